This is an optimization exercise on Yosys and OpenROAD, whose aim is small area, a short achievable clock period and few clock cycles, not a production implementation.
At most, simulation tests tie the RTL to the original design; equivalence was not proved.
The runs stand in the order in which they began. Some may have run side by side, so a run need not build on the results above it, and the first need not be the original design.
The series may have gaps, and a smaller design here may also do less where the tests do not look.
For runs 2 to 9, 12 to 15, 19 and 26, only the layout was checked, not whether the RTL still works.
No activity file was given, so power comes from the tool's default toggle rates.

<file path="design/flow/design.v">
package pool_pkg;
    typedef logic [31:0] word_t;
    typedef logic [7:0] dim_t;
    typedef logic [1:0] ksize_t;
    typedef enum logic {
        POOL_MAX = 1'b0,   
        POOL_SUM = 1'b1    
    } pool_mode_e;
    typedef enum logic [1:0] {
        OP_CONF = 2'd0,
        OP_DEST = 2'd1,
        OP_RUN  = 2'd2
    } cmd_op_e;
    typedef enum logic [1:0] {
        ST_IDLE,
        ST_RUN,
        ST_DRAIN
    } ctrl_state_e;
    localparam int CONF_KSIZE_LSB  = 0;
    localparam int CONF_STRIDE_LSB = 2;
    localparam int CONF_MODE_BIT   = 4;
    localparam int CONF_WIDTH_LSB  = 8;
    localparam int CONF_HEIGHT_LSB = 16;
endpackage
module pool_cmd_ctrl (
    input  logic       clk,
    input  logic       rst,
    input  logic       cmd_valid_i,
    input  pool_pkg::cmd_op_e    cmd_op_i,
    input  pool_pkg::word_t      cmd_rj_i,
    input  pool_pkg::word_t      cmd_rk_i,
    input  logic       writer_done_i,
    output logic       rsp_valid_o,
    output logic       start_o,
    output pool_pkg::ksize_t     ksize_o,
    output pool_pkg::ksize_t     stride_o,
    output pool_pkg::dim_t       width_o,
    output pool_pkg::dim_t       height_o,
    output pool_pkg::pool_mode_e mode_o,
    output pool_pkg::word_t      src_base_o,
    output pool_pkg::word_t      dst_base_o
);
    pool_pkg::ctrl_state_e state_q;
    logic        cmd_acc;
    logic        conf_acc;
    logic        dest_acc;
    logic        run_acc;
    pool_pkg::ksize_t      ksize_f;
    pool_pkg::ksize_t      stride_f;
    assign cmd_acc  = cmd_valid_i && (state_q == pool_pkg::ST_IDLE);   
    assign conf_acc = cmd_acc && (cmd_op_i == pool_pkg::OP_CONF);
    assign dest_acc = cmd_acc && (cmd_op_i == pool_pkg::OP_DEST);
    assign run_acc  = cmd_acc && (cmd_op_i == pool_pkg::OP_RUN);
    assign ksize_f  = cmd_rk_i[pool_pkg::CONF_KSIZE_LSB +: 2];
    assign stride_f = cmd_rk_i[pool_pkg::CONF_STRIDE_LSB +: 2];
    always_ff @(posedge clk) begin
        if (conf_acc) begin
            ksize_o    <= (ksize_f == 2'd0) ? 2'd1 : ksize_f;
            stride_o   <= (stride_f == 2'd0) ? 2'd1 : stride_f;
            mode_o     <= pool_pkg::pool_mode_e'(cmd_rk_i[pool_pkg::CONF_MODE_BIT]);
            width_o    <= cmd_rk_i[pool_pkg::CONF_WIDTH_LSB +: 8];
            height_o   <= cmd_rk_i[pool_pkg::CONF_HEIGHT_LSB +: 8];
            src_base_o <= cmd_rj_i;
        end
        if (dest_acc) begin
            dst_base_o <= cmd_rj_i;
        end
    end
    always_ff @(posedge clk) begin
        if (rst) begin
            state_q     <= pool_pkg::ST_IDLE;
            rsp_valid_o <= 1'b0;
        end else begin
            rsp_valid_o <= conf_acc || dest_acc || (state_q == pool_pkg::ST_DRAIN && writer_done_i);
            case (state_q)
                pool_pkg::ST_IDLE: begin
                    if (run_acc) begin
                        state_q <= pool_pkg::ST_RUN;
                    end
                end
                pool_pkg::ST_RUN: begin
                    state_q <= pool_pkg::ST_DRAIN;   
                end
                pool_pkg::ST_DRAIN: begin
                    if (writer_done_i) begin
                        state_q <= pool_pkg::ST_IDLE;
                    end
                end
                default: begin
                    state_q <= pool_pkg::ST_IDLE;
                end
            endcase
        end
    end
    assign start_o = (state_q == pool_pkg::ST_RUN);
endmodule
module window_reader (
    input  logic       clk,
    input  logic       rst,
    input  logic       start_i,
    input  pool_pkg::ksize_t     ksize_i,
    input  pool_pkg::ksize_t     stride_i,
    input  pool_pkg::dim_t       width_i,
    input  pool_pkg::dim_t       height_i,
    input  pool_pkg::pool_mode_e mode_i,
    input  pool_pkg::word_t      src_base_i,
    input  logic       fifo_full_i,
    input  logic       rd_ack_i,
    input  pool_pkg::word_t      rd_dat_i,
    output logic       rd_req_o,
    output pool_pkg::word_t      rd_adr_o,
    output logic       push_o,
    output pool_pkg::word_t      push_data_o,
    output logic       done_o
);
    pool_pkg::dim_t       x_q;
    pool_pkg::dim_t       y_q;
    pool_pkg::ksize_t     i_q;
    pool_pkg::ksize_t     j_q;
    logic       busy_q;
    logic       req_q;
    logic       push_q;
    logic       last_q;
    logic       done_q;
    pool_pkg::word_t      acc_q;
    pool_pkg::word_t      acc_nxt;
    logic       win_first;
    logic       i_last;
    logic       j_last;
    logic       fits;
    logic       fit_x;
    logic       fit_y;
    logic [9:0] nx_w;
    logic [9:0] ny_w;
    pool_pkg::word_t      row;
    pool_pkg::word_t      offs;
    assign win_first = (i_q == 2'd0) && (j_q == 2'd0);
    assign i_last    = (i_q == ksize_i - 2'd1);
    assign j_last    = (j_q == ksize_i - 2'd1);
    assign nx_w  = {2'b00, x_q} + 10'(stride_i);
    assign ny_w  = {2'b00, y_q} + 10'(stride_i);
    assign fit_x = (nx_w + 10'(ksize_i)) <= 10'(width_i);
    assign fit_y = (ny_w + 10'(ksize_i)) <= 10'(height_i);
    assign fits  = (10'(ksize_i) <= 10'(width_i)) && (10'(ksize_i) <= 10'(height_i));
    assign row      = pool_pkg::word_t'(y_q) + pool_pkg::word_t'(i_q);
    assign offs     = row * pool_pkg::word_t'(width_i) + pool_pkg::word_t'(x_q) + pool_pkg::word_t'(j_q);
    assign rd_adr_o = src_base_i + (offs << 2);
    always_comb begin
        if (mode_i == pool_pkg::POOL_MAX) begin
            acc_nxt = ($signed(rd_dat_i) > $signed(acc_q)) ? rd_dat_i : acc_q;
        end else begin
            acc_nxt = acc_q + rd_dat_i;
        end
    end
    always_ff @(posedge clk) begin
        if (req_q && rd_ack_i) begin
            acc_q <= win_first ? rd_dat_i : acc_nxt;   
        end
    end
    always_ff @(posedge clk) begin
        if (rst) begin
            busy_q <= 1'b0;
            req_q  <= 1'b0;
            push_q <= 1'b0;
            last_q <= 1'b0;
            done_q <= 1'b0;
            x_q    <= '0;
            y_q    <= '0;
            i_q    <= '0;
            j_q    <= '0;
        end else if (start_i) begin
            busy_q <= fits;
            done_q <= !fits;   
            req_q  <= 1'b0;
            push_q <= 1'b0;
            last_q <= 1'b0;
            x_q    <= '0;
            y_q    <= '0;
            i_q    <= '0;
            j_q    <= '0;
        end else begin
            if (req_q && rd_ack_i) begin
                req_q <= 1'b0;
                if (!j_last) begin
                    j_q <= j_q + 2'd1;
                end else if (!i_last) begin
                    j_q <= '0;
                    i_q <= i_q + 2'd1;
                end else begin
                    j_q    <= '0;
                    i_q    <= '0;
                    push_q <= 1'b1;
                    if (fit_x) begin
                        x_q <= nx_w[7:0];
                    end else begin
                        x_q <= '0;
                        if (fit_y) begin
                            y_q <= ny_w[7:0];
                        end else begin
                            last_q <= 1'b1;
                        end
                    end
                end
            end else if (busy_q && !req_q && !push_q && (!win_first || !fifo_full_i)) begin
                req_q <= 1'b1;
            end
            if (push_q) begin
                push_q <= 1'b0;
                if (last_q) begin
                    busy_q <= 1'b0;
                    done_q <= 1'b1;
                end
            end
        end
    end
    assign rd_req_o    = req_q;
    assign push_o      = push_q;
    assign push_data_o = acc_q;
    assign done_o      = done_q;
endmodule
module result_fifo #(
    parameter int FIFO_DEPTH = 4
) (
    input  logic  clk,
    input  logic  rst,
    input  logic  push_i,
    input  pool_pkg::word_t push_data_i,
    input  logic  pop_i,
    output pool_pkg::word_t head_data_o,
    output logic  full_o,
    output logic  empty_o
);
    localparam int AW = $clog2(FIFO_DEPTH);
    pool_pkg::word_t         mem [FIFO_DEPTH];
    logic [AW-1:0] head_q;
    logic [AW-1:0] tail_q;
    logic          hwrap_q;
    logic          twrap_q;
    logic          do_push;
    logic          do_pop;
    logic          ptr_eq;
    assign ptr_eq  = (head_q == tail_q);
    assign full_o  = ptr_eq && (hwrap_q != twrap_q);
    assign empty_o = ptr_eq && (hwrap_q == twrap_q);
    assign do_push = push_i && !full_o;
    assign do_pop  = pop_i && !empty_o;
    assign head_data_o = mem[head_q];
    always_ff @(posedge clk) begin
        if (do_push) begin
            mem[tail_q] <= push_data_i;
        end
    end
    always_ff @(posedge clk) begin
        if (rst) begin
            head_q  <= '0;
            tail_q  <= '0;
            hwrap_q <= 1'b0;
            twrap_q <= 1'b0;
        end else begin
            if (do_push) begin
                tail_q <= tail_q + 1'b1;
                if (&tail_q) begin
                    twrap_q <= !twrap_q;   
                end
            end
            if (do_pop) begin
                head_q <= head_q + 1'b1;
                if (&head_q) begin
                    hwrap_q <= !hwrap_q;
                end
            end
        end
    end
endmodule
module result_writer (
    input  logic  clk,
    input  logic  rst,
    input  logic  start_i,
    input  pool_pkg::word_t dst_base_i,
    input  logic  empty_i,
    input  pool_pkg::word_t head_data_i,
    input  logic  reader_done_i,
    input  logic  wr_ack_i,
    output logic  wr_req_o,
    output pool_pkg::word_t wr_adr_o,
    output pool_pkg::word_t wr_dat_o,
    output logic  pop_o,
    output logic  done_o
);
    logic  busy_q;
    logic  req_q;
    pool_pkg::word_t adr_q;
    always_ff @(posedge clk) begin
        if (start_i) begin
            adr_q <= dst_base_i;
        end else if (req_q && wr_ack_i) begin
            adr_q <= adr_q + 32'd4;   
        end
    end
    always_ff @(posedge clk) begin
        if (rst) begin
            busy_q <= 1'b0;
            req_q  <= 1'b0;
        end else if (start_i) begin
            busy_q <= 1'b1;
            req_q  <= 1'b0;
        end else begin
            if (req_q && wr_ack_i) begin
                req_q <= 1'b0;
            end else if (busy_q && !req_q && !empty_i) begin
                req_q <= 1'b1;
            end
            if (done_o) begin
                busy_q <= 1'b0;
            end
        end
    end
    assign wr_req_o = req_q;
    assign wr_adr_o = adr_q;
    assign wr_dat_o = head_data_i;   
    assign pop_o    = req_q && wr_ack_i;
    assign done_o   = busy_q && !req_q && empty_i && reader_done_i;
endmodule
module wb_arbiter (
    input  logic  clk,
    input  logic  rst,
    input  logic  rd_req_i,
    input  pool_pkg::word_t rd_adr_i,
    input  logic  wr_req_i,
    input  pool_pkg::word_t wr_adr_i,
    input  pool_pkg::word_t wr_dat_i,
    input  pool_pkg::word_t wb_dat_i,
    input  logic  wb_ack_i,
    output logic  rd_ack_o,
    output pool_pkg::word_t rd_dat_o,
    output logic  wr_ack_o,
    output logic  wb_cyc_o,
    output logic  wb_stb_o,
    output logic  wb_we_o,
    output pool_pkg::word_t wb_adr_o,
    output pool_pkg::word_t wb_dat_o
);
    logic busy_q;
    logic sel_wr_q;
    logic sel_wr;
    logic active;
    assign sel_wr = busy_q ? sel_wr_q : !rd_req_i;
    assign active = busy_q || rd_req_i || wr_req_i;
    always_ff @(posedge clk) begin
        if (rst) begin
            busy_q   <= 1'b0;
            sel_wr_q <= 1'b0;
        end else if (wb_ack_i) begin
            busy_q <= 1'b0;
        end else if (active) begin
            busy_q   <= 1'b1;   
            sel_wr_q <= sel_wr;
        end
    end
    assign wb_cyc_o = active;
    assign wb_stb_o = active;
    assign wb_we_o  = active && sel_wr;
    assign wb_adr_o = sel_wr ? wr_adr_i : rd_adr_i;
    assign wb_dat_o = wr_dat_i;
    assign rd_ack_o = wb_ack_i && !sel_wr;
    assign wr_ack_o = wb_ack_i && sel_wr;
    assign rd_dat_o = wb_dat_i;
endmodule
module pool_accel #(
    parameter int FIFO_DEPTH = 4
) (
    input  logic    clk,
    input  logic    rst,
    input  logic    cmd_valid_i,
    input  logic [1:0]  cmd_op_i,
    input  logic [31:0] cmd_rj_i,
    input  logic [31:0] cmd_rk_i,
    output logic    rsp_valid_o,
    output logic    wb_cyc_o,
    output logic    wb_stb_o,
    output logic    wb_we_o,
    output logic [31:0] wb_adr_o,
    output logic [31:0] wb_dat_o,
    input  logic [31:0] wb_dat_i,
    input  logic    wb_ack_i
);
    logic       start;
    pool_pkg::ksize_t     ksize;
    pool_pkg::ksize_t     stride;
    pool_pkg::dim_t       width;
    pool_pkg::dim_t       height;
    pool_pkg::pool_mode_e mode;
    pool_pkg::word_t      src_base;
    pool_pkg::word_t      dst_base;
    logic       reader_done;
    logic       writer_done;
    logic       rd_req;
    pool_pkg::word_t      rd_adr;
    logic       rd_ack;
    pool_pkg::word_t      rd_dat;
    logic       wr_req;
    pool_pkg::word_t      wr_adr;
    pool_pkg::word_t      wr_dat;
    logic       wr_ack;
    logic       push;
    pool_pkg::word_t      push_data;
    logic       pop;
    pool_pkg::word_t      head_data;
    logic       fifo_full;
    logic       fifo_empty;
    pool_cmd_ctrl u_ctrl (
        .clk           (clk),
        .rst           (rst),
        .cmd_valid_i   (cmd_valid_i),
        .cmd_op_i      (pool_pkg::cmd_op_e'(cmd_op_i)),
        .cmd_rj_i      (cmd_rj_i),
        .cmd_rk_i      (cmd_rk_i),
        .writer_done_i (writer_done),
        .rsp_valid_o   (rsp_valid_o),
        .start_o       (start),
        .ksize_o       (ksize),
        .stride_o      (stride),
        .width_o       (width),
        .height_o      (height),
        .mode_o        (mode),
        .src_base_o    (src_base),
        .dst_base_o    (dst_base)
    );
    window_reader u_reader (
        .clk         (clk),
        .rst         (rst),
        .start_i     (start),
        .ksize_i     (ksize),
        .stride_i    (stride),
        .width_i     (width),
        .height_i    (height),
        .mode_i      (mode),
        .src_base_i  (src_base),
        .fifo_full_i (fifo_full),
        .rd_ack_i    (rd_ack),
        .rd_dat_i    (rd_dat),
        .rd_req_o    (rd_req),
        .rd_adr_o    (rd_adr),
        .push_o      (push),
        .push_data_o (push_data),
        .done_o      (reader_done)
    );
    result_fifo #(
        .FIFO_DEPTH (FIFO_DEPTH)
    ) u_fifo (
        .clk         (clk),
        .rst         (rst),
        .push_i      (push),
        .push_data_i (push_data),
        .pop_i       (pop),
        .head_data_o (head_data),
        .full_o      (fifo_full),
        .empty_o     (fifo_empty)
    );
    result_writer u_writer (
        .clk           (clk),
        .rst           (rst),
        .start_i       (start),
        .dst_base_i    (dst_base),
        .empty_i       (fifo_empty),
        .head_data_i   (head_data),
        .reader_done_i (reader_done),
        .wr_ack_i      (wr_ack),
        .wr_req_o      (wr_req),
        .wr_adr_o      (wr_adr),
        .wr_dat_o      (wr_dat),
        .pop_o         (pop),
        .done_o        (writer_done)
    );
    wb_arbiter u_arb (
        .clk      (clk),
        .rst      (rst),
        .rd_req_i (rd_req),
        .rd_adr_i (rd_adr),
        .wr_req_i (wr_req),
        .wr_adr_i (wr_adr),
        .wr_dat_i (wr_dat),
        .wb_dat_i (wb_dat_i),
        .wb_ack_i (wb_ack_i),
        .rd_ack_o (rd_ack),
        .rd_dat_o (rd_dat),
        .wr_ack_o (wr_ack),
        .wb_cyc_o (wb_cyc_o),
        .wb_stb_o (wb_stb_o),
        .wb_we_o  (wb_we_o),
        .wb_adr_o (wb_adr_o),
        .wb_dat_o (wb_dat_o)
    );
endmodule
</file>
<file path="design/flow/run.sh">
#!/bin/bash
# synth_recipe.tcl (not shown) runs the flow's synth.tcl, then flattens the netlist and writes it again
# the make line also repeats each setting of config.mk as NAME=value (left out here)
make -C /OpenROAD-flow-scripts/flow DESIGN_CONFIG=/design/flow/config.mk WORK_HOME=/design/flow/orfs CLKGATE_MAP_FILE= SYNTH_SCRIPT=/design/flow/synth_recipe.tcl finish
</file>
<file path="design/flow/config.mk">
export PLATFORM = sky130hd
export DESIGN_NAME = pool_accel
export DESIGN_NICKNAME = pool_accel
export VERILOG_FILES = /design/flow/design.v
export SDC_FILE = /design/flow/constraint.sdc
export NUM_CORES = 4
export LEC_CHECK = 0
export CAP_MARGIN = 20
export CORE_MARGIN = 2
export CORE_UTILIZATION = 40
export SLEW_MARGIN = 20
</file>
<file path="design/flow/constraint.sdc">
create_clock -name core_clock -period 10.0 [get_ports {clk}]
set_input_delay 2.0000 -clock core_clock [delete_from_list [all_inputs] [get_ports {clk}]]
set_output_delay 2.0000 -clock core_clock [all_outputs]
set_load 0.01 [all_outputs]
</file>
==> results of run 1 <==
==> metal layers <==
metal  routed length (microns)  vias up
met5                         0        -
met4                      1010        0
met3                      1460       60
met2                     24000      233
met1                     20200     6750
li1                          -     6786
==> what timing repair did <==
action                     CTS  global route
setup endpoints to repair   15            16
setup buffers                3             8
gates resized for setup     24            49
pin swaps                    5            13
==> sequential cells by signal, indices dropped and copies added, names as in the netlist, 2 cells and up, named ones only <==
name and cells:
u_ctrl.ksize_o 2, u_ctrl.state_q 2, u_reader.acc_q 32, u_ctrl.src_base_o 32, u_ctrl.dst_base_o 32, u_writer.adr_q 32, u_ctrl.stride_o 2, u_fifo.tail_q 2
u_fifo.mem 128, u_ctrl.height_o 8, u_reader.x_q 8, u_ctrl.width_o 8, u_fifo.head_q 2, u_reader.y_q 8, u_reader.j_q 2, u_reader.i_q 2
==> final cells by class <==
type | instances | area share
repair buffers | 193 | 0.0766
multi-input cells | 1244 | 0.421
clock buffers | 44 | 0.0428
well taps | 664 | 0.0350
clock inverters | 24 | 0.0111
flip-flops and latches | 317 | 0.384
inverters | 186 | 0.0294
==> tightest hold or removal path, stage by stage, from the launching register on <==
cell,delay [ps]
dfxtp_1,310
inv_1,50
a211oi_1,50
==> cell families (layout without fill, tap and decap cells) <==
logic type,after synthesis,in the layout,share of synthesized area
flip-flops,317,317,0.460
adder cells (fa/ha/maj),222,222,0.162
buffers and inverters,243,447,0.0466
AO/OA/AOI/OAI,337,337,0.108
multiplexers,44,44,0.0430
AND/OR/NAND/NOR,512,512,0.123
XOR/XNOR,129,129,0.0570
==> power breakdown <==
part           total (mW)  leakage, nW  internal [mW]  switching (mW)
registers            1.47         2.84           1.45          0.0158
logic               0.232         5.99          0.107           0.125
clock network        1.41        0.603          0.838           0.572
==> worst paths after layout <==
kind,end
setup / recovery,wb_adr_o[30]
hold / removal,u_reader.done_q
setup reg to reg,u_reader.x_q[4]
hold reg to reg,u_reader.done_q
==> cell usage after synthesis (9+ instances only) <==
cell type / n / area share
a211oi_1: 10 / 0.0038
a21o_1: 28 / 0.011
a21oi_1: 72 / 0.018
a31oi_1: 12 / 0.0038
and2_1: 32 / 0.010
and3_1: 21 / 0.0066
clkbuf_1: 43 / 0.0081
dfxtp_1: 40 / 0.040
edfxtp_1: 277 / 0.42
fa_1: 59 / 0.060
ha_1: 162 / 0.10
inv_1: 186 / 0.035
mux4_2: 32 / 0.036
nand2_1: 172 / 0.033
nand2b_1: 12 / 0.0038
nand3_1: 29 / 0.0073
nand4_1: 19 / 0.0060
nor2_1: 120 / 0.023
nor2b_1: 16 / 0.0051
nor3_1: 40 / 0.010
o21a_1: 10 / 0.0038
o21ai_0: 115 / 0.029
o21bai_1: 9 / 0.0034
o31ai_1: 13 / 0.0049
or3_1: 12 / 0.0038
xnor2_1: 83 / 0.037
xor2_1: 46 / 0.020
==> cell usage in the layout, fill, tap and decap left out, types with 6 or more instances in the layout <==
cell type	netlist	final
a211oi_1	10	10
a21o_1	28	28
a21oi_1	72	69
a31oi_1	12	12
and2_1	32	33
and3_1	21	21
buf_4	1	35
clkbuf_16	0	40
clkdlybuf4s50_1	0	145
clkinvlp_4	0	7
dfxtp_1	40	36
edfxtp_1	277	277
fa_1	59	58
ha_1	162	158
inv_1	186	186
mux2_2	8	8
mux4_2	32	32
nand2_1	172	172
nand2b_1	12	12
nand3_1	29	28
nand4_1	19	19
nor2_1	120	116
nor2b_1	16	15
nor3_1	40	37
nor3b_1	7	6
nor4_1	8	7
o211ai_1	8	8
o21a_1	10	10
o21ai_0	115	106
o21ai_1	1	7
o21bai_1	9	9
o31ai_1	13	12
or3_1	12	12
xnor2_1	83	78
xor2_1	46	43
==> stage by stage <==
| stage | std cells | utilization | TNS [ps] | setup slack (ps) | hold WS, ps |
|---|---|---|---|---|---|
| after floorplan | 1804 | - | 0 | 1080 | 428 |
| after global placement | 2593 | 0.454 | 0 | 177 | 440 |
| after detailed placement | 2593 | 0.454 | 0 | 139 | 446 |
| after CTS | 2664 | 0.481 | -28.7 | -28.7 | 454 |
| after global routing | 2672 | 0.485 | -394 | -91.5 | 508 |
| final | 2672 | 0.485 | 0 | 310 | 458 |
==> results.yml, run 1 <==
min_path:
  min_from: "u_reader.done_q"
  hold_depth: 2
  hold_class: "flip-flop to flip-flop"
logic_synthesis:
  synth_area_sq_um: 19800
  ys_types: 73
  avgSynthCellArea_sq_um: 11.0
  ys.flop_type: "edfxtp_1"
  synth-seq-cells: 317
  async_flop_share: 0
  syn_nets: 2127
  synth_edf_count: 277
  yosysWarnings: 5
  ys_seq_area_frac: 0.460
  synthCells: 1804
grt:
  grt_overflow_total: 0
  met2_usage: 0.333
  grt.busiest_layer: "met2"
  grt_pass1_wl_microns: 74300
  grt_max_degree: 72
  grt.total_usage: 0.184
  globalRouteMet1Util: 0.229
  grt_use_met3: 0.0229
  antenna_found_initial: 0
  first_global_vias: 14200
die:
  pin_count: 170
  die_area_sq_um: 51300
  core_sq_um: 49000
  start_util: 0.405
  die_h_microns: 227
  die_w_microns: 227
  rows: 81
job:
  cap_violations: 0
setup_path:
  crit_slowest_cell: "fa_1"
  cp_data_arrival_time_ps: 7690
  rrSetupSlack_ps: 5670
  cp-start-kind: "flip-flop"
  worst-path-buf-inv: 5
  cpMostUsedCell: "fa_1"
  critPathTopFamily: "adder cells"
  max_stage_delay_ps: 580
  crit_required_ps: 8000
  critical_path.endpoint_type: "primary output"
  crit_type: "flip-flop to primary output"
  path_depth: 27
  rr_worst_depth: 15
  crit_path_max_fanout: 7
  timing.critical_path.from: "u_reader.i_q[1]"
  crit-reg2reg-launch: "u_ctrl.stride_o[0]"
route:
  dr.pass1.iters: 5
  ant_nets: 0
  drtIter0Drc: 779
  drt_wl_total_microns: 46700
  remaining_drc_errors: 0
  vias_per_cell: 5.18
  vias: 13800
  wl_per_cell_microns: 17.5
sta:
  fin_crit_ps: 9690
  rsz0062_at_grt: "true"
  worstMarginPinSlew_ps: 1010
  setup_viol: 0
  hold_violations: 0
  slew_viol_final: 0
  slew_headroom: 0.328
  min_period_over_period: 0.969
  max_freq_mhz: 103
  skew_ps: 19.9
final_layout:
  design_area_sq_um: 23800
  final_nets: 2303
  regArea_sq_um: 9120
  multi_input_area_sq_um: 10000
  fill_cells: 4437
  drive_gt1_frac: 0.0976
  diodes: 0
  area.growth.synth_to_final_pct: 20.0
cts:
  numCtsBuffers: 38
  clk_pin_slew_ps: 60
  cts_buffer_depth: 3
  hold_buffers: 0
  insertion_delay_ps: 550
  clockRootBuffer: "clkbuf_16"
  tritoncts: "built"
  cts.sinks: 317
  htree_levels: 2
pwr:
  total_power_mw: 3.11
  leakagePower_nw: 9.42
  power_density_nw_per_um2: 131
  peakVddDrop_v: 0.000102
placement:
  routabilityCongestion: 0.869
  dp_hpwl_microns: 33500
  post_dp_cell_area_sq_um: 22200
  io_buffers: 158
run_status:
  status: "complete, no violations"
Testbench counts, summed over its fixed seeds: cycles 329,271.
==> run 2: changes to the inputs <==
==> design/flow/design.v (replaced) <==
package pool_pkg;
    typedef logic [31:0] word_t;
    typedef logic [7:0] dim_t;
    typedef logic [1:0] ksize_t;
    typedef enum logic {
        POOL_MAX = 1'b0,   
        POOL_SUM = 1'b1    
    } pool_mode_e;
    typedef enum logic [1:0] {
        OP_CONF = 2'd0,
        OP_DEST = 2'd1,
        OP_RUN  = 2'd2
    } cmd_op_e;
    typedef enum logic [1:0] {
        ST_IDLE,
        ST_RUN,
        ST_DRAIN
    } ctrl_state_e;
    localparam int CONF_KSIZE_LSB  = 0;
    localparam int CONF_STRIDE_LSB = 2;
    localparam int CONF_MODE_BIT   = 4;
    localparam int CONF_WIDTH_LSB  = 8;
    localparam int CONF_HEIGHT_LSB = 16;
endpackage
module pool_accel (
    input  logic        clk,
    input  logic        rst,
    input  logic        cmd_valid_i,
    input  logic [1:0]  cmd_op_i,
    input  logic [31:0] cmd_rj_i,
    input  logic [31:0] cmd_rk_i,
    output logic        rsp_valid_o,
    output logic        wb_cyc_o,
    output logic        wb_stb_o,
    output logic        wb_we_o,
    output logic [31:0] wb_adr_o,
    output logic [31:0] wb_dat_o,
    input  logic [31:0] wb_dat_i,
    input  logic        wb_ack_i
);
    logic [31:0] src_q;
    logic [31:0] dst_q;
    logic [7:0]  w_q;
    logic [7:0]  h_q;
    logic [1:0]  k_q;       
    logic [1:0]  s_q;       
    logic        mode_q;    
    logic        busy_q;
    logic        rsp_q;
    logic        cmd_acc;
    logic        conf_acc;
    logic        dest_acc;
    logic        run_acc;
    logic        fits;
    assign cmd_acc  = cmd_valid_i && !busy_q;
    assign conf_acc = cmd_acc && (cmd_op_i == 2'd0);
    assign dest_acc = cmd_acc && (cmd_op_i == 2'd1);
    assign run_acc  = cmd_acc && (cmd_op_i == 2'd2);
    assign fits     = ({6'd0, k_q} <= w_q) && ({6'd0, k_q} <= h_q);
    always_ff @(posedge clk) begin
        if (conf_acc) begin
            src_q  <= cmd_rj_i;
            k_q    <= (cmd_rk_i[1:0] == 2'd0) ? 2'd1 : cmd_rk_i[1:0];
            s_q    <= (cmd_rk_i[3:2] == 2'd0) ? 2'd1 : cmd_rk_i[3:2];
            mode_q <= cmd_rk_i[4];
            w_q    <= cmd_rk_i[15:8];
            h_q    <= cmd_rk_i[23:16];
        end
        if (dest_acc) begin
            dst_q <= cmd_rj_i;
        end
    end
    logic [31:0] band_q;
    logic [11:0] off_q;
    logic [1:0]  i_q;
    logic [7:0]  c_q;
    logic [1:0]  cnt_q;
    logic [7:0]  y_q;
    logic        rdone_q;    
    logic [11:0] sw4_q;      
    logic        stb_q;
    logic        we_q;
    logic [31:0] adr_q;
    logic [31:0] wa_q;       
    logic        t_first_q;  
    logic        t_last_q;
    logic        t_cpl_q;
    logic        pend_q;     
    logic        wq_q;       
    logic [31:0] d_q;
    logic        dv_q;
    logic        d_first_q;
    logic        d_last_q;
    logic        d_cpl_q;
    logic [31:0] acc_q;      
    logic        cv_q;       
    logic        c_cpl_q;    
    logic [31:0] c1_q;       
    logic [31:0] p2_q;       
    logic [31:0] res_q;
    function automatic logic [31:0] op(input logic m, input logic [31:0] a, input logic [31:0] b);
        if (m) op = a + b;
        else   op = ($signed(b) > $signed(a)) ? b : a;
    endfunction
    logic        free;
    logic        i_end;
    logic        nxt_cpl;
    logic        can_cpl;
    logic        wr_av;
    logic        rd_av;
    logic        fin;
    logic        x_fits;
    logic        y_fits;
    logic [7:0]  c_step;
    logic [7:0]  c_nxt;
    assign free    = !stb_q || wb_ack_i;
    assign i_end   = (i_q == k_q - 2'd1);
    assign nxt_cpl = i_end && (cnt_q == 2'd0);
    assign can_cpl = !pend_q || (stb_q && we_q && wb_ack_i);
    assign wr_av   = wq_q || (cv_q && c_cpl_q);
    assign rd_av   = !rdone_q && (!nxt_cpl || can_cpl);
    assign fin     = busy_q && rdone_q && stb_q && we_q && wb_ack_i;
    assign x_fits = ({1'b0, c_q} + {7'd0, s_q} + 9'd1) <= {1'b0, w_q};
    assign y_fits = ({1'b0, y_q} + {7'd0, s_q} + {7'd0, k_q}) <= {1'b0, h_q};
    assign c_step = (s_q > k_q) ? {6'd0, s_q - k_q + 2'd1} : 8'd1;
    assign c_nxt  = c_q + c_step;
    always_ff @(posedge clk) begin
        if (rst) begin
            busy_q  <= 1'b0;
            rsp_q   <= 1'b0;
            stb_q   <= 1'b0;
            we_q    <= 1'b0;
            pend_q  <= 1'b0;
            wq_q    <= 1'b0;
            rdone_q <= 1'b1;
        end else begin
            rsp_q <= conf_acc || dest_acc || (run_acc && !fits) || fin;
            if (run_acc && fits) begin
                busy_q  <= 1'b1;
                rdone_q <= 1'b0;
                pend_q  <= 1'b0;
                wq_q    <= 1'b0;
            end
            if (fin) begin
                busy_q <= 1'b0;
            end
            if (cv_q && c_cpl_q) begin
                wq_q <= 1'b1;
            end
            if (stb_q && we_q && wb_ack_i) begin
                pend_q <= 1'b0;
            end
            if (busy_q && free) begin
                if (wr_av) begin
                    stb_q <= 1'b1;
                    we_q  <= 1'b1;
                    wq_q  <= 1'b0;
                end else if (rd_av) begin
                    stb_q <= 1'b1;
                    we_q  <= 1'b0;
                    if (nxt_cpl) begin
                        pend_q <= 1'b1;
                    end
                    if (i_end && cnt_q == 2'd0 && !x_fits && !y_fits) begin
                        rdone_q <= 1'b1;
                    end
                end else begin
                    stb_q <= 1'b0;
                end
            end
        end
    end
    always_ff @(posedge clk) begin
        if (run_acc) begin
            band_q <= src_q;
            off_q  <= '0;
            i_q    <= '0;
            c_q    <= '0;
            cnt_q  <= k_q - 2'd1;
            y_q    <= '0;
            wa_q   <= dst_q;
            sw4_q  <= (s_q[1] ? {1'b0, w_q, 3'd0} : 12'd0) + (s_q[0] ? {2'b0, w_q, 2'd0} : 12'd0);
        end else if (busy_q && free) begin
            if (wr_av) begin
                adr_q <= wa_q;
                wa_q  <= wa_q + 32'd4;
            end else if (rd_av) begin
                adr_q     <= band_q + {20'd0, off_q};
                t_first_q <= (i_q == 2'd0);
                t_last_q  <= i_end;
                t_cpl_q   <= nxt_cpl;
                if (!i_end) begin
                    i_q   <= i_q + 2'd1;
                    off_q <= off_q + {2'b0, w_q, 2'd0};
                end else begin
                    i_q <= '0;
                    if (cnt_q != 2'd0) begin
                        cnt_q <= cnt_q - 2'd1;
                        c_q   <= c_q + 8'd1;
                        off_q <= {2'b0, c_q + 8'd1, 2'd0};
                    end else if (x_fits) begin
                        cnt_q <= (s_q > k_q) ? k_q - 2'd1 : s_q - 2'd1;
                        c_q   <= c_nxt;
                        off_q <= {2'b0, c_nxt, 2'd0};
                    end else begin
                        cnt_q  <= k_q - 2'd1;
                        c_q    <= '0;
                        off_q  <= '0;
                        y_q    <= y_q + {6'd0, s_q};
                        band_q <= band_q + {20'd0, sw4_q};
                    end
                end
            end
        end
    end
    always_ff @(posedge clk) begin
        d_q       <= wb_dat_i;
        d_first_q <= t_first_q;
        d_last_q  <= t_last_q;
        d_cpl_q   <= t_cpl_q;
        c_cpl_q   <= d_cpl_q;
        if (rst) begin
            dv_q <= 1'b0;
            cv_q <= 1'b0;
        end else begin
            dv_q <= stb_q && !we_q && wb_ack_i;
            cv_q <= dv_q && d_last_q;
        end
    end
    always_ff @(posedge clk) begin
        if (dv_q) begin
            acc_q <= d_first_q ? d_q : op(mode_q, acc_q, d_q);
        end
        if (cv_q) begin
            c1_q <= acc_q;
            p2_q <= (k_q == 2'd3) ? op(mode_q, c1_q, acc_q) : acc_q;
            if (c_cpl_q) begin
                res_q <= (k_q == 2'd1) ? acc_q : op(mode_q, p2_q, acc_q);
            end
        end
    end
    assign rsp_valid_o = rsp_q;
    assign wb_cyc_o    = stb_q;
    assign wb_stb_o    = stb_q;
    assign wb_we_o     = we_q;
    assign wb_adr_o    = adr_q;
    assign wb_dat_o    = res_q;
endmodule
==> run 2 against run 1 <==
Net effect:
- critical path depth fell by 18
- clock skew rose by 35 ps
- global-route usage rose by 2.4 points
- non-clock buffer count fell by 12
- routed wire length rose by 50%
- critical endpoint is now y_q[7]
==> results.yml, run 2 <==
final_layout:
  multi_input_area_sq_um: 13200
  diodes: 0
  drive_gt1_frac: 0.0480
  fill_cells: 5940
  design_area_sq_um: 29600
  regArea_sq_um: 11200
  final_cell_mix: "edfxtp_1 (324), ha_1 (260), nand2_1 (254)"
  final_nets: 3168
  area.growth.synth_to_final_pct: 15.6
  final_common_cell: "edfxtp_1"
  fin_util: 0.469
setup_path:
  cp_data_arrival_time_ps: 5470
  critical_path.endpoint_type: "flip-flop"
  cp-start-kind: "primary input"
  crit_required_ps: 10460
  crit_type: "primary input to flip-flop"
  crit_path_max_fanout: 12
logic_synthesis:
  synth_compound_area_frac: 0.173
  synth-seq-cells: 397
  synthTopCellsByArea: "edfxtp_1 (38%), ha_1 (13%), dfxtp_1 (5.7%), o21ai_0 (4.2%), a21oi_1 (3.9%)"
  ys_seq_area_frac: 0.437
  synth_area_sq_um: 25600
  synth-xor-area-share: 0.0643
  synth_common_cells: "edfxtp_1 (324), ha_1 (260), nand2_1 (254)"
  yosysWarnings: 1
  syn_nets: 3043
  synth_edf_count: 324
  synth.most_common_cell: "edfxtp_1"
  synth_fa_ha_area_frac: 0.136
  yosys.area_share.simple: 0.136
  synth_comb_area_leader: "compound AO/OA/AOI/OAI gates"
  synthCells: 2669
  ys_types: 85
  synth_top_cell_area_share: 0.380
  avgSynthCellArea_sq_um: 9.59
  async_flop_share: 0
  synth_top_cell_by_area: "edfxtp_1"
  ys.flop_type: "edfxtp_1"
  synth.area.mux_share: 0.00205
cts:
  hold_buffers: 0
  cts_buffer_depth: 3
  htree_levels: 2
  tritoncts: "built"
  numCtsBuffers: 47
  cts_setup_buffers: 0
  clockRootBuffer: "clkbuf_16"
  clk_pin_slew_ps: 60
  cts.repair.resized: 0
  cts.sinks: 397
  insertion_delay_ps: 640
die:
  start_util: 0.405
  die_area_sq_um: 66100
  pin_count: 170
  rows: 92
  core_sq_um: 63200
  die_w_microns: 257
  die_h_microns: 257
run_status:
  status: "complete, no violations"
sta:
  slew_headroom: 0.228
  fin_crit_ps: 5010
  rsz0062_at_grt: "false"
  setup_viol: 0
  max_freq_mhz: 200
  worstMarginPinSlew_ps: 1150
  slew_viol_final: 0
  hold_violations: 0
  min_period_over_period: 0.501
  finalSetupTns_ps: 0
  skew_ps: 55.0
pwr:
  p_seq_frac: 0.479
  p_comb_frac: 0.076
  p_sw_frac: 0.247
  p_int_mw: 2.92
  power_density_nw_per_um2: 131
  clkPwrFrac: 0.445
  peakVddDrop_v: 0.000136
  p_sw_mw: 0.959
  leakagePower_nw: 11.4
placement:
  io_buffers: 158
  post_dp_cell_area_sq_um: 28100
  routabilityCongestion: 0.873
  dp_hpwl_microns: 51300
route:
  drt_wl_total_microns: 70100
  vias_per_cell: 5.46
  dr.pass1.iters: 6
  remaining_drc_errors: 0
  wl_per_cell_microns: 19.1
  drtIter0Drc: 1272
  vias: 20100
  ant_nets: 0
grt:
  grt_max_degree: 107
  grt.total_usage: 0.208
  first_global_vias: 19600
  grt_overflow_total: 0
  grt_pass1_wl_microns: 110000
  antenna_found_initial: 0
job:
  cap_violations: 0
min_path:
  hold_class: "flip-flop to flip-flop"
-- run 2: final timing paths --
path	start	end	slack, ps	depth (start not counted)
setup / recovery	wb_ack_i	y_q[7]	4990	9
setup reg to reg	acc_q[28]	p2_q[30]	5540	13
hold / removal	d_cpl_q	c_cpl_q	280	0
hold reg to reg	d_cpl_q	c_cpl_q	280	0
-- run 2: logic make-up (layout without fill, tap and decap cells) --
group           after synthesis  in the layout
simple gates                745            745
compound gates              720            720
flops                       397            397
buf+inv                     342            506
fa+ha+maj                   272            272
xor+xnor                    188            188
mux                           5              5
-- run 2: power groups by stage --
stage	registers, mW	logic, mW	clock network [mW]
after floorplan	1.88	0.187	0
after detailed placement	1.89	0.292	0
after CTS	1.86	0.295	1.77
final	1.86	0.295	1.73
after global routing	1.86	0.329	1.83
after global placement	1.89	0.288	0
-- run 2: metrics by stage --
stage / setup slack [ps] / power, mW / std cells / hold slack (ps)
2_1_floorplan: 3710 / 2.07 / 2669 / 310
3_3_place_gp: 4410 / 2.18 / 3591 / 312
3_5_place_dp: 4400 / 2.18 / 3591 / 324
4_1_cts: 5030 / 3.92 / 3679 / 275
5_1_grt: 4860 / 4.01 / 3679 / 299
6_report: 4990 / 3.88 / 3679 / 280
-- run 2: area by class of cell --
cell class / instances / area share
Sequential cell: 397 / 0.378
Multi-Input combinational cell: 1930 / 0.445
Timing Repair Buffer: 181 / 0.0592
Tap cell: 846 / 0.0357
Clock buffer: 52 / 0.0410
Inverter: 237 / 0.0301
Clock inverter: 36 / 0.0113
-- run 2: layer usage --
metal | track usage | share of wire
met1 | 0.281 | 0.45
met2 | 0.347 | 0.47
met3 | 0.0314 | 0.051
met4 | 0.0589 | 0.024
met5 | 0 | 0
-- run 2: worst max-delay path, stage by stage --
cell and delay (ps):
clkdlybuf4s50_1 500, o21ai_0 280, a311o_1 490, or2_1 410, nor2_1 450, nand3_1 470
or4_1 640, xor2_1 150, nor2_1 50
==> run 3: changes to the inputs <==
--- a/design/flow/design.v
+++ b/design/flow/design.v
@@ -77,7 +77,10 @@
     logic [1:0]  cnt_q;
     logic [7:0]  y_q;
     logic        rdone_q;    
-    logic [11:0] sw4_q;      
+    logic        rebase_q;   
+    logic [11:0] sw4;        
+    logic [11:0] off_base;
+    logic [31:0] rd_adr;
     logic        stb_q;
     logic        we_q;
     logic [31:0] adr_q;
@@ -124,6 +127,9 @@
     assign y_fits = ({1'b0, y_q} + {7'd0, s_q} + {7'd0, k_q}) <= {1'b0, h_q};
     assign c_step = (s_q > k_q) ? {6'd0, s_q - k_q + 2'd1} : 8'd1;
     assign c_nxt  = c_q + c_step;
+    assign sw4    = (s_q[1] ? {1'b0, w_q, 3'd0} : 12'd0) + (s_q[0] ? {2'b0, w_q, 2'd0} : 12'd0);
+    assign off_base = rebase_q ? 12'd0 : off_q;
+    assign rd_adr = band_q + {20'd0, off_q};
     always_ff @(posedge clk) begin
         if (rst) begin
             busy_q  <= 1'b0;
@@ -179,19 +185,23 @@
             cnt_q  <= k_q - 2'd1;
             y_q    <= '0;
             wa_q   <= dst_q;
-            sw4_q  <= (s_q[1] ? {1'b0, w_q, 3'd0} : 12'd0) + (s_q[0] ? {2'b0, w_q, 2'd0} : 12'd0);
+            rebase_q <= 1'b0;
         end else if (busy_q && free) begin
             if (wr_av) begin
                 adr_q <= wa_q;
                 wa_q  <= wa_q + 32'd4;
             end else if (rd_av) begin
-                adr_q     <= band_q + {20'd0, off_q};
+                adr_q     <= rd_adr;
+                rebase_q  <= 1'b0;
+                if (rebase_q) begin
+                    band_q <= rd_adr;
+                end
                 t_first_q <= (i_q == 2'd0);
                 t_last_q  <= i_end;
                 t_cpl_q   <= nxt_cpl;
                 if (!i_end) begin
                     i_q   <= i_q + 2'd1;
-                    off_q <= off_q + {2'b0, w_q, 2'd0};
+                    off_q <= off_base + {2'b0, w_q, 2'd0};
                 end else begin
                     i_q <= '0;
                     if (cnt_q != 2'd0) begin
@@ -203,11 +213,11 @@
                         c_q   <= c_nxt;
                         off_q <= {2'b0, c_nxt, 2'd0};
                     end else begin
-                        cnt_q  <= k_q - 2'd1;
-                        c_q    <= '0;
-                        off_q  <= '0;
-                        y_q    <= y_q + {6'd0, s_q};
-                        band_q <= band_q + {20'd0, sw4_q};
+                        cnt_q    <= k_q - 2'd1;
+                        c_q      <= '0;
+                        off_q    <= sw4;
+                        rebase_q <= 1'b1;
+                        y_q      <= y_q + {6'd0, s_q};
                     end
                 end
             end
@@ -227,16 +237,42 @@
             cv_q <= dv_q && d_last_q;
         end
     end
+    logic        k3;
+    logic        k1;
+    logic        b2_q;       
+    logic        sel_a;
+    logic        sel_b1;
+    logic        sel_b2;
+    logic [31:0] ux;
+    logic [32:0] ut;
+    logic [31:0] u;
+    assign k3     = (k_q == 2'd3);
+    assign k1     = (k_q == 2'd1);
+    assign sel_a  = dv_q && !d_first_q;
+    assign sel_b1 = cv_q && c_cpl_q && !k1;
+    assign sel_b2 = k3 && ((cv_q && !c_cpl_q) || b2_q);
+    assign ux     = sel_a ? d_q : (sel_b1 && k3) ? p2_q : c1_q;
+    assign ut     = {acc_q[31], acc_q} + ({ux[31], ux} ^ {33{!mode_q}}) + {32'd0, !mode_q};
+    assign u      = mode_q ? ut[31:0] : (ut[32] ? ux : acc_q);
+    always_ff @(posedge clk) begin
+        if (rst) begin
+            b2_q <= 1'b0;
+        end else begin
+            b2_q <= cv_q && c_cpl_q && k3;
+        end
+    end
     always_ff @(posedge clk) begin
         if (dv_q) begin
-            acc_q <= d_first_q ? d_q : op(mode_q, acc_q, d_q);
-        end
-        if (cv_q) begin
+            acc_q <= d_first_q ? d_q : u;
+        end
+        if (sel_b2) begin
+            p2_q <= u;
+        end
+        if (sel_b2 || (cv_q && !k3)) begin
             c1_q <= acc_q;
-            p2_q <= (k_q == 2'd3) ? op(mode_q, c1_q, acc_q) : acc_q;
-            if (c_cpl_q) begin
-                res_q <= (k_q == 2'd1) ? acc_q : op(mode_q, p2_q, acc_q);
-            end
+        end
+        if (cv_q && c_cpl_q) begin
+            res_q <= k1 ? acc_q : u;
         end
     end
     assign rsp_valid_o = rsp_q;
==> run 3 against run 2 <==
Net effect:
- non-clock buffer count down 6
- cell count down 24%
- total power down 5.1%
- critical path depth up 9
- die area down 20%
- via count down 26%
- area after synthesis down 20%
- routed wire length down 27%
- hold slack better by 48 ps
- first-iteration DRC count down 19%
==> results.yml, run 3 <==
final_layout:
  fill_cells: 4656
  fin_util: 0.480
  final_cell_mix: "edfxtp_1 (314), nand2_1 (260), o21ai_0 (222)"
  final_common_cell: "edfxtp_1"
  area.growth.synth_to_final_pct: 17.8
  drive_gt1_frac: 0.0625
  instances_no_fill: 2786
  multi_input_area_sq_um: 8940
  regArea_sq_um: 10900
  final_nets: 2284
min_path:
  min_from: "d_cpl_q"
  hold_class: "flip-flop to flip-flop"
sta:
  worstMarginPinSlew_ps: 1080
  setup_viol: 0
  fin_crit_ps: 6730
  finalSetupTns_ps: 0
  slew_headroom: 0.281
  min_period_over_period: 0.673
  max_freq_mhz: 149
  hold_violations: 0
  skew_ps: 20.1
  rsz0062_at_grt: "false"
  slew_viol_final: 0
logic_synthesis:
  synth_common_cells: "edfxtp_1 (314), nand2_1 (261), o21ai_0 (224)"
  synthTopCellsByArea: "edfxtp_1 (46%), dfxtp_1 (7.3%), ha_1 (5.6%), o21ai_0 (5.5%), nand2_1 (4.8%)"
  synth-seq-cells: 389
  synth_area_sq_um: 20500
  avgSynthCellArea_sq_um: 10.5
  ys_seq_area_frac: 0.533
  synth.most_common_cell: "edfxtp_1"
  synthCells: 1948
  ys.flop_type: "edfxtp_1"
  ys_types: 74
  yosysWarnings: 1
  async_flop_share: 0
  synth_top_cell_by_area: "edfxtp_1"
  synth_edf_count: 314
  synth_top_cell_area_share: 0.460
  syn_nets: 2151
setup_path:
  crit_path_max_fanout: 54
  cp_data_arrival_time_ps: 7040
  crit_required_ps: 10310
  cp-start-kind: "flip-flop"
  critical_path.endpoint_type: "flip-flop"
  crit-reg2reg-launch: "k_q[1]"
  crit_type: "flip-flop to flip-flop"
  timing.critical_path.from: "k_q[1]"
grt:
  grt.total_usage: 0.191
  antenna_found_initial: 2
  grt_overflow_total: 0
  grt_max_degree: 81
  grt_pass1_wl_microns: 80400
  first_global_vias: 14600
route:
  vias_per_cell: 5.31
  vias: 14800
  ant_nets: 0
  remaining_drc_errors: 0
  dr.pass1.iters: 5
  drt_wl_total_microns: 50900
  wl_per_cell_microns: 18.3
  drtIter0Drc: 1036
run_status:
  status: "complete, no violations"
die:
  start_util: 0.407
  die_w_microns: 230
  core_sq_um: 50400
  die_area_sq_um: 53100
  rows: 82
  die_h_microns: 230
  pin_count: 170
cts:
  insertion_delay_ps: 580
  numCtsBuffers: 43
  cts_buffer_depth: 3
  hold_buffers: 0
  clk_pin_slew_ps: 60
  cts.sinks: 389
  cts.repair.resized: 0
  tritoncts: "built"
  clockRootBuffer: "clkbuf_16"
  cts_setup_buffers: 0
  htree_levels: 2
placement:
  routabilityCongestion: 0.891
  dp.cells: 2708
  io_buffers: 158
  dp_hpwl_microns: 35400
pwr:
  leakagePower_nw: 8.88
  total_power_mw: 3.68
  power_density_nw_per_um2: 152
  peakVddDrop_v: 0.000125
job:
  cap_violations: 0
run 3: kinds of logic after synthesis:
group                    after synthesis  share of synthesized area
multiplexers                          78                     0.0397
XOR/XNOR                             147                     0.0628
adder cells (fa/ha/maj)              101                     0.0649
AO/OA/AOI/OAI                        484                      0.139
buffers and inverters                173                     0.0326
AND/OR/NAND/NOR                      576                      0.128
flip-flops                           389                      0.533
run 3: path summary, 6_finish.rpt:
kind          endpoint  slack, ps  depth (start not counted)
max          res_q[19]       3270                         18
min            c_cpl_q        330                          0
max reg2reg  res_q[19]       3270                         18
min reg2reg    c_cpl_q        330                          0
run 3: through the flow:
stage / setup WS, ps / hold slack [ps] / area [sq um]
global placement: 3400 / 313 / 22700
global route: 2850 / 331 / 24200
detailed placement: 3360 / 315 / 22800
finish: 3270 / 328 / 24200
CTS: 3290 / 329 / 24200
floorplan: 5020 / 310 / 20500
run 3: worst max-delay path, cell delays in order (launching register included):
cell,delay [ps]
edfxtp_1,530
inv_1,220
ha_2,210
buf_4,300
nand4b_4,880
mux2i_1,500
a21o_1,270
nand2_1,90
fa_1,430
a211oi_1,270
o21ai_1,170
a211oi_1,410
o31a_1,380
o21a_2,300
o22ai_4,190
buf_4,340
nor2_1,400
a22oi_1,110
o21ai_0,410
run 3: area by class of cell:
type                            instances  share of cell area
Clock buffer                           54              0.0484
Clock inverter                         23             0.00937
Sequential cell                       389               0.453
Inverter                               86              0.0134
Tap cell                              672              0.0348
Multi-Input combinational cell       1386               0.370
Antenna cell                            1            0.000104
Timing Repair Buffer                  175              0.0716
run 3: report_power, final:
group	switching (mW)	leakage [nW]	internal, mW	total, mW
registers	0.0259	3.47	1.79	1.82
logic	0.160	4.73	0.124	0.284
clock network	0.670	0.680	0.909	1.58
run 3: routing by layer:
| layer | GRT usage | up-vias | wire length [microns] |
|---|---|---|---|
| met3 | 0.0385 | 83 | 2960 |
| met5 | 0 | - | 28 |
| li1 | - | 7275 | - |
| met1 | 0.252 | 7044 | 22900 |
| met2 | 0.314 | 380 | 23600 |
| met4 | 0.0619 | 4 | 1360 |
==> run 4: changes to the inputs <==
--- a/design/flow/design.v
+++ b/design/flow/design.v
@@ -119,7 +119,7 @@
     assign free    = !stb_q || wb_ack_i;
     assign i_end   = (i_q == k_q - 2'd1);
     assign nxt_cpl = i_end && (cnt_q == 2'd0);
-    assign can_cpl = !pend_q || (stb_q && we_q && wb_ack_i);
+    assign can_cpl = !pend_q || (stb_q && we_q);   
     assign wr_av   = wq_q || (cv_q && c_cpl_q);
     assign rd_av   = !rdone_q && (!nxt_cpl || can_cpl);
     assign fin     = busy_q && rdone_q && stb_q && we_q && wb_ack_i;
--- a/design/flow/config.mk
+++ b/design/flow/config.mk
@@ -8,4 +8,6 @@
 export CAP_MARGIN = 20
 export CORE_MARGIN = 2
 export CORE_UTILIZATION = 40
+export CTS_BUF_LIST = sky130_fd_sc_hd__clkbuf_4 sky130_fd_sc_hd__clkbuf_8
+export CTS_CLUSTER_SIZE = 30
 export SLEW_MARGIN = 20
==> run 4 against run 3 <==
Net effect:
- core utilization fell by 0.054 points
- via count rose by 4.1%
- clock skew rose by 16 ps
- clock power rose by 9%
- global-route usage rose by 0.48 points
- routed wire length rose by 2.7%
- still clean on timing, DRC and antenna
- fmax fell by 0.80%
- register-to-register slack got worse by 50 ps
- cell count rose by 2.6%
- combinational power barely moved
- worst setup slack got worse by 54 ps
==> results.yml, run 4 <==
sta:
  slew_headroom: 0.304
  hold_violations: 0
  skew_ps: 36.0
  setup_viol: 0
  min_period_over_period: 0.678
  slew_viol_final: 0
  rsz0062_at_grt: "false"
  finalSetupTns_ps: 0
  worstMarginPinSlew_ps: 1040
  fin_crit_ps: 6780
  max_freq_mhz: 147
logic_synthesis:
  ys_types: 79
  synth_common_cells: "edfxtp_1 (314), nand2_1 (244), o21ai_0 (201)"
  synth_edf_count: 314
  synth-seq-cells: 389
  synth_top_cell_area_share: 0.455
  synth_top_cell_by_area: "edfxtp_1"
  synth.most_common_cell: "edfxtp_1"
  yosysWarnings: 1
  ys_seq_area_frac: 0.528
  synthTopCellsByArea: "edfxtp_1 (46%), dfxtp_1 (7.2%), ha_1 (5.6%), o21ai_0 (4.9%), nand2_1 (4.4%)"
  async_flop_share: 0
  avgSynthCellArea_sq_um: 10.5
  synthCells: 1970
  ys.flop_type: "edfxtp_1"
  syn_nets: 2173
  synth_area_sq_um: 20700
cts:
  insertion_delay_ps: 660
  cts_setup_buffers: 0
  clk_pin_slew_ps: 50
  cts.repair.resized: 0
  clockRootBuffer: "clkbuf_8"
  numCtsBuffers: 71
  hold_buffers: 0
  tritoncts: "built"
  htree_levels: 3
  cts.sinks: 389
  cts_buffer_depth: 3
setup_path:
  crit_type: "flip-flop to flip-flop"
  critical_path.endpoint_type: "flip-flop"
  crit_required_ps: 10350
  crit-reg2reg-launch: "k_q[1]"
  rr_worst_depth: 18
  reg2reg_to: "res_q[16]"
  crit_path_max_fanout: 49
  cp-start-kind: "flip-flop"
  cp_data_arrival_time_ps: 7140
  rrSetupSlack_ps: 3220
route:
  drt_wl_total_microns: 52300
  wl_per_cell_microns: 18.3
  remaining_drc_errors: 0
  dr.pass1.iters: 5
  drtIter0Drc: 1078
  vias: 15400
  vias_per_cell: 5.39
  ant_nets: 0
pwr:
  power_density_nw_per_um2: 156
  p_seq_frac: 0.474
  p_sw_frac: 0.234
  p_sw_mw: 0.895
  leakagePower_nw: 9.03
  p_int_mw: 2.93
  peakVddDrop_v: 0.000111
  clkPwrFrac: 0.451
  total_power_mw: 3.82
  p_comb_frac: 0.074
grt:
  grt.total_usage: 0.195
  grt_overflow_total: 0
  antenna_found_initial: 5
  grt_pass1_wl_microns: 82100
  first_global_vias: 15400
  grt_max_degree: 101
final_layout:
  final_cell_mix: "edfxtp_1 (314), nand2_1 (244), o21ai_0 (199)"
  final_nets: 2327
  diodes: 0
  area.growth.synth_to_final_pct: 18.7
  fill_cells: 4745
  fin_util: 0.479
  final_common_cell: "edfxtp_1"
  design_area_sq_um: 24600
  drive_gt1_frac: 0.0863
min_path:
  min_from: "d_cpl_q"
  hold_class: "flip-flop to flip-flop"
  hold_depth: 0
  hold_end: "c_cpl_q"
placement:
  post_dp_cell_area_sq_um: 23000
  routabilityCongestion: 0.886
  io_buffers: 158
  dp_hpwl_microns: 35300
die:
  pin_count: 170
  core_sq_um: 51300
  die_area_sq_um: 53600
  start_util: 0.404
  die_w_microns: 232
  rows: 83
  die_h_microns: 232
job:
  cap_violations: 0
run_status:
  status: "complete, no violations"
[run 4: cell type report]
| type | count | area (sq um) | area share |
|---|---|---|---|
| Multi-Input combinational cell | 1383 | 9050 | 0.368 |
| Inverter | 103 | 387 | 0.0157 |
| Clock buffer | 89 | 1130 | 0.0460 |
| Timing Repair Buffer | 176 | 1740 | 0.0707 |
| Clock inverter | 39 | 492 | 0.0200 |
| Sequential cell | 389 | 10900 | 0.445 |
| Tap cell | 680 | 851 | 0.0346 |
[run 4: how the worst max path moves through the flow]
| stage | start | cells past startpoint | to | slack (ps) |
|---|---|---|---|---|
| after floorplan | wb_ack_i | 2 | adr_q[0] | 5020 |
| after global placement | k_q[1] | 18 | res_q[16] | 3310 |
| after detailed placement | k_q[1] | 18 | res_q[16] | 3240 |
| after CTS | k_q[1] | 18 | acc_q[8] | 3210 |
| after global routing | k_q[1] | 18 | acc_q[10] | 2780 |
| final | k_q[1] | 18 | res_q[16] | 3220 |
[run 4: stage by stage]
step                      std cells  worst slack (ps)  hold slack, ps
final                          2859              3220             325
after global routing           2859              2780             336
after CTS                      2859              3210             326
after detailed placement       2731              3240             312
after global placement         2730              3310             310
after floorplan                1970              5020             310
[run 4: cells by family (layout without fill, tap and decap cells)]
logic type               count (synthesis)  after routing  synth area share
buffers and inverters                  198            407            0.0370
multiplexers                            86             86            0.0429
XOR/XNOR                               144            144            0.0609
flip-flops                             389            389             0.528
AND/OR/NAND/NOR                        575            575             0.127
AO/OA/AOI/OAI                          477            477             0.140
adder cells (fa/ha/maj)                101            101            0.0643
[run 4: worst max-delay path, cell delays in order, from the launching register on]
cell	delay, ps
edfxtp_1	450
inv_1	160
ha_2	200
buf_4	470
nand4b_2	240
buf_4	530
nor3_2	140
nor3_2	420
mux2_2	430
fa_1	410
a21o_1	220
a221o_1	380
a211oi_2	290
nor2_1	180
a21oi_4	670
buf_4	460
mux2_2	370
o21ai_0	260
o21ai_0	160
[run 4: power groups by stage]
stage / registers, mW / clock network, mW / logic, mW
finish: 1.81 / 1.73 / 0.284
detailed placement: 1.85 / 0 / 0.282
global route: 1.82 / 1.84 / 0.316
global placement: 1.85 / 0 / 0.276
CTS: 1.81 / 1.77 / 0.285
floorplan: 1.84 / 0 / 0.182
[run 4: layer usage]
| metal | vias to the layer above | track usage | part of all wire |
|---|---|---|---|
| li1 | 7459 | - | - |
| met1 | 7364 | 0.241 | 0.42 |
| met2 | 454 | 0.331 | 0.48 |
| met3 | 110 | 0.0458 | 0.062 |
| met4 | 10 | 0.0747 | 0.031 |
| met5 | - | 0 | 0.0013 |
==> run 5: changes to the inputs <==
==> design/flow/design.v (replaced) <==
package pool_pkg;
    typedef logic [31:0] word_t;
    typedef logic [7:0] dim_t;
    typedef logic [1:0] ksize_t;
    typedef enum logic {
        POOL_MAX = 1'b0,   
        POOL_SUM = 1'b1    
    } pool_mode_e;
    typedef enum logic [1:0] {
        OP_CONF = 2'd0,
        OP_DEST = 2'd1,
        OP_RUN  = 2'd2
    } cmd_op_e;
    typedef enum logic [1:0] {
        ST_IDLE,
        ST_RUN,
        ST_DRAIN
    } ctrl_state_e;
    localparam int CONF_KSIZE_LSB  = 0;
    localparam int CONF_STRIDE_LSB = 2;
    localparam int CONF_MODE_BIT   = 4;
    localparam int CONF_WIDTH_LSB  = 8;
    localparam int CONF_HEIGHT_LSB = 16;
endpackage
module pool_accel (
    input  logic        clk,
    input  logic        rst,
    input  logic        cmd_valid_i,
    input  logic [1:0]  cmd_op_i,
    input  logic [31:0] cmd_rj_i,
    input  logic [31:0] cmd_rk_i,
    output logic        rsp_valid_o,
    output logic        wb_cyc_o,
    output logic        wb_stb_o,
    output logic        wb_we_o,
    output logic [31:0] wb_adr_o,
    output logic [31:0] wb_dat_o,
    input  logic [31:0] wb_dat_i,
    input  logic        wb_ack_i
);
    logic [31:0] src_q;
    logic [31:0] dst_q;
    logic [7:0]  w_q;
    logic [7:0]  h_q;
    logic [1:0]  k_q;       
    logic [1:0]  s_q;       
    logic        mode_q;    
    logic        busy_q;
    logic        rsp_q;
    logic        cmd_acc;
    logic        conf_acc;
    logic        dest_acc;
    logic        run_acc;
    logic        fits;
    assign cmd_acc  = cmd_valid_i && !busy_q;
    assign conf_acc = cmd_acc && (cmd_op_i == 2'd0);
    assign dest_acc = cmd_acc && (cmd_op_i == 2'd1);
    assign run_acc  = cmd_acc && (cmd_op_i == 2'd2);
    assign fits     = ({6'd0, k_q} <= w_q) && ({6'd0, k_q} <= h_q);
    always_ff @(posedge clk) begin
        if (conf_acc) begin
            src_q  <= cmd_rj_i;
            k_q    <= (cmd_rk_i[1:0] == 2'd0) ? 2'd1 : cmd_rk_i[1:0];
            s_q    <= (cmd_rk_i[3:2] == 2'd0) ? 2'd1 : cmd_rk_i[3:2];
            mode_q <= cmd_rk_i[4];
            w_q    <= cmd_rk_i[15:8];
            h_q    <= cmd_rk_i[23:16];
        end
        if (dest_acc) begin
            dst_q <= cmd_rj_i;
        end
    end
    logic        k1;
    logic        k3;
    logic [12:0] w4;        
    logic [12:0] km1w4;     
    logic [12:0] sw4;       
    logic [1:0]  jump;      
    assign k1    = (k_q == 2'd1);
    assign k3    = (k_q == 2'd3);
    assign w4    = {3'd0, w_q, 2'd0};
    assign km1w4 = k3 ? {2'd0, w_q, 3'd0} : (k1 ? 13'd0 : w4);
    assign sw4   = (s_q[1] ? {2'd0, w_q, 3'd0} : 13'd0) + (s_q[0] ? w4 : 13'd0);
    assign jump  = (s_q > k_q) ? (s_q - k_q + 2'd1) : 2'd1;
    logic [1:0]  i_q;
    logic [7:0]  c_q;
    logic [1:0]  cnt_q;
    logic [7:0]  y_q;
    logic        rdone_q;    
    logic [12:0] dlt_q;      
    logic        i_end;
    logic        nxt_cpl;
    logic        x_fits;
    logic        y_fits;
    logic [1:0]  cstep;
    logic [12:0] dlt_nxt;
    assign i_end   = (i_q == k_q - 2'd1);
    assign nxt_cpl = i_end && (cnt_q == 2'd0);
    assign x_fits  = ({1'b0, c_q} + {7'd0, s_q} + 9'd1) <= {1'b0, w_q};
    assign y_fits  = ({1'b0, y_q} + {7'd0, s_q} + {7'd0, k_q}) <= {1'b0, h_q};
    assign cstep   = (cnt_q == 2'd0) ? jump : 2'd1;
    always_comb begin
        if (!i_end) begin
            dlt_nxt = w4;
        end else if (cnt_q != 2'd0 || x_fits) begin
            dlt_nxt = {9'd0, cstep, 2'd0} - km1w4;
        end else begin
            dlt_nxt = sw4 - km1w4 - {3'd0, c_q, 2'd0};
        end
    end
    logic        stb_q;
    logic        we_q;
    logic [31:0] adr_q;
    logic [31:0] oth_q;
    logic        t_first_q;  
    logic        t_last_q;
    logic        t_cpl_q;
    logic        pend_q;     
    logic        wq_q;       
    logic [31:0] d_q;
    logic        dv_q;
    logic        d_first_q;
    logic        d_last_q;
    logic        d_cpl_q;
    logic [31:0] acc_q;      
    logic        cv_q;       
    logic        c_cpl_q;    
    logic [31:0] c1_q;       
    logic [31:0] p2_q;       
    logic [31:0] res_q;
    logic        bnd;
    logic        go_w;
    logic        go_r;
    logic        swap;
    logic        fin;
    logic [31:0] adr_sum;
    assign bnd     = busy_q && (!stb_q || wb_ack_i);
    assign go_w    = wq_q || (cv_q && c_cpl_q);
    assign go_r    = !go_w && !rdone_q && (!nxt_cpl || !pend_q || (stb_q && we_q));
    assign swap    = go_w || we_q;
    assign fin     = busy_q && rdone_q && stb_q && we_q && wb_ack_i;
    assign adr_sum = adr_q + (we_q ? 32'd4 : {{19{dlt_q[12]}}, dlt_q});
    always_ff @(posedge clk) begin
        if (rst) begin
            busy_q  <= 1'b0;
            rsp_q   <= 1'b0;
            stb_q   <= 1'b0;
            pend_q  <= 1'b0;
            wq_q    <= 1'b0;
            rdone_q <= 1'b1;
        end else begin
            rsp_q <= conf_acc || dest_acc || (run_acc && !fits) || fin;
            if (run_acc && fits) begin
                busy_q  <= 1'b1;
                rdone_q <= 1'b0;
                pend_q  <= 1'b0;
                wq_q    <= 1'b0;
            end
            if (fin) begin
                busy_q <= 1'b0;
            end
            if (cv_q && c_cpl_q) begin
                wq_q <= 1'b1;
            end
            if (stb_q && we_q && wb_ack_i) begin
                pend_q <= 1'b0;
            end
            if (bnd) begin
                stb_q <= go_w || go_r;
                if (go_w) begin
                    wq_q <= 1'b0;
                end
                if (go_r && nxt_cpl) begin
                    pend_q <= 1'b1;
                end
                if (go_r && nxt_cpl && !x_fits && !y_fits) begin
                    rdone_q <= 1'b1;
                end
            end
        end
    end
    always_ff @(posedge clk) begin
        if (run_acc) begin
            adr_q <= src_q;
            oth_q <= dst_q;
            we_q  <= 1'b0;
            dlt_q <= '0;
            i_q   <= '0;
            c_q   <= '0;
            cnt_q <= k_q - 2'd1;
            y_q   <= '0;
        end else if (bnd && (go_w || go_r)) begin
            we_q  <= go_w;
            adr_q <= swap ? oth_q : adr_sum;
            if (swap) begin
                oth_q <= adr_sum;
            end
            if (go_r) begin
                t_first_q <= (i_q == 2'd0);
                t_last_q  <= i_end;
                t_cpl_q   <= nxt_cpl;
                dlt_q     <= dlt_nxt;
                if (!i_end) begin
                    i_q <= i_q + 2'd1;
                end else begin
                    i_q <= '0;
                    if (cnt_q != 2'd0) begin
                        cnt_q <= cnt_q - 2'd1;
                        c_q   <= c_q + 8'd1;
                    end else if (x_fits) begin
                        cnt_q <= (s_q > k_q) ? k_q - 2'd1 : s_q - 2'd1;
                        c_q   <= c_q + {6'd0, jump};
                    end else begin
                        cnt_q <= k_q - 2'd1;
                        c_q   <= '0;
                        y_q   <= y_q + {6'd0, s_q};
                    end
                end
            end
        end
    end
    logic        sa_q;       
    logic        sp_q;       
    logic        sc_q;       
    logic        wb_p2_q;    
    logic [31:0] ux;
    logic [32:0] ut;
    logic [31:0] u;
    assign ux = ({32{sa_q}} & d_q) | ({32{sp_q}} & p2_q) | ({32{sc_q}} & c1_q);
    assign ut = {acc_q[31], acc_q} + ({ux[31], ux} ^ {33{!mode_q}}) + {32'd0, !mode_q};
    assign u  = mode_q ? ut[31:0] : (ut[32] ? ux : acc_q);
    always_ff @(posedge clk) begin
        d_q       <= wb_dat_i;
        d_first_q <= t_first_q;
        d_last_q  <= t_last_q;
        d_cpl_q   <= t_cpl_q;
        c_cpl_q   <= d_cpl_q;
        if (rst) begin
            dv_q    <= 1'b0;
            cv_q    <= 1'b0;
            sa_q    <= 1'b0;
            sp_q    <= 1'b0;
            sc_q    <= 1'b0;
            wb_p2_q <= 1'b0;
        end else begin
            dv_q    <= stb_q && !we_q && wb_ack_i;
            cv_q    <= dv_q && d_last_q;
            sa_q    <= stb_q && !we_q && wb_ack_i && !t_first_q;
            sp_q    <= dv_q && d_last_q && d_cpl_q && k3;
            sc_q    <= (dv_q && d_last_q && (d_cpl_q ? !k1 && !k3 : k3)) || (cv_q && c_cpl_q && k3);
            wb_p2_q <= (dv_q && d_last_q && !d_cpl_q && k3) || (cv_q && c_cpl_q && k3);
        end
    end
    always_ff @(posedge clk) begin
        if (dv_q) begin
            acc_q <= d_first_q ? d_q : u;
        end
        if (wb_p2_q) begin
            p2_q <= u;
        end
        if (wb_p2_q || (cv_q && !k3)) begin
            c1_q <= acc_q;
        end
        if (cv_q && c_cpl_q) begin
            res_q <= k1 ? acc_q : u;
        end
    end
    assign rsp_valid_o = rsp_q;
    assign wb_cyc_o    = stb_q;
    assign wb_stb_o    = stb_q;
    assign wb_we_o     = we_q;
    assign wb_adr_o    = adr_q;
    assign wb_dat_o    = res_q;
endmodule
==> run 5 against run 4 <==
Net effect:
- hold slack improved by 12 ps
- design area fell by 3.6%
- sequential power down 7%
- core utilization is 0.39 points lower
- first-iteration DRC count decreased by 8.5%
- fmax is 25% higher
- still clean
- die area decreased by 3.0%
- worst setup slack improved by 1300 ps
- routed wire length down 2.5%
- critical endpoint is now res_q[0]
==> results.yml, run 5 <==
run_status:
  status: "complete, no violations"
placement:
  post-place-ws_ps: 4530
  io_buffers: 158
  dp.cells: 2666
  routabilityCongestion: 0.908
  dp_hpwl_microns: 34300
setup_path:
  cp-start-kind: "flip-flop"
  rrSetupSlack_ps: 4560
  cp_data_arrival_time_ps: 5820
  crit_path_max_fanout: 33
  crit_chain: "buf_4, a222oi_1, mux2i_1, inv_1, fa_1, a211o_2, a31oi_4, a2111oi_4, nor4_4, nor3_2, a31oi_4, buf_4, and2_1, a21boi_0, o22a_1"
  max_stage_delay_ps: 600
  crit_type: "flip-flop to flip-flop"
  critPathTopFamily: "compound AO/OA/AOI/OAI gates"
  crit_slowest_cell: "a222oi_1"
  critical_path.endpoint_type: "flip-flop"
  crit_required_ps: 10380
  worst-path-buf-inv: 3
sta:
  max_freq_mhz: 184
  skew_ps: 26.0
  rsz0062_at_grt: "false"
  worstMarginPinSlew_ps: 877
  slew_headroom: 0.414
  slew_viol_final: 0
  min_period_over_period: 0.544
  setup_viol: 0
  fin_crit_ps: 5440
  finalSetupTns_ps: 0
  hold_violations: 0
  worst_slack_ps: 4560
logic_synthesis:
  ys_types: 81
  synth_common_cells: "edfxtp_1 (282), nand2_1 (260), a21oi_1 (125)"
  yosysWarnings: 1
  synthTopCellsByArea: "edfxtp_1 (42%), dfxtp_1 (7.8%), ha_1 (6.7%), nand2_1 (4.9%), xnor2_1 (3.4%)"
  ys_seq_area_frac: 0.499
  synth_top_cell_by_area: "edfxtp_1"
  synth.most_common_cell: "edfxtp_1"
  synth_edf_count: 282
  synth-seq-cells: 360
  synth_area_sq_um: 20100
  avgSynthCellArea_sq_um: 10.6
  syn_nets: 2135
  async_flop_share: 0
  synth_top_cell_area_share: 0.422
  ys.flop_type: "edfxtp_1"
  synthCells: 1901
final_layout:
  instances_no_fill: 2787
  drive_gt1_frac: 0.104
  multi_input_area_sq_um: 9340
  final_common_cell: "edfxtp_1"
  final_cell_mix: "edfxtp_1 (282), nand2_1 (260), clkdlybuf4s50_1 (158)"
  regArea_sq_um: 10000
  area.growth.synth_to_final_pct: 18.0
  final_nets: 2297
  fill_cells: 4656
cts:
  hold_buffers: 0
  htree_levels: 3
  tritoncts: "built"
  clk_pin_slew_ps: 60
  cts.sinks: 360
  cts.repair.resized: 0
  cts_buffer_depth: 3
  insertion_delay_ps: 650
  cts_setup_buffers: 0
  clockRootBuffer: "clkbuf_8"
  numCtsBuffers: 67
grt:
  first_global_vias: 15000
  grt_max_degree: 91
  grt_pass1_wl_microns: 80900
  grt_overflow_total: 0
  antenna_found_initial: 4
  grt.total_usage: 0.196
die:
  die_h_microns: 228
  start_util: 0.403
  die_area_sq_um: 52000
  core_sq_um: 49900
  pin_count: 170
  die_w_microns: 228
  rows: 82
pwr:
  power_density_nw_per_um2: 149
  leakagePower_nw: 9.16
  total_power_mw: 3.53
  peakVddDrop_v: 0.000135
route:
  ant_nets: 0
  remaining_drc_errors: 0
  drt_wl_total_microns: 51000
  drtIter0Drc: 986
  vias: 14900
  dr.pass1.iters: 5
  wl_per_cell_microns: 18.3
  vias_per_cell: 5.36
job:
  cap_violations: 0
min_path:
  hold_class: "flip-flop to flip-flop"
==> run 5: cell families after synthesis <==
family / count (synthesis) / synth area share
AND/OR/NAND/NOR: 546 / 0.124
adder cells (fa/ha/maj): 132 / 0.0912
buffers and inverters: 184 / 0.0361
AO/OA/AOI/OAI: 482 / 0.155
multiplexers: 84 / 0.0450
XOR/XNOR: 113 / 0.0493
flip-flops: 360 / 0.499
==> run 5: path summary, 6_finish.rpt <==
| kind | from | to | cells past startpoint |
|---|---|---|---|
| setup / recovery | sa_q | res_q[0] | 15 |
| setup reg to reg | sa_q | res_q[0] | 15 |
| hold reg to reg | t_last_q | d_last_q | 0 |
| hold / removal | t_last_q | d_last_q | 0 |
==> run 5: final cells by class <==
type                            instances  area share
Inverter                               96      0.0152
Clock inverter                         20     0.00623
Antenna cell                            1    0.000106
Sequential cell                       360       0.423
Timing Repair Buffer                  181      0.0740
Multi-Input combinational cell       1357       0.394
Tap cell                              672      0.0355
Clock buffer                          100      0.0512
==> run 5: per-layer routing <==
layer  global-route usage  share of wire  up-vias
li1                     -              -     7262
met1                0.248           0.44     7168
met2                0.331           0.48      411
met3               0.0441          0.059       90
met4               0.0664          0.026        6
met5                    0        0.00076        -
==> run 5: power breakdown <==
part           switching (mW)  total, mW  internal, mW
Combinational           0.216      0.396         0.180
Clock                   0.639       1.45         0.808
Sequential             0.0231       1.69          1.66
Total                   0.878       3.53          2.65
==> run 5: through the flow <==
step / hold WS [ps] / util / cell area [sq um]
6_report: 337 / 0.475 / 23700
5_1_grt: 355 / 0.475 / 23700
3_5_place_dp: 329 / 0.448 / 22300
2_1_floorplan: 323 / - / 20100
3_3_place_gp: 324 / 0.448 / 22300
4_1_cts: 333 / 0.475 / 23700
==> run 6: changes to the inputs <==
--- a/design/flow/config.mk
+++ b/design/flow/config.mk
@@ -8,6 +8,5 @@
 export CAP_MARGIN = 20
 export CORE_MARGIN = 2
 export CORE_UTILIZATION = 40
-export CTS_BUF_LIST = sky130_fd_sc_hd__clkbuf_4 sky130_fd_sc_hd__clkbuf_8
-export CTS_CLUSTER_SIZE = 30
+export SETUP_SLACK_MARGIN = 5
 export SLEW_MARGIN = 20
==> run 6 against run 5 <==
Net effect:
- still clean
- non-clock buffer count rose by 5
- design area grew 0.59%
- largest power group unchanged
- sequential share of layout area shrank 0.25 points
- routed wire length is essentially flat
- highest routed layer unchanged
- critical path type unchanged
==> results.yml, run 6 <==
pwr:
  p_seq_frac: 0.459
  peakVddDrop_v: 0.000124
  p_comb_frac: 0.108
  total_power_mw: 3.67
  clkPwrFrac: 0.432
  p_sw_mw: 0.886
  leakagePower_nw: 9.16
  p_int_mw: 2.78
  p_sw_frac: 0.241
  power_density_nw_per_um2: 154
route:
  ant_nets: 0
  drt_wl_total_microns: 51000
  vias_per_cell: 5.35
  vias: 14700
  wl_per_cell_microns: 18.6
  remaining_drc_errors: 0
  dr.pass1.iters: 7
  drtIter0Drc: 970
logic_synthesis:
  synth_top_cell_area_share: 0.422
  avgSynthCellArea_sq_um: 10.6
  ys_types: 81
  synth_area_sq_um: 20100
  synth.most_common_cell: "edfxtp_1"
  synth_top_cell_by_area: "edfxtp_1"
  ys_seq_area_frac: 0.499
  synth_common_cells: "edfxtp_1 (282), nand2_1 (260), a21oi_1 (125)"
  synth-seq-cells: 360
  async_flop_share: 0
  synthCells: 1901
  synthTopCellsByArea: "edfxtp_1 (42%), dfxtp_1 (7.8%), ha_1 (6.7%), nand2_1 (4.9%), xnor2_1 (3.4%)"
  syn_nets: 2135
  ys.flop_type: "edfxtp_1"
  yosysWarnings: 1
  synth_edf_count: 282
cts:
  clockRootBuffer: "clkbuf_16"
  insertion_delay_ps: 580
  clk_pin_slew_ps: 60
  tritoncts: "built"
  htree_levels: 2
  numCtsBuffers: 42
  cts_buffer_depth: 3
  cts.sinks: 360
final_layout:
  fill_cells: 4652
  diodes: 0
  drive_gt1_frac: 0.0877
  final_common_cell: "edfxtp_1"
  area.growth.synth_to_final_pct: 18.7
  final_nets: 2277
  final_cell_mix: "edfxtp_1 (282), nand2_1 (260), clkdlybuf4s50_1 (158)"
  fin_util: 0.478
  design_area_sq_um: 23800
setup_path:
  rr_worst_depth: 15
  timing.critical_path.from: "sa_q"
  crit-reg2reg-launch: "sa_q"
  crit_required_ps: 10300
  crit_slowest_cell: "a222oi_1"
  worst-path-buf-inv: 3
  max_stage_delay_ps: 500
  critPathTopFamily: "compound AO/OA/AOI/OAI gates"
  crit_path_max_fanout: 33
  rrSetupSlack_ps: 5190
  crit_path_end: "res_q[31]"
  cp-start-kind: "flip-flop"
  crit_chain: "buf_4, a222oi_1, mux2i_1, inv_1, fa_1, a211o_2, a31oi_4, a2111oi_4, nor4_4, nor3_2, a31oi_4, clkbuf_8, mux2_1, mux2i_1, o21ai_1"
  reg2reg_to: "res_q[31]"
  critical_path.endpoint_type: "flip-flop"
  cp_data_arrival_time_ps: 5110
  crit_type: "flip-flop to flip-flop"
  path_depth: 15
sta:
  skew_ps: 21.6
  setup_viol: 0
  rsz0062_at_grt: "false"
  min_period_over_period: 0.481
  hold_violations: 0
  fin_crit_ps: 4810
  finalSetupTns_ps: 0
  worstMarginPinSlew_ps: 906
  slew_viol_final: 0
  max_freq_mhz: 208
  slew_headroom: 0.394
placement:
  routabilityCongestion: 0.900
  post_dp_cell_area_sq_um: 22300
  dp_hpwl_microns: 34600
  io_buffers: 158
die:
  rows: 82
  core_sq_um: 49900
  pin_count: 170
  die_w_microns: 228
  die_area_sq_um: 52000
  start_util: 0.403
  die_h_microns: 228
grt:
  grt_overflow_total: 0
  grt.total_usage: 0.194
  grt_max_degree: 89
  grt_pass1_wl_microns: 80400
  first_global_vias: 14800
  antenna_found_initial: 3
run_status:
  status: "complete, no violations"
min_path:
  min_from: "t_last_q"
  hold_class: "flip-flop to flip-flop"
job:
  cap_violations: 0
run 6: layer usage:
layer,part of all wire,global-route usage
met1,0.44,0.252
met2,0.47,0.326
met3,0.057,0.0385
met4,0.027,0.0603
met5,0.00075,0
run 6: worst min path at each step:
| stage | slack, ps | end | cells past startpoint |
|---|---|---|---|
| after floorplan | 320 | d_cpl_q | 0 |
| after global placement | 330 | d_last_q | 0 |
| after detailed placement | 330 | d_last_q | 0 |
| after CTS | 350 | d_last_q | 0 |
| after global routing | 370 | d_last_q | 0 |
| final | 350 | d_last_q | 0 |
run 6: per-stage QoR:
stage | worst slack [ps] | instances | hold WS (ps)
global route | 4970 | 2748 | 368
global placement | 4500 | 2667 | 327
detailed placement | 4470 | 2667 | 332
floorplan | 5620 | 1901 | 323
CTS | 4980 | 2746 | 348
finish | 5190 | 2748 | 347
run 6: what timing repair did:
item	4_1_cts	5_1_grt
pin swaps	2	1
setup buffers	2	2
gates resized for setup	2	10
endpoints found under the setup margin	68	48
hold buffers	0	0
run 6: layout make-up:
| class | count | area [sq um] | area share |
|---|---|---|---|
| sequential | 360 | 10000 | 0.421 |
| clock inverter | 29 | 340 | 0.0143 |
| clock buffer | 48 | 1080 | 0.0455 |
| tap | 672 | 841 | 0.0353 |
| timing repair buffer | 186 | 1810 | 0.0759 |
| multi-input combinational | 1357 | 9370 | 0.393 |
| inverter | 96 | 360 | 0.0151 |
run 6: power by group through the flow:
stage | logic [mW] | registers [mW] | clock network [mW]
floorplan | 0.271 | 1.71 | 0
global placement | 0.388 | 1.72 | 0
detailed placement | 0.396 | 1.72 | 0
CTS | 0.399 | 1.69 | 1.62
global route | 0.448 | 1.69 | 1.68
finish | 0.398 | 1.69 | 1.59
run 6: cell families (layout without fill, tap and decap cells):
logic type	after synthesis	after routing	synth area share
AND/OR/NAND/NOR	546	546	0.124
AO/OA/AOI/OAI	482	482	0.155
flip-flops	360	360	0.499
buffers and inverters	184	359	0.0361
adder cells (fa/ha/maj)	132	132	0.0912
XOR/XNOR	113	113	0.0493
multiplexers	84	84	0.0450
==> run 7: changes to the inputs <==
--- a/design/flow/config.mk
+++ b/design/flow/config.mk
@@ -8,5 +8,5 @@
 export CAP_MARGIN = 20
 export CORE_MARGIN = 2
 export CORE_UTILIZATION = 40
-export SETUP_SLACK_MARGIN = 5
+export CTS_BUF_LIST = sky130_fd_sc_hd__clkbuf_4
 export SLEW_MARGIN = 20
==> run 7 against run 6 <==
Net effect:
- still clean
- clock skew is 39 ps higher
- combinational power hardly changed
- via count is 3.3% higher
- core utilization is 0.38 points lower
- total power is 5.9% lower
- worst setup slack worse by 600 ps
- hold slack better by 2.3 ps
- sequential share of layout area is 0.33 points higher
- design area is 0.79% lower
==> results.yml, run 7 <==
pwr:
  power_density_nw_per_um2: 146
  p_sw_mw: 0.877
  p_int_mw: 2.57
  leakagePower_nw: 9.21
  total_power_mw: 3.45
  clkPwrFrac: 0.397
  p_seq_frac: 0.488
  p_sw_frac: 0.254
  peakVddDrop_v: 0.0000786
  p_comb_frac: 0.115
grt:
  antenna_found_initial: 5
  grt_pass1_wl_microns: 81500
  grt.total_usage: 0.197
  first_global_vias: 15300
  grt_overflow_total: 0
  grt_max_degree: 91
sta:
  skew_ps: 60.4
  worstMarginPinSlew_ps: 889
  hold_violations: 0
  finalSetupTns_ps: 0
  max_freq_mhz: 185
  min_period_over_period: 0.541
  fin_crit_ps: 5410
  rsz0062_at_grt: "false"
  setup_viol: 0
  holdWs_ps: 349
  slew_headroom: 0.405
  slew_viol_final: 0
  worst_slack_ps: 4590
final_layout:
  regArea_sq_um: 10000
  instances_no_fill: 2847
  final_nets: 2328
  drive_gt1_frac: 0.127
  final_common_cell: "edfxtp_1"
  final_cell_mix: "edfxtp_1 (282), nand2_1 (260), clkdlybuf4s50_1 (158)"
  multi_input_area_sq_um: 9340
  area.growth.synth_to_final_pct: 17.7
  fill_cells: 4681
run_status:
  status: "complete, no violations"
cts:
  clockRootBuffer: "clkbuf_4"
  numCtsBuffers: 98
  cts.sinks: 360
  cts.repair.resized: 0
  hold_buffers: 0
  insertion_delay_ps: 870
  tritoncts: "built"
  clk_pin_slew_ps: 60
  htree_levels: 3
  cts_buffer_depth: 3
  cts_setup_buffers: 0
logic_synthesis:
  async_flop_share: 0
  synth-seq-cells: 360
  synth.most_common_cell: "edfxtp_1"
  syn_nets: 2135
  synthCells: 1901
  synth_area_sq_um: 20100
  ys_types: 81
  ys.flop_type: "edfxtp_1"
  ys_seq_area_frac: 0.499
  synthTopCellsByArea: "edfxtp_1 (42%), dfxtp_1 (7.8%), ha_1 (6.7%), nand2_1 (4.9%), xnor2_1 (3.4%)"
  synth_common_cells: "edfxtp_1 (282), nand2_1 (260), a21oi_1 (125)"
  avgSynthCellArea_sq_um: 10.6
  synth_edf_count: 282
  yosysWarnings: 1
  synth_top_cell_area_share: 0.422
  synth_top_cell_by_area: "edfxtp_1"
route:
  drtIter0Drc: 932
  vias_per_cell: 5.34
  vias: 15200
  wl_per_cell_microns: 18.0
  dr.pass1.iters: 6
  ant_nets: 0
  remaining_drc_errors: 0
  drt_wl_total_microns: 51300
die:
  rows: 82
  die_w_microns: 228
  start_util: 0.403
  die_area_sq_um: 52000
  pin_count: 170
  core_sq_um: 49900
  die_h_microns: 228
setup_path:
  crit_required_ps: 10580
  crit_path_max_fanout: 33
  cp_data_arrival_time_ps: 5990
  cp-start-kind: "flip-flop"
  rr_worst_depth: 15
  critical_path.endpoint_type: "flip-flop"
  crit_type: "flip-flop to flip-flop"
placement:
  post-place-ws_ps: 4530
  routabilityCongestion: 0.908
  dp.cells: 2666
  io_buffers: 158
  dp_hpwl_microns: 34300
min_path:
  hold_class: "flip-flop to flip-flop"
  hold_depth: 0
job:
  cap_violations: 0
-- run 7: metal layers --
metal  wire length, microns  vias up  GRT usage
met4                   1410        6     0.0707
met3                   3250      108     0.0509
met2                  24500      444      0.332
met1                  22000     7265      0.245
li1                       -     7369          -
met5                     42        -          0
-- run 7: metrics by stage --
step           cell area [sq um]   util
2_1_floorplan              20100      -
3_3_place_gp               22300  0.448
3_5_place_dp               22300  0.448
4_1_cts                    23600  0.474
5_1_grt                    23600  0.474
6_report                   23600  0.474
-- run 7: layout make-up --
type,count,area share
Inverter,96,0.0152
Tap cell,672,0.0356
Multi-Input combinational cell,1357,0.395
Clock inverter,21,0.00566
Clock buffer,156,0.0495
Timing Repair Buffer,181,0.0742
Sequential cell,360,0.424
Antenna cell,4,0.000423
-- run 7: power groups by stage --
stage          registers [mW]  clock network, mW  logic (mW)
2_1_floorplan            1.71                  0       0.271
3_3_place_gp             1.72                  0       0.387
3_5_place_dp             1.72                  0       0.395
4_1_cts                  1.68               1.42       0.398
5_1_grt                  1.69               1.50       0.447
6_report                 1.68               1.37       0.396
-- run 7: kinds of logic after synthesis --
group / synth area share
compound gates: 0.155
xor+xnor: 0.0493
fa+ha+maj: 0.0912
buf+inv: 0.0361
flops: 0.499
mux: 0.0450
simple gates: 0.124
-- run 7: final timing paths --
kind	start	endpoint	slack (ps)
worst min-delay path	t_last_q	d_last_q	350
worst min register to register	t_last_q	d_last_q	350
worst max-delay path	sa_q	res_q[0]	4590
worst max register to register	sa_q	res_q[0]	4590
-- run 7: worst max-delay path: stages, from the launching register on --
cell	delay [ps]
dfxtp_1	300
buf_4	280
a222oi_1	590
mux2i_1	420
inv_1	100
fa_1	450
a211o_2	400
a31oi_4	250
a2111oi_4	130
nor4_4	350
nor3_2	120
a31oi_4	420
buf_4	520
and2_1	440
a21boi_0	150
o22a_1	230
==> run 8: changes to the inputs <==
--- a/design/flow/design.v
+++ b/design/flow/design.v
@@ -140,6 +140,7 @@
     assign swap    = go_w || we_q;
     assign fin     = busy_q && rdone_q && stb_q && we_q && wb_ack_i;
     assign adr_sum = adr_q + (we_q ? 32'd4 : {{19{dlt_q[12]}}, dlt_q});
+    logic        adv_q;
     always_ff @(posedge clk) begin
         if (rst) begin
             busy_q  <= 1'b0;
@@ -148,8 +149,10 @@
             pend_q  <= 1'b0;
             wq_q    <= 1'b0;
             rdone_q <= 1'b1;
+            adv_q   <= 1'b0;
         end else begin
             rsp_q <= conf_acc || dest_acc || (run_acc && !fits) || fin;
+            adv_q <= bnd && go_r;
             if (run_acc && fits) begin
                 busy_q  <= 1'b1;
                 rdone_q <= 1'b0;
@@ -165,17 +168,17 @@
             if (stb_q && we_q && wb_ack_i) begin
                 pend_q <= 1'b0;
             end
+            if (adv_q && nxt_cpl) begin
+                pend_q <= 1'b1;
+                if (!x_fits && !y_fits) begin
+                    rdone_q <= 1'b1;
+                end
+            end
             if (bnd) begin
                 stb_q <= go_w || go_r;
                 if (go_w) begin
                     wq_q <= 1'b0;
                 end
-                if (go_r && nxt_cpl) begin
-                    pend_q <= 1'b1;
-                end
-                if (go_r && nxt_cpl && !x_fits && !y_fits) begin
-                    rdone_q <= 1'b1;
-                end
             end
         end
     end
@@ -184,37 +187,42 @@
             adr_q <= src_q;
             oth_q <= dst_q;
             we_q  <= 1'b0;
+        end else if (bnd && (go_w || go_r)) begin
+            we_q  <= go_w;
+            adr_q <= swap ? oth_q : adr_sum;
+            if (swap) begin
+                oth_q <= adr_sum;
+            end
+            if (go_r) begin
+                t_first_q <= (i_q == 2'd0);
+                t_last_q  <= i_end;
+                t_cpl_q   <= nxt_cpl;
+            end
+        end
+    end
+    always_ff @(posedge clk) begin
+        if (run_acc) begin
             dlt_q <= '0;
             i_q   <= '0;
             c_q   <= '0;
             cnt_q <= k_q - 2'd1;
             y_q   <= '0;
-        end else if (bnd && (go_w || go_r)) begin
-            we_q  <= go_w;
-            adr_q <= swap ? oth_q : adr_sum;
-            if (swap) begin
-                oth_q <= adr_sum;
-            end
-            if (go_r) begin
-                t_first_q <= (i_q == 2'd0);
-                t_last_q  <= i_end;
-                t_cpl_q   <= nxt_cpl;
-                dlt_q     <= dlt_nxt;
-                if (!i_end) begin
-                    i_q <= i_q + 2'd1;
+        end else if (adv_q) begin
+            dlt_q <= dlt_nxt;
+            if (!i_end) begin
+                i_q <= i_q + 2'd1;
+            end else begin
+                i_q <= '0;
+                if (cnt_q != 2'd0) begin
+                    cnt_q <= cnt_q - 2'd1;
+                    c_q   <= c_q + 8'd1;
+                end else if (x_fits) begin
+                    cnt_q <= (s_q > k_q) ? k_q - 2'd1 : s_q - 2'd1;
+                    c_q   <= c_q + {6'd0, jump};
                 end else begin
-                    i_q <= '0;
-                    if (cnt_q != 2'd0) begin
-                        cnt_q <= cnt_q - 2'd1;
-                        c_q   <= c_q + 8'd1;
-                    end else if (x_fits) begin
-                        cnt_q <= (s_q > k_q) ? k_q - 2'd1 : s_q - 2'd1;
-                        c_q   <= c_q + {6'd0, jump};
-                    end else begin
-                        cnt_q <= k_q - 2'd1;
-                        c_q   <= '0;
-                        y_q   <= y_q + {6'd0, s_q};
-                    end
+                    cnt_q <= k_q - 2'd1;
+                    c_q   <= '0;
+                    y_q   <= y_q + {6'd0, s_q};
                 end
             end
         end
--- a/design/flow/config.mk
+++ b/design/flow/config.mk
@@ -8,5 +8,5 @@
 export CAP_MARGIN = 20
 export CORE_MARGIN = 2
 export CORE_UTILIZATION = 40
-export CTS_BUF_LIST = sky130_fd_sc_hd__clkbuf_4
+export SETUP_SLACK_MARGIN = 5
 export SLEW_MARGIN = 20
==> run 8 against run 7 <==
Net effect:
- count of clock-buffer cells in the layout decreased by 97
- die area grew 0.84%
- global-route usage rose by 0.69 points
- critical path depth is 2 lower
- still clean on timing, DRC and antenna
==> results.yml, run 8 <==
die:
  pin_count: 170
  rows: 82
  start_util: 0.404
  core_sq_um: 50100
  die_area_sq_um: 52400
  die_w_microns: 229
  die_h_microns: 229
logic_synthesis:
  synth-seq-cells: 361
  synth_top_cell_by_area: "edfxtp_1"
  synth_top_cell_area_share: 0.418
  synth_area_sq_um: 20300
  synth.most_common_cell: "edfxtp_1"
  ys_types: 80
  synthCells: 1933
  synthTopCellsByArea: "edfxtp_1 (42%), dfxtp_1 (7.8%), ha_1 (6.7%), nand2_1 (4.9%), xnor2_1 (3.5%)"
  async_flop_share: 0
  syn_nets: 2167
  synth_edf_count: 282
  avgSynthCellArea_sq_um: 10.5
  ys.flop_type: "edfxtp_1"
  yosysWarnings: 1
  ys_seq_area_frac: 0.496
  synth_common_cells: "edfxtp_1 (282), nand2_1 (264), a21oi_1 (129)"
sta:
  worstMarginPinSlew_ps: 914
  setup_viol: 0
  hold_violations: 0
  max_freq_mhz: 213
  slew_viol_final: 0
  min_period_over_period: 0.469
  fin_crit_ps: 4690
  rsz0062_at_grt: "false"
  finalSetupTns_ps: 0
  slew_headroom: 0.389
  skew_ps: 15.3
grt:
  antenna_found_initial: 3
  grt_max_degree: 65
  grt_pass1_wl_microns: 85100
  grt.total_usage: 0.204
  first_global_vias: 15300
  grt_overflow_total: 0
final_layout:
  final_cell_mix: "edfxtp_1 (282), nand2_1 (264), clkdlybuf4s50_1 (158)"
  area.growth.synth_to_final_pct: 17.8
  final_nets: 2308
  design_area_sq_um: 23900
  drive_gt1_frac: 0.0699
  final_common_cell: "edfxtp_1"
  diodes: 0
min_path:
  hold_depth: 0
  hold_class: "flip-flop to flip-flop"
  hold_end: "d_last_q"
  min_from: "t_last_q"
setup_path:
  crit-reg2reg-launch: "sa_q"
  crit_required_ps: 10300
  crit_path_max_fanout: 33
  cp_data_arrival_time_ps: 4990
  crit_type: "flip-flop to flip-flop"
  rrSetupSlack_ps: 5310
  critical_path.endpoint_type: "flip-flop"
  reg2reg_to: "res_q[28]"
  rr_worst_depth: 13
  cp-start-kind: "flip-flop"
pwr:
  power_density_nw_per_um2: 146
  leakagePower_nw: 9.08
  peakVddDrop_v: 0.000128
route:
  vias_per_cell: 5.51
  remaining_drc_errors: 0
  dr.pass1.iters: 7
  vias: 15300
  drtIter0Drc: 1352
  wl_per_cell_microns: 19.5
  ant_nets: 0
  drt_wl_total_microns: 54200
cts:
  clockRootBuffer: "clkbuf_16"
  tritoncts: "built"
  clk_pin_slew_ps: 60
  insertion_delay_ps: 580
  cts.sinks: 361
  htree_levels: 2
  numCtsBuffers: 40
  cts_buffer_depth: 3
placement:
  routabilityCongestion: 0.906
  dp_hpwl_microns: 36700
  post_dp_cell_area_sq_um: 22500
  io_buffers: 158
job:
  cap_violations: 0
run_status:
  status: "complete, no violations"
run 8: cell count changes after synthesis, sizes merged, moves of 7 or more:
cell / change
o221ai: +33
mux2: -29
mux2i: +13
a22oi: -11
a21o: -10
nand4: +8
o21a: -7
or3: +7
run 8: per-layer routing:
metal | GRT usage | up-vias | part of all wire
met5 | 0 | - | 0.00063
met4 | 0.0629 | 6 | 0.026
met3 | 0.0372 | 94 | 0.063
met2 | 0.351 | 479 | 0.48
met1 | 0.261 | 7331 | 0.43
li1 | - | 7399 | -
run 8: cells by family after synthesis:
family | count (synthesis) | share of synthesized area
simple gates | 568 | 0.129
compound gates | 498 | 0.162
flops | 361 | 0.496
buf+inv | 189 | 0.0360
fa+ha+maj | 132 | 0.0904
xor+xnor | 117 | 0.0510
mux | 68 | 0.0352
run 8: timing repair:
item / CTS / global route
setup endpoints to repair: 48 / 70
setup buffers: 0 / 9
resized for setup: 3 / 7
cloned: 1 / 0
pin swaps: 1 / 1
hold buffers: 0 / 0
run 8: cell type report:
class	count	area [sq um]
well taps	672	841
inverters	99	372
repair buffers	188	1820
clock buffers	59	1140
clock inverters	13	119
multi-input cells	1384	9520
flip-flops and latches	361	10000
fillers	4685	26200
run 8: how the worst max path moves through the flow:
stage                           end  depth (start not counted)  slack, ps     start
after floorplan            adr_q[0]                          5       5190  wb_ack_i
after CTS                 res_q[26]                         13       5010    mode_q
after global placement    res_q[28]                         13       4700    mode_q
after global routing       dlt_q[7]                         19       5040    k_q[1]
after detailed placement  res_q[28]                         13       4670    mode_q
final                     res_q[28]                         13       5310      sa_q
run 8: per-stage QoR:
stage | hold WS [ps] | cells | utilization | total power [mW] | setup WS [ps]
after floorplan | 323 | 1933 | - | 1.94 | 5190
after global placement | 352 | 2694 | 0.449 | 2.06 | 4700
after detailed placement | 361 | 2694 | 0.449 | 2.07 | 4670
after CTS | 367 | 2767 | 0.475 | 3.53 | 5010
after global routing | 369 | 2776 | 0.477 | 3.63 | 5040
final | 377 | 2776 | 0.477 | 3.49 | 5310
run 8: critical path, stage by stage (launching register included):
cell and delay, ps:
dfxtp_1 300, buf_4 270, a222oi_1 670, xnor2_1 130
ha_1 390, a21o_1 210, a21oi_1 160, o21ai_1 100
a31o_1 260, or3_4 360, o211a_2 350, nor2_4 550
o21ai_1 280, a22o_1 360
run 8: where the power goes:
group	switching [mW]	internal, mW	total, mW	leakage (nW)
Sequential	0.0216	1.66	1.68	3.22
Clock	0.628	0.824	1.45	0.617
Combinational	0.200	0.161	0.362	5.24
==> run 9: changes to the inputs <==
==> design/flow/design.v: back to that of run 5 <==
==> design/flow/flow/run.sh (new file) <==
#!/bin/bash
# The standard layout, with the port buffers made of plain buffers.
set -euo pipefail
export BUFFER_PORTS_ARGS="-buffer_cell sky130_fd_sc_hd__buf_1"
bash standard.sh finish > layout.log 2>&1
==> design/flow/standard.sh (new file) <==
#!/bin/bash
# synth_recipe.tcl (not shown) runs the flow's synth.tcl, then flattens the netlist and writes it again
# the make line also repeats each setting of config.mk as NAME=value (left out here)
make -C /OpenROAD-flow-scripts/flow DESIGN_CONFIG=/design/flow/config.mk WORK_HOME=/design/flow/orfs CLKGATE_MAP_FILE= SYNTH_SCRIPT=/design/flow/synth_recipe.tcl "${@:-finish}"
removed: design/flow/run.sh
==> run 9 against run 8 <==
Net effect:
- area after synthesis fell by 0.85%
- clock skew rose by 7.5 ps
- combinational power rose by 2%
- core utilization fell by 1.8 points
- clock power rose by 7%
- hold slack got worse by 22 ps
- synthesized cell count fell by 1.7%
- via count fell by 4.0%
- cell count fell by 0.86%
- critical path depth rose by 3
- first-iteration DRC count fell by 31%
- flip-flop and latch count fell by 1
==> results.yml, run 9 <==
route:
  drtIter0Drc: 936
  ant_nets: 0
  vias: 14700
  dr.pass1.iters: 5
  wl_per_cell_microns: 18.4
  vias_per_cell: 5.34
  drt_wl_total_microns: 50600
  remaining_drc_errors: 0
grt:
  grt_overflow_total: 0
  antenna_found_initial: 4
  grt.total_usage: 0.193
  first_global_vias: 14700
  grt_max_degree: 89
  grt_pass1_wl_microns: 80400
pwr:
  leakagePower_nw: 8.73
  power_density_nw_per_um2: 158
  peakVddDrop_v: 0.000152
  total_power_mw: 3.61
placement:
  routabilityCongestion: 0.858
  post-place-ws_ps: 4500
  dp_hpwl_microns: 34100
  io_buffers: 158
setup_path:
  max_stage_delay_ps: 440
  crit_path_max_fanout: 33
  crit-reg2reg-launch: "sa_q"
  crit_required_ps: 10310
  critPathTopFamily: "compound AO/OA/AOI/OAI gates"
  critical_path.endpoint_type: "flip-flop"
  cpMostUsedCell: "a31oi_4"
  rrSetupSlack_ps: 5210
  cp-start-kind: "flip-flop"
  crit_slowest_cell: "nor4_4"
  crit_type: "flip-flop to flip-flop"
  worst-path-buf-inv: 4
  crit_chain: "buf_6, a222oi_1, buf_4, mux2i_4, inv_1, fa_1, a211o_2, a31oi_4, a2111oi_4, nor4_4, nor3_2, a31oi_4, buf_12, mux2i_1, o21ai_1, mux2_2"
  cp_data_arrival_time_ps: 5100
  rr_worst_depth: 16
  reg2reg_to: "res_q[1]"
sta:
  setup_viol: 0
  slew_viol_final: 0
  max_freq_mhz: 209
  worst_slack_ps: 5210
  min_period_over_period: 0.479
  fin_crit_ps: 4790
  finalSetupTns_ps: 0
  slew_headroom: 0.293
  worstMarginPinSlew_ps: 1060
  hold_violations: 0
  skew_ps: 22.8
  rsz0062_at_grt: "false"
logic_synthesis:
  yosysWarnings: 1
  synth-seq-cells: 360
  synth_area_sq_um: 20100
  avgSynthCellArea_sq_um: 10.6
  synth_edf_count: 282
  ys_types: 81
  ys_seq_area_frac: 0.499
  synthTopCellsByArea: "edfxtp_1 (42%), dfxtp_1 (7.8%), ha_1 (6.7%), nand2_1 (4.9%), xnor2_1 (3.4%)"
  synth_top_cell_area_share: 0.422
  synthCells: 1901
  syn_nets: 2135
  ys.flop_type: "edfxtp_1"
  async_flop_share: 0
  synth_top_cell_by_area: "edfxtp_1"
  synth_common_cells: "edfxtp_1 (282), nand2_1 (260), a21oi_1 (125)"
  synth.most_common_cell: "edfxtp_1"
run_status:
  status: "complete, no violations"
die:
  die_w_microns: 228
  rows: 82
  die_area_sq_um: 52000
  start_util: 0.403
  die_h_microns: 228
  core_sq_um: 49900
  pin_count: 170
cts:
  insertion_delay_ps: 590
  clk_pin_slew_ps: 60
  numCtsBuffers: 41
  hold_buffers: 0
  htree_levels: 2
  clockRootBuffer: "clkbuf_16"
  cts.sinks: 360
  tritoncts: "built"
  cts_buffer_depth: 3
final_layout:
  drive_gt1_frac: 0.0895
  fill_cells: 4709
  final_cell_mix: "edfxtp_1 (282), nand2_1 (260), buf_1 (158)"
  final_nets: 2280
  final_common_cell: "edfxtp_1"
  area.growth.synth_to_final_pct: 14.0
min_path:
  hold_depth: 0
  hold_end: "d_last_q"
  hold_class: "flip-flop to flip-flop"
  min_from: "t_last_q"
job:
  cap_violations: 0
[run 9: cell count changes after synthesis, sizes merged, moves of 8 or more]
cell,delta
a22oi,+11
mux2,+29
o221ai,-33
mux2i,-13
nand4,-8
a21o,+10
[run 9: worst max-delay path by stage]
stage           start        end  slack, ps  cells past startpoint
4_1_cts          sa_q  res_q[31]       5030                     16
2_1_floorplan  mode_q  acc_q[31]       5620                     16
5_1_grt        mode_q  res_q[30]       5010                     14
6_report         sa_q   res_q[1]       5210                     16
3_5_place_dp     sa_q   res_q[0]       4500                     15
3_3_place_gp     sa_q   res_q[0]       4620                     15
[run 9: routing by layer]
metal | vias to the layer above | wire [microns] | global-route usage
li1 | 7225 | - | -
met3 | 93 | 2780 | 0.0406
met1 | 7036 | 22000 | 0.244
met4 | 4 | 1320 | 0.0619
met5 | - | 29 | 0
met2 | 340 | 24500 | 0.331
[run 9: final cells by class]
type	instances	area, sq um	area share
Antenna cell	2	5.00	0.000219
Clock buffer	56	1140	0.0499
Clock inverter	19	254	0.0111
Inverter	96	360	0.0157
Multi-Input combinational cell	1357	9380	0.410
Sequential cell	360	10000	0.438
Tap cell	672	841	0.0367
Timing Repair Buffer	190	878	0.0384
[run 9: worst reg2reg max path, stage by stage, from the launching register on]
cell	delay [ps]
dfxtp_1	310
buf_6	210
a222oi_1	420
buf_4	200
mux2i_4	270
inv_1	90
fa_1	430
a211o_2	390
a31oi_4	260
a2111oi_4	130
nor4_4	440
nor3_2	130
a31oi_4	350
buf_12	240
mux2i_1	230
o21ai_1	110
mux2_2	330
[run 9: timing repair]
item / 4_1_cts / 5_1_grt
gates cloned: 0 / 1
gates resized for setup: 6 / 9
pin swaps: 1 / 3
setup endpoints to repair: 86 / 61
setup buffers: 2 / 5
[run 9: cell families after synthesis]
| logic type | Yosys count | synth area share |
|---|---|---|
| and+or+nand+nor | 546 | 0.124 |
| AOI/OAI and AO/OA | 482 | 0.155 |
| DFF | 360 | 0.499 |
| buffers and inverters | 184 | 0.0361 |
| adders and majority gates | 132 | 0.0912 |
| xor gates and xnor gates | 113 | 0.0493 |
| muxes | 84 | 0.0450 |
[run 9: where the power goes]
group	total (mW)	switching [mW]	internal (mW)	leakage (nW)
logic	0.368	0.216	0.152	4.84
registers	1.68	0.0225	1.66	3.21
clock network	1.55	0.639	0.914	0.676
total	3.61	0.878	2.73	8.73
[run 9: metrics by stage]
stage / util / cells / instance area, sq um / hold WS, ps
after floorplan: - / 1901 / 20100 / 323
final: 0.459 / 2752 / 22900 / 354
after CTS: 0.457 / 2744 / 22800 / 359
after global placement: 0.428 / 2667 / 21400 / 324
after detailed placement: 0.428 / 2667 / 21400 / 329
after global routing: 0.459 / 2750 / 22900 / 360
==> run 10: changes to the inputs <==
--- a/design/flow/design.v
+++ b/design/flow/design.v
@@ -140,6 +140,7 @@
     assign swap    = go_w || we_q;
     assign fin     = busy_q && rdone_q && stb_q && we_q && wb_ack_i;
     assign adr_sum = adr_q + (we_q ? 32'd4 : {{19{dlt_q[12]}}, dlt_q});
+    logic        adv_q;
     always_ff @(posedge clk) begin
         if (rst) begin
             busy_q  <= 1'b0;
@@ -148,8 +149,10 @@
             pend_q  <= 1'b0;
             wq_q    <= 1'b0;
             rdone_q <= 1'b1;
+            adv_q   <= 1'b0;
         end else begin
             rsp_q <= conf_acc || dest_acc || (run_acc && !fits) || fin;
+            adv_q <= bnd && go_r;
             if (run_acc && fits) begin
                 busy_q  <= 1'b1;
                 rdone_q <= 1'b0;
@@ -165,17 +168,17 @@
             if (stb_q && we_q && wb_ack_i) begin
                 pend_q <= 1'b0;
             end
+            if (adv_q && nxt_cpl) begin
+                pend_q <= 1'b1;
+                if (!x_fits && !y_fits) begin
+                    rdone_q <= 1'b1;
+                end
+            end
             if (bnd) begin
                 stb_q <= go_w || go_r;
                 if (go_w) begin
                     wq_q <= 1'b0;
                 end
-                if (go_r && nxt_cpl) begin
-                    pend_q <= 1'b1;
-                end
-                if (go_r && nxt_cpl && !x_fits && !y_fits) begin
-                    rdone_q <= 1'b1;
-                end
             end
         end
     end
@@ -184,37 +187,42 @@
             adr_q <= src_q;
             oth_q <= dst_q;
             we_q  <= 1'b0;
+        end else if (bnd && (go_w || go_r)) begin
+            we_q  <= go_w;
+            adr_q <= swap ? oth_q : adr_sum;
+            if (swap) begin
+                oth_q <= adr_sum;
+            end
+            if (go_r) begin
+                t_first_q <= (i_q == 2'd0);
+                t_last_q  <= i_end;
+                t_cpl_q   <= nxt_cpl;
+            end
+        end
+    end
+    always_ff @(posedge clk) begin
+        if (run_acc) begin
             dlt_q <= '0;
             i_q   <= '0;
             c_q   <= '0;
             cnt_q <= k_q - 2'd1;
             y_q   <= '0;
-        end else if (bnd && (go_w || go_r)) begin
-            we_q  <= go_w;
-            adr_q <= swap ? oth_q : adr_sum;
-            if (swap) begin
-                oth_q <= adr_sum;
-            end
-            if (go_r) begin
-                t_first_q <= (i_q == 2'd0);
-                t_last_q  <= i_end;
-                t_cpl_q   <= nxt_cpl;
-                dlt_q     <= dlt_nxt;
-                if (!i_end) begin
-                    i_q <= i_q + 2'd1;
+        end else if (adv_q) begin
+            dlt_q <= dlt_nxt;
+            if (!i_end) begin
+                i_q <= i_q + 2'd1;
+            end else begin
+                i_q <= '0;
+                if (cnt_q != 2'd0) begin
+                    cnt_q <= cnt_q - 2'd1;
+                    c_q   <= c_q + 8'd1;
+                end else if (x_fits) begin
+                    cnt_q <= (s_q > k_q) ? k_q - 2'd1 : s_q - 2'd1;
+                    c_q   <= c_q + {6'd0, jump};
                 end else begin
-                    i_q <= '0;
-                    if (cnt_q != 2'd0) begin
-                        cnt_q <= cnt_q - 2'd1;
-                        c_q   <= c_q + 8'd1;
-                    end else if (x_fits) begin
-                        cnt_q <= (s_q > k_q) ? k_q - 2'd1 : s_q - 2'd1;
-                        c_q   <= c_q + {6'd0, jump};
-                    end else begin
-                        cnt_q <= k_q - 2'd1;
-                        c_q   <= '0;
-                        y_q   <= y_q + {6'd0, s_q};
-                    end
+                    cnt_q <= k_q - 2'd1;
+                    c_q   <= '0;
+                    y_q   <= y_q + {6'd0, s_q};
                 end
             end
         end
@@ -226,9 +234,12 @@
     logic [31:0] ux;
     logic [32:0] ut;
     logic [31:0] u;
-    assign ux = ({32{sa_q}} & d_q) | ({32{sp_q}} & p2_q) | ({32{sc_q}} & c1_q);
-    assign ut = {acc_q[31], acc_q} + ({ux[31], ux} ^ {33{!mode_q}}) + {32'd0, !mode_q};
-    assign u  = mode_q ? ut[31:0] : (ut[32] ? ux : acc_q);
+    logic        xnone;
+    assign xnone = !(sa_q || sp_q || sc_q);
+    assign ux    = ({32{sa_q}} & d_q) | ({32{sp_q}} & p2_q) | ({32{sc_q}} & c1_q)
+                 | {xnone && !mode_q, 31'd0};
+    assign ut    = {ux[31], ux} + ({acc_q[31], acc_q} ^ {33{!mode_q}}) + {32'd0, !mode_q};
+    assign u     = mode_q ? ut[31:0] : (ut[32] ? acc_q : ux);
     always_ff @(posedge clk) begin
         d_q       <= wb_dat_i;
         d_first_q <= t_first_q;
@@ -262,7 +273,7 @@
             c1_q <= acc_q;
         end
         if (cv_q && c_cpl_q) begin
-            res_q <= k1 ? acc_q : u;
+            res_q <= u;
         end
     end
     assign rsp_valid_o = rsp_q;
==> design/flow/flow/run.sh (replaced) <==
#!/bin/bash
# The standard layout, with the port buffers made of plain buffers.
set -euo pipefail
export BUFFER_PORTS_ARGS="-buffer_cell sky130_fd_sc_hd__buf_1"
bash standard.sh SETUP_SLACK_MARGIN=5 finish > layout.log 2>&1
--- a/design/flow/config.mk
+++ b/design/flow/config.mk
@@ -8,5 +8,4 @@
 export CAP_MARGIN = 20
 export CORE_MARGIN = 2
 export CORE_UTILIZATION = 40
-export SETUP_SLACK_MARGIN = 5
 export SLEW_MARGIN = 20
==> run 10 against run 9 <==
Net effect:
- largest power group unchanged
- still clean
- critical path depth decreased by 2
- fmax increased by 1.6%
- first-iteration DRC count grew 9.3%
==> results.yml, run 10 <==
final_layout:
  final_common_cell: "edfxtp_1"
  multi_input_area_sq_um: 9110
  drive_gt1_frac: 0.0589
  final_cell_mix: "edfxtp_1 (282), nand2_1 (245), buf_1 (158)"
  design_area_sq_um: 22600
  area.growth.synth_to_final_pct: 13.7
  regArea_sq_um: 10000
  final_nets: 2271
  fin_util: 0.461
  diodes: 0
  fill_cells: 4605
pwr:
  total_power_mw: 3.59
  leakagePower_nw: 8.67
  power_density_nw_per_um2: 159
  peakVddDrop_v: 0.000143
route:
  remaining_drc_errors: 0
  drtIter0Drc: 1023
  wl_per_cell_microns: 19.6
  drt_wl_total_microns: 53600
  dr.pass1.iters: 7
  vias: 14900
  vias_per_cell: 5.47
  ant_nets: 0
grt:
  grt_pass1_wl_microns: 83400
  grt_use_met3: 0.0334
  grt.busiest_layer: "met2"
  first_global_vias: 15100
  grt_overflow_total: 0
  globalRouteMet1Util: 0.263
  met2_usage: 0.363
  antenna_found_initial: 2
  grt_max_degree: 99
  grt.total_usage: 0.209
logic_synthesis:
  synthCells: 1898
  yosys.area_share.simple: 0.137
  ys.flop_type: "edfxtp_1"
  async_flop_share: 0
  synth_edf_count: 282
  avgSynthCellArea_sq_um: 10.5
  synth_top_cell_area_share: 0.426
  synth-xor-area-share: 0.0512
  synth_fa_ha_area_frac: 0.0923
  yosysWarnings: 1
  synth_common_cells: "edfxtp_1 (282), nand2_1 (245), a21oi_1 (125)"
  synth.area.mux_share: 0.0245
  synth.most_common_cell: "edfxtp_1"
  synth_area_sq_um: 19900
  synth_comb_area_leader: "compound AO/OA/AOI/OAI gates"
  synth-seq-cells: 361
  synth_compound_area_frac: 0.152
  ys_types: 79
  synthTopCellsByArea: "edfxtp_1 (43%), dfxtp_1 (8.0%), ha_1 (6.8%), nand2_1 (4.6%), xnor2_1 (3.8%)"
  synth_top_cell_by_area: "edfxtp_1"
  ys_seq_area_frac: 0.506
  syn_nets: 2132
sta:
  slew_viol_final: 0
  fin_crit_ps: 4710
  rsz0062_at_grt: "false"
  skew_ps: 13.3
  worstMarginPinSlew_ps: 1060
  min_period_over_period: 0.471
  setup_viol: 0
  finalSetupTns_ps: 0
  hold_violations: 0
  max_freq_mhz: 212
  slew_headroom: 0.295
setup_path:
  crit_required_ps: 10310
  worst-path-buf-inv: 2
  cp-start-kind: "flip-flop"
  crit_path_max_fanout: 33
  cp_data_arrival_time_ps: 5020
  rrSetupSlack_ps: 5290
  crit_chain: "buf_4, a222oi_1, buf_4, a21o_1, fa_1, nor2b_1, o31ai_1, a21oi_1, a21oi_2, nor4_4, o21ai_1, nand2_4, mux2_2, mux2_2"
  crit_type: "flip-flop to flip-flop"
  critical_path.endpoint_type: "flip-flop"
  crit_slowest_cell: "nor4_4"
  critPathTopFamily: "compound AO/OA/AOI/OAI gates"
  max_stage_delay_ps: 510
die:
  die_area_sq_um: 51400
  core_sq_um: 49000
  pin_count: 170
  start_util: 0.406
  die_w_microns: 227
  rows: 81
  die_h_microns: 227
placement:
  routabilityCongestion: 0.919
  post_dp_cell_area_sq_um: 21100
  io_buffers: 158
  dp_hpwl_microns: 36000
job:
  cap_violations: 0
cts:
  insertion_delay_ps: 570
  clk_pin_slew_ps: 60
  clockRootBuffer: "clkbuf_16"
  htree_levels: 2
  numCtsBuffers: 42
  tritoncts: "built"
  cts_buffer_depth: 3
  cts.sinks: 361
min_path:
  hold_class: "flip-flop to flip-flop"
run_status:
  status: "complete, no violations"
[run 10: cell count changes after synthesis, moves of 9 or more]
cell      before  now
inv_1         95  104
mux2_2        49    8
nand2_1      260  245
nand3_1       28   63
nor2_1       101  123
o21ai_0      103   62
o21ai_1       25   37
o221ai_1       2   14
[run 10: path summary, 6_finish.rpt]
check	from	to	cells after the start
min reg2reg	t_last_q	d_last_q	0
min	t_last_q	d_last_q	0
max	sc_q	p2_q[26]	14
max reg2reg	sc_q	p2_q[26]	14
[run 10: layout make-up]
| cell class | count | share of cell area |
|---|---|---|
| multi-input cells | 1346 | 0.404 |
| inverters | 104 | 0.0173 |
| clock buffers | 57 | 0.0551 |
| repair buffers | 182 | 0.0348 |
| clock inverters | 20 | 0.00682 |
| well taps | 664 | 0.0368 |
| flip-flops and latches | 361 | 0.445 |
[run 10: kinds of logic (layout without fill, tap and decap cells)]
kind of cell | count (synthesis) | after routing
flops | 361 | 361
simple gates | 589 | 590
mux | 47 | 47
xor+xnor | 116 | 116
compound gates | 461 | 461
fa+ha+maj | 132 | 132
buf+inv | 192 | 363
[run 10: metrics by stage]
step,setup slack [ps],hold WS [ps],std cells
after floorplan,5280,323,1898
after global placement,4550,326,2652
after detailed placement,4510,339,2652
after CTS,5100,358,2730
after global routing,5010,362,2734
final,5290,356,2734
[run 10: report_power, final]
group          switching, mW  total, mW  leakage, nW  internal, mW
clock network          0.631       1.55        0.684         0.922
registers             0.0288       1.69         3.22          1.66
logic                  0.205      0.345         4.77         0.140
[run 10: worst register-to-register path, stage by stage, from the launching register on]
cell      delay (ps)
dfxtp_1          310
buf_4            440
a222oi_1         150
buf_4            190
a21o_1           200
fa_1             390
nor2b_1          280
o31ai_1          160
a21oi_1          240
a21oi_2          180
nor4_4           510
o21ai_1          370
nand2_4          380
mux2_2           400
mux2_2           270
[run 10: metal layers]
metal  vias up  wire [microns]  share of wire
met5         -              24        0.00045
met4         4            1600          0.030
met3        97            3110          0.058
met2       437           26100           0.49
met1      7194           22800           0.43
li1       7214               -              -
[run 10: what timing repair did]
action / CTS / global route
endpoints found under the setup margin: 77 / 8
gates cloned: 0 / 1
hold buffers: 0 / 0
pin swaps: 0 / 1
gates resized for setup: 3 / 4
setup buffers: 1 / 3
Testbench counts for the RTL of run 10, summed over its fixed seeds: cycles 127,638.
==> run 11: changes to the inputs <==
==> design/flow/flow/run.sh (replaced) <==
#!/bin/bash
# The standard layout, with the port buffers made of plain buffers and a
# larger setup margin for the timing repair.
set -euo pipefail
export BUFFER_PORTS_ARGS="-buffer_cell sky130_fd_sc_hd__buf_1"
bash standard.sh SETUP_SLACK_MARGIN=6.5 finish > layout.log 2>&1
==> run 11 against run 10 <==
Net effect:
- still clean
- via count grew 7.3%
- cell count is 5.5% higher
- sequential power about the same
- fmax grew 24%
- core utilization grew 6.3 points
- synthesized cell count unchanged
- first-iteration DRC count grew 5.6%
- critical path depth up 4
- clock power about the same
- combinational power increased by 29%
- design area increased by 14%
- largest power group unchanged
==> results.yml, run 11 <==
placement:
  io_buffers: 158
  routabilityCongestion: 0.914
  dp_hpwl_microns: 36100
setup_path:
  reg2reg_to: "dlt_q[11]"
  crit_type: "flip-flop to flip-flop"
  crit_required_ps: 10470
  rrSetupSlack_ps: 6200
  cp_data_arrival_time_ps: 4270
  crit_chain: "ha_4, nor2_4, buf_6, a22oi_2, fa_1, inv_1, fa_1, inv_2, ha_4, nor2b_4, o21ai_2, a21boi_2, o21ai_2, a21oi_2, a21o_1, a21oi_2, xor2_1, o21ai_1"
  rr_worst_depth: 18
  cp-start-kind: "flip-flop"
  max_stage_delay_ps: 530
  crit-reg2reg-launch: "k_q[0]"
  critical_path.endpoint_type: "flip-flop"
  crit_slowest_cell: "edfxtp_1"
  worst-path-buf-inv: 3
  crit_path_max_fanout: 4
  critPathTopFamily: "adder cells"
die:
  die_w_microns: 227
  core_sq_um: 49000
  die_h_microns: 227
  start_util: 0.406
  pin_count: 170
  rows: 81
  die_area_sq_um: 51400
cts:
  insertion_delay_ps: 580
  htree_levels: 2
  numCtsBuffers: 41
  tritoncts: "built"
  cts.sinks: 361
  clk_pin_slew_ps: 60
  hold_buffers: 0
  clockRootBuffer: "clkbuf_16"
  cts_buffer_depth: 3
logic_synthesis:
  synth_compound_area_frac: 0.152
  ys.flop_type: "edfxtp_1"
  ys_types: 79
  synth_comb_area_leader: "compound AO/OA/AOI/OAI gates"
  synth-xor-area-share: 0.0512
  synth_top_cell_by_area: "edfxtp_1"
  synth_common_cells: "edfxtp_1 (282), nand2_1 (245), a21oi_1 (125)"
  synth.most_common_cell: "edfxtp_1"
  synth_top_cell_area_share: 0.426
  ys_seq_area_frac: 0.506
  synthCells: 1898
  async_flop_share: 0
  synth_edf_count: 282
  synthTopCellsByArea: "edfxtp_1 (43%), dfxtp_1 (8.0%), ha_1 (6.8%), nand2_1 (4.6%), xnor2_1 (3.8%)"
  syn_nets: 2132
  avgSynthCellArea_sq_um: 10.5
  synth.area.mux_share: 0.0245
  yosysWarnings: 1
  yosys.area_share.simple: 0.137
  synth_fa_ha_area_frac: 0.0923
  synth_area_sq_um: 19900
  synth-seq-cells: 361
route:
  vias_per_cell: 5.56
  ant_nets: 0
  drt_wl_total_microns: 59600
  vias: 16000
  wl_per_cell_microns: 20.7
  drtIter0Drc: 1080
  remaining_drc_errors: 0
  dr.pass1.iters: 5
job:
  cap_violations: 0
min_path:
  hold_depth: 0
  hold_class: "flip-flop to flip-flop"
  hold_end: "d_last_q"
  min_from: "t_last_q"
pwr:
  total_power_mw: 3.70
  p_sw_frac: 0.244
  p_int_mw: 2.80
  clkPwrFrac: 0.423
  leakagePower_nw: 9.83
  p_sw_mw: 0.902
  p_comb_frac: 0.120
  peakVddDrop_v: 0.000157
  power_density_nw_per_um2: 144
  p_seq_frac: 0.457
sta:
  slew_viol_final: 0
  slew_headroom: 0.229
  min_period_over_period: 0.380
  skew_ps: 12.4
  setup_viol: 0
  worstMarginPinSlew_ps: 1150
  max_freq_mhz: 263
  finalSetupTns_ps: 0
  fin_crit_ps: 3800
  rsz0062_at_grt: "true"
  hold_violations: 0
grt:
  antenna_found_initial: 4
  first_global_vias: 16200
  grt_max_degree: 106
  grt.total_usage: 0.226
  grt_pass1_wl_microns: 89700
  grt_overflow_total: 0
final_layout:
  fill_cells: 4280
  final_common_cell: "edfxtp_1"
  final_nets: 2420
  regArea_sq_um: 10100
  multi_input_area_sq_um: 10600
  drive_gt1_frac: 0.221
  area.growth.synth_to_final_pct: 29.2
  final_cell_mix: "edfxtp_1 (282), nand2_1 (238), buf_1 (158)"
run_status:
  status: "complete, no violations"
==> run 11: changes by cell type in the layout (fill, tap and decap cells not counted), sizes merged <==
cell      delta
bufbuf       +4
nand2        +1
clkbuf       +2
diode        +1
bufinv       +2
buf        +145
clkinv       -6
clkinvlp     +1
==> run 11: cells by family (layout without fill, tap and decap cells) <==
logic type,after synthesis,count (layout)
buffers and inverters,192,511
AND/OR/NAND/NOR,589,591
adder cells (fa/ha/maj),132,132
AO/OA/AOI/OAI,461,461
other,0,1
flip-flops,361,361
XOR/XNOR,116,116
multiplexers,47,47
==> run 11: repair_timing <==
| action | CTS | global route |
|---|---|---|
| pin swaps | 70 | 115 |
| resized for setup | 126 | 188 |
| setup endpoints to repair | 141 | 220 |
| gates cloned | 8 | 1 |
| setup buffers | 91 | 55 |
==> run 11: stage by stage <==
stage               std cells  hold slack (ps)  utilization  cell area, sq um  setup slack [ps]
floorplan                1898              323            -             20100              6320
global placement         2651              326        0.434             21300              4840
detailed placement       2651              332        0.434             21300              4790
CTS                      2826              346        0.495             24200              6240
global route             2884              351        0.524             25700              6080
finish                   2884              345        0.524             25700              6200
==> run 11: routing by layer <==
layer / vias up / share of wire / global-route usage
met1: 7806 / 0.40 / 0.272
li1: 7527 / - / -
met4: 6 / 0.043 / 0.0963
met5: - / 0.00070 / 0
met2: 545 / 0.49 / 0.396
met3: 159 / 0.058 / 0.0402
==> run 11: layout make-up <==
cell class | count | share of cell area
diodes | 1 | 0.0000976
clock buffers | 59 | 0.0466
clock inverters | 17 | 0.00776
inverters | 104 | 0.0152
multi-input cells | 1347 | 0.415
flip-flops and latches | 361 | 0.392
well taps | 664 | 0.0324
repair buffers | 331 | 0.0909
==> run 11: worst max path at each step <==
stage                start        end  depth (start not counted)
global route        k_q[0]  dlt_q[11]                         18
finish              k_q[0]  dlt_q[11]                         18
detailed placement  mode_q  res_q[26]                         13
CTS                 k_q[1]  dlt_q[11]                         17
floorplan           k_q[0]  dlt_q[11]                         17
global placement    mode_q  res_q[26]                         13
==> run 11: worst reg2reg max path, cell delays in order (launching register included) <==
cell and delay [ps]:
edfxtp_1 530, ha_4 240, nor2_4 160, buf_6 130, a22oi_2 60, fa_1 520
inv_1 50, fa_1 530, inv_2 70, ha_4 200, nor2b_4 120, o21ai_2 170
a21boi_2 90, o21ai_2 180, a21oi_2 90, a21o_1 200, a21oi_2 140, xor2_1 150
o21ai_1 60
==> run 11: power by group through the flow <==
stage	Clock, mW	Combinational [mW]	Sequential, mW
6_report	1.57	0.444	1.69
5_1_grt	1.66	0.493	1.69
4_1_cts	1.60	0.408	1.69
3_5_place_dp	0	0.353	1.72
2_1_floorplan	0	0.267	1.71
3_3_place_gp	0	0.346	1.72
==> run 12: changes to the inputs <==
--- a/design/flow/design.v
+++ b/design/flow/design.v
@@ -227,38 +227,40 @@
             end
         end
     end
-    logic        sa_q;       
-    logic        sp_q;       
-    logic        sc_q;       
     logic        wb_p2_q;    
-    logic [31:0] ux;
+    logic [31:0] x_q;
     logic [32:0] ut;
     logic [31:0] u;
-    logic        xnone;
-    assign xnone = !(sa_q || sp_q || sc_q);
-    assign ux    = ({32{sa_q}} & d_q) | ({32{sp_q}} & p2_q) | ({32{sc_q}} & c1_q)
-                 | {xnone && !mode_q, 31'd0};
-    assign ut    = {ux[31], ux} + ({acc_q[31], acc_q} ^ {33{!mode_q}}) + {32'd0, !mode_q};
-    assign u     = mode_q ? ut[31:0] : (ut[32] ? acc_q : ux);
+    logic        nx_a;
+    logic        nx_p2;
+    logic        nx_c1;
+    assign nx_a  = stb_q && !we_q && wb_ack_i && !t_first_q;
+    assign nx_p2 = dv_q && d_last_q && d_cpl_q && k3;
+    assign nx_c1 = (dv_q && d_last_q && (d_cpl_q ? !k1 && !k3 : k3)) || (cv_q && c_cpl_q && k3);
+    assign ut    = {x_q[31], x_q} + ({acc_q[31], acc_q} ^ {33{!mode_q}}) + {32'd0, !mode_q};
+    assign u     = mode_q ? ut[31:0] : (ut[32] ? acc_q : x_q);
     always_ff @(posedge clk) begin
         d_q       <= wb_dat_i;
         d_first_q <= t_first_q;
         d_last_q  <= t_last_q;
         d_cpl_q   <= t_cpl_q;
         c_cpl_q   <= d_cpl_q;
+        if (nx_a) begin
+            x_q <= wb_dat_i;
+        end else if (nx_p2) begin
+            x_q <= p2_q;
+        end else if (nx_c1) begin
+            x_q <= c1_q;
+        end else begin
+            x_q <= {!mode_q, 31'd0};
+        end
         if (rst) begin
             dv_q    <= 1'b0;
             cv_q    <= 1'b0;
-            sa_q    <= 1'b0;
-            sp_q    <= 1'b0;
-            sc_q    <= 1'b0;
             wb_p2_q <= 1'b0;
         end else begin
             dv_q    <= stb_q && !we_q && wb_ack_i;
             cv_q    <= dv_q && d_last_q;
-            sa_q    <= stb_q && !we_q && wb_ack_i && !t_first_q;
-            sp_q    <= dv_q && d_last_q && d_cpl_q && k3;
-            sc_q    <= (dv_q && d_last_q && (d_cpl_q ? !k1 && !k3 : k3)) || (cv_q && c_cpl_q && k3);
             wb_p2_q <= (dv_q && d_last_q && !d_cpl_q && k3) || (cv_q && c_cpl_q && k3);
         end
     end
==> run 12 against run 11 <==
Net effect:
- still clean on timing, DRC and antenna
- routed wire length down 1.9%
- global-route usage down 1.3 points
- design area up 1.6%
- non-clock buffer count unchanged
- first-iteration DRC count down 8.4%
- critical path type unchanged
==> results.yml, run 12 <==
setup_path:
  cp-start-kind: "flip-flop"
  crit-reg2reg-launch: "mode_q"
  rr_worst_depth: 14
  crit_type: "flip-flop to flip-flop"
  crit_path_max_fanout: 6
  crit_required_ps: 10330
  cp_data_arrival_time_ps: 4170
  critical_path.endpoint_type: "flip-flop"
  rrSetupSlack_ps: 6150
  reg2reg_to: "acc_q[21]"
placement:
  post_dp_cell_area_sq_um: 22000
  io_buffers: 158
  dp.cells: 2732
  dp_hpwl_microns: 36000
  routabilityCongestion: 0.921
cts:
  cts.sinks: 390
  cts_buffer_depth: 3
  clockRootBuffer: "clkbuf_16"
  hold_buffers: 0
  numCtsBuffers: 44
  insertion_delay_ps: 580
  tritoncts: "built"
  clk_pin_slew_ps: 60
  htree_levels: 2
die:
  core_sq_um: 50400
  die_w_microns: 230
  pin_count: 170
  die_h_microns: 230
  die_area_sq_um: 53100
  rows: 82
  start_util: 0.407
logic_synthesis:
  async_flop_share: 0
  synth_common_cells: "edfxtp_1 (282), nand2_1 (241), a21oi_1 (165)"
  synth_top_cell_area_share: 0.413
  avgSynthCellArea_sq_um: 10.4
  synth_top_cell_by_area: "edfxtp_1"
  synth-seq-cells: 390
  synthCells: 1976
  ys_types: 69
  synth.most_common_cell: "edfxtp_1"
  yosysWarnings: 1
  ys_seq_area_frac: 0.518
  syn_nets: 2210
  synthTopCellsByArea: "edfxtp_1 (41%), dfxtp_1 (11%), ha_1 (6.6%), nand2_1 (4.4%), a21oi_1 (4.0%)"
  ys.flop_type: "edfxtp_1"
  synth_edf_count: 282
  synth_area_sq_um: 20500
route:
  drtIter0Drc: 989
  remaining_drc_errors: 0
  vias_per_cell: 5.40
  dr.pass1.iters: 5
  ant_nets: 0
  drt_wl_total_microns: 58500
  wl_per_cell_microns: 19.7
  vias: 16000
final_layout:
  final_cell_mix: "edfxtp_1 (282), nand2_1 (237), buf_1 (158)"
  instances_no_fill: 2968
  design_area_sq_um: 26100
  fill_cells: 4396
  area.growth.synth_to_final_pct: 27.2
  fin_util: 0.518
  drive_gt1_frac: 0.207
  final_common_cell: "edfxtp_1"
  final_nets: 2495
grt:
  first_global_vias: 16100
  grt_pass1_wl_microns: 89000
  grt_overflow_total: 0
  antenna_found_initial: 2
  grt_max_degree: 81
  grt.total_usage: 0.213
sta:
  rsz0062_at_grt: "true"
  slew_viol_final: 0
  skew_ps: 21.8
  finalSetupTns_ps: 0
  worstMarginPinSlew_ps: 1120
  min_period_over_period: 0.385
  fin_crit_ps: 3850
  slew_headroom: 0.251
  setup_viol: 0
  hold_violations: 0
  max_freq_mhz: 260
pwr:
  peakVddDrop_v: 0.000138
  power_density_nw_per_um2: 149
  leakagePower_nw: 10.0
min_path:
  hold_end: "d_cpl_q"
  min_from: "t_cpl_q"
  hold_class: "flip-flop to flip-flop"
  hold_depth: 0
job:
  cap_violations: 0
run_status:
  status: "complete, no violations"
==> run 12: cell count changes in the layout (fill, tap and decap cells not counted), moves of 8 or more <==
| cell | before | now |
|---|---|---|
| o21ai_0 | 53 | 119 |
| a21oi_1 | 102 | 144 |
| dfxtp_1 | 74 | 104 |
| and3_1 | 14 | 42 |
| a22oi_1 | 27 | 3 |
| nand3_2 | 19 | 0 |
| nand3_1 | 44 | 28 |
| o21ai_1 | 31 | 15 |
| nor2_1 | 117 | 105 |
| ha_4 | 24 | 14 |
| o221ai_2 | 10 | 0 |
| a41oi_2 | 9 | 1 |
==> run 12: how the worst max path moves through the flow <==
| stage | from | to | cells past startpoint |
|---|---|---|---|
| final | mode_q | acc_q[21] | 14 |
| after global routing | k_q[1] | dlt_q[12] | 19 |
| after CTS | mode_q | acc_q[21] | 14 |
| after detailed placement | mode_q | acc_q[21] | 15 |
| after global placement | mode_q | acc_q[21] | 15 |
| after floorplan | mode_q | acc_q[21] | 15 |
==> run 12: power breakdown <==
| part | internal, mW | total [mW] | switching [mW] |
|---|---|---|---|
| combinational | 0.201 | 0.429 | 0.227 |
| clock | 0.993 | 1.66 | 0.667 |
| sequential | 1.77 | 1.79 | 0.0171 |
==> run 12: area by class of cell <==
class,count,area (sq um),share of cell area
Inverter,110,415,0.0159
Tap cell,672,841,0.0322
Multi-Input combinational cell,1384,10400,0.401
Clock buffer,63,1240,0.0477
Clock inverter,16,214,0.00821
Sequential cell,390,10600,0.408
Antenna cell,2,5.00,0.000192
Timing Repair Buffer,331,2270,0.0870
==> run 12: logic make-up (layout without fill, tap and decap cells) <==
family | after synthesis | count (layout) | share of synthesized area
and+or+nand+nor | 575 | 577 | 0.130
AOI/OAI and AO/OA | 505 | 507 | 0.148
DFF | 390 | 390 | 0.518
buffers and inverters | 206 | 520 | 0.0382
adders and majority gates | 132 | 132 | 0.0893
xor gates and xnor gates | 117 | 117 | 0.0500
muxes | 51 | 51 | 0.0261
other | 0 | 2 | 0
==> run 12: routing by layer <==
layer / track usage / part of all wire
met2: 0.375 / 0.50
met4: 0.0603 / 0.023
met5: 0 / 0.00031
met3: 0.0424 / 0.059
met1: 0.266 / 0.42
==> run 12: through the flow <==
step                      total power [mW]  hold WS, ps  setup WS [ps]
after CTS                             3.86          339           6170
after detailed placement              2.12          327           4550
after global routing                  4.02          349           6040
final                                 3.88          338           6150
after global placement                2.11          330           4580
after floorplan                       2.04          323           6160
==> run 12: critical path, cell delays in order (launching register included) <==
cell	delay, ps
edfxtp_1	430
buf_12	170
buf_16	150
buf_6	150
xnor2_2	130
ha_1	310
a21o_1	210
a211oi_2	240
or4b_4	510
o21ai_4	200
o21ai_4	120
buf_12	160
mux2_4	290
mux2_4	280
mux2_2	260
==> run 12: repair_timing <==
action	4_1_cts	5_1_grt
endpoints found under the setup margin	173	163
pin swaps	84	80
setup buffers	100	44
cloned	10	1
resized for setup	171	116
==> run 13: changes to the inputs <==
--- a/design/flow/design.v
+++ b/design/flow/design.v
@@ -227,46 +227,57 @@
             end
         end
     end
+    logic [31:0] x_q;
+    logic        f_q;        
+    logic        f_last_q;
+    logic        f_cpl_q;
     logic        wb_p2_q;    
-    logic [31:0] x_q;
+    logic        col_done;   
+    logic        col_cpl;
+    logic [31:0] ident;
+    logic [31:0] yv;
     logic [32:0] ut;
     logic [31:0] u;
-    logic        nx_a;
-    logic        nx_p2;
-    logic        nx_c1;
-    assign nx_a  = stb_q && !we_q && wb_ack_i && !t_first_q;
-    assign nx_p2 = dv_q && d_last_q && d_cpl_q && k3;
-    assign nx_c1 = (dv_q && d_last_q && (d_cpl_q ? !k1 && !k3 : k3)) || (cv_q && c_cpl_q && k3);
-    assign ut    = {x_q[31], x_q} + ({acc_q[31], acc_q} ^ {33{!mode_q}}) + {32'd0, !mode_q};
-    assign u     = mode_q ? ut[31:0] : (ut[32] ? acc_q : x_q);
+    assign ident    = {!mode_q, 31'd0};
+    assign yv       = f_q ? ident : acc_q;
+    assign ut       = {x_q[31], x_q} + ({yv[31], yv} ^ {33{!mode_q}}) + {32'd0, !mode_q};
+    assign u        = mode_q ? ut[31:0] : (ut[32] ? yv : x_q);
+    assign col_done = (dv_q && !d_first_q && d_last_q) || (f_q && f_last_q);
+    assign col_cpl  = f_q ? f_cpl_q : d_cpl_q;
     always_ff @(posedge clk) begin
         d_q       <= wb_dat_i;
         d_first_q <= t_first_q;
         d_last_q  <= t_last_q;
         d_cpl_q   <= t_cpl_q;
-        c_cpl_q   <= d_cpl_q;
-        if (nx_a) begin
+        f_last_q  <= d_last_q;
+        f_cpl_q   <= d_cpl_q;
+        c_cpl_q   <= col_cpl;
+        if (stb_q && !we_q && wb_ack_i && !t_first_q) begin
             x_q <= wb_dat_i;
-        end else if (nx_p2) begin
+        end else if (dv_q && d_first_q) begin
+            x_q <= d_q;
+        end else if (col_done && col_cpl && k3) begin
             x_q <= p2_q;
-        end else if (nx_c1) begin
+        end else if ((col_done && (col_cpl ? !k1 : k3)) || (cv_q && c_cpl_q && k3)) begin
             x_q <= c1_q;
         end else begin
-            x_q <= {!mode_q, 31'd0};
+            x_q <= ident;
         end
         if (rst) begin
             dv_q    <= 1'b0;
+            f_q     <= 1'b0;
             cv_q    <= 1'b0;
             wb_p2_q <= 1'b0;
         end else begin
             dv_q    <= stb_q && !we_q && wb_ack_i;
-            cv_q    <= dv_q && d_last_q;
-            wb_p2_q <= (dv_q && d_last_q && !d_cpl_q && k3) || (cv_q && c_cpl_q && k3);
-        end
-    end
-    always_ff @(posedge clk) begin
-        if (dv_q) begin
-            acc_q <= d_first_q ? d_q : u;
+            f_q     <= dv_q && d_first_q;
+            cv_q    <= col_done;
+            wb_p2_q <= k3 && ((col_done && !col_cpl) || (cv_q && c_cpl_q));
+        end
+    end
+    always_ff @(posedge clk) begin
+        if ((dv_q && !d_first_q) || f_q) begin
+            acc_q <= u;
         end
         if (wb_p2_q) begin
             p2_q <= u;
==> run 13 against run 12 <==
Net effect:
- hold slack worse by 1.1 ps
- critical path depth increased by 4
- critical endpoint is now dlt_q[11]
- sequential power barely moved
- flip-flop and latch count increased by 3
- core utilization is 0.92 points lower
- total power increased by 3.8%
- design area rose by 0.24%
- count of clock-buffer cells in the layout decreased by 4
- register-to-register slack about the same
- still clean on timing, DRC and antenna
- first-iteration DRC count increased by 6.1%
- clock power about the same
- clock skew is 5.7 ps higher
==> results.yml, run 13 <==
run_status:
  status: "complete, no violations"
setup_path:
  timing.critical_path.from: "k_q[1]"
  crit_chain: "buf_6, ha_4, nor2_4, buf_6, a22oi_2, fa_1, inv_2, fa_2, inv_2, ha_4, nor2b_4, o21ai_2, a21boi_2, o21ai_2, a21oi_2, and4b_1, nor4_2, o21ai_1"
  crit_path_max_fanout: 4
  critical_path.endpoint_type: "flip-flop"
  cp_data_arrival_time_ps: 4300
  max_stage_delay_ps: 540
  cp-start-kind: "flip-flop"
  crit_type: "flip-flop to flip-flop"
  crit_slowest_cell: "fa_1"
  crit-reg2reg-launch: "k_q[1]"
  crit_required_ps: 10450
sta:
  slew_viol_final: 0
  fin_crit_ps: 3850
  holdWs_ps: 337
  min_period_over_period: 0.385
  hold_violations: 0
  rsz0062_at_grt: "true"
  setup_viol: 0
  slew_headroom: 0.244
  worstMarginPinSlew_ps: 1130
  skew_ps: 27.4
  max_freq_mhz: 260
  finalSetupTns_ps: 0
logic_synthesis:
  ys_types: 80
  syn_nets: 2274
  synth_top_cell_by_area: "edfxtp_1"
  async_flop_share: 0
  synth_edf_count: 282
  ys.flop_type: "edfxtp_1"
  synth_top_cell_area_share: 0.406
  synthTopCellsByArea: "edfxtp_1 (41%), dfxtp_1 (11%), ha_1 (6.5%), nand2_1 (4.6%), a21oi_1 (4.4%)"
  synth_common_cells: "edfxtp_1 (282), nand2_1 (254), a21oi_1 (184)"
  ys_seq_area_frac: 0.513
  avgSynthCellArea_sq_um: 10.2
  synth-seq-cells: 393
  yosysWarnings: 1
  synth.most_common_cell: "edfxtp_1"
  synthCells: 2040
  synth_area_sq_um: 20800
placement:
  routabilityCongestion: 0.871
  dp.cells: 2796
  dp_hpwl_microns: 35200
  io_buffers: 158
cts:
  hold_buffers: 0
  tritoncts: "built"
  cts_buffer_depth: 3
  cts.sinks: 393
  numCtsBuffers: 45
  clockRootBuffer: "clkbuf_16"
  insertion_delay_ps: 590
  clk_pin_slew_ps: 60
  htree_levels: 2
route:
  wl_per_cell_microns: 19.1
  remaining_drc_errors: 0
  vias: 16200
  dr.pass1.iters: 5
  vias_per_cell: 5.43
  ant_nets: 0
  drtIter0Drc: 1049
  drt_wl_total_microns: 57200
grt:
  grt_overflow_total: 0
  antenna_found_initial: 2
  grt_max_degree: 108
  grt.total_usage: 0.206
  first_global_vias: 16200
  grt_pass1_wl_microns: 87600
pwr:
  peakVddDrop_v: 0.000141
  power_density_nw_per_um2: 154
  leakagePower_nw: 9.70
  total_power_mw: 4.02
min_path:
  min_from: "d_cpl_q"
  hold_class: "flip-flop to flip-flop"
final_layout:
  area.growth.synth_to_final_pct: 25.4
  instances_no_fill: 2994
  fill_cells: 4601
  fin_util: 0.508
  final_cell_mix: "edfxtp_1 (282), nand2_1 (243), a21oi_1 (167)"
  final_nets: 2512
  drive_gt1_frac: 0.183
  final_common_cell: "edfxtp_1"
die:
  core_sq_um: 51400
  die_w_microns: 232
  die_h_microns: 232
  die_area_sq_um: 53900
  rows: 83
  pin_count: 170
  start_util: 0.405
job:
  cap_violations: 0
## run 13: cell types whose count changed after synthesis, sizes merged, moves of 9 or more
cell	change
and3	-21
mux2	-12
nor2b	+27
inv	-12
nor3	+14
nand3	+33
o21a	-9
nand2	+14
a21oi	+20
nor2	+9
## run 13: per-stage QoR
step / area (sq um) / setup WS (ps)
after floorplan: 21000 / 6280
after global placement: 22200 / 5080
after detailed placement: 22200 / 5070
after CTS: 24900 / 6270
after global routing: 26100 / 6030
final: 26100 / 6150
## run 13: final timing paths
kind | endpoint | slack [ps] | cells after the start
max | dlt_q[11] | 6150 | 18
min | f_cpl_q | 340 | 0
max reg2reg | dlt_q[11] | 6150 | 18
min reg2reg | f_cpl_q | 340 | 0
## run 13: per-layer routing
layer  wire (microns)  share of wire  track usage  up-vias
met4             1660          0.029       0.0705        0
li1                 -              -            -     7808
met3             2730          0.048       0.0329      119
met1            24500           0.43        0.261     7914
met2            28300           0.49        0.356      405
met5                0              0            0        -
## run 13: cells by family (layout without fill, tap and decap cells)
family,count (synthesis),after routing,share of synthesized area
adder cells (fa/ha/maj),132,132,0.0879
XOR/XNOR,114,114,0.0479
AO/OA/AOI/OAI,513,513,0.148
multiplexers,39,39,0.0190
buffers and inverters,196,467,0.0371
other,0,2,0
AND/OR/NAND/NOR,653,654,0.147
flip-flops,393,393,0.513
## run 13: cell type report
type                       instances  area, sq um  area share
sequential                       393        10700       0.409
timing repair buffer             289         2010      0.0768
tap                              680          851      0.0326
clock buffer                      59         1240      0.0474
inverter                          96          383      0.0146
multi-input combinational       1452        10700       0.408
clock inverter                    22          272      0.0104
antenna                            2         5.00    0.000191
timing repair inverter             1         5.00    0.000191
## run 13: power breakdown
part           internal [mW]  total, mW  switching (mW)
clock                   1.00       1.68           0.680
combinational          0.245      0.525           0.280
sequential              1.79       1.81          0.0266
## run 13: worst max-delay path, delay by kind of cell (launching register included)
kind            cells  cell delay [ps]
compound gates      6              700
fa+ha+maj           4             1460
buf+inv             4              410
flops               1              460
simple gates        4              700
## run 13: what timing repair did
action | CTS | global route
gates cloned | 9 | 2
setup buffers | 62 | 42
pin swaps | 60 | 66
endpoints found under the setup margin | 245 | 137
gates resized for setup | 115 | 207
==> run 14: changes to the inputs <==
--- a/design/flow/design.v
+++ b/design/flow/design.v
@@ -90,24 +90,32 @@
     logic [12:0] dlt_q;      
     logic        i_end;
     logic        nxt_cpl;
-    logic        x_fits;
+    logic        x_fits_c;
+    logic        y_fits_c;
+    logic        x_fits;     
     logic        y_fits;
+    logic [12:0] dlt_q2;
     logic [1:0]  cstep;
     logic [12:0] dlt_nxt;
     assign i_end   = (i_q == k_q - 2'd1);
     assign nxt_cpl = i_end && (cnt_q == 2'd0);
-    assign x_fits  = ({1'b0, c_q} + {7'd0, s_q} + 9'd1) <= {1'b0, w_q};
-    assign y_fits  = ({1'b0, y_q} + {7'd0, s_q} + {7'd0, k_q}) <= {1'b0, h_q};
+    assign x_fits_c = ({1'b0, c_q} + {7'd0, s_q} + 9'd1) <= {1'b0, w_q};
+    assign y_fits_c = ({1'b0, y_q} + {7'd0, s_q} + {7'd0, k_q}) <= {1'b0, h_q};
     assign cstep   = (cnt_q == 2'd0) ? jump : 2'd1;
     always_comb begin
         if (!i_end) begin
             dlt_nxt = w4;
-        end else if (cnt_q != 2'd0 || x_fits) begin
+        end else if (cnt_q != 2'd0 || x_fits_c) begin
             dlt_nxt = {9'd0, cstep, 2'd0} - km1w4;
         end else begin
             dlt_nxt = sw4 - km1w4 - {3'd0, c_q, 2'd0};
         end
     end
+    always_ff @(posedge clk) begin
+        x_fits <= x_fits_c;
+        y_fits <= y_fits_c;
+        dlt_q2 <= dlt_nxt;
+    end
     logic        stb_q;
     logic        we_q;
     logic [31:0] adr_q;
@@ -208,7 +216,7 @@
             cnt_q <= k_q - 2'd1;
             y_q   <= '0;
         end else if (adv_q) begin
-            dlt_q <= dlt_nxt;
+            dlt_q <= dlt_q2;
             if (!i_end) begin
                 i_q <= i_q + 2'd1;
             end else begin
@@ -240,8 +248,20 @@
     logic [31:0] u;
     assign ident    = {!mode_q, 31'd0};
     assign yv       = f_q ? ident : acc_q;
-    assign ut       = {x_q[31], x_q} + ({yv[31], yv} ^ {33{!mode_q}}) + {32'd0, !mode_q};
-    assign u        = mode_q ? ut[31:0] : (ut[32] ? yv : x_q);
+    logic [32:0] yin;
+    logic [32:0] pp;
+    logic [32:0] cy;
+    logic [31:0] sel;
+    logic [31:0] hi;
+    logic [31:0] lo;
+    assign yin      = {yv[31], yv} ^ {33{!mode_q}};
+    assign pp       = {x_q[31], x_q} ^ yin;
+    assign ut       = {x_q[31], x_q} + yin + {32'd0, !mode_q};
+    assign cy       = ut ^ pp;
+    assign sel      = mode_q ? cy[31:0] : {32{ut[32]}};
+    assign hi       = mode_q ? ~pp[31:0] : yv;
+    assign lo       = mode_q ? pp[31:0] : x_q;
+    assign u        = (sel & hi) | (~sel & lo);
     assign col_done = (dv_q && !d_first_q && d_last_q) || (f_q && f_last_q);
     assign col_cpl  = f_q ? f_cpl_q : d_cpl_q;
     always_ff @(posedge clk) begin
==> run 14 against run 13 <==
Net effect:
- sequential share of layout area increased by 2.5 points
- core utilization decreased by 1.8 points
- non-clock buffer count decreased by 26
- synthesized cell count decreased by 2.6%
- routed wire length down 5.4%
- clock skew increased by 5.2 ps
- flip-flop and latch count rose by 13
- worst setup slack got worse by 150 ps
- register-to-register slack lost 150 ps
- first-iteration DRC count shrank 1.4%
- fmax decreased by 3.7%
- critical path type unchanged
==> results.yml, run 14 <==
grt:
  grt_max_degree: 126
  grt_overflow_total: 0
  grt_pass1_wl_microns: 83600
  grt.total_usage: 0.197
  first_global_vias: 15400
  antenna_found_initial: 6
placement:
  dp_hpwl_microns: 33500
  io_buffers: 158
  post_dp_cell_area_sq_um: 22100
  routabilityCongestion: 0.871
  post-place-ws_ps: 4830
die:
  rows: 83
  die_w_microns: 232
  pin_count: 170
  core_sq_um: 51400
  die_area_sq_um: 53900
  start_util: 0.405
  die_h_microns: 232
logic_synthesis:
  ys.flop_type: "edfxtp_1"
  synth_top_cell_by_area: "edfxtp_1"
  ys_types: 81
  synth-seq-cells: 406
  yosysWarnings: 1
  synth.most_common_cell: "edfxtp_1"
  synth_common_cells: "edfxtp_1 (282), nand2_1 (237), a21oi_1 (175)"
  async_flop_share: 0
  synth_area_sq_um: 20800
  syn_nets: 2221
  synth_top_cell_area_share: 0.406
  synthCells: 1987
  avgSynthCellArea_sq_um: 10.5
  synth_edf_count: 282
  synthTopCellsByArea: "edfxtp_1 (41%), dfxtp_1 (12%), ha_1 (6.5%), nand2_1 (4.3%), a21oi_1 (4.2%)"
  ys_seq_area_frac: 0.526
setup_path:
  crit-reg2reg-launch: "k_q[0]"
  cp_data_arrival_time_ps: 4490
  critical_path.endpoint_type: "flip-flop"
  reg2reg_to: "dlt_q2[11]"
  rr_worst_depth: 18
  crit_type: "flip-flop to flip-flop"
  crit_required_ps: 10490
  cp-start-kind: "flip-flop"
  rrSetupSlack_ps: 6000
  crit_path_max_fanout: 4
cts:
  tritoncts: "built"
  clockRootBuffer: "clkbuf_16"
  htree_levels: 2
  clk_pin_slew_ps: 60
  numCtsBuffers: 44
  cts.sinks: 406
  insertion_delay_ps: 590
  cts_buffer_depth: 3
route:
  vias: 15400
  dr.pass1.iters: 7
  ant_nets: 0
  vias_per_cell: 5.26
  drtIter0Drc: 1034
  wl_per_cell_microns: 18.5
  drt_wl_total_microns: 54100
  remaining_drc_errors: 0
pwr:
  peakVddDrop_v: 0.000137
  p_sw_frac: 0.230
  p_comb_frac: 0.089
  p_int_mw: 3.00
  p_seq_frac: 0.477
  power_density_nw_per_um2: 154
  p_sw_mw: 0.894
  clkPwrFrac: 0.434
  leakagePower_nw: 9.53
sta:
  setup_viol: 0
  holdWs_ps: 342
  skew_ps: 32.6
  slew_headroom: 0.296
  fin_crit_ps: 4000
  worstMarginPinSlew_ps: 1050
  worst_slack_ps: 6000
  max_freq_mhz: 250
  slew_viol_final: 0
  min_period_over_period: 0.400
  rsz0062_at_grt: "true"
  finalSetupTns_ps: 0
  hold_violations: 0
final_layout:
  area.growth.synth_to_final_pct: 21.0
  fin_util: 0.491
  final_cell_mix: "edfxtp_1 (282), nand2_1 (233), a21oi_1 (167)"
  final_common_cell: "edfxtp_1"
  fill_cells: 4605
  final_nets: 2437
  design_area_sq_um: 25200
  drive_gt1_frac: 0.142
min_path:
  hold_class: "flip-flop to flip-flop"
  min_from: "t_last_q"
  hold_end: "d_last_q"
  hold_depth: 0
job:
  cap_violations: 0
run_status:
  status: "complete, no violations"
==> run 14: per-layer routing <==
layer | global-route usage | share of wire
met1 | 0.247 | 0.43
met2 | 0.346 | 0.50
met3 | 0.0309 | 0.050
met4 | 0.0661 | 0.026
met5 | 0 | 0.00081
==> run 14: metrics by stage <==
stage	cells	power, mW
final	2923	3.89
after global routing	2922	4.03
after CTS	2889	3.91
after detailed placement	2749	2.17
after global placement	2749	2.16
after floorplan	1987	2.09
==> run 14: repair_timing <==
item | 4_1_cts | 5_1_grt
setup endpoints to repair | 140 | 159
setup buffers | 50 | 28
pin swaps | 25 | 38
gates cloned | 8 | 2
hold buffers | 0 | 0
gates resized for setup | 70 | 94
==> run 14: logic make-up after synthesis <==
family / count (synthesis) / share of synthesized area
buffers and inverters: 186 / 0.0370
XOR/XNOR: 119 / 0.0500
AO/OA/AOI/OAI: 497 / 0.142
AND/OR/NAND/NOR: 597 / 0.134
multiplexers: 50 / 0.0240
adder cells (fa/ha/maj): 132 / 0.0879
flip-flops: 406 / 0.526
==> run 14: final cells by class <==
cell class | count | area [sq um] | share of cell area
multi-input cells | 1397 | 9840 | 0.390
repair buffers | 263 | 1710 | 0.0678
inverters | 91 | 342 | 0.0135
well taps | 680 | 851 | 0.0337
clock inverters | 18 | 245 | 0.00972
diodes | 4 | 10.0 | 0.000397
flip-flops and latches | 406 | 11000 | 0.435
clock buffers | 64 | 1260 | 0.0499
==> run 14: power by group through the flow <==
stage	logic (mW)	registers [mW]	clock network (mW)
floorplan	0.203	1.89	0
global placement	0.271	1.89	0
detailed placement	0.279	1.89	0
CTS	0.317	1.85	1.73
global route	0.381	1.86	1.79
finish	0.345	1.85	1.69
==> run 14: how the worst max path moves through the flow <==
stage | start | endpoint | slack [ps]
4_1_cts | k_q[1] | dlt_q2[11] | 6090
5_1_grt | k_q[1] | dlt_q2[11] | 5840
3_3_place_gp | mode_q | res_q[25] | 4890
6_report | k_q[0] | dlt_q2[11] | 6000
3_5_place_dp | mode_q | res_q[31] | 4830
2_1_floorplan | k_q[0] | dlt_q2[11] | 6210
==> run 14: worst max-delay path, cell delays in order, from the launching register on <==
cell and delay (ps):
edfxtp_1 540, ha_4 260, nor2_4 140, a22oi_2 100, fa_1 550, inv_2 40, fa_2 560, inv_2 60
ha_4 200, nor2b_4 120, o21ai_2 200, a21boi_2 100, o21ai_2 200, a21oi_2 90, o21a_1 210, o21a_1 200
o21ai_1 130, nand3b_1 90, a21oi_2 120
==> run 15: changes to the inputs <==
--- a/design/flow/config.mk
+++ b/design/flow/config.mk
@@ -8,4 +8,6 @@
 export CAP_MARGIN = 20
 export CORE_MARGIN = 2
 export CORE_UTILIZATION = 40
+export CTS_CLUSTER_DIAMETER = 60
+export CTS_CLUSTER_SIZE = 30
 export SLEW_MARGIN = 20
==> run 15 against run 14 <==
Net effect:
- clock skew up 2.3 ps
- flip-flop and latch count unchanged
- still clean on timing, DRC and antenna
- register-to-register slack better by 50 ps
- die area unchanged
- fmax up 1.3%
- highest routed layer unchanged
- count of clock-buffer cells in the layout down 26
- core utilization down 0.73 points
- synthesized cell count unchanged
- critical path depth unchanged
- largest cell class unchanged
- total power down 7.0%
==> results.yml, run 15 <==
sta:
  holdWs_ps: 346
  hold_violations: 0
  fin_crit_ps: 3940
  max_freq_mhz: 254
  worst_slack_ps: 6060
  setup_viol: 0
  slew_headroom: 0.291
  skew_ps: 35.0
  min_period_over_period: 0.394
  slew_viol_final: 0
  rsz0062_at_grt: "true"
  finalSetupTns_ps: 0
  worstMarginPinSlew_ps: 1060
setup_path:
  critical_path.endpoint_type: "flip-flop"
  crit_type: "flip-flop to flip-flop"
  rr_worst_depth: 18
  cp_data_arrival_time_ps: 4450
  crit_required_ps: 10510
  cp-start-kind: "flip-flop"
  crit_path_max_fanout: 4
logic_synthesis:
  synth_edf_count: 282
  avgSynthCellArea_sq_um: 10.5
  synth_fa_ha_area_frac: 0.0879
  syn_nets: 2221
  synth_area_sq_um: 20800
  synth_compound_area_frac: 0.142
  synth-xor-area-share: 0.0500
  synth.area.mux_share: 0.0240
  synth_top_cell_area_share: 0.406
  yosysWarnings: 1
  synth_comb_area_leader: "compound AO/OA/AOI/OAI gates"
  ys_types: 81
  yosys.area_share.simple: 0.134
  async_flop_share: 0
  synthTopCellsByArea: "edfxtp_1 (41%), dfxtp_1 (12%), ha_1 (6.5%), nand2_1 (4.3%), a21oi_1 (4.2%)"
  synth-seq-cells: 406
  synthCells: 1987
  synth_common_cells: "edfxtp_1 (282), nand2_1 (237), a21oi_1 (175)"
  synth.most_common_cell: "edfxtp_1"
  ys_seq_area_frac: 0.526
  ys.flop_type: "edfxtp_1"
  synth_top_cell_by_area: "edfxtp_1"
run_status:
  status: "complete, no violations"
final_layout:
  final_cell_mix: "edfxtp_1 (282), nand2_1 (232), a21oi_1 (166)"
  instances_no_fill: 2906
  final_nets: 2429
  drive_gt1_frac: 0.142
  area.growth.synth_to_final_pct: 19.2
  final_common_cell: "edfxtp_1"
die:
  core_sq_um: 51400
  pin_count: 170
  rows: 83
  start_util: 0.405
  die_h_microns: 232
  die_area_sq_um: 53900
  die_w_microns: 232
cts:
  clockRootBuffer: "clkbuf_16"
  cts_buffer_depth: 3
  clk_pin_slew_ps: 80
  numCtsBuffers: 35
  tritoncts: "built"
  insertion_delay_ps: 580
  cts.sinks: 406
  hold_buffers: 0
  htree_levels: 2
route:
  remaining_drc_errors: 0
  wl_per_cell_microns: 18.6
  dr.pass1.iters: 5
  vias: 15400
  ant_nets: 0
  drtIter0Drc: 1013
  drt_wl_total_microns: 54000
  vias_per_cell: 5.30
placement:
  io_buffers: 158
  post-place-ws_ps: 4830
  dp.cells: 2749
  routabilityCongestion: 0.871
  dp_hpwl_microns: 33500
grt:
  first_global_vias: 15300
  grt_overflow_total: 0
  antenna_found_initial: 6
  grt_pass1_wl_microns: 83300
  grt.total_usage: 0.197
  grt_max_degree: 126
pwr:
  p_int_mw: 2.71
  clkPwrFrac: 0.393
  peakVddDrop_v: 0.000150
  leakagePower_nw: 9.36
  p_sw_mw: 0.910
  power_density_nw_per_um2: 146
  p_comb_frac: 0.095
  p_sw_frac: 0.252
  p_seq_frac: 0.512
min_path:
  hold_class: "flip-flop to flip-flop"
  hold_depth: 0
job:
  cap_violations: 0
[run 15: cell count changes in the layout (fill, tap and decap cells not counted), moves of 3 or more]
| cell | change |
|---|---|
| clkbuf_1 | -11 |
| inv_6 | +4 |
| clkbuf_8 | -7 |
| clkinv_8 | +3 |
| clkbuf_16 | -9 |
| bufinv_16 | -4 |
| inv_8 | +7 |
[run 15: power by group through the flow]
stage	registers [mW]	clock network (mW)	logic (mW)
2_1_floorplan	1.89	0	0.203
3_3_place_gp	1.89	0	0.271
3_5_place_dp	1.89	0	0.279
4_1_cts	1.85	1.45	0.319
5_1_grt	1.85	1.51	0.381
6_report	1.85	1.42	0.344
[run 15: metal layers]
metal | global-route usage | vias up | wire length [microns]
li1 | - | 7531 | -
met1 | 0.250 | 7372 | 23400
met2 | 0.341 | 383 | 26700
met3 | 0.0298 | 111 | 2420
met4 | 0.0679 | 6 | 1430
met5 | 0 | - | 46
[run 15: worst max-delay path, stage by stage (launching register included)]
cell      delay [ps]
edfxtp_1         550
ha_4             260
nor2_4           140
a22oi_2          100
fa_1             550
inv_2             40
fa_2             570
inv_2             60
ha_4             200
nor2b_4          120
o21ai_2          200
a21boi_2         100
o21ai_2          200
a21oi_2           90
o21a_1           190
o21a_1           200
o21ai_1          130
nand3b_1          90
a21oi_2          120
[run 15: timing repair]
item / in CTS / in global routing
pin swaps: 30 / 34
cloned: 8 / 2
resized for setup: 79 / 81
setup endpoints to repair: 141 / 156
setup buffers: 55 / 24
[run 15: final cells by class]
| type | instances | area, sq um |
|---|---|---|
| diodes | 4 | 10.0 |
| flip-flops and latches | 406 | 11000 |
| multi-input cells | 1397 | 9800 |
| inverters | 91 | 342 |
| clock inverters | 26 | 273 |
| well taps | 680 | 851 |
| fillers | 4633 | 26600 |
| repair buffers | 264 | 1700 |
| clock buffers | 38 | 908 |
[run 15: final timing paths]
| path | from | to | slack (ps) |
|---|---|---|---|
| min reg2reg | t_cpl_q | d_cpl_q | 350 |
| min | t_cpl_q | d_cpl_q | 350 |
| max | k_q[0] | dlt_q2[11] | 6060 |
| max reg2reg | k_q[0] | dlt_q2[11] | 6060 |
[run 15: kinds of logic (layout without fill, tap and decap cells)]
kind of cell	count (synthesis)	count (layout)
xor gates and xnor gates	119	119
and+or+nand+nor	597	599
DFF	406	406
AOI/OAI and AO/OA	497	497
buffers and inverters	186	419
muxes	50	50
other	0	4
adders and majority gates	132	132
[run 15: stage by stage]
stage	cell area [sq um]	util	total power [mW]
3_5_place_dp	22100	0.430	2.17
3_3_place_gp	22100	0.430	2.16
4_1_cts	24200	0.472	3.62
2_1_floorplan	21000	-	2.09
6_report	24800	0.483	3.62
5_1_grt	24800	0.483	3.75
==> run 16: changes to the inputs <==
--- a/design/flow/design.v
+++ b/design/flow/design.v
@@ -94,7 +94,7 @@
     logic        y_fits_c;
     logic        x_fits;     
     logic        y_fits;
-    logic [12:0] dlt_q2;
+    logic [12:0] db_q;       
     logic [1:0]  cstep;
     logic [12:0] dlt_nxt;
     assign i_end   = (i_q == k_q - 2'd1);
@@ -105,16 +105,15 @@
     always_comb begin
         if (!i_end) begin
             dlt_nxt = w4;
-        end else if (cnt_q != 2'd0 || x_fits_c) begin
+        end else if (cnt_q != 2'd0 || x_fits) begin
             dlt_nxt = {9'd0, cstep, 2'd0} - km1w4;
         end else begin
-            dlt_nxt = sw4 - km1w4 - {3'd0, c_q, 2'd0};
+            dlt_nxt = db_q - {3'd0, c_q, 2'd0};
         end
     end
     always_ff @(posedge clk) begin
         x_fits <= x_fits_c;
         y_fits <= y_fits_c;
-        dlt_q2 <= dlt_nxt;
     end
     logic        stb_q;
     logic        we_q;
@@ -211,12 +210,13 @@
     always_ff @(posedge clk) begin
         if (run_acc) begin
             dlt_q <= '0;
+            db_q  <= sw4 - km1w4;
             i_q   <= '0;
             c_q   <= '0;
             cnt_q <= k_q - 2'd1;
             y_q   <= '0;
         end else if (adv_q) begin
-            dlt_q <= dlt_q2;
+            dlt_q <= dlt_nxt;
             if (!i_end) begin
                 i_q <= i_q + 2'd1;
             end else begin
@@ -248,20 +248,8 @@
     logic [31:0] u;
     assign ident    = {!mode_q, 31'd0};
     assign yv       = f_q ? ident : acc_q;
-    logic [32:0] yin;
-    logic [32:0] pp;
-    logic [32:0] cy;
-    logic [31:0] sel;
-    logic [31:0] hi;
-    logic [31:0] lo;
-    assign yin      = {yv[31], yv} ^ {33{!mode_q}};
-    assign pp       = {x_q[31], x_q} ^ yin;
-    assign ut       = {x_q[31], x_q} + yin + {32'd0, !mode_q};
-    assign cy       = ut ^ pp;
-    assign sel      = mode_q ? cy[31:0] : {32{ut[32]}};
-    assign hi       = mode_q ? ~pp[31:0] : yv;
-    assign lo       = mode_q ? pp[31:0] : x_q;
-    assign u        = (sel & hi) | (~sel & lo);
+    assign ut       = {x_q[31], x_q} + ({yv[31], yv} ^ {33{!mode_q}}) + {32'd0, !mode_q};
+    assign u        = mode_q ? ut[31:0] : (ut[32] ? yv : x_q);
     assign col_done = (dv_q && !d_first_q && d_last_q) || (f_q && f_last_q);
     assign col_cpl  = f_q ? f_cpl_q : d_cpl_q;
     always_ff @(posedge clk) begin
==> design/flow/flow/run.sh (replaced) <==
#!/bin/bash
# The standard layout, with the port buffers made of plain buffers and a
# larger setup margin for the timing repair.
set -euo pipefail
export BUFFER_PORTS_ARGS="-buffer_cell sky130_fd_sc_hd__buf_1"
bash standard.sh SETUP_SLACK_MARGIN=6.0 finish > layout.log 2>&1
==> run 16 against run 15 <==
Net effect:
- first-iteration DRC count shrank 2.4%
- design area shrank 3.6%
- core utilization fell by 2.7 points
- clock skew rose by 6.6 ps
- die area is 2.1% higher
- via count decreased by 0.81%
- flip-flop and latch count unchanged
- sequential share of layout area increased by 2.1 points
- area after synthesis rose by 2.1%
- clock power about the same
- sequential power hardly changed
- critical path depth is 5 lower
- critical endpoint is now p2_q[31]
==> results.yml, run 16 <==
setup_path:
  cp-start-kind: "flip-flop"
  rr_worst_depth: 13
  max_stage_delay_ps: 430
  critical_path.endpoint_type: "flip-flop"
  reg2reg_to: "p2_q[31]"
  crit_slowest_cell: "dfxtp_1"
  crit_path_max_fanout: 34
  timing.critical_path.from: "f_q"
  crit-reg2reg-launch: "f_q"
  rrSetupSlack_ps: 6290
  crit_type: "flip-flop to flip-flop"
  cp_data_arrival_time_ps: 4050
  crit_required_ps: 10340
  crit_chain: "buf_12, and2b_2, xnor2_1, ha_1, and2_1, nand3_1, or3_1, o21a_1, o31a_1, o21ai_1, a31oi_1, xor2_1, a221oi_2"
placement:
  dp_hpwl_microns: 34700
  io_buffers: 158
  routabilityCongestion: 0.852
  dp.cells: 2809
route:
  dr.pass1.iters: 5
  wl_per_cell_microns: 17.7
  vias_per_cell: 5.28
  drt_wl_total_microns: 51200
  drtIter0Drc: 989
  vias: 15300
  remaining_drc_errors: 0
  ant_nets: 0
cts:
  clockRootBuffer: "clkbuf_16"
  cts_buffer_depth: 3
  htree_levels: 2
  cts.sinks: 406
  insertion_delay_ps: 570
  clk_pin_slew_ps: 80
  hold_buffers: 0
  numCtsBuffers: 36
  tritoncts: "built"
logic_synthesis:
  avgSynthCellArea_sq_um: 10.4
  synthTopCellsByArea: "edfxtp_1 (41%), dfxtp_1 (11%), ha_1 (6.8%), nand2_1 (4.5%), a21oi_1 (4.4%)"
  synth_top_cell_by_area: "edfxtp_1"
  synth-seq-cells: 406
  synth.most_common_cell: "edfxtp_1"
  synth_common_cells: "edfxtp_1 (293), nand2_1 (254), a21oi_1 (189)"
  synth_area_sq_um: 21300
  synth_top_cell_area_share: 0.414
  ys.flop_type: "edfxtp_1"
  synth_edf_count: 293
  syn_nets: 2277
  ys_seq_area_frac: 0.520
  ys_types: 87
  async_flop_share: 0
  yosysWarnings: 1
  synthCells: 2040
run_status:
  status: "complete, no violations"
die:
  die_h_microns: 235
  die_w_microns: 235
  pin_count: 170
  die_area_sq_um: 55100
  core_sq_um: 52600
  rows: 84
  start_util: 0.405
min_path:
  hold_end: "d_cpl_q"
  hold_depth: 0
  min_from: "t_cpl_q"
  hold_class: "flip-flop to flip-flop"
grt:
  grt_max_degree: 67
  first_global_vias: 14900
  grt.total_usage: 0.183
  antenna_found_initial: 4
  grt_pass1_wl_microns: 81400
  grt_overflow_total: 0
sta:
  slew_viol_final: 0
  max_freq_mhz: 270
  skew_ps: 41.6
  holdWs_ps: 305
  hold_violations: 0
  rsz0062_at_grt: "false"
  finalSetupTns_ps: 0
  worstMarginPinSlew_ps: 974
  fin_crit_ps: 3710
  min_period_over_period: 0.371
  slew_headroom: 0.351
  setup_viol: 0
pwr:
  leakagePower_nw: 9.04
  peakVddDrop_v: 0.000125
  power_density_nw_per_um2: 150
final_layout:
  instances_no_fill: 2895
  fin_util: 0.456
  area.growth.synth_to_final_pct: 12.6
  final_nets: 2412
  drive_gt1_frac: 0.0772
  final_common_cell: "edfxtp_1"
  final_cell_mix: "edfxtp_1 (293), nand2_1 (254), a21oi_1 (187)"
job:
  cap_violations: 0
## run 16: critical path: cells and delay by family, from the launching register on
| family | cells | cell delay (ps) |
|---|---|---|
| compound gates | 5 | 1100 |
| xor+xnor | 2 | 310 |
| fa+ha+maj | 1 | 340 |
| buf+inv | 1 | 240 |
| flops | 1 | 430 |
| simple gates | 4 | 1040 |
## run 16: cell type report
type                            count  area [sq um]
Antenna cell                        4          10.0
Clock inverter                     25           251
Tap cell                          688           861
Fill cell                        4982         28600
Multi-Input combinational cell   1437          9490
Inverter                           99           373
Timing Repair Buffer              195           940
Sequential cell                   406         11100
Clock buffer                       41           972
## run 16: worst max path at each step
stage,end,slack (ps),cells past startpoint
after detailed placement,res_q[27],5260,13
after floorplan,h_q[0],5720,2
after global routing,p2_q[31],6010,13
final,p2_q[31],6290,13
after CTS,p2_q[31],6010,13
after global placement,res_q[27],5330,13
## run 16: what timing repair did
item                       in CTS  in global routing
setup endpoints to repair     100                 63
setup buffers                   5                  9
pin swaps                       0                  3
gates cloned                    0                  1
resized for setup               7                 18
## run 16: metal layers
layer | vias to the layer above | GRT usage | routed length [microns]
met4 | 2 | 0.0635 | 1520
met2 | 349 | 0.301 | 24100
li1 | 7544 | - | -
met1 | 7301 | 0.248 | 23200
met3 | 82 | 0.0262 | 2470
met5 | - | 0 | 9
## run 16: logic make-up (layout without fill, tap and decap cells)
logic type,Yosys count,in the layout,synth area share
and+or+nand+nor,616,616,0.135
AOI/OAI and AO/OA,511,511,0.146
DFF,406,406,0.520
buffers and inverters,197,360,0.0381
adders and majority gates,135,135,0.0861
xor gates and xnor gates,131,131,0.0539
muxes,44,44,0.0211
other,0,4,0
## run 16: power by group
part | switching, mW | leakage [nW] | internal (mW)
Combinational | 0.172 | 4.86 | 0.111
Sequential | 0.0182 | 3.60 | 1.85
Clock | 0.677 | 0.584 | 0.775
Total | 0.867 | 9.04 | 2.73
## run 16: stage by stage
| step | cell area, sq um | power [mW] | setup WS (ps) |
|---|---|---|---|
| 6_report | 24000 | 3.60 | 6290 |
| 3_3_place_gp | 22500 | 2.17 | 5330 |
| 3_5_place_dp | 22500 | 2.18 | 5260 |
| 5_1_grt | 24000 | 3.75 | 6010 |
| 4_1_cts | 23800 | 3.64 | 6010 |
| 2_1_floorplan | 21300 | 2.10 | 5720 |
Testbench counts for the RTL of run 16, summed over its fixed seeds: cycles 127,638.
==> run 17: changes to the inputs <==
==> design/flow/flow/run.sh (replaced) <==
#!/bin/bash
# The standard layout, with the port buffers made of plain buffers and a
# larger setup margin for the timing repair.
set -euo pipefail
export BUFFER_PORTS_ARGS="-buffer_cell sky130_fd_sc_hd__buf_1"
bash standard.sh SETUP_SLACK_MARGIN=6.5 finish > layout.log 2>&1
==> run 17 against run 16 <==
Net effect:
- design area up 4.0%
- routed wire length increased by 3.0%
- hold slack gained 35 ps
- largest cell class unchanged
- still clean on timing, DRC and antenna
- critical endpoint is now wb_we_o
==> results.yml, run 17 <==
min_path:
  hold_class: "flip-flop to flip-flop"
  min_from: "d_cpl_q"
  hold_end: "f_cpl_q"
  hold_depth: 0
sta:
  skew_ps: 23.9
  finalSetupTns_ps: 0
  slew_headroom: 0.355
  worstMarginPinSlew_ps: 967
  fin_crit_ps: 3430
  hold_violations: 0
  slew_viol_final: 0
  rsz0062_at_grt: "true"
  min_period_over_period: 0.343
  setup_viol: 0
  holdWs_ps: 340
  max_freq_mhz: 291
cts:
  cts.sinks: 406
  insertion_delay_ps: 550
  clockRootBuffer: "clkbuf_16"
  tritoncts: "built"
  numCtsBuffers: 35
  hold_buffers: 0
  clk_pin_slew_ps: 80
  cts_buffer_depth: 3
  htree_levels: 2
final_layout:
  final_cell_mix: "edfxtp_1 (293), nand2_1 (253), a21oi_1 (173)"
  final_common_cell: "edfxtp_1"
  final_nets: 2464
  fill_cells: 4855
  instances_no_fill: 2942
  drive_gt1_frac: 0.129
  area.growth.synth_to_final_pct: 17.1
  fin_util: 0.474
grt:
  grt_overflow_total: 0
  grt.total_usage: 0.185
  first_global_vias: 15000
  grt_max_degree: 80
  grt_pass1_wl_microns: 82200
  antenna_found_initial: 3
die:
  die_area_sq_um: 55100
  die_h_microns: 235
  die_w_microns: 235
  rows: 84
  pin_count: 170
  start_util: 0.405
  core_sq_um: 52600
run_status:
  status: "complete, no violations"
setup_path:
  crit_required_ps: 8000
  crit_path_max_fanout: 18
  rr_worst_depth: 16
  cp-start-kind: "flip-flop"
  reg2reg_to: "db_q[11]"
  cp_data_arrival_time_ps: 1430
  timing.critical_path.from: "we_q"
  crit-reg2reg-launch: "k_q[1]"
  critical_path.endpoint_type: "primary output"
  crit_type: "flip-flop to primary output"
  rrSetupSlack_ps: 6580
logic_synthesis:
  synth_compound_area_frac: 0.146
  ys_seq_area_frac: 0.520
  synth-seq-cells: 406
  synth_comb_area_leader: "compound AO/OA/AOI/OAI gates"
  synth_common_cells: "edfxtp_1 (293), nand2_1 (254), a21oi_1 (189)"
  ys.flop_type: "edfxtp_1"
  synth_edf_count: 293
  synth_top_cell_by_area: "edfxtp_1"
  synth_top_cell_area_share: 0.414
  syn_nets: 2277
  synth.most_common_cell: "edfxtp_1"
  synth_area_sq_um: 21300
  synthCells: 2040
  synth.area.mux_share: 0.0211
  ys_types: 87
  synth-xor-area-share: 0.0539
  yosys.area_share.simple: 0.135
  synthTopCellsByArea: "edfxtp_1 (41%), dfxtp_1 (11%), ha_1 (6.8%), nand2_1 (4.5%), a21oi_1 (4.4%)"
  yosysWarnings: 1
  async_flop_share: 0
  avgSynthCellArea_sq_um: 10.4
  synth_fa_ha_area_frac: 0.0861
route:
  vias_per_cell: 5.29
  remaining_drc_errors: 0
  dr.pass1.iters: 7
  drtIter0Drc: 1001
  vias: 15600
  wl_per_cell_microns: 17.9
  ant_nets: 0
  drt_wl_total_microns: 52800
placement:
  dp_hpwl_microns: 34600
  io_buffers: 158
  routabilityCongestion: 0.823
  dp.cells: 2807
pwr:
  power_density_nw_per_um2: 146
  leakagePower_nw: 9.41
  peakVddDrop_v: 0.000139
job:
  cap_violations: 0
[run 17: changes by cell type in the layout (fill, tap and decap cells not counted), moves of 10 or more]
cell	change
buf_4	+39
ha_1	-17
a21oi_1	-14
a21oi_2	+12
ha_2	+12
o21ai_0	-10
[run 17: worst max path at each step]
stage	end	slack, ps
after floorplan	h_q[0]	6370
after global placement	cnt_q[1]	5130
after detailed placement	cnt_q[1]	5050
after CTS	db_q[11]	6500
after global routing	db_q[10]	6420
final	wb_we_o	6570
[run 17: kinds of logic after synthesis]
kind of cell,count (synthesis)
DFF,406
adders and majority gates,135
muxes,44
AOI/OAI and AO/OA,511
and+or+nand+nor,616
xor gates and xnor gates,131
buffers and inverters,197
[run 17: where the power goes]
group / internal [mW] / switching, mW
sequential: 1.84 / 0.0181
clock: 0.788 / 0.673
combinational: 0.133 / 0.184
total: 2.76 / 0.875
[run 17: layout make-up]
type	instances	area [sq um]	share of cell area
Clock inverter	23	322	0.0129
Antenna cell	2	5.00	0.000201
Timing Repair Buffer	246	1520	0.0608
Tap cell	688	861	0.0345
Clock buffer	39	901	0.0361
Inverter	99	387	0.0155
Sequential cell	406	11100	0.444
Multi-Input combinational cell	1439	9860	0.396
[run 17: critical path, stage by stage, from the launching register on]
cell and delay [ps]:
dfxtp_4 420, buf_6 200, buf_1 260
[run 17: stage by stage]
step | worst slack [ps] | power, mW | instance area [sq um]
after floorplan | 6370 | 2.10 | 21400
after global placement | 5130 | 2.17 | 22500
after detailed placement | 5050 | 2.18 | 22500
after CTS | 6500 | 3.67 | 24300
after global routing | 6420 | 3.78 | 24900
final | 6570 | 3.64 | 24900
[run 17: layer usage]
layer	GRT usage	up-vias	wire, microns
met2	0.311	376	25500
li1	-	7650	-
met5	0	-	13
met1	0.247	7471	23600
met3	0.0301	64	2610
met4	0.0514	2	1110
[run 17: timing repair]
action                                  CTS  global route
resized for setup                        55            65
cloned                                    4             4
pin swaps                                13            38
endpoints found under the setup margin  197           118
setup buffers                            25            37
==> run 18: changes to the inputs <==
==> design/flow/flow/run.sh (replaced) <==
#!/bin/bash
# The standard layout, with the port buffers made of plain buffers and a
# larger setup margin for the timing repair.
set -euo pipefail
export BUFFER_PORTS_ARGS="-buffer_cell sky130_fd_sc_hd__buf_1"
bash standard.sh SETUP_SLACK_MARGIN=7.0 finish > layout.log 2>&1
==> run 18 against run 17 <==
Net effect:
- design area rose by 12%
- register-to-register slack got worse by 70 ps
- first-iteration DRC count fell by 11%
- critical endpoint is now db_q[11]
- highest routed layer unchanged
- sequential power barely moved
- critical path depth rose by 15
- synthesized cell count did not move
- critical path type is now flip-flop to flip-flop
- cell count rose by 4.9%
- sequential share of layout area fell by 4.9 points
- global-route usage rose by 1.6 points
- clock power rose by 8%
==> results.yml, run 18 <==
run_status:
  status: "complete, no violations"
setup_path:
  crit_chain: "buf_6, ha_4, buf_6, a22oi_2, inv_2, fa_1, inv_2, ha_4, a21o_1, a21oi_2, o21bai_1, a21oi_2, o21bai_1, a21oi_2, o21bai_1, a21oi_1, xnor2_1"
  critPathTopFamily: "compound AO/OA/AOI/OAI gates"
  crit_type: "flip-flop to flip-flop"
  max_stage_delay_ps: 500
  worst-path-buf-inv: 4
  cp-start-kind: "flip-flop"
  crit_path_max_fanout: 5
  crit_required_ps: 10310
  critical_path.endpoint_type: "flip-flop"
  crit_slowest_cell: "edfxtp_1"
  timing.critical_path.from: "k_q[1]"
  cp_data_arrival_time_ps: 3800
  rrSetupSlack_ps: 6510
  crit-reg2reg-launch: "k_q[1]"
final_layout:
  final_common_cell: "edfxtp_1"
  fill_cells: 4597
  drive_gt1_frac: 0.286
  final_nets: 2603
  design_area_sq_um: 28000
  area.growth.synth_to_final_pct: 31.8
  regArea_sq_um: 11100
  multi_input_area_sq_um: 11200
  final_cell_mix: "edfxtp_1 (293), nand2_1 (245), buf_4 (162)"
grt:
  grt_pass1_wl_microns: 89400
  first_global_vias: 16400
  grt.total_usage: 0.202
  antenna_found_initial: 2
  grt_max_degree: 65
  grt_overflow_total: 0
cts:
  clk_pin_slew_ps: 80
  tritoncts: "built"
  insertion_delay_ps: 580
  hold_buffers: 0
  htree_levels: 2
  numCtsBuffers: 37
  cts_buffer_depth: 3
  clockRootBuffer: "clkbuf_16"
  cts.sinks: 406
die:
  die_w_microns: 235
  rows: 84
  die_h_microns: 235
  pin_count: 170
  core_sq_um: 52600
  die_area_sq_um: 55100
  start_util: 0.405
pwr:
  peakVddDrop_v: 0.000155
  total_power_mw: 3.85
  leakagePower_nw: 10.7
  power_density_nw_per_um2: 137
route:
  vias_per_cell: 5.37
  vias: 16600
  met3_length_microns: 2950
  wl_per_cell_microns: 19.3
  ant_nets: 0
  wl_met1_microns: 25700
  drtIter0Drc: 893
  remaining_drc_errors: 0
  highest_layer: "met5"
  wl_met2_microns: 29100
  drt_wl_total_microns: 59500
  dr.pass1.iters: 5
sta:
  skew_ps: 35.2
  fin_crit_ps: 3490
  rsz0062_at_grt: "true"
  min_period_over_period: 0.349
  worst_slack_ps: 6510
  worstMarginPinSlew_ps: 975
  slew_viol_final: 0
  slew_headroom: 0.350
  hold_violations: 0
  finalSetupTns_ps: 0
  setup_viol: 0
  max_freq_mhz: 287
logic_synthesis:
  synthCells: 2040
  synth_edf_count: 293
  synthTopCellsByArea: "edfxtp_1 (41%), dfxtp_1 (11%), ha_1 (6.8%), nand2_1 (4.5%), a21oi_1 (4.4%)"
  syn_nets: 2277
  synth_top_cell_area_share: 0.414
  synth_common_cells: "edfxtp_1 (293), nand2_1 (254), a21oi_1 (189)"
  synth-seq-cells: 406
  synth_area_sq_um: 21300
  ys_seq_area_frac: 0.520
  ys_types: 87
  ys.flop_type: "edfxtp_1"
  avgSynthCellArea_sq_um: 10.4
  synth.most_common_cell: "edfxtp_1"
  yosysWarnings: 1
  synth_top_cell_by_area: "edfxtp_1"
  async_flop_share: 0
placement:
  dp_hpwl_microns: 35500
  post_dp_cell_area_sq_um: 22700
  post-place-ws_ps: 4580
  routabilityCongestion: 0.896
  io_buffers: 158
min_path:
  min_from: "t_cpl_q"
  hold_class: "flip-flop to flip-flop"
job:
  cap_violations: 0
run 18: cell type report:
class	instances	share of cell area
tap	688	0.0307
sequential	406	0.395
clock inverter	26	0.0130
timing repair inverter	1	0.000402
clock buffer	42	0.0352
timing repair buffer	383	0.109
inverter	99	0.0150
antenna	2	0.000179
multi-input combinational	1438	0.401
run 18: what timing repair did:
| action | in CTS | in global routing |
|---|---|---|
| gates cloned | 8 | 10 |
| setup buffers | 117 | 72 |
| pin swaps | 65 | 114 |
| gates resized for setup | 224 | 274 |
| endpoints found under the setup margin | 416 | 252 |
run 18: kinds of logic (layout without fill, tap and decap cells):
kind of cell,count (synthesis),after routing,share of synthesized area
compound gates,511,511,0.146
xor+xnor,131,131,0.0539
fa+ha+maj,135,135,0.0861
buf+inv,197,551,0.0381
flops,406,406,0.520
mux,44,44,0.0211
other cells,0,2,0
simple gates,616,617,0.135
run 18: stage by stage:
| step | hold WS [ps] | instances | utilization |
|---|---|---|---|
| CTS | 343 | 3001 | 0.496 |
| global placement | 325 | 2807 | 0.432 |
| finish | 336 | 3085 | 0.533 |
| floorplan | 323 | 2040 | - |
| detailed placement | 332 | 2808 | 0.433 |
| global route | 349 | 3084 | 0.533 |
run 18: final timing paths:
check,to,cells past startpoint
setup / recovery,db_q[11],17
hold / removal,d_cpl_q,0
setup reg to reg,db_q[11],17
hold reg to reg,d_cpl_q,0
run 18: power breakdown:
| part | internal (mW) | leakage (nW) | switching, mW |
|---|---|---|---|
| Clock | 0.819 | 0.649 | 0.746 |
| Sequential | 1.84 | 3.60 | 0.0184 |
| Combinational | 0.198 | 6.47 | 0.223 |
| Total | 2.86 | 10.7 | 0.987 |
run 18: metal layers:
metal,GRT usage,up-vias
li1,-,7960
met1,0.264,8089
met2,0.345,428
met3,0.0296,97
met4,0.0593,2
met5,0,-
==> run 19: changes to the inputs <==
--- a/design/flow/design.v
+++ b/design/flow/design.v
@@ -248,8 +248,8 @@
     logic [31:0] u;
     assign ident    = {!mode_q, 31'd0};
     assign yv       = f_q ? ident : acc_q;
-    assign ut       = {x_q[31], x_q} + ({yv[31], yv} ^ {33{!mode_q}}) + {32'd0, !mode_q};
-    assign u        = mode_q ? ut[31:0] : (ut[32] ? yv : x_q);
+    assign ut       = {1'b0, x_q + yv};
+    assign u        = mode_q ? ut[31:0] : (($signed(x_q) < $signed(yv)) ? yv : x_q);
     assign col_done = (dv_q && !d_first_q && d_last_q) || (f_q && f_last_q);
     assign col_cpl  = f_q ? f_cpl_q : d_cpl_q;
     always_ff @(posedge clk) begin
==> design/flow/flow/run.sh (replaced) <==
#!/bin/bash
# The standard layout, with the port buffers made of plain buffers and a
# larger setup margin for the timing repair.
set -euo pipefail
export BUFFER_PORTS_ARGS="-buffer_cell sky130_fd_sc_hd__buf_1"
bash standard.sh SETUP_SLACK_MARGIN=6.5 finish > layout.log 2>&1
==> run 19 against run 18 <==
Net effect:
- clock skew rose by 9.1 ps
- worst setup slack improved by 1.1 ps
- critical path depth fell by 4
- fmax barely moved
- first-iteration DRC count rose by 28%
- hold slack improved by 10 ps
- sequential power barely moved
- non-clock buffer count fell by 157
- area after synthesis rose by 1.4%
- synthesized cell count rose by 3.8%
- critical path type unchanged
- critical endpoint is now acc_q[28]
==> results.yml, run 19 <==
run_status:
  status: "complete, no violations"
setup_path:
  crit_type: "flip-flop to flip-flop"
  critical_path.endpoint_type: "flip-flop"
  rr_worst_depth: 13
  crit_required_ps: 10300
  crit-reg2reg-launch: "f_q"
  cp_data_arrival_time_ps: 3790
  max_stage_delay_ps: 550
  rrSetupSlack_ps: 6510
  crit_path_max_fanout: 6
  crit_chain: "buf_6, nand2b_4, ha_4, a21oi_2, o21bai_1, a221oi_2, o211ai_1, or4_4, o21ai_4, xnor2_4, buf_12, mux2_4, o211a_1"
  cp-start-kind: "flip-flop"
  crit_slowest_cell: "or4_4"
  reg2reg_to: "acc_q[28]"
cts:
  clockRootBuffer: "clkbuf_16"
  numCtsBuffers: 37
  hold_buffers: 0
  htree_levels: 2
  tritoncts: "built"
  clk_pin_slew_ps: 80
  insertion_delay_ps: 590
  cts_buffer_depth: 3
  cts.sinks: 406
sta:
  fin_crit_ps: 3490
  setup_viol: 0
  worst_slack_ps: 6510
  hold_violations: 0
  slew_viol_final: 0
  finalSetupTns_ps: 0
  max_freq_mhz: 287
  rsz0062_at_grt: "true"
  holdWs_ps: 347
  worstMarginPinSlew_ps: 964
  min_period_over_period: 0.349
  slew_headroom: 0.357
  skew_ps: 44.4
die:
  pin_count: 170
  die_area_sq_um: 55800
  core_sq_um: 53600
  start_util: 0.402
  rows: 85
  die_w_microns: 236
  die_h_microns: 236
logic_synthesis:
  synthCells: 2117
  async_flop_share: 0
  synth_top_cell_area_share: 0.408
  ys_types: 67
  synth_common_cells: "edfxtp_1 (293), nand2_1 (252), a21oi_1 (197)"
  synth_area_sq_um: 21600
  avgSynthCellArea_sq_um: 10.2
  yosysWarnings: 1
  ys.flop_type: "edfxtp_1"
  synth-seq-cells: 406
  ys_seq_area_frac: 0.513
  synthTopCellsByArea: "edfxtp_1 (41%), dfxtp_1 (10%), ha_1 (8.6%), a21oi_1 (4.6%), nand2_1 (4.4%)"
  synth.most_common_cell: "edfxtp_1"
  synth_top_cell_by_area: "edfxtp_1"
  synth_edf_count: 293
  syn_nets: 2386
placement:
  post_dp_cell_area_sq_um: 22900
  dp_hpwl_microns: 36300
  post-place-ws_ps: 5000
  io_buffers: 158
  routabilityCongestion: 0.880
grt:
  antenna_found_initial: 5
  grt.total_usage: 0.190
  grt_max_degree: 105
  first_global_vias: 15500
  grt_pass1_wl_microns: 84300
  grt_overflow_total: 0
route:
  vias_per_cell: 5.31
  vias: 16000
  dr.pass1.iters: 5
  remaining_drc_errors: 0
  drtIter0Drc: 1143
  ant_nets: 0
  drt_wl_total_microns: 54900
  wl_per_cell_microns: 18.2
final_layout:
  design_area_sq_um: 25400
  drive_gt1_frac: 0.120
  area.growth.synth_to_final_pct: 17.9
  final_nets: 2561
  final_cell_mix: "edfxtp_1 (293), nand2_1 (250), a21oi_1 (187)"
  final_common_cell: "edfxtp_1"
pwr:
  total_power_mw: 3.63
  peakVddDrop_v: 0.000151
  power_density_nw_per_um2: 143
  leakagePower_nw: 9.76
min_path:
  min_from: "t_cpl_q"
  hold_depth: 0
  hold_class: "flip-flop to flip-flop"
  hold_end: "d_cpl_q"
job:
  cap_violations: 0
## run 19: per-stage QoR
stage               utilization  std cells
floorplan                     -       2117
global placement          0.427       2897
detailed placement        0.427       2897
CTS                       0.463       2995
global route              0.475       3019
finish                    0.475       3020
## run 19: cell families after synthesis
| family | Yosys count | synth area share |
|---|---|---|
| flip-flops | 406 | 0.513 |
| AO/OA/AOI/OAI | 519 | 0.142 |
| adder cells (fa/ha/maj) | 167 | 0.103 |
| XOR/XNOR | 97 | 0.0397 |
| buffers and inverters | 236 | 0.0418 |
| AND/OR/NAND/NOR | 638 | 0.135 |
| multiplexers | 54 | 0.0251 |
## run 19: metal layers
metal | GRT usage | wire, microns | vias to the layer above
met5 | 0 | 12 | -
met4 | 0.0687 | 1750 | 2
met3 | 0.0302 | 2680 | 96
met2 | 0.309 | 25300 | 419
met1 | 0.256 | 25100 | 7654
li1 | - | - | 7852
## run 19: repair_timing
action                                  CTS  global route
gates resized for setup                  70           101
setup buffers                            29            20
pin swaps                                22            52
gates cloned                              2             1
endpoints found under the setup margin  140           153
## run 19: how the worst max path moves through the flow
stage | endpoint | from
floorplan | adr_q[0] | wb_ack_i
global placement | res_q[28] | mode_q
detailed placement | acc_q[28] | mode_q
CTS | acc_q[28] | f_q
global route | acc_q[28] | f_q
finish | acc_q[28] | f_q
## run 19: cell type report
cell class / instances / area (sq um)
Antenna cell: 4 / 10.0
Timing Repair Buffer: 226 / 1230
Inverter: 145 / 562
Sequential cell: 406 / 11100
Clock buffer: 40 / 951
Tap cell: 696 / 871
Clock inverter: 27 / 347
Multi-Input combinational cell: 1476 / 10400
Fill cell: 4902 / 28200
## run 19: worst max-delay path, delay by kind of cell (launching register included)
kind                     cells  cell delay (ps)
AO/OA/AOI/OAI                6             1180
adder cells (fa/ha/maj)      1              270
multiplexers                 1              290
buffers and inverters        2              280
XOR/XNOR                     1              160
AND/OR/NAND/NOR              2              700
flip-flops                   1              370
## run 19: power by group
group          switching [mW]  total, mW  internal, mW
clock                   0.724       1.49         0.765
combinational           0.166      0.279         0.113
sequential             0.0187       1.86          1.84
==> run 20: changes to the inputs <==
--- a/design/flow/design.v
+++ b/design/flow/design.v
@@ -248,8 +248,8 @@
     logic [31:0] u;
     assign ident    = {!mode_q, 31'd0};
     assign yv       = f_q ? ident : acc_q;
-    assign ut       = {1'b0, x_q + yv};
-    assign u        = mode_q ? ut[31:0] : (($signed(x_q) < $signed(yv)) ? yv : x_q);
+    assign ut       = {x_q[31], x_q} + ({yv[31], yv} ^ {33{!mode_q}}) + {32'd0, !mode_q};
+    assign u        = mode_q ? ut[31:0] : (ut[32] ? yv : x_q);
     assign col_done = (dv_q && !d_first_q && d_last_q) || (f_q && f_last_q);
     assign col_cpl  = f_q ? f_cpl_q : d_cpl_q;
     always_ff @(posedge clk) begin
==> design/flow/flow/run.sh (replaced) <==
#!/bin/bash
# The standard layout, with the port buffers made of plain buffers, a larger
# setup margin for the timing repair, and a clock tree without dummy loads.
set -euo pipefail
export BUFFER_PORTS_ARGS="-buffer_cell sky130_fd_sc_hd__buf_1"
export CTS_ARGS="-sink_clustering_enable -repair_clock_nets -sink_clustering_size 30 -sink_clustering_max_diameter 60 -dont_use_dummy_load"
bash standard.sh SETUP_SLACK_MARGIN=6.5 finish > layout.log 2>&1
--- a/design/flow/config.mk
+++ b/design/flow/config.mk
@@ -7,7 +7,5 @@
 export LEC_CHECK = 0
 export CAP_MARGIN = 20
 export CORE_MARGIN = 2
-export CORE_UTILIZATION = 40
-export CTS_CLUSTER_DIAMETER = 60
-export CTS_CLUSTER_SIZE = 30
+export CORE_UTILIZATION = 55
 export SLEW_MARGIN = 20
==> run 20 against run 19 <==
Net effect:
- still clean on timing, DRC and antenna
- via count down 2.5%
- first-iteration DRC count down 15%
- non-clock buffer count up 25
- worst setup slack worse by 77 ps
- critical path type unchanged
==> results.yml, run 20 <==
min_path:
  hold_end: "d_last_q"
  min_from: "t_last_q"
  hold_depth: 0
  hold_class: "flip-flop to flip-flop"
placement:
  dp_hpwl_microns: 33600
  routabilityCongestion: 0.907
  io_buffers: 158
setup_path:
  crit_path_max_fanout: 6
  crit_required_ps: 10290
  crit_type: "flip-flop to flip-flop"
  rr_worst_depth: 16
  cp_data_arrival_time_ps: 3860
  crit-reg2reg-launch: "mode_q"
  rrSetupSlack_ps: 6430
  critical_path.endpoint_type: "flip-flop"
  reg2reg_to: "p2_q[29]"
  cp-start-kind: "flip-flop"
grt:
  antenna_found_initial: 0
  grt_overflow_total: 0
  grt.total_usage: 0.261
  grt_pass1_wl_microns: 83300
  grt_max_degree: 72
  first_global_vias: 15500
die:
  rows: 72
  pin_count: 170
  start_util: 0.554
  die_h_microns: 201
  die_w_microns: 201
  core_sq_um: 38400
  die_area_sq_um: 40300
sta:
  worstMarginPinSlew_ps: 989
  skew_ps: 43.0
  rsz0062_at_grt: "true"
  slew_viol_final: 0
  fin_crit_ps: 3570
  slew_headroom: 0.340
  hold_violations: 0
  max_freq_mhz: 280
  setup_viol: 0
  min_period_over_period: 0.357
  finalSetupTns_ps: 0
cts:
  insertion_delay_ps: 560
  htree_levels: 2
  clk_pin_slew_ps: 90
  cts_buffer_depth: 3
  cts.sinks: 406
  hold_buffers: 0
  clockRootBuffer: "clkbuf_16"
  numCtsBuffers: 34
  tritoncts: "built"
route:
  remaining_drc_errors: 0
  dr.pass1.iters: 5
  ant_nets: 0
  vias_per_cell: 5.69
  drtIter0Drc: 968
  vias: 15600
  wl_per_cell_microns: 19.5
  drt_wl_total_microns: 53500
job:
  cap_violations: 0
final_layout:
  drive_gt1_frac: 0.128
  fill_cells: 3150
  final_common_cell: "edfxtp_1"
  diodes: 0
  final_cell_mix: "edfxtp_1 (293), nand2_1 (253), a21oi_1 (171)"
  area.growth.synth_to_final_pct: 15.6
  final_nets: 2467
  fin_util: 0.641
logic_synthesis:
  synth.most_common_cell: "edfxtp_1"
  synth_top_cell_by_area: "edfxtp_1"
  synthCells: 2040
  synth-seq-cells: 406
  synth_area_sq_um: 21300
  avgSynthCellArea_sq_um: 10.4
  ys_types: 87
  yosysWarnings: 1
  async_flop_share: 0
  syn_nets: 2277
  ys_seq_area_frac: 0.520
  synthTopCellsByArea: "edfxtp_1 (41%), dfxtp_1 (11%), ha_1 (6.8%), nand2_1 (4.5%), a21oi_1 (4.4%)"
  synth_common_cells: "edfxtp_1 (293), nand2_1 (254), a21oi_1 (189)"
  ys.flop_type: "edfxtp_1"
  synth_edf_count: 293
  synth_top_cell_area_share: 0.414
pwr:
  clkPwrFrac: 0.347
  peakVddDrop_v: 0.000176
  p_sw_mw: 0.774
  power_density_nw_per_um2: 137
  p_sw_frac: 0.230
  leakagePower_nw: 9.35
  p_int_mw: 2.59
  p_seq_frac: 0.554
  p_comb_frac: 0.099
run_status:
  status: "complete, no violations"
==> run 20: timing repair <==
action | CTS | global route
gates cloned | 8 | 1
setup buffers | 42 | 28
setup endpoints to repair | 200 | 120
resized for setup | 54 | 95
pin swaps | 25 | 40
==> run 20: worst max path at each step <==
stage | from | end | depth (start not counted)
2_1_floorplan | cmd_op_i[1] | h_q[0] | 2
3_3_place_gp | cmd_op_i[0] | cnt_q[1] | 9
3_5_place_dp | mode_q | p2_q[30] | 14
4_1_cts | mode_q | acc_q[28] | 16
5_1_grt | mode_q | res_q[27] | 16
6_report | mode_q | p2_q[29] | 16
==> run 20: cells by family after synthesis <==
| kind of cell | share of synthesized area |
|---|---|
| AOI/OAI and AO/OA | 0.146 |
| xor gates and xnor gates | 0.0539 |
| muxes | 0.0211 |
| buffers and inverters | 0.0381 |
| and+or+nand+nor | 0.135 |
| DFF | 0.520 |
| adders and majority gates | 0.0861 |
==> run 20: cell type report <==
cell class,instances,area [sq um],share of cell area
Timing Repair Buffer,251,1640,0.0665
Multi-Input combinational cell,1438,10000,0.407
Inverter,99,384,0.0156
Clock buffer,34,851,0.0346
Sequential cell,406,11100,0.450
Tap cell,518,648,0.0264
==> run 20: per-layer routing <==
layer | share of wire | GRT usage | wire length, microns
met1 | 0.44 | 0.343 | 23500
met2 | 0.48 | 0.446 | 25900
met3 | 0.045 | 0.0362 | 2400
met4 | 0.033 | 0.0899 | 1790
met5 | 0 | 0 | 0
==> run 20: power by group through the flow <==
stage	sequential [mW]	combinational (mW)	clock, mW
2_1_floorplan	1.90	0.204	0
3_3_place_gp	1.90	0.268	0
3_5_place_dp	1.90	0.276	0
4_1_cts	1.86	0.310	1.19
5_1_grt	1.87	0.370	1.25
6_report	1.86	0.333	1.17
==> run 20: stage by stage <==
| stage | power [mW] | hold slack [ps] | instances | setup slack [ps] | cell area, sq um |
|---|---|---|---|---|---|
| 6_report | 3.36 | 352 | 2746 | 6430 | 24600 |
| 5_1_grt | 3.49 | 359 | 2746 | 6330 | 24600 |
| 4_1_cts | 3.37 | 353 | 2716 | 6420 | 23900 |
| 3_5_place_dp | 2.18 | 337 | 2632 | 4970 | 22300 |
| 3_3_place_gp | 2.17 | 324 | 2632 | 5050 | 22300 |
| 2_1_floorplan | 2.10 | 323 | 2040 | 6370 | 21400 |
==> run 20: critical path, stage by stage (launching register included) <==
cell and delay (ps):
edfxtp_1 440, buf_12 170, buf_8 150, xnor2_2 130, ha_2 380, a21oi_4 80
nor2_4 150, o2111ai_4 160, a211oi_4 350, o211ai_2 170, a31oi_4 250, buf_12 140
buf_6 100, buf_12 120, mux2_2 340, nor2_2 110, a21oi_2 50
Testbench counts for the RTL of run 20, summed over its fixed seeds: cycles 127,638.
==> run 21: changes to the inputs <==
--- a/design/flow/flow/run.sh
+++ b/design/flow/flow/run.sh
@@ -4,4 +4,4 @@
 set -euo pipefail
 export BUFFER_PORTS_ARGS="-buffer_cell sky130_fd_sc_hd__buf_1"
 export CTS_ARGS="-sink_clustering_enable -repair_clock_nets -sink_clustering_size 30 -sink_clustering_max_diameter 60 -dont_use_dummy_load"
-bash standard.sh SETUP_SLACK_MARGIN=6.5 finish > layout.log 2>&1
+bash standard.sh SETUP_SLACK_MARGIN=6.7 finish > layout.log 2>&1
--- a/design/flow/config.mk
+++ b/design/flow/config.mk
@@ -7,5 +7,5 @@
 export LEC_CHECK = 0
 export CAP_MARGIN = 20
 export CORE_MARGIN = 2
-export CORE_UTILIZATION = 55
+export CORE_UTILIZATION = 40
 export SLEW_MARGIN = 20
==> run 21 against run 20 <==
Net effect:
- hold slack got worse by 58 ps
- critical path depth fell by 1
- fmax rose by 2.8%
- synthesized cell count did not move
- combinational power rose by 11%
- critical path type unchanged
- global-route usage fell by 6.1 points
- flip-flop and latch count did not move
- core utilization fell by 14 points
- total power rose by 1.8%
- design area rose by 6.1%
==> results.yml, run 21 <==
final_layout:
  final_nets: 2513
  final_common_cell: "edfxtp_1"
  drive_gt1_frac: 0.191
  area.growth.synth_to_final_pct: 22.6
  final_cell_mix: "edfxtp_1 (293), nand2_1 (247), a21oi_1 (163)"
logic_synthesis:
  synth_fa_ha_area_frac: 0.0861
  synth_compound_area_frac: 0.146
  synth-xor-area-share: 0.0539
  avgSynthCellArea_sq_um: 10.4
  async_flop_share: 0
  ys_types: 87
  yosysWarnings: 1
  synth-seq-cells: 406
  synth_area_sq_um: 21300
  synth_comb_area_leader: "compound AO/OA/AOI/OAI gates"
  synth_top_cell_area_share: 0.414
  ys.flop_type: "edfxtp_1"
  synthCells: 2040
  synth_common_cells: "edfxtp_1 (293), nand2_1 (254), a21oi_1 (189)"
  yosys.area_share.simple: 0.135
  synth.area.mux_share: 0.0211
  synth.most_common_cell: "edfxtp_1"
  synthTopCellsByArea: "edfxtp_1 (41%), dfxtp_1 (11%), ha_1 (6.8%), nand2_1 (4.5%), a21oi_1 (4.4%)"
  syn_nets: 2277
  ys_seq_area_frac: 0.520
  synth_top_cell_by_area: "edfxtp_1"
  synth_edf_count: 293
sta:
  worstMarginPinSlew_ps: 1040
  rsz0062_at_grt: "true"
  skew_ps: 67.8
  slew_viol_final: 0
  min_period_over_period: 0.347
  hold_violations: 0
  max_freq_mhz: 288
  slew_headroom: 0.307
  fin_crit_ps: 3470
  setup_viol: 0
  finalSetupTns_ps: 0
setup_path:
  crit_path_max_fanout: 6
  crit_type: "flip-flop to flip-flop"
  critical_path.endpoint_type: "flip-flop"
  cp-start-kind: "flip-flop"
  crit_slowest_cell: "edfxtp_1"
  crit_chain: "buf_12, bufbuf_16, a21oi_4, fa_2, a21oi_4, nor2_4, o2111ai_4, a211oi_4, o211ai_2, a31oi_4, buf_6, buf_6, buf_16, mux2i_2, o21ai_2"
  cp_data_arrival_time_ps: 3750
  max_stage_delay_ps: 430
  crit_required_ps: 10280
  critPathTopFamily: "compound AO/OA/AOI/OAI gates"
  worst-path-buf-inv: 5
route:
  drt_wl_total_microns: 57500
  wl_per_cell_microns: 19.4
  ant_nets: 0
  remaining_drc_errors: 0
  vias_per_cell: 5.40
  drtIter0Drc: 1100
  dr.pass1.iters: 5
  vias: 16000
pwr:
  p_int_mw: 2.63
  leakagePower_nw: 9.79
  p_comb_frac: 0.107
  peakVddDrop_v: 0.000132
  power_density_nw_per_um2: 131
  p_seq_frac: 0.544
  total_power_mw: 3.42
  clkPwrFrac: 0.348
  p_sw_mw: 0.799
  p_sw_frac: 0.233
min_path:
  hold_class: "flip-flop to flip-flop"
cts:
  numCtsBuffers: 35
  cts.sinks: 406
  tritoncts: "built"
  clk_pin_slew_ps: 80
  clockRootBuffer: "clkbuf_16"
  htree_levels: 2
  cts_buffer_depth: 3
  insertion_delay_ps: 550
die:
  die_area_sq_um: 55100
  die_w_microns: 235
  die_h_microns: 235
  start_util: 0.405
  rows: 84
  pin_count: 170
  core_sq_um: 52600
grt:
  grt_overflow_total: 0
  grt_max_degree: 66
  grt_pass1_wl_microns: 87900
  first_global_vias: 15700
  antenna_found_initial: 7
  grt.total_usage: 0.200
run_status:
  status: "complete, no violations"
job:
  cap_violations: 0
placement:
  routabilityCongestion: 0.894
  dp_hpwl_microns: 35300
  io_buffers: 158
==> run 21: cell counts after synthesis <==
Identical to the previous run, type by type.
==> run 21: routing by layer <==
metal / vias up / wire length [microns] / track usage
li1: 7724 / - / -
met1: 7802 / 25700 / 0.267
met2: 409 / 27300 / 0.334
met3: 88 / 2970 / 0.0308
met4: 4 / 1580 / 0.0621
met5: - / 26 / 0
==> run 21: metrics by stage <==
stage | setup slack (ps) | util | std cells | hold slack, ps | area (sq um)
5_1_grt | 6390 | 0.497 | 2965 | 316 | 26100
3_5_place_dp | 4970 | 0.429 | 2806 | 332 | 22600
6_report | 6530 | 0.497 | 2966 | 294 | 26100
2_1_floorplan | 6370 | - | 2040 | 323 | 21400
4_1_cts | 6440 | 0.471 | 2907 | 294 | 24700
3_3_place_gp | 5050 | 0.429 | 2806 | 327 | 22600
==> run 21: kinds of logic after synthesis <==
family          after synthesis
xor+xnor                    131
compound gates              511
mux                          44
buf+inv                     197
fa+ha+maj                   135
flops                       406
simple gates                616
==> run 21: final timing paths <==
kind | startpoint | cells past startpoint | endpoint | slack [ps]
hold / removal | t_last_q | 0 | d_last_q | 290
hold reg to reg | t_last_q | 0 | d_last_q | 290
setup reg to reg | mode_q | 15 | p2_q[10] | 6530
setup / recovery | mode_q | 15 | p2_q[10] | 6530
==> run 21: power by group through the flow <==
stage          Clock, mW  Combinational [mW]  Sequential, mW
6_report            1.19               0.368            1.86
5_1_grt             1.28               0.406            1.87
4_1_cts             1.22               0.330            1.86
3_5_place_dp           0               0.281            1.90
3_3_place_gp           0               0.272            1.90
2_1_floorplan          0               0.206            1.90
==> run 21: area by class of cell <==
type | count | area [sq um]
clock buffers | 35 | 876
flip-flops and latches | 406 | 11100
repair buffers | 295 | 2120
multi-input cells | 1439 | 10800
well taps | 688 | 861
inverters | 99 | 400
diodes | 4 | 10.0
fillers | 4709 | 26500
==> run 21: timing repair <==
| item | CTS | global route |
|---|---|---|
| setup buffers | 55 | 52 |
| cloned | 11 | 3 |
| hold buffers | 0 | 0 |
| setup endpoints to repair | 230 | 192 |
| resized for setup | 148 | 172 |
| pin swaps | 45 | 81 |
==> run 22: changes to the inputs <==
==> design/flow/flow/run.sh (replaced) <==
#!/bin/bash
# The standard layout, with the port buffers made of plain buffers, a larger
# setup margin for the timing repair, and a clock tree without dummy loads.
set -euo pipefail
export BUFFER_PORTS_ARGS="-buffer_cell sky130_fd_sc_hd__buf_1"
export CTS_ARGS="-sink_clustering_enable -repair_clock_nets -sink_clustering_size 20 -sink_clustering_max_diameter 50 -dont_use_dummy_load -sink_clustering_buffer sky130_fd_sc_hd__clkbuf_8"
bash standard.sh SETUP_SLACK_MARGIN=6.5 finish > layout.log 2>&1
==> run 22 against run 21 <==
Net effect:
- combinational power decreased by 11%
- synthesized cell count unchanged
- routed wire length decreased by 7.3%
- via count decreased by 2.9%
- critical endpoint is now res_q[15]
- fmax increased by 0.24%
==> results.yml, run 22 <==
die:
  rows: 84
  start_util: 0.405
  die_area_sq_um: 55100
  die_w_microns: 235
  core_sq_um: 52600
  pin_count: 170
  die_h_microns: 235
placement:
  dp_hpwl_microns: 34600
  io_buffers: 158
  dp.cells: 2807
  routabilityCongestion: 0.823
route:
  wl_per_cell_microns: 18.2
  vias_per_cell: 5.31
  remaining_drc_errors: 0
  drt_wl_total_microns: 53300
  dr.pass1.iters: 5
  vias: 15600
  drtIter0Drc: 1054
  ant_nets: 0
sta:
  max_freq_mhz: 289
  worstMarginPinSlew_ps: 972
  fin_crit_ps: 3460
  finalSetupTns_ps: 0
  min_period_over_period: 0.346
  slew_viol_final: 0
  hold_violations: 0
  rsz0062_at_grt: "true"
  slew_headroom: 0.352
  skew_ps: 104
  setup_viol: 0
setup_path:
  crit_slowest_cell: "dfxtp_4"
  crit-reg2reg-launch: "f_q"
  cp-start-kind: "flip-flop"
  crit_type: "flip-flop to flip-flop"
  crit_chain: "buf_12, nor2b_4, xnor2_2, ha_1, a21o_1, a21o_1, o2111ai_4, a211oi_4, o211ai_2, a31oi_4, buf_6, buf_6, clkbuf_16, mux2i_1, o21ai_1"
  worst-path-buf-inv: 4
  max_stage_delay_ps: 430
  cp_data_arrival_time_ps: 3730
  crit_required_ps: 10270
  critPathTopFamily: "compound AO/OA/AOI/OAI gates"
  timing.critical_path.from: "f_q"
  crit_path_max_fanout: 6
  critical_path.endpoint_type: "flip-flop"
grt:
  met2_usage: 0.311
  grt.total_usage: 0.186
  antenna_found_initial: 3
  first_global_vias: 15000
  grt_overflow_total: 0
  grt_max_degree: 80
  globalRouteMet1Util: 0.246
  grt_pass1_wl_microns: 82200
  grt_use_met3: 0.0318
  grt.busiest_layer: "met2"
logic_synthesis:
  synthTopCellsByArea: "edfxtp_1 (41%), dfxtp_1 (11%), ha_1 (6.8%), nand2_1 (4.5%), a21oi_1 (4.4%)"
  ys.flop_type: "edfxtp_1"
  yosysWarnings: 1
  synth_top_cell_area_share: 0.414
  synthCells: 2040
  synth_area_sq_um: 21300
  synth_edf_count: 293
  synth_common_cells: "edfxtp_1 (293), nand2_1 (254), a21oi_1 (189)"
  ys_types: 87
  avgSynthCellArea_sq_um: 10.4
  syn_nets: 2277
  synth-seq-cells: 406
  async_flop_share: 0
  synth_top_cell_by_area: "edfxtp_1"
  ys_seq_area_frac: 0.520
  synth.most_common_cell: "edfxtp_1"
job:
  cap_violations: 0
cts:
  numCtsBuffers: 44
  cts.sinks: 406
  insertion_delay_ps: 560
  tritoncts: "built"
  clk_pin_slew_ps: 90
  cts_buffer_depth: 3
  clockRootBuffer: "clkbuf_16"
  hold_buffers: 0
  htree_levels: 2
final_layout:
  area.growth.synth_to_final_pct: 15.3
  drive_gt1_frac: 0.132
  final_common_cell: "edfxtp_1"
  final_nets: 2480
  instances_no_fill: 2931
  fin_util: 0.467
  final_cell_mix: "edfxtp_1 (293), nand2_1 (252), a21oi_1 (173)"
  fill_cells: 4910
run_status:
  status: "complete, no violations"
pwr:
  total_power_mw: 3.17
  peakVddDrop_v: 0.000108
  power_density_nw_per_um2: 129
  leakagePower_nw: 9.24
min_path:
  hold_class: "flip-flop to flip-flop"
  min_from: "d_cpl_q"
## run 22: cell counts after synthesis
Identical to the previous run, type by type.
## run 22: per-stage QoR
stage	setup slack, ps	hold WS [ps]	instance area (sq um)
global placement	5130	327	22500
global route	6370	298	24500
floorplan	6370	323	21400
finish	6540	287	24500
detailed placement	5050	327	22500
CTS	6500	285	23700
## run 22: cell families after synthesis
family,synth area share
AO/OA/AOI/OAI,0.146
XOR/XNOR,0.0539
adder cells (fa/ha/maj),0.0861
buffers and inverters,0.0381
flip-flops,0.520
multiplexers,0.0211
AND/OR/NAND/NOR,0.135
## run 22: area by class of cell
cell class                 instances  area (sq um)  share of cell area
sequential                       406         11100               0.451
multi-input combinational       1439          9920               0.404
timing repair buffer             253          1620              0.0662
tap                              688           861              0.0351
clock buffer                      44           662              0.0270
inverter                          99           384              0.0157
antenna                            2          5.00            0.000204
## run 22: power breakdown
group	switching (mW)	leakage, nW	internal (mW)
sequential	0.0179	3.60	1.85
clock	0.540	0.342	0.437
combinational	0.188	5.30	0.139
total	0.746	9.24	2.42
## run 22: final timing paths
kind / to / slack, ps / depth (start not counted)
max: res_q[15] / 6540 / 15
max reg2reg: res_q[15] / 6540 / 15
min: f_cpl_q / 290 / 0
min reg2reg: f_cpl_q / 290 / 0
## run 22: repair_timing
item | in CTS | in global routing
gates cloned | 4 | 7
setup endpoints to repair | 197 | 82
setup buffers | 20 | 46
pin swaps | 14 | 40
resized for setup | 52 | 93
## run 22: metal layers
| metal | part of all wire | wire (microns) | vias up |
|---|---|---|---|
| met3 | 0.049 | 2630 | 73 |
| met1 | 0.45 | 23800 | 7489 |
| met2 | 0.48 | 25700 | 375 |
| met4 | 0.022 | 1180 | 2 |
| li1 | - | - | 7631 |
| met5 | 0.00024 | 13 | - |
==> run 23: changes to the inputs <==
==> design/flow/flow/run.sh (replaced) <==
#!/bin/bash
# The standard layout, with the port buffers made of plain buffers, a larger
# setup margin for the timing repair, and a clock tree without dummy loads.
set -euo pipefail
export BUFFER_PORTS_ARGS="-buffer_cell sky130_fd_sc_hd__buf_1"
export CTS_ARGS="-sink_clustering_enable -repair_clock_nets -sink_clustering_size 30 -sink_clustering_max_diameter 60 -dont_use_dummy_load"
bash standard.sh SETUP_SLACK_MARGIN=6.5 finish > layout.log 2>&1
==> run 23 against run 22 <==
Net effect:
- still clean on timing, DRC and antenna
- register-to-register slack better by 40 ps
- area after synthesis is the same
- routed wire length fell by 0.49%
- clock power up 21%
- global-route usage shrank 0.074 points
- combinational power decreased by 2%
- die area unchanged
- worst setup slack improved by 41 ps
- synthesized cell count unchanged
- via count decreased by 0.29%
- flip-flop and latch count did not move
- critical endpoint is now wb_we_o
- highest routed layer is now met4
==> results.yml, run 23 <==
sta:
  hold_violations: 0
  max_freq_mhz: 292
  min_period_over_period: 0.342
  fin_crit_ps: 3420
  setup_viol: 0
  rsz0062_at_grt: "true"
  slew_headroom: 0.339
  slew_viol_final: 0
  finalSetupTns_ps: 0
  worstMarginPinSlew_ps: 991
  worst_slack_ps: 6580
  skew_ps: 54.8
grt:
  grt_overflow_total: 0
  antenna_found_initial: 3
  met2_usage: 0.310
  grt_max_degree: 80
  first_global_vias: 14900
  grt.total_usage: 0.185
  grt_pass1_wl_microns: 81900
  grt_use_met3: 0.0289
  globalRouteMet1Util: 0.248
  grt.busiest_layer: "met2"
logic_synthesis:
  synthTopCellsByArea: "edfxtp_1 (41%), dfxtp_1 (11%), ha_1 (6.8%), nand2_1 (4.5%), a21oi_1 (4.4%)"
  syn_nets: 2277
  ys.flop_type: "edfxtp_1"
  synth.most_common_cell: "edfxtp_1"
  synth_edf_count: 293
  synth_top_cell_by_area: "edfxtp_1"
  synth_common_cells: "edfxtp_1 (293), nand2_1 (254), a21oi_1 (189)"
  ys_seq_area_frac: 0.520
  yosysWarnings: 1
  async_flop_share: 0
  synthCells: 2040
  avgSynthCellArea_sq_um: 10.4
  synth_top_cell_area_share: 0.414
  synth_area_sq_um: 21300
  ys_types: 87
  synth-seq-cells: 406
placement:
  dp_hpwl_microns: 34600
  io_buffers: 158
  dp.cells: 2807
  routabilityCongestion: 0.823
  post-place-ws_ps: 5050
  post_dp_cell_area_sq_um: 22500
cts:
  hold_buffers: 0
  htree_levels: 2
  clk_pin_slew_ps: 70
  cts_buffer_depth: 3
  tritoncts: "built"
  cts.sinks: 406
  clockRootBuffer: "clkbuf_16"
  insertion_delay_ps: 540
  numCtsBuffers: 35
final_layout:
  area.growth.synth_to_final_pct: 15.7
  fill_cells: 4869
  final_cell_mix: "edfxtp_1 (293), nand2_1 (253), a21oi_1 (172)"
  final_nets: 2467
  regArea_sq_um: 11100
  fin_util: 0.468
  drive_gt1_frac: 0.125
  design_area_sq_um: 24600
  multi_input_area_sq_um: 9890
  final_common_cell: "edfxtp_1"
  instances_no_fill: 2919
min_path:
  hold_class: "flip-flop to flip-flop"
  hold_end: "f_cpl_q"
  hold_depth: 0
  min_from: "d_cpl_q"
die:
  core_sq_um: 52600
  die_w_microns: 235
  rows: 84
  die_area_sq_um: 55100
  die_h_microns: 235
  start_util: 0.405
  pin_count: 170
setup_path:
  crit_type: "flip-flop to primary output"
  crit_path_max_fanout: 18
  timing.critical_path.from: "we_q"
  critical_path.endpoint_type: "primary output"
  cp_data_arrival_time_ps: 1420
  crit_required_ps: 8000
  rr_worst_depth: 16
  crit-reg2reg-launch: "k_q[1]"
  rrSetupSlack_ps: 6580
  cp-start-kind: "flip-flop"
  reg2reg_to: "db_q[11]"
pwr:
  power_density_nw_per_um2: 137
  peakVddDrop_v: 0.000133
  leakagePower_nw: 9.26
route:
  ant_nets: 0
  vias: 15500
  drtIter0Drc: 938
  drt_wl_total_microns: 53100
  dr.pass1.iters: 5
  wl_per_cell_microns: 18.2
  remaining_drc_errors: 0
  vias_per_cell: 5.32
run_status:
  status: "complete, no violations"
job:
  cap_violations: 0
run 23: cell count changes in the layout (fill, tap and decap cells not counted), sizes merged:
cell	delta
buf	-2
bufbuf	-1
clkbuf	-10
diode	+1
run 23: worst max path at each step:
stage and to:
6_report wb_we_o, 5_1_grt db_q[10], 4_1_cts p2_q[26], 3_5_place_dp cnt_q[1], 3_3_place_gp cnt_q[1], 2_1_floorplan h_q[0]
run 23: routing by layer:
layer  vias up  part of all wire
met5         -                 0
met4         0             0.024
met3        77             0.047
met2       356              0.48
met1      7482              0.45
li1       7610                 -
run 23: cell type report:
type,count,share of cell area
Antenna cell,3,0.000305
Clock buffer,35,0.0356
Sequential cell,406,0.450
Multi-Input combinational cell,1439,0.402
Tap cell,688,0.0350
Timing Repair Buffer,249,0.0619
Inverter,99,0.0156
run 23: repair_timing:
action / CTS / global route
pin swaps: 12 / 38
cloned: 3 / 5
resized for setup: 54 / 72
setup endpoints to repair: 197 / 109
setup buffers: 22 / 43
run 23: kinds of logic after synthesis:
| kind of cell | Yosys count | share of synthesized area |
|---|---|---|
| AND/OR/NAND/NOR | 616 | 0.135 |
| AO/OA/AOI/OAI | 511 | 0.146 |
| flip-flops | 406 | 0.520 |
| buffers and inverters | 197 | 0.0381 |
| adder cells (fa/ha/maj) | 135 | 0.0861 |
| XOR/XNOR | 131 | 0.0539 |
| multiplexers | 44 | 0.0211 |
run 23: worst max-delay path, cell delays in order, from the launching register on:
cell,delay [ps]
dfxtp_4,420
buf_6,200
buf_1,260
run 23: stage by stage:
stage	power (mW)	hold WS, ps
finish	3.37	322
global route	3.50	330
CTS	3.38	315
detailed placement	2.18	327
global placement	2.17	327
floorplan	2.10	323
run 23: report_power, final:
part           internal [mW]  switching (mW)
registers               1.85          0.0178
clock network          0.617           0.567
logic                  0.134           0.185
total                   2.60           0.770
==> run 24: changes to the inputs <==
--- a/design/flow/config.mk
+++ b/design/flow/config.mk
@@ -5,7 +5,7 @@
 export SDC_FILE = /design/flow/constraint.sdc
 export NUM_CORES = 4
 export LEC_CHECK = 0
-export CAP_MARGIN = 20
+export CAP_MARGIN = 5
 export CORE_MARGIN = 2
 export CORE_UTILIZATION = 40
-export SLEW_MARGIN = 20
+export SLEW_MARGIN = 5
==> run 24 against run 23 <==
Net effect:
- total power shrank 0.16%
- combinational power hardly changed
- via count hardly changed
- global-route usage unchanged
- worst setup slack worse by 3.1 ps
- first-iteration DRC count rose by 8.2%
- cell count about the same
- clock power about the same
- area after synthesis is the same
- largest cell class unchanged
==> results.yml, run 24 <==
run_status:
  status: "complete, no violations"
setup_path:
  crit_required_ps: 8000
  crit_type: "flip-flop to primary output"
  cp_data_arrival_time_ps: 1420
  crit_path_max_fanout: 18
  crit-reg2reg-launch: "mode_q"
  rr_worst_depth: 12
  rrSetupSlack_ps: 6580
  critical_path.endpoint_type: "primary output"
  reg2reg_to: "acc_q[31]"
  timing.critical_path.from: "we_q"
  cp-start-kind: "flip-flop"
job:
  cap_violations: 0
cts:
  cts_buffer_depth: 3
  hold_buffers: 0
  clockRootBuffer: "clkbuf_16"
  insertion_delay_ps: 550
  cts.sinks: 406
  htree_levels: 2
  clk_pin_slew_ps: 70
  tritoncts: "built"
  numCtsBuffers: 35
placement:
  dp_hpwl_microns: 34600
  post_dp_cell_area_sq_um: 22500
  routabilityCongestion: 0.823
  dp.cells: 2807
  io_buffers: 158
grt:
  grt_overflow_total: 0
  grt_max_degree: 80
  first_global_vias: 14900
  grt.total_usage: 0.185
  antenna_found_initial: 3
  grt_pass1_wl_microns: 81900
logic_synthesis:
  ys_seq_area_frac: 0.520
  syn_nets: 2277
  synth_area_sq_um: 21300
  async_flop_share: 0
  synthTopCellsByArea: "edfxtp_1 (41%), dfxtp_1 (11%), ha_1 (6.8%), nand2_1 (4.5%), a21oi_1 (4.4%)"
  synth_top_cell_by_area: "edfxtp_1"
  synth.most_common_cell: "edfxtp_1"
  yosysWarnings: 1
  synth-seq-cells: 406
  avgSynthCellArea_sq_um: 10.4
  ys.flop_type: "edfxtp_1"
  ys_types: 87
  synth_common_cells: "edfxtp_1 (293), nand2_1 (254), a21oi_1 (189)"
  synth_edf_count: 293
  synth_top_cell_area_share: 0.414
  synthCells: 2040
sta:
  hold_violations: 0
  slew_headroom: 0.263
  finalSetupTns_ps: 0
  worstMarginPinSlew_ps: 1100
  rsz0062_at_grt: "true"
  max_freq_mhz: 292
  skew_ps: 57.4
  fin_crit_ps: 3420
  min_period_over_period: 0.342
  slew_viol_final: 0
  setup_viol: 0
  holdWs_ps: 323
die:
  die_h_microns: 235
  core_sq_um: 52600
  start_util: 0.405
  pin_count: 170
  rows: 84
  die_area_sq_um: 55100
  die_w_microns: 235
pwr:
  leakagePower_nw: 9.25
  power_density_nw_per_um2: 137
  peakVddDrop_v: 0.000133
min_path:
  hold_depth: 0
  hold_class: "flip-flop to flip-flop"
  min_from: "d_cpl_q"
  hold_end: "f_cpl_q"
final_layout:
  design_area_sq_um: 24600
  area.growth.synth_to_final_pct: 15.5
  drive_gt1_frac: 0.124
  final_cell_mix: "edfxtp_1 (293), nand2_1 (253), a21oi_1 (172)"
  instances_no_fill: 2918
  final_nets: 2466
  final_common_cell: "edfxtp_1"
route:
  dr.pass1.iters: 5
  drt_wl_total_microns: 52900
  ant_nets: 0
  vias_per_cell: 5.32
  remaining_drc_errors: 0
  vias: 15500
  wl_per_cell_microns: 18.1
  drtIter0Drc: 1015
run 24: area by class of cell:
type | count | area (sq um)
flip-flops and latches | 406 | 11100
fillers | 4872 | 28000
repair buffers | 248 | 1500
inverters | 99 | 384
clock buffers | 35 | 876
diodes | 3 | 7.51
multi-input cells | 1439 | 9890
well taps | 688 | 861
run 24: how the worst max path moves through the flow:
stage | slack [ps] | to | depth (start not counted)
2_1_floorplan | 6370 | h_q[0] | 2
3_3_place_gp | 5130 | cnt_q[1] | 9
3_5_place_dp | 5050 | cnt_q[1] | 9
4_1_cts | 6500 | p2_q[26] | 14
5_1_grt | 6380 | db_q[10] | 17
6_report | 6580 | wb_we_o | 2
run 24: timing repair:
action / in CTS / in global routing
pin swaps: 12 / 38
setup endpoints to repair: 197 / 109
cloned: 3 / 5
resized for setup: 54 / 72
setup buffers: 22 / 43
run 24: worst max-delay path, cell delays in order, from the launching register on:
cell and delay, ps:
dfxtp_4 420, buf_6 200, buf_1 260
run 24: power by group:
group          switching (mW)  internal, mW
Clock                   0.563         0.617
Sequential             0.0178          1.85
Combinational           0.185         0.133
Total                   0.765          2.60
run 24: kinds of logic after synthesis:
family / share of synthesized area
compound gates: 0.146
xor+xnor: 0.0539
fa+ha+maj: 0.0861
buf+inv: 0.0381
flops: 0.520
mux: 0.0211
simple gates: 0.135
run 24: metal layers:
metal | share of wire | global-route usage
met4 | 0.023 | 0.0520
met5 | 0 | 0
met2 | 0.48 | 0.310
met3 | 0.049 | 0.0289
met1 | 0.45 | 0.248
run 24: metrics by stage:
step,power [mW],util,setup WS (ps)
global route,3.50,0.468,6380
CTS,3.38,0.454,6500
floorplan,2.10,-,6370
finish,3.36,0.468,6580
detailed placement,2.18,0.429,5050
global placement,2.17,0.429,5130
==> run 25: changes to the inputs <==
--- a/design/flow/config.mk
+++ b/design/flow/config.mk
@@ -5,7 +5,8 @@
 export SDC_FILE = /design/flow/constraint.sdc
 export NUM_CORES = 4
 export LEC_CHECK = 0
-export CAP_MARGIN = 5
+export CAP_MARGIN = 20
 export CORE_MARGIN = 2
 export CORE_UTILIZATION = 40
-export SLEW_MARGIN = 5
+export PLACE_DENSITY = 0.75
+export SLEW_MARGIN = 20
==> run 25 against run 24 <==
Net effect:
- via count increased by 2.0%
- first-iteration DRC count increased by 7.8%
- sequential power about the same
- flip-flop and latch count unchanged
- fmax decreased by 0.41%
- largest power group unchanged
- critical path type is now flip-flop to flip-flop
- combinational power about the same
- largest cell class unchanged
- clock power increased by 4%
- worst setup slack got worse by 14 ps
- core utilization about the same
- synthesized cell count unchanged
==> results.yml, run 25 <==
pwr:
  power_density_nw_per_um2: 139
  p_sw_mw: 0.783
  p_seq_frac: 0.547
  leakagePower_nw: 9.26
  clkPwrFrac: 0.359
  p_sw_frac: 0.229
  p_int_mw: 2.63
  peakVddDrop_v: 0.000134
  p_comb_frac: 0.094
setup_path:
  crit_chain: "nor2b_4, ha_1, a21oi_2, inv_1, o311a_1, or3_1, o22ai_2, and3b_1, a311oi_2, xor2_1, o21ai_1"
  crit_required_ps: 10280
  crit_type: "flip-flop to flip-flop"
  max_stage_delay_ps: 490
  crit_slowest_cell: "dfxtp_1"
  cp-start-kind: "flip-flop"
  critPathTopFamily: "compound AO/OA/AOI/OAI gates"
  crit_path_max_fanout: 6
  worst-path-buf-inv: 1
  cp_data_arrival_time_ps: 3720
  critical_path.endpoint_type: "flip-flop"
logic_synthesis:
  ys.flop_type: "edfxtp_1"
  avgSynthCellArea_sq_um: 10.4
  synth_edf_count: 293
  synthCells: 2040
  synth_area_sq_um: 21300
  async_flop_share: 0
  synth-seq-cells: 406
  synth_common_cells: "edfxtp_1 (293), nand2_1 (254), a21oi_1 (189)"
  syn_nets: 2277
  ys_types: 87
  synth.most_common_cell: "edfxtp_1"
  synthTopCellsByArea: "edfxtp_1 (41%), dfxtp_1 (11%), ha_1 (6.8%), nand2_1 (4.5%), a21oi_1 (4.4%)"
  ys_seq_area_frac: 0.520
  yosysWarnings: 1
  synth_top_cell_by_area: "edfxtp_1"
  synth_top_cell_area_share: 0.414
route:
  vias_per_cell: 5.44
  drt_wl_total_microns: 53500
  remaining_drc_errors: 0
  drtIter0Drc: 1094
  dr.pass1.iters: 6
  wl_per_cell_microns: 18.4
  ant_nets: 0
  vias: 15900
final_layout:
  area.growth.synth_to_final_pct: 15.6
  final_common_cell: "edfxtp_1"
  regArea_sq_um: 11100
  instances_no_fill: 2914
  final_nets: 2462
  final_cell_mix: "edfxtp_1 (293), nand2_1 (252), a21oi_1 (171)"
  multi_input_area_sq_um: 9890
  drive_gt1_frac: 0.121
  fill_cells: 4801
die:
  die_area_sq_um: 55100
  die_w_microns: 235
  start_util: 0.405
  die_h_microns: 235
  pin_count: 170
  rows: 84
  core_sq_um: 52600
cts:
  cts_buffer_depth: 3
  numCtsBuffers: 37
  clk_pin_slew_ps: 70
  cts.sinks: 406
  insertion_delay_ps: 560
  tritoncts: "built"
  htree_levels: 2
  clockRootBuffer: "clkbuf_16"
sta:
  setup_viol: 0
  fin_crit_ps: 3440
  hold_violations: 0
  max_freq_mhz: 291
  slew_viol_final: 0
  rsz0062_at_grt: "true"
  finalSetupTns_ps: 0
  worstMarginPinSlew_ps: 1060
  slew_headroom: 0.289
  min_period_over_period: 0.344
  skew_ps: 50.3
run_status:
  status: "complete, no violations"
min_path:
  hold_class: "flip-flop to flip-flop"
grt:
  grt_pass1_wl_microns: 82400
  first_global_vias: 15600
  grt_overflow_total: 0
  grt.total_usage: 0.184
  grt_max_degree: 67
  antenna_found_initial: 4
placement:
  routabilityCongestion: 0.906
  dp.cells: 2803
  io_buffers: 158
  dp_hpwl_microns: 34800
job:
  cap_violations: 0
[run 25: cell types whose count changed in the layout (fill, tap and decap cells not counted), moves of 3 or more]
cell	delta
ha_1	+7
o21ai_0	-5
buf_12	+3
o21ai_1	+6
ha_4	-4
buf_4	-8
ha_2	-3
[run 25: kinds of logic after synthesis]
group | Yosys count | synth area share
AOI/OAI and AO/OA | 511 | 0.146
xor gates and xnor gates | 131 | 0.0539
adders and majority gates | 135 | 0.0861
buffers and inverters | 197 | 0.0381
DFF | 406 | 0.520
muxes | 44 | 0.0211
and+or+nand+nor | 616 | 0.135
[run 25: routing by layer]
metal  track usage  up-vias  share of wire
met1         0.242     7602           0.43
met4        0.0679        2          0.037
li1              -     7608              -
met3        0.0321      128          0.059
met5             0        -        0.00024
met2         0.304      514           0.47
[run 25: area by class of cell]
| class | instances | area share |
|---|---|---|
| multi-input cells | 1439 | 0.402 |
| clock buffers | 37 | 0.0377 |
| repair buffers | 242 | 0.0590 |
| flip-flops and latches | 406 | 0.450 |
| well taps | 688 | 0.0350 |
| diodes | 3 | 0.000305 |
| inverters | 99 | 0.0158 |
[run 25: worst paths after layout]
check,slack (ps),end,cells after the start,start
worst min register to register,340,d_last_q,0,t_last_q
worst max register to register,6560,adr_q[30],11,dlt_q[12]
worst max-delay path,6560,adr_q[30],11,dlt_q[12]
worst min-delay path,340,d_last_q,0,t_last_q
[run 25: power by group through the flow]
stage	Combinational (mW)	Clock (mW)	Sequential (mW)
floorplan	0.204	0	1.90
global placement	0.267	0	1.90
detailed placement	0.278	0	1.90
CTS	0.297	1.25	1.86
global route	0.355	1.32	1.87
finish	0.321	1.23	1.87
[run 25: what timing repair did]
action                     in CTS  in global routing
pin swaps                      11                 40
gates cloned                    2                  5
resized for setup              45                 87
setup endpoints to repair     203                109
hold endpoints to repair        0                  0
hold buffers                    0                  0
setup buffers                  30                 34
[run 25: through the flow]
stage | instance area [sq um] | setup slack [ps] | power [mW] | utilization | hold slack (ps)
after detailed placement | 22500 | 4920 | 2.18 | 0.428 | 328
after global placement | 22500 | 5080 | 2.17 | 0.428 | 329
final | 24600 | 6560 | 3.41 | 0.468 | 344
after CTS | 23900 | 6500 | 3.41 | 0.455 | 345
after floorplan | 21400 | 6370 | 2.10 | - | 323
after global routing | 24600 | 6370 | 3.54 | 0.468 | 364
==> run 26: changes to the inputs <==
--- a/design/flow/design.v
+++ b/design/flow/design.v
@@ -124,9 +124,6 @@
     logic        t_cpl_q;
     logic        pend_q;     
     logic        wq_q;       
-    logic [31:0] d_q;
-    logic        dv_q;
-    logic        d_first_q;
     logic        d_last_q;
     logic        d_cpl_q;
     logic [31:0] acc_q;      
@@ -236,61 +233,64 @@
         end
     end
     logic [31:0] x_q;
-    logic        f_q;        
-    logic        f_last_q;
-    logic        f_cpl_q;
+    logic        a_q;        
+    logic        b2l_q;      
     logic        wb_p2_q;    
-    logic        col_done;   
-    logic        col_cpl;
+    logic        rd_ack;
+    logic        first_ack;
+    logic        cv_d;       
+    logic        cpl_d;
     logic [31:0] ident;
     logic [31:0] yv;
     logic [32:0] ut;
     logic [31:0] u;
-    assign ident    = {!mode_q, 31'd0};
-    assign yv       = f_q ? ident : acc_q;
-    assign ut       = {x_q[31], x_q} + ({yv[31], yv} ^ {33{!mode_q}}) + {32'd0, !mode_q};
-    assign u        = mode_q ? ut[31:0] : (ut[32] ? yv : x_q);
-    assign col_done = (dv_q && !d_first_q && d_last_q) || (f_q && f_last_q);
-    assign col_cpl  = f_q ? f_cpl_q : d_cpl_q;
+    assign rd_ack    = stb_q && !we_q && wb_ack_i;
+    assign first_ack = rd_ack && t_first_q;
+    assign cv_d      = (a_q && d_last_q) || (first_ack && t_last_q);
+    assign cpl_d     = a_q ? d_cpl_q : t_cpl_q;
+    assign ident     = {!mode_q, 31'd0};
+    assign yv        = b2l_q ? c1_q : acc_q;
+    assign ut        = {x_q[31], x_q} + ({yv[31], yv} ^ {33{!mode_q}}) + {32'd0, !mode_q};
+    assign u         = mode_q ? ut[31:0] : (ut[32] ? yv : x_q);
     always_ff @(posedge clk) begin
-        d_q       <= wb_dat_i;
-        d_first_q <= t_first_q;
-        d_last_q  <= t_last_q;
-        d_cpl_q   <= t_cpl_q;
-        f_last_q  <= d_last_q;
-        f_cpl_q   <= d_cpl_q;
-        c_cpl_q   <= col_cpl;
-        if (stb_q && !we_q && wb_ack_i && !t_first_q) begin
+        d_last_q <= t_last_q;
+        d_cpl_q  <= t_cpl_q;
+        c_cpl_q  <= cpl_d;
+        if (rd_ack && !t_first_q) begin
             x_q <= wb_dat_i;
-        end else if (dv_q && d_first_q) begin
-            x_q <= d_q;
-        end else if (col_done && col_cpl && k3) begin
+        end else if (cv_d && cpl_d && k3) begin
             x_q <= p2_q;
-        end else if ((col_done && (col_cpl ? !k1 : k3)) || (cv_q && c_cpl_q && k3)) begin
+        end else if (cv_d && (cpl_d ? !k1 : k3)) begin
             x_q <= c1_q;
+        end else if (cv_q && c_cpl_q && k3) begin
+            x_q <= acc_q;
         end else begin
             x_q <= ident;
         end
         if (rst) begin
-            dv_q    <= 1'b0;
-            f_q     <= 1'b0;
+            a_q     <= 1'b0;
+            b2l_q   <= 1'b0;
             cv_q    <= 1'b0;
             wb_p2_q <= 1'b0;
         end else begin
-            dv_q    <= stb_q && !we_q && wb_ack_i;
-            f_q     <= dv_q && d_first_q;
-            cv_q    <= col_done;
-            wb_p2_q <= k3 && ((col_done && !col_cpl) || (cv_q && c_cpl_q));
+            a_q     <= rd_ack && !t_first_q;
+            b2l_q   <= cv_q && c_cpl_q && k3;
+            cv_q    <= cv_d;
+            wb_p2_q <= k3 && ((cv_d && !cpl_d) || (cv_q && c_cpl_q));
         end
     end
     always_ff @(posedge clk) begin
-        if ((dv_q && !d_first_q) || f_q) begin
+        if (first_ack) begin
+            acc_q <= wb_dat_i;
+        end else if (a_q) begin
             acc_q <= u;
         end
         if (wb_p2_q) begin
             p2_q <= u;
         end
-        if (wb_p2_q || (cv_q && !k3)) begin
+        if (b2l_q) begin
+            c1_q <= x_q;
+        end else if (cv_q && !(k3 && c_cpl_q)) begin
             c1_q <= acc_q;
         end
         if (cv_q && c_cpl_q) begin
--- a/design/flow/config.mk
+++ b/design/flow/config.mk
@@ -8,5 +8,4 @@
 export CAP_MARGIN = 20
 export CORE_MARGIN = 2
 export CORE_UTILIZATION = 40
-export PLACE_DENSITY = 0.75
 export SLEW_MARGIN = 20
==> run 26 against run 25 <==
Net effect:
- now fails the layout checks on max-capacitance violations, max-slew violations
- cell count increased by 9.7%
- global-route usage increased by 3.9 points
- clock power decreased by 13%
- die area increased by 3.2%
- fmax decreased by 6.4%
==> results.yml, run 26 <==
run_status:
  status: "complete, but fails checks"
  so_faults: "max-capacitance violations, max-slew violations"
final_layout:
  fin_util: 0.504
  multi_input_area_sq_um: 12200
  final_cell_mix: "nand2_1 (303), edfxtp_1 (293), buf_1 (158)"
  fill_cells: 4885
  drive_gt1_frac: 0.195
  area.growth.synth_to_final_pct: 24.0
  regArea_sq_um: 10400
  final_nets: 2737
  design_area_sq_um: 27200
  final_common_cell: "nand2_1"
  instances_no_fill: 3198
sta:
  worstMarginPinSlew_ps: 1500
  slew_headroom: -0.00967
  hold_violations: 0
  setup_viol: 0
  min_period_over_period: 0.367
  max_freq_mhz: 272
  fin_crit_ps: 3670
  skew_ps: 39.5
  finalSetupTns_ps: 0
  rsz0062_at_grt: "true"
  slew_viol_final: 1
die:
  die_h_microns: 238
  die_w_microns: 238
  core_sq_um: 54000
  rows: 85
  pin_count: 170
  die_area_sq_um: 56800
  start_util: 0.407
logic_synthesis:
  avgSynthCellArea_sq_um: 9.82
  ys_seq_area_frac: 0.472
  yosysWarnings: 1
  ys_types: 89
  ys.flop_type: "edfxtp_1"
  syn_nets: 2474
  async_flop_share: 0
  synth_area_sq_um: 22000
  synth_top_cell_by_area: "edfxtp_1"
  synth-seq-cells: 371
  synth_edf_count: 293
  synth_top_cell_area_share: 0.401
  synth_common_cells: "nand2_1 (313), edfxtp_1 (293), o21ai_0 (163)"
  synthTopCellsByArea: "edfxtp_1 (40%), dfxtp_1 (7.1%), ha_1 (6.6%), nand2_1 (5.3%), xnor2_1 (3.8%)"
  synthCells: 2237
  synth.most_common_cell: "nand2_1"
setup_path:
  cp_data_arrival_time_ps: 4010
  crit_slowest_cell: "dfxtp_4"
  cpMostUsedCell: "buf_6"
  crit_required_ps: 10340
  timing.critical_path.from: "b2l_q"
  crit_type: "flip-flop to flip-flop"
  crit-reg2reg-launch: "b2l_q"
  crit_chain: "buf_16, nand2b_4, a21boi_4, xnor2_1, ha_1, and2b_2, o31a_4, o21ai_4, a311o_2, buf_6, a21oi_4, buf_6, nor2_4, mux2_4, a221o_1"
  max_stage_delay_ps: 400
  critical_path.endpoint_type: "flip-flop"
  crit_path_max_fanout: 8
  cp-start-kind: "flip-flop"
cts:
  clk_pin_slew_ps: 70
  hold_buffers: 0
  insertion_delay_ps: 600
  htree_levels: 1
  clockRootBuffer: "clkbuf_16"
  numCtsBuffers: 31
  cts_buffer_depth: 3
  cts.sinks: 371
  tritoncts: "built"
min_path:
  min_from: "t_cpl_q"
  hold_class: "flip-flop to flip-flop"
placement:
  post_dp_cell_area_sq_um: 23300
  io_buffers: 158
  dp_hpwl_microns: 39600
  routabilityCongestion: 0.918
  dp.cells: 2991
pwr:
  p_seq_frac: 0.541
  clkPwrFrac: 0.336
  p_int_mw: 2.41
  peakVddDrop_v: 0.000135
  p_comb_frac: 0.122
  total_power_mw: 3.18
  p_sw_frac: 0.242
  p_sw_mw: 0.771
  power_density_nw_per_um2: 117
  leakagePower_nw: 10.2
route:
  drt_wl_total_microns: 66300
  vias: 18500
  vias_per_cell: 5.78
  wl_per_cell_microns: 20.7
  remaining_drc_errors: 0
  dr.pass1.iters: 6
  ant_nets: 0
  drtIter0Drc: 1376
grt:
  first_global_vias: 18100
  grt_pass1_wl_microns: 100000
  grt.total_usage: 0.222
  antenna_found_initial: 4
  grt_overflow_total: 0
  grt_max_degree: 81
job:
  cap_violations: 1
-- run 26: changes by cell type after synthesis, moves of 15 or more --
cell      before  now
nand2b_1      15   31
dfxtp_1      113   78
mux2_2         6   35
o21ai_0      131  163
and3_1        11   27
buf_2          2   20
a21oi_1      189  148
o211ai_1       6   21
xor2_1        37   22
nand3_1       61  104
nand2_1      254  313
o21ai_1       19    4
-- run 26: layer usage --
layer  track usage  share of wire
met5             0              0
met4        0.0758          0.034
met3        0.0278          0.060
met2         0.387           0.48
met1         0.286           0.42
-- run 26: final cells by class --
cell class / count / area share
diodes: 4 / 0.000368
clock buffers: 31 / 0.0285
inverters: 104 / 0.0154
multi-input cells: 1644 / 0.449
flip-flops and latches: 371 / 0.381
well taps: 696 / 0.0320
repair buffers: 347 / 0.0942
repair inverters: 1 / 0.000322
-- run 26: power by group through the flow --
| stage | Clock (mW) | Sequential, mW | Combinational (mW) |
|---|---|---|---|
| 6_report | 1.07 | 1.72 | 0.389 |
| 5_1_grt | 1.14 | 1.72 | 0.428 |
| 4_1_cts | 1.10 | 1.72 | 0.359 |
| 3_5_place_dp | 0 | 1.76 | 0.312 |
| 3_3_place_gp | 0 | 1.76 | 0.304 |
| 2_1_floorplan | 0 | 1.75 | 0.226 |
-- run 26: stage by stage --
stage / setup slack [ps] / hold WS [ps]
5_1_grt: 6220 / 398
6_report: 6330 / 384
3_5_place_dp: 4410 / 368
2_1_floorplan: 6210 / 347
4_1_cts: 6360 / 394
3_3_place_gp: 4450 / 360
-- run 26: critical path, delay by kind of cell, from the launching register on --
kind	cells	cell delay (ps)
fa+ha+maj	1	270
mux	1	340
buf+inv	3	410
compound gates	6	1230
xor+xnor	1	150
simple gates	3	610
flops	1	400
-- run 26: cell families (layout without fill, tap and decap cells) --
kind of cell               Yosys count  in the layout  synth area share
DFF                                371            371             0.472
AOI/OAI and AO/OA                  572            573             0.168
other                                0              4                 0
and+or+nand+nor                    749            751             0.157
adders and majority gates          135            135            0.0834
muxes                               68             68            0.0332
buffers and inverters              225            483            0.0404
xor gates and xnor gates           117            117            0.0467
-- run 26: path summary, 6_finish.rpt --
kind / end / slack [ps] / cells past startpoint
hold / removal: d_cpl_q / 380 / 0
setup / recovery: acc_q[13] / 6330 / 15
hold reg to reg: d_cpl_q / 380 / 0
setup reg to reg: acc_q[13] / 6330 / 15
-- run 26: repair_timing --
item,in CTS,in global routing
gates cloned,11,4
gates resized for setup,216,139
endpoints found under the setup margin,197,198
setup buffers,111,46
pin swaps,72,78

## static timing again, ports no longer ideal
No port has a modelled driver above. Below, the same layouts with a new extraction and two added sets of constraints. Step 1 assumes that a clkbuf_16 drives the clock port and a buf_2 every other input. Step 2 also shifts input and output timing later by t, the mid clock arrival at the registers, as if the neighbouring blocks saw the same clock. Three values: ideal, step 1, step 2; two values: the first two.
run	t (ns)	setup slack, ns	worst hold slack (ns)	worst setup path after step 2	worst register clock-pin slew, ns
run 1	0.597	0.310 / 0.258 / 0.854	0.458 / 0.458 / 0.458	register to output	0.06 / 0.06
run 2	0.671	4.993 / 5.022 / 4.351	0.280 / 0.280 / 0.280	input to register	0.07 / 0.07
run 3	0.631	3.272 / 3.272 / 3.272	0.328 / 0.328 / 0.328	register to register	0.07 / 0.07
run 4	0.691	3.218 / 3.218 / 3.218	0.325 / 0.325 / 0.325	register to register	0.07 / 0.07
run 5	0.705	4.561 / 4.561 / 4.561	0.337 / 0.337 / 0.337	register to register	0.06 / 0.06
run 6	0.627	5.189 / 5.189 / 4.744	0.347 / 0.347 / 0.347	input to register	0.06 / 0.06
run 7	0.903	4.594 / 4.594 / 4.594	0.349 / 0.349 / 0.349	register to register	0.07 / 0.07
run 8	0.631	5.307 / 5.307 / 5.307	0.377 / 0.377 / 0.377	register to register	0.06 / 0.06
run 9	0.635	5.214 / 5.214 / 5.056	0.354 / 0.354 / 0.354	input to register	0.06 / 0.06
run 10	0.618	5.288 / 5.288 / 5.288	0.356 / 0.356 / 0.356	register to register	0.06 / 0.06
run 11	0.631	6.201 / 6.201 / 6.122	0.345 / 0.345 / 0.345	input to register	0.06 / 0.06
run 12	0.627	6.152 / 6.152 / 6.131	0.338 / 0.338 / 0.338	input to register	0.07 / 0.07
run 13	0.629	6.152 / 6.152 / 5.988	0.337 / 0.337 / 0.337	input to register	0.06 / 0.06
run 14	0.630	6.005 / 6.005 / 5.999	0.342 / 0.342 / 0.342	input to register	0.06 / 0.06
run 15	0.609	6.056 / 6.056 / 5.994	0.346 / 0.346 / 0.346	input to register	0.08 / 0.08
run 16	0.604	6.293 / 6.288 / 5.684	0.305 / 0.305 / 0.305	input to register	0.08 / 0.08
run 17	0.597	6.568 / 6.513 / 6.090	0.340 / 0.340 / 0.340	input to register	0.09 / 0.09
run 18	0.623	6.510 / 6.510 / 6.369	0.336 / 0.336 / 0.336	input to register	0.09 / 0.09
run 19	0.623	6.511 / 6.511 / 5.993	0.347 / 0.347 / 0.347	input to register	0.08 / 0.08
run 20	0.594	6.434 / 6.434 / 6.079	0.352 / 0.352 / 0.352	input to register	0.09 / 0.09
run 21	0.577	6.531 / 6.531 / 6.215	0.294 / 0.294 / 0.294	input to register	0.08 / 0.08
run 22	0.571	6.539 / 6.519 / 6.119	0.287 / 0.287 / 0.287	input to register	0.11 / 0.11
run 23	0.575	6.580 / 6.526 / 6.099	0.322 / 0.322 / 0.322	input to register	0.09 / 0.09
run 24	0.574	6.577 / 6.523 / 6.084	0.323 / 0.323 / 0.323	input to register	0.09 / 0.09
run 25	0.586	6.562 / 6.562 / 6.084	0.344 / 0.344 / 0.344	input to register	0.09 / 0.09
run 26	0.648	6.327 / 6.327 / 5.967	0.384 / 0.384 / 0.384	input to register	0.08 / 0.08
The setup slack of run 2, which loses most, moves by +0.029 ns with the drivers and by -0.642 ns with both steps.
